Source: an optimization exercise on an open RTL-to-GDS flow (aim: small area, a short achievable clock period and few clock cycles). Production flows keep margins and buffers that such runs may drop.
Only simulation tests tie the RTL to the original design; equivalence was not proved.
Order is by start time. A run may have started before the one above it ended, and the first run may already hold edits.
Some runs may be left out. An edit can pass the tests and still lose a function that they never use.
Power is estimated from default activity; no workload was simulated.

## flow/flow/run.sh

```bash
#!/bin/bash
# The standard layout, with repair_timing aiming further below the clock period
# and the smallest buffer on the ports (the resizer upsizes where timing needs it).
set -uo pipefail
bash standard.sh SETUP_SLACK_MARGIN=5.5 "BUFFER_PORTS_ARGS=-buffer_cell sky130_fd_sc_hd__buf_1" finish > standard_make.log 2>&1
```

## flow/standard.sh

```bash
#!/bin/bash
# synth_recipe.tcl (not shown) runs the flow's synth.tcl, then flattens the netlist and writes it again
# the make line also repeats each setting of config.mk as NAME=value (left out here)
make -C /OpenROAD-flow-scripts/flow DESIGN_CONFIG=/design/flow/config.mk WORK_HOME=/design/flow/orfs CLKGATE_MAP_FILE= SYNTH_SCRIPT=/design/flow/synth_recipe.tcl "${@:-finish}"
```

## flow/config.mk

```make
export PLATFORM = sky130hd
export DESIGN_NAME = seq_datapath
export DESIGN_NICKNAME = seq_datapath
export VERILOG_FILES = /design/flow/design.v
export SDC_FILE = /design/flow/constraint.sdc
export NUM_CORES = 4
export LEC_CHECK = 0
export ABC_AREA = 1
export CAP_MARGIN = 20
export CORE_MARGIN = 2
export CORE_UTILIZATION = 40
export CTS_BUF_LIST = sky130_fd_sc_hd__clkbuf_8
export CTS_CLUSTER_DIAMETER = 55
export CTS_CLUSTER_SIZE = 14
export PLACE_DENSITY = 0.55
export SETUP_SLACK_MARGIN = 5.0
export SLEW_MARGIN = 20
```

## flow/constraint.sdc

```tcl
create_clock -name core_clock -period 12.0 [get_ports {clk}]
set_input_delay 2.4000 -clock core_clock [delete_from_list [all_inputs] [get_ports {clk}]]
set_output_delay 2.4000 -clock core_clock [all_outputs]
set_load 0.01 [all_outputs]
```

## flow/design.v

```verilog
package datapath_pkg;
    typedef enum logic [3:0] {
        OP_ADD  = 4'd0,
        OP_SUB  = 4'd1,
        OP_AND  = 4'd2,
        OP_OR   = 4'd3,
        OP_SHL  = 4'd4,
        OP_SHR  = 4'd5,
        OP_SHRA = 4'd6,
        OP_MUL  = 4'd7,
        OP_NOT  = 4'd8,
        OP_NEG  = 4'd9
    } op_t;
    localparam logic [3:0] OP_LAST_LEGAL = 4'd9;
    typedef enum logic [1:0] {
        RES_ADD = 2'd0,
        RES_AND = 2'd1,
        RES_OR  = 2'd2,
        RES_SH  = 2'd3
    } res_t;
endpackage
import datapath_pkg::*;
module datapath_alu #(
    parameter int W = 32
) (
    input  logic [W-1:0] i_a,
    input  logic [W-1:0] i_b,
    input  logic         i_sub,     
    input  logic         i_neg,     
    input  logic         i_inv,     
    input  logic         i_shl,     
    input  logic         i_sra,     
    input  logic [1:0]   i_sel,
    output logic [W-1:0] o_y
);
    localparam int SW = $clog2(W);
    logic [W-1:0] w_p;
    logic [W-1:0] w_q;
    logic [W-1:0] w_sum;
    logic [W-1:0] w_logic_b;
    logic [W-1:0] w_sh_in;
    logic [W-1:0] w_sh_out;
    logic [W-1:0] w_sh_res;
    logic         w_fill;
    assign w_p   = i_neg ? '0 : i_a;
    assign w_q   = (i_neg ? i_a : i_b) ^ {W{i_sub}};
    datapath_add32c u_add (
        .i_a (w_p),
        .i_b (w_q),
        .i_c (i_sub),
        .o_s (w_sum)
    );
    assign w_logic_b = i_inv ? '0 : i_b;
    always_comb begin
        for (int i = 0; i < W; i++) begin
            w_sh_in[i] = i_shl ? i_a[W-1-i] : i_a[i];
        end
    end
    assign w_fill   = i_sra & i_a[W-1];
    assign w_sh_out = W'($signed({w_fill, w_sh_in}) >>> i_b[SW-1:0]);
    always_comb begin
        for (int i = 0; i < W; i++) begin
            w_sh_res[i] = i_shl ? w_sh_out[W-1-i] : w_sh_out[i];
        end
    end
    always_comb begin
        case (i_sel)
            RES_ADD: o_y = w_sum;
            RES_AND: o_y = i_a & i_b;
            RES_OR:  o_y = (i_a | w_logic_b) ^ {W{i_inv}};
            default: o_y = w_sh_res;
        endcase
    end
endmodule
module datapath_mul #(
    parameter int W = 32
) (
    input  logic [W-1:0]   i_a,
    input  logic [W-1:0]   i_b,
    output logic [2*W-1:0] o_s,
    output logic [2*W-1:0] o_c
);
    logic [15:0] w_one, w_two, w_neg;
    assign w_one[0] = i_b[0] ^ 1'b0;
    assign w_two[0] = (i_b[1] & ~i_b[0] & ~1'b0) | (~i_b[1] & i_b[0] & 1'b0);
    assign w_neg[0] = i_b[1];
    assign w_one[1] = i_b[2] ^ i_b[1];
    assign w_two[1] = (i_b[3] & ~i_b[2] & ~i_b[1]) | (~i_b[3] & i_b[2] & i_b[1]);
    assign w_neg[1] = i_b[3];
    assign w_one[2] = i_b[4] ^ i_b[3];
    assign w_two[2] = (i_b[5] & ~i_b[4] & ~i_b[3]) | (~i_b[5] & i_b[4] & i_b[3]);
    assign w_neg[2] = i_b[5];
    assign w_one[3] = i_b[6] ^ i_b[5];
    assign w_two[3] = (i_b[7] & ~i_b[6] & ~i_b[5]) | (~i_b[7] & i_b[6] & i_b[5]);
    assign w_neg[3] = i_b[7];
    assign w_one[4] = i_b[8] ^ i_b[7];
    assign w_two[4] = (i_b[9] & ~i_b[8] & ~i_b[7]) | (~i_b[9] & i_b[8] & i_b[7]);
    assign w_neg[4] = i_b[9];
    assign w_one[5] = i_b[10] ^ i_b[9];
    assign w_two[5] = (i_b[11] & ~i_b[10] & ~i_b[9]) | (~i_b[11] & i_b[10] & i_b[9]);
    assign w_neg[5] = i_b[11];
    assign w_one[6] = i_b[12] ^ i_b[11];
    assign w_two[6] = (i_b[13] & ~i_b[12] & ~i_b[11]) | (~i_b[13] & i_b[12] & i_b[11]);
    assign w_neg[6] = i_b[13];
    assign w_one[7] = i_b[14] ^ i_b[13];
    assign w_two[7] = (i_b[15] & ~i_b[14] & ~i_b[13]) | (~i_b[15] & i_b[14] & i_b[13]);
    assign w_neg[7] = i_b[15];
    assign w_one[8] = i_b[16] ^ i_b[15];
    assign w_two[8] = (i_b[17] & ~i_b[16] & ~i_b[15]) | (~i_b[17] & i_b[16] & i_b[15]);
    assign w_neg[8] = i_b[17];
    assign w_one[9] = i_b[18] ^ i_b[17];
    assign w_two[9] = (i_b[19] & ~i_b[18] & ~i_b[17]) | (~i_b[19] & i_b[18] & i_b[17]);
    assign w_neg[9] = i_b[19];
    assign w_one[10] = i_b[20] ^ i_b[19];
    assign w_two[10] = (i_b[21] & ~i_b[20] & ~i_b[19]) | (~i_b[21] & i_b[20] & i_b[19]);
    assign w_neg[10] = i_b[21];
    assign w_one[11] = i_b[22] ^ i_b[21];
    assign w_two[11] = (i_b[23] & ~i_b[22] & ~i_b[21]) | (~i_b[23] & i_b[22] & i_b[21]);
    assign w_neg[11] = i_b[23];
    assign w_one[12] = i_b[24] ^ i_b[23];
    assign w_two[12] = (i_b[25] & ~i_b[24] & ~i_b[23]) | (~i_b[25] & i_b[24] & i_b[23]);
    assign w_neg[12] = i_b[25];
    assign w_one[13] = i_b[26] ^ i_b[25];
    assign w_two[13] = (i_b[27] & ~i_b[26] & ~i_b[25]) | (~i_b[27] & i_b[26] & i_b[25]);
    assign w_neg[13] = i_b[27];
    assign w_one[14] = i_b[28] ^ i_b[27];
    assign w_two[14] = (i_b[29] & ~i_b[28] & ~i_b[27]) | (~i_b[29] & i_b[28] & i_b[27]);
    assign w_neg[14] = i_b[29];
    assign w_one[15] = i_b[30] ^ i_b[29];
    assign w_two[15] = (i_b[31] & ~i_b[30] & ~i_b[29]) | (~i_b[31] & i_b[30] & i_b[29]);
    assign w_neg[15] = i_b[31];
    logic [32:0] w_pp0;
    logic [32:0] w_pp1;
    logic [32:0] w_pp2;
    logic [32:0] w_pp3;
    logic [32:0] w_pp4;
    logic [32:0] w_pp5;
    logic [32:0] w_pp6;
    logic [32:0] w_pp7;
    logic [32:0] w_pp8;
    logic [32:0] w_pp9;
    logic [32:0] w_pp10;
    logic [32:0] w_pp11;
    logic [32:0] w_pp12;
    logic [32:0] w_pp13;
    logic [32:0] w_pp14;
    logic [32:0] w_pp15;
    assign w_pp0[0] = ((w_one[0] & i_a[0]) | (w_two[0] & 1'b0)) ^ w_neg[0];
    assign w_pp0[1] = ((w_one[0] & i_a[1]) | (w_two[0] & i_a[0])) ^ w_neg[0];
    assign w_pp0[2] = ((w_one[0] & i_a[2]) | (w_two[0] & i_a[1])) ^ w_neg[0];
    assign w_pp0[3] = ((w_one[0] & i_a[3]) | (w_two[0] & i_a[2])) ^ w_neg[0];
    assign w_pp0[4] = ((w_one[0] & i_a[4]) | (w_two[0] & i_a[3])) ^ w_neg[0];
    assign w_pp0[5] = ((w_one[0] & i_a[5]) | (w_two[0] & i_a[4])) ^ w_neg[0];
    assign w_pp0[6] = ((w_one[0] & i_a[6]) | (w_two[0] & i_a[5])) ^ w_neg[0];
    assign w_pp0[7] = ((w_one[0] & i_a[7]) | (w_two[0] & i_a[6])) ^ w_neg[0];
    assign w_pp0[8] = ((w_one[0] & i_a[8]) | (w_two[0] & i_a[7])) ^ w_neg[0];
    assign w_pp0[9] = ((w_one[0] & i_a[9]) | (w_two[0] & i_a[8])) ^ w_neg[0];
    assign w_pp0[10] = ((w_one[0] & i_a[10]) | (w_two[0] & i_a[9])) ^ w_neg[0];
    assign w_pp0[11] = ((w_one[0] & i_a[11]) | (w_two[0] & i_a[10])) ^ w_neg[0];
    assign w_pp0[12] = ((w_one[0] & i_a[12]) | (w_two[0] & i_a[11])) ^ w_neg[0];
    assign w_pp0[13] = ((w_one[0] & i_a[13]) | (w_two[0] & i_a[12])) ^ w_neg[0];
    assign w_pp0[14] = ((w_one[0] & i_a[14]) | (w_two[0] & i_a[13])) ^ w_neg[0];
    assign w_pp0[15] = ((w_one[0] & i_a[15]) | (w_two[0] & i_a[14])) ^ w_neg[0];
    assign w_pp0[16] = ((w_one[0] & i_a[16]) | (w_two[0] & i_a[15])) ^ w_neg[0];
    assign w_pp0[17] = ((w_one[0] & i_a[17]) | (w_two[0] & i_a[16])) ^ w_neg[0];
    assign w_pp0[18] = ((w_one[0] & i_a[18]) | (w_two[0] & i_a[17])) ^ w_neg[0];
    assign w_pp0[19] = ((w_one[0] & i_a[19]) | (w_two[0] & i_a[18])) ^ w_neg[0];
    assign w_pp0[20] = ((w_one[0] & i_a[20]) | (w_two[0] & i_a[19])) ^ w_neg[0];
    assign w_pp0[21] = ((w_one[0] & i_a[21]) | (w_two[0] & i_a[20])) ^ w_neg[0];
    assign w_pp0[22] = ((w_one[0] & i_a[22]) | (w_two[0] & i_a[21])) ^ w_neg[0];
    assign w_pp0[23] = ((w_one[0] & i_a[23]) | (w_two[0] & i_a[22])) ^ w_neg[0];
    assign w_pp0[24] = ((w_one[0] & i_a[24]) | (w_two[0] & i_a[23])) ^ w_neg[0];
    assign w_pp0[25] = ((w_one[0] & i_a[25]) | (w_two[0] & i_a[24])) ^ w_neg[0];
    assign w_pp0[26] = ((w_one[0] & i_a[26]) | (w_two[0] & i_a[25])) ^ w_neg[0];
    assign w_pp0[27] = ((w_one[0] & i_a[27]) | (w_two[0] & i_a[26])) ^ w_neg[0];
    assign w_pp0[28] = ((w_one[0] & i_a[28]) | (w_two[0] & i_a[27])) ^ w_neg[0];
    assign w_pp0[29] = ((w_one[0] & i_a[29]) | (w_two[0] & i_a[28])) ^ w_neg[0];
    assign w_pp0[30] = ((w_one[0] & i_a[30]) | (w_two[0] & i_a[29])) ^ w_neg[0];
    assign w_pp0[31] = ((w_one[0] & i_a[31]) | (w_two[0] & i_a[30])) ^ w_neg[0];
    assign w_pp0[32] = ((w_one[0] & i_a[31]) | (w_two[0] & i_a[31])) ^ w_neg[0];
    assign w_pp1[0] = ((w_one[1] & i_a[0]) | (w_two[1] & 1'b0)) ^ w_neg[1];
    assign w_pp1[1] = ((w_one[1] & i_a[1]) | (w_two[1] & i_a[0])) ^ w_neg[1];
    assign w_pp1[2] = ((w_one[1] & i_a[2]) | (w_two[1] & i_a[1])) ^ w_neg[1];
    assign w_pp1[3] = ((w_one[1] & i_a[3]) | (w_two[1] & i_a[2])) ^ w_neg[1];
    assign w_pp1[4] = ((w_one[1] & i_a[4]) | (w_two[1] & i_a[3])) ^ w_neg[1];
    assign w_pp1[5] = ((w_one[1] & i_a[5]) | (w_two[1] & i_a[4])) ^ w_neg[1];
    assign w_pp1[6] = ((w_one[1] & i_a[6]) | (w_two[1] & i_a[5])) ^ w_neg[1];
    assign w_pp1[7] = ((w_one[1] & i_a[7]) | (w_two[1] & i_a[6])) ^ w_neg[1];
    assign w_pp1[8] = ((w_one[1] & i_a[8]) | (w_two[1] & i_a[7])) ^ w_neg[1];
    assign w_pp1[9] = ((w_one[1] & i_a[9]) | (w_two[1] & i_a[8])) ^ w_neg[1];
    assign w_pp1[10] = ((w_one[1] & i_a[10]) | (w_two[1] & i_a[9])) ^ w_neg[1];
    assign w_pp1[11] = ((w_one[1] & i_a[11]) | (w_two[1] & i_a[10])) ^ w_neg[1];
    assign w_pp1[12] = ((w_one[1] & i_a[12]) | (w_two[1] & i_a[11])) ^ w_neg[1];
    assign w_pp1[13] = ((w_one[1] & i_a[13]) | (w_two[1] & i_a[12])) ^ w_neg[1];
    assign w_pp1[14] = ((w_one[1] & i_a[14]) | (w_two[1] & i_a[13])) ^ w_neg[1];
    assign w_pp1[15] = ((w_one[1] & i_a[15]) | (w_two[1] & i_a[14])) ^ w_neg[1];
    assign w_pp1[16] = ((w_one[1] & i_a[16]) | (w_two[1] & i_a[15])) ^ w_neg[1];
    assign w_pp1[17] = ((w_one[1] & i_a[17]) | (w_two[1] & i_a[16])) ^ w_neg[1];
    assign w_pp1[18] = ((w_one[1] & i_a[18]) | (w_two[1] & i_a[17])) ^ w_neg[1];
    assign w_pp1[19] = ((w_one[1] & i_a[19]) | (w_two[1] & i_a[18])) ^ w_neg[1];
    assign w_pp1[20] = ((w_one[1] & i_a[20]) | (w_two[1] & i_a[19])) ^ w_neg[1];
    assign w_pp1[21] = ((w_one[1] & i_a[21]) | (w_two[1] & i_a[20])) ^ w_neg[1];
    assign w_pp1[22] = ((w_one[1] & i_a[22]) | (w_two[1] & i_a[21])) ^ w_neg[1];
    assign w_pp1[23] = ((w_one[1] & i_a[23]) | (w_two[1] & i_a[22])) ^ w_neg[1];
    assign w_pp1[24] = ((w_one[1] & i_a[24]) | (w_two[1] & i_a[23])) ^ w_neg[1];
    assign w_pp1[25] = ((w_one[1] & i_a[25]) | (w_two[1] & i_a[24])) ^ w_neg[1];
    assign w_pp1[26] = ((w_one[1] & i_a[26]) | (w_two[1] & i_a[25])) ^ w_neg[1];
    assign w_pp1[27] = ((w_one[1] & i_a[27]) | (w_two[1] & i_a[26])) ^ w_neg[1];
    assign w_pp1[28] = ((w_one[1] & i_a[28]) | (w_two[1] & i_a[27])) ^ w_neg[1];
    assign w_pp1[29] = ((w_one[1] & i_a[29]) | (w_two[1] & i_a[28])) ^ w_neg[1];
    assign w_pp1[30] = ((w_one[1] & i_a[30]) | (w_two[1] & i_a[29])) ^ w_neg[1];
    assign w_pp1[31] = ((w_one[1] & i_a[31]) | (w_two[1] & i_a[30])) ^ w_neg[1];
    assign w_pp1[32] = ((w_one[1] & i_a[31]) | (w_two[1] & i_a[31])) ^ w_neg[1];
    assign w_pp2[0] = ((w_one[2] & i_a[0]) | (w_two[2] & 1'b0)) ^ w_neg[2];
    assign w_pp2[1] = ((w_one[2] & i_a[1]) | (w_two[2] & i_a[0])) ^ w_neg[2];
    assign w_pp2[2] = ((w_one[2] & i_a[2]) | (w_two[2] & i_a[1])) ^ w_neg[2];
    assign w_pp2[3] = ((w_one[2] & i_a[3]) | (w_two[2] & i_a[2])) ^ w_neg[2];
    assign w_pp2[4] = ((w_one[2] & i_a[4]) | (w_two[2] & i_a[3])) ^ w_neg[2];
    assign w_pp2[5] = ((w_one[2] & i_a[5]) | (w_two[2] & i_a[4])) ^ w_neg[2];
    assign w_pp2[6] = ((w_one[2] & i_a[6]) | (w_two[2] & i_a[5])) ^ w_neg[2];
    assign w_pp2[7] = ((w_one[2] & i_a[7]) | (w_two[2] & i_a[6])) ^ w_neg[2];
    assign w_pp2[8] = ((w_one[2] & i_a[8]) | (w_two[2] & i_a[7])) ^ w_neg[2];
    assign w_pp2[9] = ((w_one[2] & i_a[9]) | (w_two[2] & i_a[8])) ^ w_neg[2];
    assign w_pp2[10] = ((w_one[2] & i_a[10]) | (w_two[2] & i_a[9])) ^ w_neg[2];
    assign w_pp2[11] = ((w_one[2] & i_a[11]) | (w_two[2] & i_a[10])) ^ w_neg[2];
    assign w_pp2[12] = ((w_one[2] & i_a[12]) | (w_two[2] & i_a[11])) ^ w_neg[2];
    assign w_pp2[13] = ((w_one[2] & i_a[13]) | (w_two[2] & i_a[12])) ^ w_neg[2];
    assign w_pp2[14] = ((w_one[2] & i_a[14]) | (w_two[2] & i_a[13])) ^ w_neg[2];
    assign w_pp2[15] = ((w_one[2] & i_a[15]) | (w_two[2] & i_a[14])) ^ w_neg[2];
    assign w_pp2[16] = ((w_one[2] & i_a[16]) | (w_two[2] & i_a[15])) ^ w_neg[2];
    assign w_pp2[17] = ((w_one[2] & i_a[17]) | (w_two[2] & i_a[16])) ^ w_neg[2];
    assign w_pp2[18] = ((w_one[2] & i_a[18]) | (w_two[2] & i_a[17])) ^ w_neg[2];
    assign w_pp2[19] = ((w_one[2] & i_a[19]) | (w_two[2] & i_a[18])) ^ w_neg[2];
    assign w_pp2[20] = ((w_one[2] & i_a[20]) | (w_two[2] & i_a[19])) ^ w_neg[2];
    assign w_pp2[21] = ((w_one[2] & i_a[21]) | (w_two[2] & i_a[20])) ^ w_neg[2];
    assign w_pp2[22] = ((w_one[2] & i_a[22]) | (w_two[2] & i_a[21])) ^ w_neg[2];
    assign w_pp2[23] = ((w_one[2] & i_a[23]) | (w_two[2] & i_a[22])) ^ w_neg[2];
    assign w_pp2[24] = ((w_one[2] & i_a[24]) | (w_two[2] & i_a[23])) ^ w_neg[2];
    assign w_pp2[25] = ((w_one[2] & i_a[25]) | (w_two[2] & i_a[24])) ^ w_neg[2];
    assign w_pp2[26] = ((w_one[2] & i_a[26]) | (w_two[2] & i_a[25])) ^ w_neg[2];
    assign w_pp2[27] = ((w_one[2] & i_a[27]) | (w_two[2] & i_a[26])) ^ w_neg[2];
    assign w_pp2[28] = ((w_one[2] & i_a[28]) | (w_two[2] & i_a[27])) ^ w_neg[2];
    assign w_pp2[29] = ((w_one[2] & i_a[29]) | (w_two[2] & i_a[28])) ^ w_neg[2];
    assign w_pp2[30] = ((w_one[2] & i_a[30]) | (w_two[2] & i_a[29])) ^ w_neg[2];
    assign w_pp2[31] = ((w_one[2] & i_a[31]) | (w_two[2] & i_a[30])) ^ w_neg[2];
    assign w_pp2[32] = ((w_one[2] & i_a[31]) | (w_two[2] & i_a[31])) ^ w_neg[2];
    assign w_pp3[0] = ((w_one[3] & i_a[0]) | (w_two[3] & 1'b0)) ^ w_neg[3];
    assign w_pp3[1] = ((w_one[3] & i_a[1]) | (w_two[3] & i_a[0])) ^ w_neg[3];
    assign w_pp3[2] = ((w_one[3] & i_a[2]) | (w_two[3] & i_a[1])) ^ w_neg[3];
    assign w_pp3[3] = ((w_one[3] & i_a[3]) | (w_two[3] & i_a[2])) ^ w_neg[3];
    assign w_pp3[4] = ((w_one[3] & i_a[4]) | (w_two[3] & i_a[3])) ^ w_neg[3];
    assign w_pp3[5] = ((w_one[3] & i_a[5]) | (w_two[3] & i_a[4])) ^ w_neg[3];
    assign w_pp3[6] = ((w_one[3] & i_a[6]) | (w_two[3] & i_a[5])) ^ w_neg[3];
    assign w_pp3[7] = ((w_one[3] & i_a[7]) | (w_two[3] & i_a[6])) ^ w_neg[3];
    assign w_pp3[8] = ((w_one[3] & i_a[8]) | (w_two[3] & i_a[7])) ^ w_neg[3];
    assign w_pp3[9] = ((w_one[3] & i_a[9]) | (w_two[3] & i_a[8])) ^ w_neg[3];
    assign w_pp3[10] = ((w_one[3] & i_a[10]) | (w_two[3] & i_a[9])) ^ w_neg[3];
    assign w_pp3[11] = ((w_one[3] & i_a[11]) | (w_two[3] & i_a[10])) ^ w_neg[3];
    assign w_pp3[12] = ((w_one[3] & i_a[12]) | (w_two[3] & i_a[11])) ^ w_neg[3];
    assign w_pp3[13] = ((w_one[3] & i_a[13]) | (w_two[3] & i_a[12])) ^ w_neg[3];
    assign w_pp3[14] = ((w_one[3] & i_a[14]) | (w_two[3] & i_a[13])) ^ w_neg[3];
    assign w_pp3[15] = ((w_one[3] & i_a[15]) | (w_two[3] & i_a[14])) ^ w_neg[3];
    assign w_pp3[16] = ((w_one[3] & i_a[16]) | (w_two[3] & i_a[15])) ^ w_neg[3];
    assign w_pp3[17] = ((w_one[3] & i_a[17]) | (w_two[3] & i_a[16])) ^ w_neg[3];
    assign w_pp3[18] = ((w_one[3] & i_a[18]) | (w_two[3] & i_a[17])) ^ w_neg[3];
    assign w_pp3[19] = ((w_one[3] & i_a[19]) | (w_two[3] & i_a[18])) ^ w_neg[3];
    assign w_pp3[20] = ((w_one[3] & i_a[20]) | (w_two[3] & i_a[19])) ^ w_neg[3];
    assign w_pp3[21] = ((w_one[3] & i_a[21]) | (w_two[3] & i_a[20])) ^ w_neg[3];
    assign w_pp3[22] = ((w_one[3] & i_a[22]) | (w_two[3] & i_a[21])) ^ w_neg[3];
    assign w_pp3[23] = ((w_one[3] & i_a[23]) | (w_two[3] & i_a[22])) ^ w_neg[3];
    assign w_pp3[24] = ((w_one[3] & i_a[24]) | (w_two[3] & i_a[23])) ^ w_neg[3];
    assign w_pp3[25] = ((w_one[3] & i_a[25]) | (w_two[3] & i_a[24])) ^ w_neg[3];
    assign w_pp3[26] = ((w_one[3] & i_a[26]) | (w_two[3] & i_a[25])) ^ w_neg[3];
    assign w_pp3[27] = ((w_one[3] & i_a[27]) | (w_two[3] & i_a[26])) ^ w_neg[3];
    assign w_pp3[28] = ((w_one[3] & i_a[28]) | (w_two[3] & i_a[27])) ^ w_neg[3];
    assign w_pp3[29] = ((w_one[3] & i_a[29]) | (w_two[3] & i_a[28])) ^ w_neg[3];
    assign w_pp3[30] = ((w_one[3] & i_a[30]) | (w_two[3] & i_a[29])) ^ w_neg[3];
    assign w_pp3[31] = ((w_one[3] & i_a[31]) | (w_two[3] & i_a[30])) ^ w_neg[3];
    assign w_pp3[32] = ((w_one[3] & i_a[31]) | (w_two[3] & i_a[31])) ^ w_neg[3];
    assign w_pp4[0] = ((w_one[4] & i_a[0]) | (w_two[4] & 1'b0)) ^ w_neg[4];
    assign w_pp4[1] = ((w_one[4] & i_a[1]) | (w_two[4] & i_a[0])) ^ w_neg[4];
    assign w_pp4[2] = ((w_one[4] & i_a[2]) | (w_two[4] & i_a[1])) ^ w_neg[4];
    assign w_pp4[3] = ((w_one[4] & i_a[3]) | (w_two[4] & i_a[2])) ^ w_neg[4];
    assign w_pp4[4] = ((w_one[4] & i_a[4]) | (w_two[4] & i_a[3])) ^ w_neg[4];
    assign w_pp4[5] = ((w_one[4] & i_a[5]) | (w_two[4] & i_a[4])) ^ w_neg[4];
    assign w_pp4[6] = ((w_one[4] & i_a[6]) | (w_two[4] & i_a[5])) ^ w_neg[4];
    assign w_pp4[7] = ((w_one[4] & i_a[7]) | (w_two[4] & i_a[6])) ^ w_neg[4];
    assign w_pp4[8] = ((w_one[4] & i_a[8]) | (w_two[4] & i_a[7])) ^ w_neg[4];
    assign w_pp4[9] = ((w_one[4] & i_a[9]) | (w_two[4] & i_a[8])) ^ w_neg[4];
    assign w_pp4[10] = ((w_one[4] & i_a[10]) | (w_two[4] & i_a[9])) ^ w_neg[4];
    assign w_pp4[11] = ((w_one[4] & i_a[11]) | (w_two[4] & i_a[10])) ^ w_neg[4];
    assign w_pp4[12] = ((w_one[4] & i_a[12]) | (w_two[4] & i_a[11])) ^ w_neg[4];
    assign w_pp4[13] = ((w_one[4] & i_a[13]) | (w_two[4] & i_a[12])) ^ w_neg[4];
    assign w_pp4[14] = ((w_one[4] & i_a[14]) | (w_two[4] & i_a[13])) ^ w_neg[4];
    assign w_pp4[15] = ((w_one[4] & i_a[15]) | (w_two[4] & i_a[14])) ^ w_neg[4];
    assign w_pp4[16] = ((w_one[4] & i_a[16]) | (w_two[4] & i_a[15])) ^ w_neg[4];
    assign w_pp4[17] = ((w_one[4] & i_a[17]) | (w_two[4] & i_a[16])) ^ w_neg[4];
    assign w_pp4[18] = ((w_one[4] & i_a[18]) | (w_two[4] & i_a[17])) ^ w_neg[4];
    assign w_pp4[19] = ((w_one[4] & i_a[19]) | (w_two[4] & i_a[18])) ^ w_neg[4];
    assign w_pp4[20] = ((w_one[4] & i_a[20]) | (w_two[4] & i_a[19])) ^ w_neg[4];
    assign w_pp4[21] = ((w_one[4] & i_a[21]) | (w_two[4] & i_a[20])) ^ w_neg[4];
    assign w_pp4[22] = ((w_one[4] & i_a[22]) | (w_two[4] & i_a[21])) ^ w_neg[4];
    assign w_pp4[23] = ((w_one[4] & i_a[23]) | (w_two[4] & i_a[22])) ^ w_neg[4];
    assign w_pp4[24] = ((w_one[4] & i_a[24]) | (w_two[4] & i_a[23])) ^ w_neg[4];
    assign w_pp4[25] = ((w_one[4] & i_a[25]) | (w_two[4] & i_a[24])) ^ w_neg[4];
    assign w_pp4[26] = ((w_one[4] & i_a[26]) | (w_two[4] & i_a[25])) ^ w_neg[4];
    assign w_pp4[27] = ((w_one[4] & i_a[27]) | (w_two[4] & i_a[26])) ^ w_neg[4];
    assign w_pp4[28] = ((w_one[4] & i_a[28]) | (w_two[4] & i_a[27])) ^ w_neg[4];
    assign w_pp4[29] = ((w_one[4] & i_a[29]) | (w_two[4] & i_a[28])) ^ w_neg[4];
    assign w_pp4[30] = ((w_one[4] & i_a[30]) | (w_two[4] & i_a[29])) ^ w_neg[4];
    assign w_pp4[31] = ((w_one[4] & i_a[31]) | (w_two[4] & i_a[30])) ^ w_neg[4];
    assign w_pp4[32] = ((w_one[4] & i_a[31]) | (w_two[4] & i_a[31])) ^ w_neg[4];
    assign w_pp5[0] = ((w_one[5] & i_a[0]) | (w_two[5] & 1'b0)) ^ w_neg[5];
    assign w_pp5[1] = ((w_one[5] & i_a[1]) | (w_two[5] & i_a[0])) ^ w_neg[5];
    assign w_pp5[2] = ((w_one[5] & i_a[2]) | (w_two[5] & i_a[1])) ^ w_neg[5];
    assign w_pp5[3] = ((w_one[5] & i_a[3]) | (w_two[5] & i_a[2])) ^ w_neg[5];
    assign w_pp5[4] = ((w_one[5] & i_a[4]) | (w_two[5] & i_a[3])) ^ w_neg[5];
    assign w_pp5[5] = ((w_one[5] & i_a[5]) | (w_two[5] & i_a[4])) ^ w_neg[5];
    assign w_pp5[6] = ((w_one[5] & i_a[6]) | (w_two[5] & i_a[5])) ^ w_neg[5];
    assign w_pp5[7] = ((w_one[5] & i_a[7]) | (w_two[5] & i_a[6])) ^ w_neg[5];
    assign w_pp5[8] = ((w_one[5] & i_a[8]) | (w_two[5] & i_a[7])) ^ w_neg[5];
    assign w_pp5[9] = ((w_one[5] & i_a[9]) | (w_two[5] & i_a[8])) ^ w_neg[5];
    assign w_pp5[10] = ((w_one[5] & i_a[10]) | (w_two[5] & i_a[9])) ^ w_neg[5];
    assign w_pp5[11] = ((w_one[5] & i_a[11]) | (w_two[5] & i_a[10])) ^ w_neg[5];
    assign w_pp5[12] = ((w_one[5] & i_a[12]) | (w_two[5] & i_a[11])) ^ w_neg[5];
    assign w_pp5[13] = ((w_one[5] & i_a[13]) | (w_two[5] & i_a[12])) ^ w_neg[5];
    assign w_pp5[14] = ((w_one[5] & i_a[14]) | (w_two[5] & i_a[13])) ^ w_neg[5];
    assign w_pp5[15] = ((w_one[5] & i_a[15]) | (w_two[5] & i_a[14])) ^ w_neg[5];
    assign w_pp5[16] = ((w_one[5] & i_a[16]) | (w_two[5] & i_a[15])) ^ w_neg[5];
    assign w_pp5[17] = ((w_one[5] & i_a[17]) | (w_two[5] & i_a[16])) ^ w_neg[5];
    assign w_pp5[18] = ((w_one[5] & i_a[18]) | (w_two[5] & i_a[17])) ^ w_neg[5];
    assign w_pp5[19] = ((w_one[5] & i_a[19]) | (w_two[5] & i_a[18])) ^ w_neg[5];
    assign w_pp5[20] = ((w_one[5] & i_a[20]) | (w_two[5] & i_a[19])) ^ w_neg[5];
    assign w_pp5[21] = ((w_one[5] & i_a[21]) | (w_two[5] & i_a[20])) ^ w_neg[5];
    assign w_pp5[22] = ((w_one[5] & i_a[22]) | (w_two[5] & i_a[21])) ^ w_neg[5];
    assign w_pp5[23] = ((w_one[5] & i_a[23]) | (w_two[5] & i_a[22])) ^ w_neg[5];
    assign w_pp5[24] = ((w_one[5] & i_a[24]) | (w_two[5] & i_a[23])) ^ w_neg[5];
    assign w_pp5[25] = ((w_one[5] & i_a[25]) | (w_two[5] & i_a[24])) ^ w_neg[5];
    assign w_pp5[26] = ((w_one[5] & i_a[26]) | (w_two[5] & i_a[25])) ^ w_neg[5];
    assign w_pp5[27] = ((w_one[5] & i_a[27]) | (w_two[5] & i_a[26])) ^ w_neg[5];
    assign w_pp5[28] = ((w_one[5] & i_a[28]) | (w_two[5] & i_a[27])) ^ w_neg[5];
    assign w_pp5[29] = ((w_one[5] & i_a[29]) | (w_two[5] & i_a[28])) ^ w_neg[5];
    assign w_pp5[30] = ((w_one[5] & i_a[30]) | (w_two[5] & i_a[29])) ^ w_neg[5];
    assign w_pp5[31] = ((w_one[5] & i_a[31]) | (w_two[5] & i_a[30])) ^ w_neg[5];
    assign w_pp5[32] = ((w_one[5] & i_a[31]) | (w_two[5] & i_a[31])) ^ w_neg[5];
    assign w_pp6[0] = ((w_one[6] & i_a[0]) | (w_two[6] & 1'b0)) ^ w_neg[6];
    assign w_pp6[1] = ((w_one[6] & i_a[1]) | (w_two[6] & i_a[0])) ^ w_neg[6];
    assign w_pp6[2] = ((w_one[6] & i_a[2]) | (w_two[6] & i_a[1])) ^ w_neg[6];
    assign w_pp6[3] = ((w_one[6] & i_a[3]) | (w_two[6] & i_a[2])) ^ w_neg[6];
    assign w_pp6[4] = ((w_one[6] & i_a[4]) | (w_two[6] & i_a[3])) ^ w_neg[6];
    assign w_pp6[5] = ((w_one[6] & i_a[5]) | (w_two[6] & i_a[4])) ^ w_neg[6];
    assign w_pp6[6] = ((w_one[6] & i_a[6]) | (w_two[6] & i_a[5])) ^ w_neg[6];
    assign w_pp6[7] = ((w_one[6] & i_a[7]) | (w_two[6] & i_a[6])) ^ w_neg[6];
    assign w_pp6[8] = ((w_one[6] & i_a[8]) | (w_two[6] & i_a[7])) ^ w_neg[6];
    assign w_pp6[9] = ((w_one[6] & i_a[9]) | (w_two[6] & i_a[8])) ^ w_neg[6];
    assign w_pp6[10] = ((w_one[6] & i_a[10]) | (w_two[6] & i_a[9])) ^ w_neg[6];
    assign w_pp6[11] = ((w_one[6] & i_a[11]) | (w_two[6] & i_a[10])) ^ w_neg[6];
    assign w_pp6[12] = ((w_one[6] & i_a[12]) | (w_two[6] & i_a[11])) ^ w_neg[6];
    assign w_pp6[13] = ((w_one[6] & i_a[13]) | (w_two[6] & i_a[12])) ^ w_neg[6];
    assign w_pp6[14] = ((w_one[6] & i_a[14]) | (w_two[6] & i_a[13])) ^ w_neg[6];
    assign w_pp6[15] = ((w_one[6] & i_a[15]) | (w_two[6] & i_a[14])) ^ w_neg[6];
    assign w_pp6[16] = ((w_one[6] & i_a[16]) | (w_two[6] & i_a[15])) ^ w_neg[6];
    assign w_pp6[17] = ((w_one[6] & i_a[17]) | (w_two[6] & i_a[16])) ^ w_neg[6];
    assign w_pp6[18] = ((w_one[6] & i_a[18]) | (w_two[6] & i_a[17])) ^ w_neg[6];
    assign w_pp6[19] = ((w_one[6] & i_a[19]) | (w_two[6] & i_a[18])) ^ w_neg[6];
    assign w_pp6[20] = ((w_one[6] & i_a[20]) | (w_two[6] & i_a[19])) ^ w_neg[6];
    assign w_pp6[21] = ((w_one[6] & i_a[21]) | (w_two[6] & i_a[20])) ^ w_neg[6];
    assign w_pp6[22] = ((w_one[6] & i_a[22]) | (w_two[6] & i_a[21])) ^ w_neg[6];
    assign w_pp6[23] = ((w_one[6] & i_a[23]) | (w_two[6] & i_a[22])) ^ w_neg[6];
    assign w_pp6[24] = ((w_one[6] & i_a[24]) | (w_two[6] & i_a[23])) ^ w_neg[6];
    assign w_pp6[25] = ((w_one[6] & i_a[25]) | (w_two[6] & i_a[24])) ^ w_neg[6];
    assign w_pp6[26] = ((w_one[6] & i_a[26]) | (w_two[6] & i_a[25])) ^ w_neg[6];
    assign w_pp6[27] = ((w_one[6] & i_a[27]) | (w_two[6] & i_a[26])) ^ w_neg[6];
    assign w_pp6[28] = ((w_one[6] & i_a[28]) | (w_two[6] & i_a[27])) ^ w_neg[6];
    assign w_pp6[29] = ((w_one[6] & i_a[29]) | (w_two[6] & i_a[28])) ^ w_neg[6];
    assign w_pp6[30] = ((w_one[6] & i_a[30]) | (w_two[6] & i_a[29])) ^ w_neg[6];
    assign w_pp6[31] = ((w_one[6] & i_a[31]) | (w_two[6] & i_a[30])) ^ w_neg[6];
    assign w_pp6[32] = ((w_one[6] & i_a[31]) | (w_two[6] & i_a[31])) ^ w_neg[6];
    assign w_pp7[0] = ((w_one[7] & i_a[0]) | (w_two[7] & 1'b0)) ^ w_neg[7];
    assign w_pp7[1] = ((w_one[7] & i_a[1]) | (w_two[7] & i_a[0])) ^ w_neg[7];
    assign w_pp7[2] = ((w_one[7] & i_a[2]) | (w_two[7] & i_a[1])) ^ w_neg[7];
    assign w_pp7[3] = ((w_one[7] & i_a[3]) | (w_two[7] & i_a[2])) ^ w_neg[7];
    assign w_pp7[4] = ((w_one[7] & i_a[4]) | (w_two[7] & i_a[3])) ^ w_neg[7];
    assign w_pp7[5] = ((w_one[7] & i_a[5]) | (w_two[7] & i_a[4])) ^ w_neg[7];
    assign w_pp7[6] = ((w_one[7] & i_a[6]) | (w_two[7] & i_a[5])) ^ w_neg[7];
    assign w_pp7[7] = ((w_one[7] & i_a[7]) | (w_two[7] & i_a[6])) ^ w_neg[7];
    assign w_pp7[8] = ((w_one[7] & i_a[8]) | (w_two[7] & i_a[7])) ^ w_neg[7];
    assign w_pp7[9] = ((w_one[7] & i_a[9]) | (w_two[7] & i_a[8])) ^ w_neg[7];
    assign w_pp7[10] = ((w_one[7] & i_a[10]) | (w_two[7] & i_a[9])) ^ w_neg[7];
    assign w_pp7[11] = ((w_one[7] & i_a[11]) | (w_two[7] & i_a[10])) ^ w_neg[7];
    assign w_pp7[12] = ((w_one[7] & i_a[12]) | (w_two[7] & i_a[11])) ^ w_neg[7];
    assign w_pp7[13] = ((w_one[7] & i_a[13]) | (w_two[7] & i_a[12])) ^ w_neg[7];
    assign w_pp7[14] = ((w_one[7] & i_a[14]) | (w_two[7] & i_a[13])) ^ w_neg[7];
    assign w_pp7[15] = ((w_one[7] & i_a[15]) | (w_two[7] & i_a[14])) ^ w_neg[7];
    assign w_pp7[16] = ((w_one[7] & i_a[16]) | (w_two[7] & i_a[15])) ^ w_neg[7];
    assign w_pp7[17] = ((w_one[7] & i_a[17]) | (w_two[7] & i_a[16])) ^ w_neg[7];
    assign w_pp7[18] = ((w_one[7] & i_a[18]) | (w_two[7] & i_a[17])) ^ w_neg[7];
    assign w_pp7[19] = ((w_one[7] & i_a[19]) | (w_two[7] & i_a[18])) ^ w_neg[7];
    assign w_pp7[20] = ((w_one[7] & i_a[20]) | (w_two[7] & i_a[19])) ^ w_neg[7];
    assign w_pp7[21] = ((w_one[7] & i_a[21]) | (w_two[7] & i_a[20])) ^ w_neg[7];
    assign w_pp7[22] = ((w_one[7] & i_a[22]) | (w_two[7] & i_a[21])) ^ w_neg[7];
    assign w_pp7[23] = ((w_one[7] & i_a[23]) | (w_two[7] & i_a[22])) ^ w_neg[7];
    assign w_pp7[24] = ((w_one[7] & i_a[24]) | (w_two[7] & i_a[23])) ^ w_neg[7];
    assign w_pp7[25] = ((w_one[7] & i_a[25]) | (w_two[7] & i_a[24])) ^ w_neg[7];
    assign w_pp7[26] = ((w_one[7] & i_a[26]) | (w_two[7] & i_a[25])) ^ w_neg[7];
    assign w_pp7[27] = ((w_one[7] & i_a[27]) | (w_two[7] & i_a[26])) ^ w_neg[7];
    assign w_pp7[28] = ((w_one[7] & i_a[28]) | (w_two[7] & i_a[27])) ^ w_neg[7];
    assign w_pp7[29] = ((w_one[7] & i_a[29]) | (w_two[7] & i_a[28])) ^ w_neg[7];
    assign w_pp7[30] = ((w_one[7] & i_a[30]) | (w_two[7] & i_a[29])) ^ w_neg[7];
    assign w_pp7[31] = ((w_one[7] & i_a[31]) | (w_two[7] & i_a[30])) ^ w_neg[7];
    assign w_pp7[32] = ((w_one[7] & i_a[31]) | (w_two[7] & i_a[31])) ^ w_neg[7];
    assign w_pp8[0] = ((w_one[8] & i_a[0]) | (w_two[8] & 1'b0)) ^ w_neg[8];
    assign w_pp8[1] = ((w_one[8] & i_a[1]) | (w_two[8] & i_a[0])) ^ w_neg[8];
    assign w_pp8[2] = ((w_one[8] & i_a[2]) | (w_two[8] & i_a[1])) ^ w_neg[8];
    assign w_pp8[3] = ((w_one[8] & i_a[3]) | (w_two[8] & i_a[2])) ^ w_neg[8];
    assign w_pp8[4] = ((w_one[8] & i_a[4]) | (w_two[8] & i_a[3])) ^ w_neg[8];
    assign w_pp8[5] = ((w_one[8] & i_a[5]) | (w_two[8] & i_a[4])) ^ w_neg[8];
    assign w_pp8[6] = ((w_one[8] & i_a[6]) | (w_two[8] & i_a[5])) ^ w_neg[8];
    assign w_pp8[7] = ((w_one[8] & i_a[7]) | (w_two[8] & i_a[6])) ^ w_neg[8];
    assign w_pp8[8] = ((w_one[8] & i_a[8]) | (w_two[8] & i_a[7])) ^ w_neg[8];
    assign w_pp8[9] = ((w_one[8] & i_a[9]) | (w_two[8] & i_a[8])) ^ w_neg[8];
    assign w_pp8[10] = ((w_one[8] & i_a[10]) | (w_two[8] & i_a[9])) ^ w_neg[8];
    assign w_pp8[11] = ((w_one[8] & i_a[11]) | (w_two[8] & i_a[10])) ^ w_neg[8];
    assign w_pp8[12] = ((w_one[8] & i_a[12]) | (w_two[8] & i_a[11])) ^ w_neg[8];
    assign w_pp8[13] = ((w_one[8] & i_a[13]) | (w_two[8] & i_a[12])) ^ w_neg[8];
    assign w_pp8[14] = ((w_one[8] & i_a[14]) | (w_two[8] & i_a[13])) ^ w_neg[8];
    assign w_pp8[15] = ((w_one[8] & i_a[15]) | (w_two[8] & i_a[14])) ^ w_neg[8];
    assign w_pp8[16] = ((w_one[8] & i_a[16]) | (w_two[8] & i_a[15])) ^ w_neg[8];
    assign w_pp8[17] = ((w_one[8] & i_a[17]) | (w_two[8] & i_a[16])) ^ w_neg[8];
    assign w_pp8[18] = ((w_one[8] & i_a[18]) | (w_two[8] & i_a[17])) ^ w_neg[8];
    assign w_pp8[19] = ((w_one[8] & i_a[19]) | (w_two[8] & i_a[18])) ^ w_neg[8];
    assign w_pp8[20] = ((w_one[8] & i_a[20]) | (w_two[8] & i_a[19])) ^ w_neg[8];
    assign w_pp8[21] = ((w_one[8] & i_a[21]) | (w_two[8] & i_a[20])) ^ w_neg[8];
    assign w_pp8[22] = ((w_one[8] & i_a[22]) | (w_two[8] & i_a[21])) ^ w_neg[8];
    assign w_pp8[23] = ((w_one[8] & i_a[23]) | (w_two[8] & i_a[22])) ^ w_neg[8];
    assign w_pp8[24] = ((w_one[8] & i_a[24]) | (w_two[8] & i_a[23])) ^ w_neg[8];
    assign w_pp8[25] = ((w_one[8] & i_a[25]) | (w_two[8] & i_a[24])) ^ w_neg[8];
    assign w_pp8[26] = ((w_one[8] & i_a[26]) | (w_two[8] & i_a[25])) ^ w_neg[8];
    assign w_pp8[27] = ((w_one[8] & i_a[27]) | (w_two[8] & i_a[26])) ^ w_neg[8];
    assign w_pp8[28] = ((w_one[8] & i_a[28]) | (w_two[8] & i_a[27])) ^ w_neg[8];
    assign w_pp8[29] = ((w_one[8] & i_a[29]) | (w_two[8] & i_a[28])) ^ w_neg[8];
    assign w_pp8[30] = ((w_one[8] & i_a[30]) | (w_two[8] & i_a[29])) ^ w_neg[8];
    assign w_pp8[31] = ((w_one[8] & i_a[31]) | (w_two[8] & i_a[30])) ^ w_neg[8];
    assign w_pp8[32] = ((w_one[8] & i_a[31]) | (w_two[8] & i_a[31])) ^ w_neg[8];
    assign w_pp9[0] = ((w_one[9] & i_a[0]) | (w_two[9] & 1'b0)) ^ w_neg[9];
    assign w_pp9[1] = ((w_one[9] & i_a[1]) | (w_two[9] & i_a[0])) ^ w_neg[9];
    assign w_pp9[2] = ((w_one[9] & i_a[2]) | (w_two[9] & i_a[1])) ^ w_neg[9];
    assign w_pp9[3] = ((w_one[9] & i_a[3]) | (w_two[9] & i_a[2])) ^ w_neg[9];
    assign w_pp9[4] = ((w_one[9] & i_a[4]) | (w_two[9] & i_a[3])) ^ w_neg[9];
    assign w_pp9[5] = ((w_one[9] & i_a[5]) | (w_two[9] & i_a[4])) ^ w_neg[9];
    assign w_pp9[6] = ((w_one[9] & i_a[6]) | (w_two[9] & i_a[5])) ^ w_neg[9];
    assign w_pp9[7] = ((w_one[9] & i_a[7]) | (w_two[9] & i_a[6])) ^ w_neg[9];
    assign w_pp9[8] = ((w_one[9] & i_a[8]) | (w_two[9] & i_a[7])) ^ w_neg[9];
    assign w_pp9[9] = ((w_one[9] & i_a[9]) | (w_two[9] & i_a[8])) ^ w_neg[9];
    assign w_pp9[10] = ((w_one[9] & i_a[10]) | (w_two[9] & i_a[9])) ^ w_neg[9];
    assign w_pp9[11] = ((w_one[9] & i_a[11]) | (w_two[9] & i_a[10])) ^ w_neg[9];
    assign w_pp9[12] = ((w_one[9] & i_a[12]) | (w_two[9] & i_a[11])) ^ w_neg[9];
    assign w_pp9[13] = ((w_one[9] & i_a[13]) | (w_two[9] & i_a[12])) ^ w_neg[9];
    assign w_pp9[14] = ((w_one[9] & i_a[14]) | (w_two[9] & i_a[13])) ^ w_neg[9];
    assign w_pp9[15] = ((w_one[9] & i_a[15]) | (w_two[9] & i_a[14])) ^ w_neg[9];
    assign w_pp9[16] = ((w_one[9] & i_a[16]) | (w_two[9] & i_a[15])) ^ w_neg[9];
    assign w_pp9[17] = ((w_one[9] & i_a[17]) | (w_two[9] & i_a[16])) ^ w_neg[9];
    assign w_pp9[18] = ((w_one[9] & i_a[18]) | (w_two[9] & i_a[17])) ^ w_neg[9];
    assign w_pp9[19] = ((w_one[9] & i_a[19]) | (w_two[9] & i_a[18])) ^ w_neg[9];
    assign w_pp9[20] = ((w_one[9] & i_a[20]) | (w_two[9] & i_a[19])) ^ w_neg[9];
    assign w_pp9[21] = ((w_one[9] & i_a[21]) | (w_two[9] & i_a[20])) ^ w_neg[9];
    assign w_pp9[22] = ((w_one[9] & i_a[22]) | (w_two[9] & i_a[21])) ^ w_neg[9];
    assign w_pp9[23] = ((w_one[9] & i_a[23]) | (w_two[9] & i_a[22])) ^ w_neg[9];
    assign w_pp9[24] = ((w_one[9] & i_a[24]) | (w_two[9] & i_a[23])) ^ w_neg[9];
    assign w_pp9[25] = ((w_one[9] & i_a[25]) | (w_two[9] & i_a[24])) ^ w_neg[9];
    assign w_pp9[26] = ((w_one[9] & i_a[26]) | (w_two[9] & i_a[25])) ^ w_neg[9];
    assign w_pp9[27] = ((w_one[9] & i_a[27]) | (w_two[9] & i_a[26])) ^ w_neg[9];
    assign w_pp9[28] = ((w_one[9] & i_a[28]) | (w_two[9] & i_a[27])) ^ w_neg[9];
    assign w_pp9[29] = ((w_one[9] & i_a[29]) | (w_two[9] & i_a[28])) ^ w_neg[9];
    assign w_pp9[30] = ((w_one[9] & i_a[30]) | (w_two[9] & i_a[29])) ^ w_neg[9];
    assign w_pp9[31] = ((w_one[9] & i_a[31]) | (w_two[9] & i_a[30])) ^ w_neg[9];
    assign w_pp9[32] = ((w_one[9] & i_a[31]) | (w_two[9] & i_a[31])) ^ w_neg[9];
    assign w_pp10[0] = ((w_one[10] & i_a[0]) | (w_two[10] & 1'b0)) ^ w_neg[10];
    assign w_pp10[1] = ((w_one[10] & i_a[1]) | (w_two[10] & i_a[0])) ^ w_neg[10];
    assign w_pp10[2] = ((w_one[10] & i_a[2]) | (w_two[10] & i_a[1])) ^ w_neg[10];
    assign w_pp10[3] = ((w_one[10] & i_a[3]) | (w_two[10] & i_a[2])) ^ w_neg[10];
    assign w_pp10[4] = ((w_one[10] & i_a[4]) | (w_two[10] & i_a[3])) ^ w_neg[10];
    assign w_pp10[5] = ((w_one[10] & i_a[5]) | (w_two[10] & i_a[4])) ^ w_neg[10];
    assign w_pp10[6] = ((w_one[10] & i_a[6]) | (w_two[10] & i_a[5])) ^ w_neg[10];
    assign w_pp10[7] = ((w_one[10] & i_a[7]) | (w_two[10] & i_a[6])) ^ w_neg[10];
    assign w_pp10[8] = ((w_one[10] & i_a[8]) | (w_two[10] & i_a[7])) ^ w_neg[10];
    assign w_pp10[9] = ((w_one[10] & i_a[9]) | (w_two[10] & i_a[8])) ^ w_neg[10];
    assign w_pp10[10] = ((w_one[10] & i_a[10]) | (w_two[10] & i_a[9])) ^ w_neg[10];
    assign w_pp10[11] = ((w_one[10] & i_a[11]) | (w_two[10] & i_a[10])) ^ w_neg[10];
    assign w_pp10[12] = ((w_one[10] & i_a[12]) | (w_two[10] & i_a[11])) ^ w_neg[10];
    assign w_pp10[13] = ((w_one[10] & i_a[13]) | (w_two[10] & i_a[12])) ^ w_neg[10];
    assign w_pp10[14] = ((w_one[10] & i_a[14]) | (w_two[10] & i_a[13])) ^ w_neg[10];
    assign w_pp10[15] = ((w_one[10] & i_a[15]) | (w_two[10] & i_a[14])) ^ w_neg[10];
    assign w_pp10[16] = ((w_one[10] & i_a[16]) | (w_two[10] & i_a[15])) ^ w_neg[10];
    assign w_pp10[17] = ((w_one[10] & i_a[17]) | (w_two[10] & i_a[16])) ^ w_neg[10];
    assign w_pp10[18] = ((w_one[10] & i_a[18]) | (w_two[10] & i_a[17])) ^ w_neg[10];
    assign w_pp10[19] = ((w_one[10] & i_a[19]) | (w_two[10] & i_a[18])) ^ w_neg[10];
    assign w_pp10[20] = ((w_one[10] & i_a[20]) | (w_two[10] & i_a[19])) ^ w_neg[10];
    assign w_pp10[21] = ((w_one[10] & i_a[21]) | (w_two[10] & i_a[20])) ^ w_neg[10];
    assign w_pp10[22] = ((w_one[10] & i_a[22]) | (w_two[10] & i_a[21])) ^ w_neg[10];
    assign w_pp10[23] = ((w_one[10] & i_a[23]) | (w_two[10] & i_a[22])) ^ w_neg[10];
    assign w_pp10[24] = ((w_one[10] & i_a[24]) | (w_two[10] & i_a[23])) ^ w_neg[10];
    assign w_pp10[25] = ((w_one[10] & i_a[25]) | (w_two[10] & i_a[24])) ^ w_neg[10];
    assign w_pp10[26] = ((w_one[10] & i_a[26]) | (w_two[10] & i_a[25])) ^ w_neg[10];
    assign w_pp10[27] = ((w_one[10] & i_a[27]) | (w_two[10] & i_a[26])) ^ w_neg[10];
    assign w_pp10[28] = ((w_one[10] & i_a[28]) | (w_two[10] & i_a[27])) ^ w_neg[10];
    assign w_pp10[29] = ((w_one[10] & i_a[29]) | (w_two[10] & i_a[28])) ^ w_neg[10];
    assign w_pp10[30] = ((w_one[10] & i_a[30]) | (w_two[10] & i_a[29])) ^ w_neg[10];
    assign w_pp10[31] = ((w_one[10] & i_a[31]) | (w_two[10] & i_a[30])) ^ w_neg[10];
    assign w_pp10[32] = ((w_one[10] & i_a[31]) | (w_two[10] & i_a[31])) ^ w_neg[10];
    assign w_pp11[0] = ((w_one[11] & i_a[0]) | (w_two[11] & 1'b0)) ^ w_neg[11];
    assign w_pp11[1] = ((w_one[11] & i_a[1]) | (w_two[11] & i_a[0])) ^ w_neg[11];
    assign w_pp11[2] = ((w_one[11] & i_a[2]) | (w_two[11] & i_a[1])) ^ w_neg[11];
    assign w_pp11[3] = ((w_one[11] & i_a[3]) | (w_two[11] & i_a[2])) ^ w_neg[11];
    assign w_pp11[4] = ((w_one[11] & i_a[4]) | (w_two[11] & i_a[3])) ^ w_neg[11];
    assign w_pp11[5] = ((w_one[11] & i_a[5]) | (w_two[11] & i_a[4])) ^ w_neg[11];
    assign w_pp11[6] = ((w_one[11] & i_a[6]) | (w_two[11] & i_a[5])) ^ w_neg[11];
    assign w_pp11[7] = ((w_one[11] & i_a[7]) | (w_two[11] & i_a[6])) ^ w_neg[11];
    assign w_pp11[8] = ((w_one[11] & i_a[8]) | (w_two[11] & i_a[7])) ^ w_neg[11];
    assign w_pp11[9] = ((w_one[11] & i_a[9]) | (w_two[11] & i_a[8])) ^ w_neg[11];
    assign w_pp11[10] = ((w_one[11] & i_a[10]) | (w_two[11] & i_a[9])) ^ w_neg[11];
    assign w_pp11[11] = ((w_one[11] & i_a[11]) | (w_two[11] & i_a[10])) ^ w_neg[11];
    assign w_pp11[12] = ((w_one[11] & i_a[12]) | (w_two[11] & i_a[11])) ^ w_neg[11];
    assign w_pp11[13] = ((w_one[11] & i_a[13]) | (w_two[11] & i_a[12])) ^ w_neg[11];
    assign w_pp11[14] = ((w_one[11] & i_a[14]) | (w_two[11] & i_a[13])) ^ w_neg[11];
    assign w_pp11[15] = ((w_one[11] & i_a[15]) | (w_two[11] & i_a[14])) ^ w_neg[11];
    assign w_pp11[16] = ((w_one[11] & i_a[16]) | (w_two[11] & i_a[15])) ^ w_neg[11];
    assign w_pp11[17] = ((w_one[11] & i_a[17]) | (w_two[11] & i_a[16])) ^ w_neg[11];
    assign w_pp11[18] = ((w_one[11] & i_a[18]) | (w_two[11] & i_a[17])) ^ w_neg[11];
    assign w_pp11[19] = ((w_one[11] & i_a[19]) | (w_two[11] & i_a[18])) ^ w_neg[11];
    assign w_pp11[20] = ((w_one[11] & i_a[20]) | (w_two[11] & i_a[19])) ^ w_neg[11];
    assign w_pp11[21] = ((w_one[11] & i_a[21]) | (w_two[11] & i_a[20])) ^ w_neg[11];
    assign w_pp11[22] = ((w_one[11] & i_a[22]) | (w_two[11] & i_a[21])) ^ w_neg[11];
    assign w_pp11[23] = ((w_one[11] & i_a[23]) | (w_two[11] & i_a[22])) ^ w_neg[11];
    assign w_pp11[24] = ((w_one[11] & i_a[24]) | (w_two[11] & i_a[23])) ^ w_neg[11];
    assign w_pp11[25] = ((w_one[11] & i_a[25]) | (w_two[11] & i_a[24])) ^ w_neg[11];
    assign w_pp11[26] = ((w_one[11] & i_a[26]) | (w_two[11] & i_a[25])) ^ w_neg[11];
    assign w_pp11[27] = ((w_one[11] & i_a[27]) | (w_two[11] & i_a[26])) ^ w_neg[11];
    assign w_pp11[28] = ((w_one[11] & i_a[28]) | (w_two[11] & i_a[27])) ^ w_neg[11];
    assign w_pp11[29] = ((w_one[11] & i_a[29]) | (w_two[11] & i_a[28])) ^ w_neg[11];
    assign w_pp11[30] = ((w_one[11] & i_a[30]) | (w_two[11] & i_a[29])) ^ w_neg[11];
    assign w_pp11[31] = ((w_one[11] & i_a[31]) | (w_two[11] & i_a[30])) ^ w_neg[11];
    assign w_pp11[32] = ((w_one[11] & i_a[31]) | (w_two[11] & i_a[31])) ^ w_neg[11];
    assign w_pp12[0] = ((w_one[12] & i_a[0]) | (w_two[12] & 1'b0)) ^ w_neg[12];
    assign w_pp12[1] = ((w_one[12] & i_a[1]) | (w_two[12] & i_a[0])) ^ w_neg[12];
    assign w_pp12[2] = ((w_one[12] & i_a[2]) | (w_two[12] & i_a[1])) ^ w_neg[12];
    assign w_pp12[3] = ((w_one[12] & i_a[3]) | (w_two[12] & i_a[2])) ^ w_neg[12];
    assign w_pp12[4] = ((w_one[12] & i_a[4]) | (w_two[12] & i_a[3])) ^ w_neg[12];
    assign w_pp12[5] = ((w_one[12] & i_a[5]) | (w_two[12] & i_a[4])) ^ w_neg[12];
    assign w_pp12[6] = ((w_one[12] & i_a[6]) | (w_two[12] & i_a[5])) ^ w_neg[12];
    assign w_pp12[7] = ((w_one[12] & i_a[7]) | (w_two[12] & i_a[6])) ^ w_neg[12];
    assign w_pp12[8] = ((w_one[12] & i_a[8]) | (w_two[12] & i_a[7])) ^ w_neg[12];
    assign w_pp12[9] = ((w_one[12] & i_a[9]) | (w_two[12] & i_a[8])) ^ w_neg[12];
    assign w_pp12[10] = ((w_one[12] & i_a[10]) | (w_two[12] & i_a[9])) ^ w_neg[12];
    assign w_pp12[11] = ((w_one[12] & i_a[11]) | (w_two[12] & i_a[10])) ^ w_neg[12];
    assign w_pp12[12] = ((w_one[12] & i_a[12]) | (w_two[12] & i_a[11])) ^ w_neg[12];
    assign w_pp12[13] = ((w_one[12] & i_a[13]) | (w_two[12] & i_a[12])) ^ w_neg[12];
    assign w_pp12[14] = ((w_one[12] & i_a[14]) | (w_two[12] & i_a[13])) ^ w_neg[12];
    assign w_pp12[15] = ((w_one[12] & i_a[15]) | (w_two[12] & i_a[14])) ^ w_neg[12];
    assign w_pp12[16] = ((w_one[12] & i_a[16]) | (w_two[12] & i_a[15])) ^ w_neg[12];
    assign w_pp12[17] = ((w_one[12] & i_a[17]) | (w_two[12] & i_a[16])) ^ w_neg[12];
    assign w_pp12[18] = ((w_one[12] & i_a[18]) | (w_two[12] & i_a[17])) ^ w_neg[12];
    assign w_pp12[19] = ((w_one[12] & i_a[19]) | (w_two[12] & i_a[18])) ^ w_neg[12];
    assign w_pp12[20] = ((w_one[12] & i_a[20]) | (w_two[12] & i_a[19])) ^ w_neg[12];
    assign w_pp12[21] = ((w_one[12] & i_a[21]) | (w_two[12] & i_a[20])) ^ w_neg[12];
    assign w_pp12[22] = ((w_one[12] & i_a[22]) | (w_two[12] & i_a[21])) ^ w_neg[12];
    assign w_pp12[23] = ((w_one[12] & i_a[23]) | (w_two[12] & i_a[22])) ^ w_neg[12];
    assign w_pp12[24] = ((w_one[12] & i_a[24]) | (w_two[12] & i_a[23])) ^ w_neg[12];
    assign w_pp12[25] = ((w_one[12] & i_a[25]) | (w_two[12] & i_a[24])) ^ w_neg[12];
    assign w_pp12[26] = ((w_one[12] & i_a[26]) | (w_two[12] & i_a[25])) ^ w_neg[12];
    assign w_pp12[27] = ((w_one[12] & i_a[27]) | (w_two[12] & i_a[26])) ^ w_neg[12];
    assign w_pp12[28] = ((w_one[12] & i_a[28]) | (w_two[12] & i_a[27])) ^ w_neg[12];
    assign w_pp12[29] = ((w_one[12] & i_a[29]) | (w_two[12] & i_a[28])) ^ w_neg[12];
    assign w_pp12[30] = ((w_one[12] & i_a[30]) | (w_two[12] & i_a[29])) ^ w_neg[12];
    assign w_pp12[31] = ((w_one[12] & i_a[31]) | (w_two[12] & i_a[30])) ^ w_neg[12];
    assign w_pp12[32] = ((w_one[12] & i_a[31]) | (w_two[12] & i_a[31])) ^ w_neg[12];
    assign w_pp13[0] = ((w_one[13] & i_a[0]) | (w_two[13] & 1'b0)) ^ w_neg[13];
    assign w_pp13[1] = ((w_one[13] & i_a[1]) | (w_two[13] & i_a[0])) ^ w_neg[13];
    assign w_pp13[2] = ((w_one[13] & i_a[2]) | (w_two[13] & i_a[1])) ^ w_neg[13];
    assign w_pp13[3] = ((w_one[13] & i_a[3]) | (w_two[13] & i_a[2])) ^ w_neg[13];
    assign w_pp13[4] = ((w_one[13] & i_a[4]) | (w_two[13] & i_a[3])) ^ w_neg[13];
    assign w_pp13[5] = ((w_one[13] & i_a[5]) | (w_two[13] & i_a[4])) ^ w_neg[13];
    assign w_pp13[6] = ((w_one[13] & i_a[6]) | (w_two[13] & i_a[5])) ^ w_neg[13];
    assign w_pp13[7] = ((w_one[13] & i_a[7]) | (w_two[13] & i_a[6])) ^ w_neg[13];
    assign w_pp13[8] = ((w_one[13] & i_a[8]) | (w_two[13] & i_a[7])) ^ w_neg[13];
    assign w_pp13[9] = ((w_one[13] & i_a[9]) | (w_two[13] & i_a[8])) ^ w_neg[13];
    assign w_pp13[10] = ((w_one[13] & i_a[10]) | (w_two[13] & i_a[9])) ^ w_neg[13];
    assign w_pp13[11] = ((w_one[13] & i_a[11]) | (w_two[13] & i_a[10])) ^ w_neg[13];
    assign w_pp13[12] = ((w_one[13] & i_a[12]) | (w_two[13] & i_a[11])) ^ w_neg[13];
    assign w_pp13[13] = ((w_one[13] & i_a[13]) | (w_two[13] & i_a[12])) ^ w_neg[13];
    assign w_pp13[14] = ((w_one[13] & i_a[14]) | (w_two[13] & i_a[13])) ^ w_neg[13];
    assign w_pp13[15] = ((w_one[13] & i_a[15]) | (w_two[13] & i_a[14])) ^ w_neg[13];
    assign w_pp13[16] = ((w_one[13] & i_a[16]) | (w_two[13] & i_a[15])) ^ w_neg[13];
    assign w_pp13[17] = ((w_one[13] & i_a[17]) | (w_two[13] & i_a[16])) ^ w_neg[13];
    assign w_pp13[18] = ((w_one[13] & i_a[18]) | (w_two[13] & i_a[17])) ^ w_neg[13];
    assign w_pp13[19] = ((w_one[13] & i_a[19]) | (w_two[13] & i_a[18])) ^ w_neg[13];
    assign w_pp13[20] = ((w_one[13] & i_a[20]) | (w_two[13] & i_a[19])) ^ w_neg[13];
    assign w_pp13[21] = ((w_one[13] & i_a[21]) | (w_two[13] & i_a[20])) ^ w_neg[13];
    assign w_pp13[22] = ((w_one[13] & i_a[22]) | (w_two[13] & i_a[21])) ^ w_neg[13];
    assign w_pp13[23] = ((w_one[13] & i_a[23]) | (w_two[13] & i_a[22])) ^ w_neg[13];
    assign w_pp13[24] = ((w_one[13] & i_a[24]) | (w_two[13] & i_a[23])) ^ w_neg[13];
    assign w_pp13[25] = ((w_one[13] & i_a[25]) | (w_two[13] & i_a[24])) ^ w_neg[13];
    assign w_pp13[26] = ((w_one[13] & i_a[26]) | (w_two[13] & i_a[25])) ^ w_neg[13];
    assign w_pp13[27] = ((w_one[13] & i_a[27]) | (w_two[13] & i_a[26])) ^ w_neg[13];
    assign w_pp13[28] = ((w_one[13] & i_a[28]) | (w_two[13] & i_a[27])) ^ w_neg[13];
    assign w_pp13[29] = ((w_one[13] & i_a[29]) | (w_two[13] & i_a[28])) ^ w_neg[13];
    assign w_pp13[30] = ((w_one[13] & i_a[30]) | (w_two[13] & i_a[29])) ^ w_neg[13];
    assign w_pp13[31] = ((w_one[13] & i_a[31]) | (w_two[13] & i_a[30])) ^ w_neg[13];
    assign w_pp13[32] = ((w_one[13] & i_a[31]) | (w_two[13] & i_a[31])) ^ w_neg[13];
    assign w_pp14[0] = ((w_one[14] & i_a[0]) | (w_two[14] & 1'b0)) ^ w_neg[14];
    assign w_pp14[1] = ((w_one[14] & i_a[1]) | (w_two[14] & i_a[0])) ^ w_neg[14];
    assign w_pp14[2] = ((w_one[14] & i_a[2]) | (w_two[14] & i_a[1])) ^ w_neg[14];
    assign w_pp14[3] = ((w_one[14] & i_a[3]) | (w_two[14] & i_a[2])) ^ w_neg[14];
    assign w_pp14[4] = ((w_one[14] & i_a[4]) | (w_two[14] & i_a[3])) ^ w_neg[14];
    assign w_pp14[5] = ((w_one[14] & i_a[5]) | (w_two[14] & i_a[4])) ^ w_neg[14];
    assign w_pp14[6] = ((w_one[14] & i_a[6]) | (w_two[14] & i_a[5])) ^ w_neg[14];
    assign w_pp14[7] = ((w_one[14] & i_a[7]) | (w_two[14] & i_a[6])) ^ w_neg[14];
    assign w_pp14[8] = ((w_one[14] & i_a[8]) | (w_two[14] & i_a[7])) ^ w_neg[14];
    assign w_pp14[9] = ((w_one[14] & i_a[9]) | (w_two[14] & i_a[8])) ^ w_neg[14];
    assign w_pp14[10] = ((w_one[14] & i_a[10]) | (w_two[14] & i_a[9])) ^ w_neg[14];
    assign w_pp14[11] = ((w_one[14] & i_a[11]) | (w_two[14] & i_a[10])) ^ w_neg[14];
    assign w_pp14[12] = ((w_one[14] & i_a[12]) | (w_two[14] & i_a[11])) ^ w_neg[14];
    assign w_pp14[13] = ((w_one[14] & i_a[13]) | (w_two[14] & i_a[12])) ^ w_neg[14];
    assign w_pp14[14] = ((w_one[14] & i_a[14]) | (w_two[14] & i_a[13])) ^ w_neg[14];
    assign w_pp14[15] = ((w_one[14] & i_a[15]) | (w_two[14] & i_a[14])) ^ w_neg[14];
    assign w_pp14[16] = ((w_one[14] & i_a[16]) | (w_two[14] & i_a[15])) ^ w_neg[14];
    assign w_pp14[17] = ((w_one[14] & i_a[17]) | (w_two[14] & i_a[16])) ^ w_neg[14];
    assign w_pp14[18] = ((w_one[14] & i_a[18]) | (w_two[14] & i_a[17])) ^ w_neg[14];
    assign w_pp14[19] = ((w_one[14] & i_a[19]) | (w_two[14] & i_a[18])) ^ w_neg[14];
    assign w_pp14[20] = ((w_one[14] & i_a[20]) | (w_two[14] & i_a[19])) ^ w_neg[14];
    assign w_pp14[21] = ((w_one[14] & i_a[21]) | (w_two[14] & i_a[20])) ^ w_neg[14];
    assign w_pp14[22] = ((w_one[14] & i_a[22]) | (w_two[14] & i_a[21])) ^ w_neg[14];
    assign w_pp14[23] = ((w_one[14] & i_a[23]) | (w_two[14] & i_a[22])) ^ w_neg[14];
    assign w_pp14[24] = ((w_one[14] & i_a[24]) | (w_two[14] & i_a[23])) ^ w_neg[14];
    assign w_pp14[25] = ((w_one[14] & i_a[25]) | (w_two[14] & i_a[24])) ^ w_neg[14];
    assign w_pp14[26] = ((w_one[14] & i_a[26]) | (w_two[14] & i_a[25])) ^ w_neg[14];
    assign w_pp14[27] = ((w_one[14] & i_a[27]) | (w_two[14] & i_a[26])) ^ w_neg[14];
    assign w_pp14[28] = ((w_one[14] & i_a[28]) | (w_two[14] & i_a[27])) ^ w_neg[14];
    assign w_pp14[29] = ((w_one[14] & i_a[29]) | (w_two[14] & i_a[28])) ^ w_neg[14];
    assign w_pp14[30] = ((w_one[14] & i_a[30]) | (w_two[14] & i_a[29])) ^ w_neg[14];
    assign w_pp14[31] = ((w_one[14] & i_a[31]) | (w_two[14] & i_a[30])) ^ w_neg[14];
    assign w_pp14[32] = ((w_one[14] & i_a[31]) | (w_two[14] & i_a[31])) ^ w_neg[14];
    assign w_pp15[0] = ((w_one[15] & i_a[0]) | (w_two[15] & 1'b0)) ^ w_neg[15];
    assign w_pp15[1] = ((w_one[15] & i_a[1]) | (w_two[15] & i_a[0])) ^ w_neg[15];
    assign w_pp15[2] = ((w_one[15] & i_a[2]) | (w_two[15] & i_a[1])) ^ w_neg[15];
    assign w_pp15[3] = ((w_one[15] & i_a[3]) | (w_two[15] & i_a[2])) ^ w_neg[15];
    assign w_pp15[4] = ((w_one[15] & i_a[4]) | (w_two[15] & i_a[3])) ^ w_neg[15];
    assign w_pp15[5] = ((w_one[15] & i_a[5]) | (w_two[15] & i_a[4])) ^ w_neg[15];
    assign w_pp15[6] = ((w_one[15] & i_a[6]) | (w_two[15] & i_a[5])) ^ w_neg[15];
    assign w_pp15[7] = ((w_one[15] & i_a[7]) | (w_two[15] & i_a[6])) ^ w_neg[15];
    assign w_pp15[8] = ((w_one[15] & i_a[8]) | (w_two[15] & i_a[7])) ^ w_neg[15];
    assign w_pp15[9] = ((w_one[15] & i_a[9]) | (w_two[15] & i_a[8])) ^ w_neg[15];
    assign w_pp15[10] = ((w_one[15] & i_a[10]) | (w_two[15] & i_a[9])) ^ w_neg[15];
    assign w_pp15[11] = ((w_one[15] & i_a[11]) | (w_two[15] & i_a[10])) ^ w_neg[15];
    assign w_pp15[12] = ((w_one[15] & i_a[12]) | (w_two[15] & i_a[11])) ^ w_neg[15];
    assign w_pp15[13] = ((w_one[15] & i_a[13]) | (w_two[15] & i_a[12])) ^ w_neg[15];
    assign w_pp15[14] = ((w_one[15] & i_a[14]) | (w_two[15] & i_a[13])) ^ w_neg[15];
    assign w_pp15[15] = ((w_one[15] & i_a[15]) | (w_two[15] & i_a[14])) ^ w_neg[15];
    assign w_pp15[16] = ((w_one[15] & i_a[16]) | (w_two[15] & i_a[15])) ^ w_neg[15];
    assign w_pp15[17] = ((w_one[15] & i_a[17]) | (w_two[15] & i_a[16])) ^ w_neg[15];
    assign w_pp15[18] = ((w_one[15] & i_a[18]) | (w_two[15] & i_a[17])) ^ w_neg[15];
    assign w_pp15[19] = ((w_one[15] & i_a[19]) | (w_two[15] & i_a[18])) ^ w_neg[15];
    assign w_pp15[20] = ((w_one[15] & i_a[20]) | (w_two[15] & i_a[19])) ^ w_neg[15];
    assign w_pp15[21] = ((w_one[15] & i_a[21]) | (w_two[15] & i_a[20])) ^ w_neg[15];
    assign w_pp15[22] = ((w_one[15] & i_a[22]) | (w_two[15] & i_a[21])) ^ w_neg[15];
    assign w_pp15[23] = ((w_one[15] & i_a[23]) | (w_two[15] & i_a[22])) ^ w_neg[15];
    assign w_pp15[24] = ((w_one[15] & i_a[24]) | (w_two[15] & i_a[23])) ^ w_neg[15];
    assign w_pp15[25] = ((w_one[15] & i_a[25]) | (w_two[15] & i_a[24])) ^ w_neg[15];
    assign w_pp15[26] = ((w_one[15] & i_a[26]) | (w_two[15] & i_a[25])) ^ w_neg[15];
    assign w_pp15[27] = ((w_one[15] & i_a[27]) | (w_two[15] & i_a[26])) ^ w_neg[15];
    assign w_pp15[28] = ((w_one[15] & i_a[28]) | (w_two[15] & i_a[27])) ^ w_neg[15];
    assign w_pp15[29] = ((w_one[15] & i_a[29]) | (w_two[15] & i_a[28])) ^ w_neg[15];
    assign w_pp15[30] = ((w_one[15] & i_a[30]) | (w_two[15] & i_a[29])) ^ w_neg[15];
    assign w_pp15[31] = ((w_one[15] & i_a[31]) | (w_two[15] & i_a[30])) ^ w_neg[15];
    assign w_pp15[32] = ((w_one[15] & i_a[31]) | (w_two[15] & i_a[31])) ^ w_neg[15];
    logic w_t1, w_t2, w_t3, w_t4, w_t5, w_t6, w_t7, w_t8, w_t9, w_t10, w_t11, w_t12, w_t13, w_t14, w_t15, w_t16, w_t17, w_t18, w_t19, w_t20, w_t21, w_t22, w_t23, w_t24, w_t25, w_t26, w_t27, w_t28, w_t29, w_t30, w_t31, w_t32, w_t33, w_t34, w_t35, w_t36, w_t37, w_t38, w_t39, w_t40, w_t41, w_t42, w_t43, w_t44, w_t45, w_t46, w_t47, w_t48, w_t49, w_t50, w_t51, w_t52, w_t53, w_t54, w_t55, w_t56, w_t57, w_t58, w_t59, w_t60, w_t61, w_t62, w_t63, w_t64, w_t65, w_t66, w_t67, w_t68, w_t69, w_t70, w_t71, w_t72, w_t73, w_t74, w_t75, w_t76, w_t77, w_t78, w_t79, w_t80, w_t81, w_t82, w_t83, w_t84, w_t85, w_t86, w_t87, w_t88, w_t89, w_t90, w_t91, w_t92, w_t93, w_t94, w_t95, w_t96, w_t97, w_t98, w_t99, w_t100, w_t101, w_t102, w_t103, w_t104, w_t105, w_t106, w_t107, w_t108, w_t109, w_t110, w_t111, w_t112, w_t113, w_t114, w_t115, w_t116, w_t117, w_t118, w_t119, w_t120, w_t121, w_t122, w_t123, w_t124, w_t125, w_t126, w_t127, w_t128, w_t129, w_t130, w_t131, w_t132, w_t133, w_t134, w_t135, w_t136, w_t137, w_t138, w_t139, w_t140, w_t141, w_t142, w_t143, w_t144, w_t145, w_t146, w_t147, w_t148, w_t149, w_t150, w_t151, w_t152, w_t153, w_t154, w_t155, w_t156, w_t157, w_t158, w_t159, w_t160, w_t161, w_t162, w_t163, w_t164, w_t165, w_t166, w_t167, w_t168, w_t169, w_t170, w_t171, w_t172, w_t173, w_t174, w_t175, w_t176, w_t177, w_t178, w_t179, w_t180, w_t181, w_t182, w_t183, w_t184, w_t185, w_t186, w_t187, w_t188, w_t189, w_t190, w_t191, w_t192, w_t193, w_t194, w_t195, w_t196, w_t197, w_t198, w_t199, w_t200, w_t201, w_t202, w_t203, w_t204, w_t205, w_t206, w_t207, w_t208, w_t209, w_t210, w_t211, w_t212, w_t213, w_t214, w_t215, w_t216, w_t217, w_t218, w_t219, w_t220, w_t221, w_t222, w_t223, w_t224, w_t225, w_t226, w_t227, w_t228, w_t229, w_t230, w_t231, w_t232, w_t233, w_t234, w_t235, w_t236, w_t237, w_t238, w_t239, w_t240, w_t241, w_t242, w_t243, w_t244, w_t245, w_t246, w_t247, w_t248, w_t249, w_t250, w_t251, w_t252, w_t253, w_t254, w_t255, w_t256, w_t257, w_t258, w_t259, w_t260, w_t261, w_t262, w_t263, w_t264, w_t265, w_t266, w_t267, w_t268, w_t269, w_t270, w_t271, w_t272, w_t273, w_t274, w_t275, w_t276, w_t277, w_t278, w_t279, w_t280, w_t281, w_t282, w_t283, w_t284, w_t285, w_t286, w_t287, w_t288, w_t289, w_t290, w_t291, w_t292, w_t293, w_t294, w_t295, w_t296, w_t297, w_t298, w_t299, w_t300, w_t301, w_t302, w_t303, w_t304, w_t305, w_t306, w_t307, w_t308, w_t309, w_t310, w_t311, w_t312, w_t313, w_t314, w_t315, w_t316, w_t317, w_t318, w_t319, w_t320, w_t321, w_t322, w_t323, w_t324, w_t325, w_t326, w_t327, w_t328, w_t329, w_t330, w_t331, w_t332, w_t333, w_t334, w_t335, w_t336, w_t337, w_t338, w_t339, w_t340, w_t341, w_t342, w_t343, w_t344, w_t345, w_t346, w_t347, w_t348, w_t349, w_t350, w_t351, w_t352, w_t353, w_t354, w_t355, w_t356, w_t357, w_t358, w_t359, w_t360, w_t361, w_t362, w_t363, w_t364, w_t365, w_t366, w_t367, w_t368, w_t369, w_t370, w_t371, w_t372, w_t373, w_t374, w_t375, w_t376, w_t377, w_t378, w_t379, w_t380, w_t381, w_t382, w_t383, w_t384, w_t385, w_t386, w_t387, w_t388, w_t389, w_t390, w_t391, w_t392, w_t393, w_t394, w_t395, w_t396, w_t397, w_t398, w_t399, w_t400, w_t401, w_t402, w_t403, w_t404, w_t405, w_t406, w_t407, w_t408, w_t409, w_t410, w_t411, w_t412, w_t413, w_t414, w_t415, w_t416, w_t417, w_t418, w_t419, w_t420, w_t421, w_t422, w_t423, w_t424, w_t425, w_t426, w_t427, w_t428, w_t429, w_t430, w_t431, w_t432, w_t433, w_t434, w_t435, w_t436, w_t437, w_t438, w_t439, w_t440, w_t441, w_t442, w_t443, w_t444, w_t445, w_t446, w_t447, w_t448, w_t449, w_t450, w_t451, w_t452, w_t453, w_t454, w_t455, w_t456, w_t457, w_t458, w_t459, w_t460, w_t461, w_t462, w_t463, w_t464, w_t465, w_t466, w_t467, w_t468, w_t469, w_t470, w_t471, w_t472, w_t473, w_t474, w_t475, w_t476, w_t477, w_t478, w_t479, w_t480, w_t481, w_t482, w_t483, w_t484, w_t485, w_t486, w_t487, w_t488, w_t489, w_t490, w_t491, w_t492, w_t493, w_t494, w_t495, w_t496, w_t497, w_t498, w_t499, w_t500, w_t501, w_t502, w_t503, w_t504, w_t505, w_t506, w_t507, w_t508, w_t509, w_t510, w_t511, w_t512, w_t513, w_t514, w_t515, w_t516, w_t517, w_t518, w_t519, w_t520, w_t521, w_t522, w_t523, w_t524, w_t525, w_t526, w_t527, w_t528, w_t529, w_t530, w_t531, w_t532, w_t533, w_t534, w_t535, w_t536, w_t537, w_t538, w_t539, w_t540, w_t541, w_t542, w_t543, w_t544, w_t545, w_t546, w_t547, w_t548, w_t549, w_t550, w_t551, w_t552, w_t553, w_t554, w_t555, w_t556, w_t557, w_t558, w_t559, w_t560, w_t561, w_t562, w_t563, w_t564, w_t565, w_t566, w_t567, w_t568, w_t569, w_t570, w_t571, w_t572, w_t573, w_t574, w_t575, w_t576, w_t577, w_t578, w_t579, w_t580, w_t581, w_t582, w_t583, w_t584, w_t585, w_t586, w_t587, w_t588, w_t589, w_t590, w_t591, w_t592, w_t593, w_t594, w_t595, w_t596, w_t597, w_t598, w_t599, w_t600, w_t601, w_t602, w_t603, w_t604, w_t605, w_t606, w_t607, w_t608, w_t609, w_t610, w_t611, w_t612, w_t613, w_t614, w_t615, w_t616, w_t617, w_t618, w_t619, w_t620, w_t621, w_t622, w_t623, w_t624, w_t625, w_t626, w_t627, w_t628, w_t629, w_t630, w_t631, w_t632, w_t633, w_t634, w_t635, w_t636, w_t637, w_t638, w_t639, w_t640, w_t641, w_t642, w_t643, w_t644, w_t645, w_t646, w_t647, w_t648, w_t649, w_t650, w_t651, w_t652, w_t653, w_t654, w_t655, w_t656, w_t657, w_t658, w_t659, w_t660, w_t661, w_t662, w_t663, w_t664, w_t665, w_t666, w_t667, w_t668, w_t669, w_t670, w_t671, w_t672, w_t673, w_t674, w_t675, w_t676, w_t677, w_t678, w_t679, w_t680, w_t681, w_t682, w_t683, w_t684, w_t685, w_t686, w_t687, w_t688, w_t689, w_t690, w_t691, w_t692, w_t693, w_t694, w_t695, w_t696, w_t697, w_t698, w_t699, w_t700, w_t701, w_t702, w_t703, w_t704, w_t705, w_t706, w_t707, w_t708, w_t709, w_t710, w_t711, w_t712, w_t713, w_t714, w_t715, w_t716, w_t717, w_t718, w_t719, w_t720, w_t721, w_t722, w_t723, w_t724, w_t725, w_t726, w_t727, w_t728, w_t729, w_t730, w_t731, w_t732, w_t733, w_t734, w_t735, w_t736, w_t737, w_t738, w_t739, w_t740, w_t741, w_t742, w_t743, w_t744, w_t745, w_t746, w_t747, w_t748, w_t749, w_t750, w_t751, w_t752, w_t753, w_t754, w_t755, w_t756, w_t757, w_t758, w_t759, w_t760, w_t761, w_t762, w_t763, w_t764, w_t765, w_t766, w_t767, w_t768, w_t769, w_t770, w_t771, w_t772, w_t773, w_t774, w_t775, w_t776, w_t777, w_t778, w_t779, w_t780, w_t781, w_t782, w_t783, w_t784, w_t785, w_t786, w_t787, w_t788, w_t789, w_t790, w_t791, w_t792, w_t793, w_t794, w_t795, w_t796, w_t797, w_t798, w_t799, w_t800, w_t801, w_t802, w_t803, w_t804, w_t805, w_t806, w_t807, w_t808, w_t809, w_t810, w_t811, w_t812, w_t813, w_t814, w_t815, w_t816, w_t817, w_t818, w_t819, w_t820, w_t821, w_t822, w_t823, w_t824, w_t825, w_t826, w_t827, w_t828, w_t829, w_t830, w_t831, w_t832, w_t833, w_t834, w_t835, w_t836, w_t837, w_t838, w_t839, w_t840, w_t841, w_t842, w_t843, w_t844, w_t845, w_t846, w_t847, w_t848, w_t849, w_t850, w_t851, w_t852, w_t853, w_t854, w_t855, w_t856, w_t857, w_t858, w_t859, w_t860, w_t861, w_t862, w_t863, w_t864, w_t865, w_t866, w_t867, w_t868, w_t869, w_t870, w_t871, w_t872, w_t873, w_t874, w_t875, w_t876, w_t877, w_t878, w_t879, w_t880, w_t881, w_t882, w_t883, w_t884, w_t885, w_t886, w_t887, w_t888, w_t889, w_t890, w_t891, w_t892, w_t893, w_t894, w_t895, w_t896, w_t897, w_t898, w_t899, w_t900, w_t901, w_t902, w_t903, w_t904, w_t905, w_t906, w_t907, w_t908, w_t909, w_t910, w_t911, w_t912, w_t913, w_t914, w_t915, w_t916, w_t917, w_t918, w_t919, w_t920, w_t921, w_t922, w_t923, w_t924, w_t925, w_t926, w_t927, w_t928, w_t929, w_t930, w_t931, w_t932, w_t933, w_t934, w_t935, w_t936, w_t937, w_t938, w_t939, w_t940, w_t941, w_t942, w_t943, w_t944, w_t945, w_t946, w_t947, w_t948, w_t949, w_t950, w_t951, w_t952, w_t953, w_t954, w_t955, w_t956, w_t957, w_t958, w_t959, w_t960;
    assign w_t1 = w_pp0[24] ^ w_pp1[22];
    assign w_t2 = w_pp0[24] & w_pp1[22];
    assign w_t3 = w_pp0[25] ^ w_pp1[23];
    assign w_t4 = w_pp0[25] & w_pp1[23];
    assign w_t5 = w_pp0[26] ^ w_pp1[24] ^ w_pp2[22];
    assign w_t6 = (w_pp0[26] & w_pp1[24]) | (w_pp0[26] & w_pp2[22]) | (w_pp1[24] & w_pp2[22]);
    assign w_t7 = w_pp3[20] ^ w_pp4[18];
    assign w_t8 = w_pp3[20] & w_pp4[18];
    assign w_t9 = w_pp0[27] ^ w_pp1[25] ^ w_pp2[23];
    assign w_t10 = (w_pp0[27] & w_pp1[25]) | (w_pp0[27] & w_pp2[23]) | (w_pp1[25] & w_pp2[23]);
    assign w_t11 = w_pp3[21] ^ w_pp4[19];
    assign w_t12 = w_pp3[21] & w_pp4[19];
    assign w_t13 = w_pp0[28] ^ w_pp1[26] ^ w_pp2[24];
    assign w_t14 = (w_pp0[28] & w_pp1[26]) | (w_pp0[28] & w_pp2[24]) | (w_pp1[26] & w_pp2[24]);
    assign w_t15 = w_pp3[22] ^ w_pp4[20] ^ w_pp5[18];
    assign w_t16 = (w_pp3[22] & w_pp4[20]) | (w_pp3[22] & w_pp5[18]) | (w_pp4[20] & w_pp5[18]);
    assign w_t17 = w_pp6[16] ^ w_pp7[14];
    assign w_t18 = w_pp6[16] & w_pp7[14];
    assign w_t19 = w_pp0[29] ^ w_pp1[27] ^ w_pp2[25];
    assign w_t20 = (w_pp0[29] & w_pp1[27]) | (w_pp0[29] & w_pp2[25]) | (w_pp1[27] & w_pp2[25]);
    assign w_t21 = w_pp3[23] ^ w_pp4[21] ^ w_pp5[19];
    assign w_t22 = (w_pp3[23] & w_pp4[21]) | (w_pp3[23] & w_pp5[19]) | (w_pp4[21] & w_pp5[19]);
    assign w_t23 = w_pp6[17] ^ w_pp7[15];
    assign w_t24 = w_pp6[17] & w_pp7[15];
    assign w_t25 = w_pp0[30] ^ w_pp1[28] ^ w_pp2[26];
    assign w_t26 = (w_pp0[30] & w_pp1[28]) | (w_pp0[30] & w_pp2[26]) | (w_pp1[28] & w_pp2[26]);
    assign w_t27 = w_pp3[24] ^ w_pp4[22] ^ w_pp5[20];
    assign w_t28 = (w_pp3[24] & w_pp4[22]) | (w_pp3[24] & w_pp5[20]) | (w_pp4[22] & w_pp5[20]);
    assign w_t29 = w_pp6[18] ^ w_pp7[16] ^ w_pp8[14];
    assign w_t30 = (w_pp6[18] & w_pp7[16]) | (w_pp6[18] & w_pp8[14]) | (w_pp7[16] & w_pp8[14]);
    assign w_t31 = w_pp9[12] ^ w_pp10[10];
    assign w_t32 = w_pp9[12] & w_pp10[10];
    assign w_t33 = w_pp0[31] ^ w_pp1[29] ^ w_pp2[27];
    assign w_t34 = (w_pp0[31] & w_pp1[29]) | (w_pp0[31] & w_pp2[27]) | (w_pp1[29] & w_pp2[27]);
    assign w_t35 = w_pp3[25] ^ w_pp4[23] ^ w_pp5[21];
    assign w_t36 = (w_pp3[25] & w_pp4[23]) | (w_pp3[25] & w_pp5[21]) | (w_pp4[23] & w_pp5[21]);
    assign w_t37 = w_pp6[19] ^ w_pp7[17] ^ w_pp8[15];
    assign w_t38 = (w_pp6[19] & w_pp7[17]) | (w_pp6[19] & w_pp8[15]) | (w_pp7[17] & w_pp8[15]);
    assign w_t39 = w_pp9[13] ^ w_pp10[11];
    assign w_t40 = w_pp9[13] & w_pp10[11];
    assign w_t41 = ~w_pp0[32] ^ w_pp1[30] ^ w_pp2[28];
    assign w_t42 = (~w_pp0[32] & w_pp1[30]) | (~w_pp0[32] & w_pp2[28]) | (w_pp1[30] & w_pp2[28]);
    assign w_t43 = w_pp3[26] ^ w_pp4[24] ^ w_pp5[22];
    assign w_t44 = (w_pp3[26] & w_pp4[24]) | (w_pp3[26] & w_pp5[22]) | (w_pp4[24] & w_pp5[22]);
    assign w_t45 = w_pp6[20] ^ w_pp7[18] ^ w_pp8[16];
    assign w_t46 = (w_pp6[20] & w_pp7[18]) | (w_pp6[20] & w_pp8[16]) | (w_pp7[18] & w_pp8[16]);
    assign w_t47 = w_pp9[14] ^ w_pp10[12] ^ w_pp11[10];
    assign w_t48 = (w_pp9[14] & w_pp10[12]) | (w_pp9[14] & w_pp11[10]) | (w_pp10[12] & w_pp11[10]);
    assign w_t49 = w_pp1[31] ^ w_pp2[29] ^ w_pp3[27];
    assign w_t50 = (w_pp1[31] & w_pp2[29]) | (w_pp1[31] & w_pp3[27]) | (w_pp2[29] & w_pp3[27]);
    assign w_t51 = w_pp4[25] ^ w_pp5[23] ^ w_pp6[21];
    assign w_t52 = (w_pp4[25] & w_pp5[23]) | (w_pp4[25] & w_pp6[21]) | (w_pp5[23] & w_pp6[21]);
    assign w_t53 = w_pp7[19] ^ w_pp8[17] ^ w_pp9[15];
    assign w_t54 = (w_pp7[19] & w_pp8[17]) | (w_pp7[19] & w_pp9[15]) | (w_pp8[17] & w_pp9[15]);
    assign w_t55 = w_pp10[13] ^ w_pp11[11];
    assign w_t56 = w_pp10[13] & w_pp11[11];
    assign w_t57 = ~w_pp1[32] ^ w_pp2[30] ^ w_pp3[28];
    assign w_t58 = (~w_pp1[32] & w_pp2[30]) | (~w_pp1[32] & w_pp3[28]) | (w_pp2[30] & w_pp3[28]);
    assign w_t59 = w_pp4[26] ^ w_pp5[24] ^ w_pp6[22];
    assign w_t60 = (w_pp4[26] & w_pp5[24]) | (w_pp4[26] & w_pp6[22]) | (w_pp5[24] & w_pp6[22]);
    assign w_t61 = w_pp7[20] ^ w_pp8[18] ^ w_pp9[16];
    assign w_t62 = (w_pp7[20] & w_pp8[18]) | (w_pp7[20] & w_pp9[16]) | (w_pp8[18] & w_pp9[16]);
    assign w_t63 = w_pp2[31] ^ w_pp3[29] ^ w_pp4[27];
    assign w_t64 = (w_pp2[31] & w_pp3[29]) | (w_pp2[31] & w_pp4[27]) | (w_pp3[29] & w_pp4[27]);
    assign w_t65 = w_pp5[25] ^ w_pp6[23] ^ w_pp7[21];
    assign w_t66 = (w_pp5[25] & w_pp6[23]) | (w_pp5[25] & w_pp7[21]) | (w_pp6[23] & w_pp7[21]);
    assign w_t67 = w_pp8[19] ^ w_pp9[17];
    assign w_t68 = w_pp8[19] & w_pp9[17];
    assign w_t69 = ~w_pp2[32] ^ w_pp3[30] ^ w_pp4[28];
    assign w_t70 = (~w_pp2[32] & w_pp3[30]) | (~w_pp2[32] & w_pp4[28]) | (w_pp3[30] & w_pp4[28]);
    assign w_t71 = w_pp5[26] ^ w_pp6[24] ^ w_pp7[22];
    assign w_t72 = (w_pp5[26] & w_pp6[24]) | (w_pp5[26] & w_pp7[22]) | (w_pp6[24] & w_pp7[22]);
    assign w_t73 = w_pp3[31] ^ w_pp4[29] ^ w_pp5[27];
    assign w_t74 = (w_pp3[31] & w_pp4[29]) | (w_pp3[31] & w_pp5[27]) | (w_pp4[29] & w_pp5[27]);
    assign w_t75 = w_pp6[25] ^ w_pp7[23];
    assign w_t76 = w_pp6[25] & w_pp7[23];
    assign w_t77 = ~w_pp3[32] ^ w_pp4[30] ^ w_pp5[28];
    assign w_t78 = (~w_pp3[32] & w_pp4[30]) | (~w_pp3[32] & w_pp5[28]) | (w_pp4[30] & w_pp5[28]);
    assign w_t79 = w_pp4[31] ^ w_pp5[29];
    assign w_t80 = w_pp4[31] & w_pp5[29];
    assign w_t81 = w_pp0[16] ^ w_pp1[14];
    assign w_t82 = w_pp0[16] & w_pp1[14];
    assign w_t83 = w_pp0[17] ^ w_pp1[15];
    assign w_t84 = w_pp0[17] & w_pp1[15];
    assign w_t85 = w_pp0[18] ^ w_pp1[16] ^ w_pp2[14];
    assign w_t86 = (w_pp0[18] & w_pp1[16]) | (w_pp0[18] & w_pp2[14]) | (w_pp1[16] & w_pp2[14]);
    assign w_t87 = w_pp3[12] ^ w_pp4[10];
    assign w_t88 = w_pp3[12] & w_pp4[10];
    assign w_t89 = w_pp0[19] ^ w_pp1[17] ^ w_pp2[15];
    assign w_t90 = (w_pp0[19] & w_pp1[17]) | (w_pp0[19] & w_pp2[15]) | (w_pp1[17] & w_pp2[15]);
    assign w_t91 = w_pp3[13] ^ w_pp4[11];
    assign w_t92 = w_pp3[13] & w_pp4[11];
    assign w_t93 = w_pp0[20] ^ w_pp1[18] ^ w_pp2[16];
    assign w_t94 = (w_pp0[20] & w_pp1[18]) | (w_pp0[20] & w_pp2[16]) | (w_pp1[18] & w_pp2[16]);
    assign w_t95 = w_pp3[14] ^ w_pp4[12] ^ w_pp5[10];
    assign w_t96 = (w_pp3[14] & w_pp4[12]) | (w_pp3[14] & w_pp5[10]) | (w_pp4[12] & w_pp5[10]);
    assign w_t97 = w_pp6[8] ^ w_pp7[6];
    assign w_t98 = w_pp6[8] & w_pp7[6];
    assign w_t99 = w_pp0[21] ^ w_pp1[19] ^ w_pp2[17];
    assign w_t100 = (w_pp0[21] & w_pp1[19]) | (w_pp0[21] & w_pp2[17]) | (w_pp1[19] & w_pp2[17]);
    assign w_t101 = w_pp3[15] ^ w_pp4[13] ^ w_pp5[11];
    assign w_t102 = (w_pp3[15] & w_pp4[13]) | (w_pp3[15] & w_pp5[11]) | (w_pp4[13] & w_pp5[11]);
    assign w_t103 = w_pp6[9] ^ w_pp7[7];
    assign w_t104 = w_pp6[9] & w_pp7[7];
    assign w_t105 = w_pp0[22] ^ w_pp1[20] ^ w_pp2[18];
    assign w_t106 = (w_pp0[22] & w_pp1[20]) | (w_pp0[22] & w_pp2[18]) | (w_pp1[20] & w_pp2[18]);
    assign w_t107 = w_pp3[16] ^ w_pp4[14] ^ w_pp5[12];
    assign w_t108 = (w_pp3[16] & w_pp4[14]) | (w_pp3[16] & w_pp5[12]) | (w_pp4[14] & w_pp5[12]);
    assign w_t109 = w_pp6[10] ^ w_pp7[8] ^ w_pp8[6];
    assign w_t110 = (w_pp6[10] & w_pp7[8]) | (w_pp6[10] & w_pp8[6]) | (w_pp7[8] & w_pp8[6]);
    assign w_t111 = w_pp9[4] ^ w_pp10[2];
    assign w_t112 = w_pp9[4] & w_pp10[2];
    assign w_t113 = w_pp0[23] ^ w_pp1[21] ^ w_pp2[19];
    assign w_t114 = (w_pp0[23] & w_pp1[21]) | (w_pp0[23] & w_pp2[19]) | (w_pp1[21] & w_pp2[19]);
    assign w_t115 = w_pp3[17] ^ w_pp4[15] ^ w_pp5[13];
    assign w_t116 = (w_pp3[17] & w_pp4[15]) | (w_pp3[17] & w_pp5[13]) | (w_pp4[15] & w_pp5[13]);
    assign w_t117 = w_pp6[11] ^ w_pp7[9] ^ w_pp8[7];
    assign w_t118 = (w_pp6[11] & w_pp7[9]) | (w_pp6[11] & w_pp8[7]) | (w_pp7[9] & w_pp8[7]);
    assign w_t119 = w_pp9[5] ^ w_pp10[3];
    assign w_t120 = w_pp9[5] & w_pp10[3];
    assign w_t121 = w_pp2[20] ^ w_pp3[18] ^ w_pp4[16];
    assign w_t122 = (w_pp2[20] & w_pp3[18]) | (w_pp2[20] & w_pp4[16]) | (w_pp3[18] & w_pp4[16]);
    assign w_t123 = w_pp5[14] ^ w_pp6[12] ^ w_pp7[10];
    assign w_t124 = (w_pp5[14] & w_pp6[12]) | (w_pp5[14] & w_pp7[10]) | (w_pp6[12] & w_pp7[10]);
    assign w_t125 = w_pp8[8] ^ w_pp9[6] ^ w_pp10[4];
    assign w_t126 = (w_pp8[8] & w_pp9[6]) | (w_pp8[8] & w_pp10[4]) | (w_pp9[6] & w_pp10[4]);
    assign w_t127 = w_pp11[2] ^ w_pp12[0] ^ w_neg[12];
    assign w_t128 = (w_pp11[2] & w_pp12[0]) | (w_pp11[2] & w_neg[12]) | (w_pp12[0] & w_neg[12]);
    assign w_t129 = w_pp2[21] ^ w_pp3[19] ^ w_pp4[17];
    assign w_t130 = (w_pp2[21] & w_pp3[19]) | (w_pp2[21] & w_pp4[17]) | (w_pp3[19] & w_pp4[17]);
    assign w_t131 = w_pp5[15] ^ w_pp6[13] ^ w_pp7[11];
    assign w_t132 = (w_pp5[15] & w_pp6[13]) | (w_pp5[15] & w_pp7[11]) | (w_pp6[13] & w_pp7[11]);
    assign w_t133 = w_pp8[9] ^ w_pp9[7] ^ w_pp10[5];
    assign w_t134 = (w_pp8[9] & w_pp9[7]) | (w_pp8[9] & w_pp10[5]) | (w_pp9[7] & w_pp10[5]);
    assign w_t135 = w_pp11[3] ^ w_pp12[1] ^ w_t3;
    assign w_t136 = (w_pp11[3] & w_pp12[1]) | (w_pp11[3] & w_t3) | (w_pp12[1] & w_t3);
    assign w_t137 = w_pp5[16] ^ w_pp6[14] ^ w_pp7[12];
    assign w_t138 = (w_pp5[16] & w_pp6[14]) | (w_pp5[16] & w_pp7[12]) | (w_pp6[14] & w_pp7[12]);
    assign w_t139 = w_pp8[10] ^ w_pp9[8] ^ w_pp10[6];
    assign w_t140 = (w_pp8[10] & w_pp9[8]) | (w_pp8[10] & w_pp10[6]) | (w_pp9[8] & w_pp10[6]);
    assign w_t141 = w_pp11[4] ^ w_pp12[2] ^ w_pp13[0];
    assign w_t142 = (w_pp11[4] & w_pp12[2]) | (w_pp11[4] & w_pp13[0]) | (w_pp12[2] & w_pp13[0]);
    assign w_t143 = w_neg[13] ^ w_t5 ^ w_t7;
    assign w_t144 = (w_neg[13] & w_t5) | (w_neg[13] & w_t7) | (w_t5 & w_t7);
    assign w_t145 = w_pp5[17] ^ w_pp6[15] ^ w_pp7[13];
    assign w_t146 = (w_pp5[17] & w_pp6[15]) | (w_pp5[17] & w_pp7[13]) | (w_pp6[15] & w_pp7[13]);
    assign w_t147 = w_pp8[11] ^ w_pp9[9] ^ w_pp10[7];
    assign w_t148 = (w_pp8[11] & w_pp9[9]) | (w_pp8[11] & w_pp10[7]) | (w_pp9[9] & w_pp10[7]);
    assign w_t149 = w_pp11[5] ^ w_pp12[3] ^ w_pp13[1];
    assign w_t150 = (w_pp11[5] & w_pp12[3]) | (w_pp11[5] & w_pp13[1]) | (w_pp12[3] & w_pp13[1]);
    assign w_t151 = w_t9 ^ w_t11 ^ w_t6;
    assign w_t152 = (w_t9 & w_t11) | (w_t9 & w_t6) | (w_t11 & w_t6);
    assign w_t153 = w_pp8[12] ^ w_pp9[10] ^ w_pp10[8];
    assign w_t154 = (w_pp8[12] & w_pp9[10]) | (w_pp8[12] & w_pp10[8]) | (w_pp9[10] & w_pp10[8]);
    assign w_t155 = w_pp11[6] ^ w_pp12[4] ^ w_pp13[2];
    assign w_t156 = (w_pp11[6] & w_pp12[4]) | (w_pp11[6] & w_pp13[2]) | (w_pp12[4] & w_pp13[2]);
    assign w_t157 = w_pp14[0] ^ w_neg[14] ^ w_t13;
    assign w_t158 = (w_pp14[0] & w_neg[14]) | (w_pp14[0] & w_t13) | (w_neg[14] & w_t13);
    assign w_t159 = w_t15 ^ w_t17 ^ w_t10;
    assign w_t160 = (w_t15 & w_t17) | (w_t15 & w_t10) | (w_t17 & w_t10);
    assign w_t161 = w_pp8[13] ^ w_pp9[11] ^ w_pp10[9];
    assign w_t162 = (w_pp8[13] & w_pp9[11]) | (w_pp8[13] & w_pp10[9]) | (w_pp9[11] & w_pp10[9]);
    assign w_t163 = w_pp11[7] ^ w_pp12[5] ^ w_pp13[3];
    assign w_t164 = (w_pp11[7] & w_pp12[5]) | (w_pp11[7] & w_pp13[3]) | (w_pp12[5] & w_pp13[3]);
    assign w_t165 = w_pp14[1] ^ w_t19 ^ w_t21;
    assign w_t166 = (w_pp14[1] & w_t19) | (w_pp14[1] & w_t21) | (w_t19 & w_t21);
    assign w_t167 = w_t23 ^ w_t14 ^ w_t16;
    assign w_t168 = (w_t23 & w_t14) | (w_t23 & w_t16) | (w_t14 & w_t16);
    assign w_t169 = w_pp11[8] ^ w_pp12[6] ^ w_pp13[4];
    assign w_t170 = (w_pp11[8] & w_pp12[6]) | (w_pp11[8] & w_pp13[4]) | (w_pp12[6] & w_pp13[4]);
    assign w_t171 = w_pp14[2] ^ w_pp15[0] ^ w_neg[15];
    assign w_t172 = (w_pp14[2] & w_pp15[0]) | (w_pp14[2] & w_neg[15]) | (w_pp15[0] & w_neg[15]);
    assign w_t173 = w_t25 ^ w_t27 ^ w_t29;
    assign w_t174 = (w_t25 & w_t27) | (w_t25 & w_t29) | (w_t27 & w_t29);
    assign w_t175 = w_t31 ^ w_t20 ^ w_t22;
    assign w_t176 = (w_t31 & w_t20) | (w_t31 & w_t22) | (w_t20 & w_t22);
    assign w_t177 = w_pp11[9] ^ w_pp12[7] ^ w_pp13[5];
    assign w_t178 = (w_pp11[9] & w_pp12[7]) | (w_pp11[9] & w_pp13[5]) | (w_pp12[7] & w_pp13[5]);
    assign w_t179 = w_pp14[3] ^ w_pp15[1] ^ w_t33;
    assign w_t180 = (w_pp14[3] & w_pp15[1]) | (w_pp14[3] & w_t33) | (w_pp15[1] & w_t33);
    assign w_t181 = w_t35 ^ w_t37 ^ w_t39;
    assign w_t182 = (w_t35 & w_t37) | (w_t35 & w_t39) | (w_t37 & w_t39);
    assign w_t183 = w_t26 ^ w_t28 ^ w_t30;
    assign w_t184 = (w_t26 & w_t28) | (w_t26 & w_t30) | (w_t28 & w_t30);
    assign w_t185 = w_pp12[8] ^ w_pp13[6] ^ w_pp14[4];
    assign w_t186 = (w_pp12[8] & w_pp13[6]) | (w_pp12[8] & w_pp14[4]) | (w_pp13[6] & w_pp14[4]);
    assign w_t187 = w_pp15[2] ^ 1'b1 ^ w_t41;
    assign w_t188 = (w_pp15[2] & 1'b1) | (w_pp15[2] & w_t41) | (1'b1 & w_t41);
    assign w_t189 = w_t43 ^ w_t45 ^ w_t47;
    assign w_t190 = (w_t43 & w_t45) | (w_t43 & w_t47) | (w_t45 & w_t47);
    assign w_t191 = w_t34 ^ w_t36 ^ w_t38;
    assign w_t192 = (w_t34 & w_t36) | (w_t34 & w_t38) | (w_t36 & w_t38);
    assign w_t193 = w_pp12[9] ^ w_pp13[7] ^ w_pp14[5];
    assign w_t194 = (w_pp12[9] & w_pp13[7]) | (w_pp12[9] & w_pp14[5]) | (w_pp13[7] & w_pp14[5]);
    assign w_t195 = w_pp15[3] ^ 1'b1 ^ w_t49;
    assign w_t196 = (w_pp15[3] & 1'b1) | (w_pp15[3] & w_t49) | (1'b1 & w_t49);
    assign w_t197 = w_t51 ^ w_t53 ^ w_t55;
    assign w_t198 = (w_t51 & w_t53) | (w_t51 & w_t55) | (w_t53 & w_t55);
    assign w_t199 = w_t42 ^ w_t44 ^ w_t46;
    assign w_t200 = (w_t42 & w_t44) | (w_t42 & w_t46) | (w_t44 & w_t46);
    assign w_t201 = w_pp10[14] ^ w_pp11[12] ^ w_pp12[10];
    assign w_t202 = (w_pp10[14] & w_pp11[12]) | (w_pp10[14] & w_pp12[10]) | (w_pp11[12] & w_pp12[10]);
    assign w_t203 = w_pp13[8] ^ w_pp14[6] ^ w_pp15[4];
    assign w_t204 = (w_pp13[8] & w_pp14[6]) | (w_pp13[8] & w_pp15[4]) | (w_pp14[6] & w_pp15[4]);
    assign w_t205 = w_t57 ^ w_t59 ^ w_t61;
    assign w_t206 = (w_t57 & w_t59) | (w_t57 & w_t61) | (w_t59 & w_t61);
    assign w_t207 = w_t50 ^ w_t52 ^ w_t54;
    assign w_t208 = (w_t50 & w_t52) | (w_t50 & w_t54) | (w_t52 & w_t54);
    assign w_t209 = w_pp10[15] ^ w_pp11[13] ^ w_pp12[11];
    assign w_t210 = (w_pp10[15] & w_pp11[13]) | (w_pp10[15] & w_pp12[11]) | (w_pp11[13] & w_pp12[11]);
    assign w_t211 = w_pp13[9] ^ w_pp14[7] ^ w_pp15[5];
    assign w_t212 = (w_pp13[9] & w_pp14[7]) | (w_pp13[9] & w_pp15[5]) | (w_pp14[7] & w_pp15[5]);
    assign w_t213 = 1'b1 ^ w_t63 ^ w_t65;
    assign w_t214 = (1'b1 & w_t63) | (1'b1 & w_t65) | (w_t63 & w_t65);
    assign w_t215 = w_t67 ^ w_t58 ^ w_t60;
    assign w_t216 = (w_t67 & w_t58) | (w_t67 & w_t60) | (w_t58 & w_t60);
    assign w_t217 = w_pp8[20] ^ w_pp9[18] ^ w_pp10[16];
    assign w_t218 = (w_pp8[20] & w_pp9[18]) | (w_pp8[20] & w_pp10[16]) | (w_pp9[18] & w_pp10[16]);
    assign w_t219 = w_pp11[14] ^ w_pp12[12] ^ w_pp13[10];
    assign w_t220 = (w_pp11[14] & w_pp12[12]) | (w_pp11[14] & w_pp13[10]) | (w_pp12[12] & w_pp13[10]);
    assign w_t221 = w_pp14[8] ^ w_pp15[6] ^ w_t69;
    assign w_t222 = (w_pp14[8] & w_pp15[6]) | (w_pp14[8] & w_t69) | (w_pp15[6] & w_t69);
    assign w_t223 = w_t71 ^ w_t64 ^ w_t66;
    assign w_t224 = (w_t71 & w_t64) | (w_t71 & w_t66) | (w_t64 & w_t66);
    assign w_t225 = w_pp8[21] ^ w_pp9[19] ^ w_pp10[17];
    assign w_t226 = (w_pp8[21] & w_pp9[19]) | (w_pp8[21] & w_pp10[17]) | (w_pp9[19] & w_pp10[17]);
    assign w_t227 = w_pp11[15] ^ w_pp12[13] ^ w_pp13[11];
    assign w_t228 = (w_pp11[15] & w_pp12[13]) | (w_pp11[15] & w_pp13[11]) | (w_pp12[13] & w_pp13[11]);
    assign w_t229 = w_pp14[9] ^ w_pp15[7] ^ 1'b1;
    assign w_t230 = (w_pp14[9] & w_pp15[7]) | (w_pp14[9] & 1'b1) | (w_pp15[7] & 1'b1);
    assign w_t231 = w_t73 ^ w_t75 ^ w_t70;
    assign w_t232 = (w_t73 & w_t75) | (w_t73 & w_t70) | (w_t75 & w_t70);
    assign w_t233 = w_pp6[26] ^ w_pp7[24] ^ w_pp8[22];
    assign w_t234 = (w_pp6[26] & w_pp7[24]) | (w_pp6[26] & w_pp8[22]) | (w_pp7[24] & w_pp8[22]);
    assign w_t235 = w_pp9[20] ^ w_pp10[18] ^ w_pp11[16];
    assign w_t236 = (w_pp9[20] & w_pp10[18]) | (w_pp9[20] & w_pp11[16]) | (w_pp10[18] & w_pp11[16]);
    assign w_t237 = w_pp12[14] ^ w_pp13[12] ^ w_pp14[10];
    assign w_t238 = (w_pp12[14] & w_pp13[12]) | (w_pp12[14] & w_pp14[10]) | (w_pp13[12] & w_pp14[10]);
    assign w_t239 = w_pp15[8] ^ w_t77 ^ w_t74;
    assign w_t240 = (w_pp15[8] & w_t77) | (w_pp15[8] & w_t74) | (w_t77 & w_t74);
    assign w_t241 = w_pp6[27] ^ w_pp7[25] ^ w_pp8[23];
    assign w_t242 = (w_pp6[27] & w_pp7[25]) | (w_pp6[27] & w_pp8[23]) | (w_pp7[25] & w_pp8[23]);
    assign w_t243 = w_pp9[21] ^ w_pp10[19] ^ w_pp11[17];
    assign w_t244 = (w_pp9[21] & w_pp10[19]) | (w_pp9[21] & w_pp11[17]) | (w_pp10[19] & w_pp11[17]);
    assign w_t245 = w_pp12[15] ^ w_pp13[13] ^ w_pp14[11];
    assign w_t246 = (w_pp12[15] & w_pp13[13]) | (w_pp12[15] & w_pp14[11]) | (w_pp13[13] & w_pp14[11]);
    assign w_t247 = w_pp15[9] ^ 1'b1 ^ w_t79;
    assign w_t248 = (w_pp15[9] & 1'b1) | (w_pp15[9] & w_t79) | (1'b1 & w_t79);
    assign w_t249 = ~w_pp4[32] ^ w_pp5[30] ^ w_pp6[28];
    assign w_t250 = (~w_pp4[32] & w_pp5[30]) | (~w_pp4[32] & w_pp6[28]) | (w_pp5[30] & w_pp6[28]);
    assign w_t251 = w_pp7[26] ^ w_pp8[24] ^ w_pp9[22];
    assign w_t252 = (w_pp7[26] & w_pp8[24]) | (w_pp7[26] & w_pp9[22]) | (w_pp8[24] & w_pp9[22]);
    assign w_t253 = w_pp10[20] ^ w_pp11[18] ^ w_pp12[16];
    assign w_t254 = (w_pp10[20] & w_pp11[18]) | (w_pp10[20] & w_pp12[16]) | (w_pp11[18] & w_pp12[16]);
    assign w_t255 = w_pp13[14] ^ w_pp14[12] ^ w_pp15[10];
    assign w_t256 = (w_pp13[14] & w_pp14[12]) | (w_pp13[14] & w_pp15[10]) | (w_pp14[12] & w_pp15[10]);
    assign w_t257 = w_pp5[31] ^ w_pp6[29] ^ w_pp7[27];
    assign w_t258 = (w_pp5[31] & w_pp6[29]) | (w_pp5[31] & w_pp7[27]) | (w_pp6[29] & w_pp7[27]);
    assign w_t259 = w_pp8[25] ^ w_pp9[23] ^ w_pp10[21];
    assign w_t260 = (w_pp8[25] & w_pp9[23]) | (w_pp8[25] & w_pp10[21]) | (w_pp9[23] & w_pp10[21]);
    assign w_t261 = w_pp11[19] ^ w_pp12[17] ^ w_pp13[15];
    assign w_t262 = (w_pp11[19] & w_pp12[17]) | (w_pp11[19] & w_pp13[15]) | (w_pp12[17] & w_pp13[15]);
    assign w_t263 = w_pp14[13] ^ w_pp15[11];
    assign w_t264 = w_pp14[13] & w_pp15[11];
    assign w_t265 = ~w_pp5[32] ^ w_pp6[30] ^ w_pp7[28];
    assign w_t266 = (~w_pp5[32] & w_pp6[30]) | (~w_pp5[32] & w_pp7[28]) | (w_pp6[30] & w_pp7[28]);
    assign w_t267 = w_pp8[26] ^ w_pp9[24] ^ w_pp10[22];
    assign w_t268 = (w_pp8[26] & w_pp9[24]) | (w_pp8[26] & w_pp10[22]) | (w_pp9[24] & w_pp10[22]);
    assign w_t269 = w_pp11[20] ^ w_pp12[18] ^ w_pp13[16];
    assign w_t270 = (w_pp11[20] & w_pp12[18]) | (w_pp11[20] & w_pp13[16]) | (w_pp12[18] & w_pp13[16]);
    assign w_t271 = w_pp6[31] ^ w_pp7[29] ^ w_pp8[27];
    assign w_t272 = (w_pp6[31] & w_pp7[29]) | (w_pp6[31] & w_pp8[27]) | (w_pp7[29] & w_pp8[27]);
    assign w_t273 = w_pp9[25] ^ w_pp10[23] ^ w_pp11[21];
    assign w_t274 = (w_pp9[25] & w_pp10[23]) | (w_pp9[25] & w_pp11[21]) | (w_pp10[23] & w_pp11[21]);
    assign w_t275 = w_pp12[19] ^ w_pp13[17];
    assign w_t276 = w_pp12[19] & w_pp13[17];
    assign w_t277 = ~w_pp6[32] ^ w_pp7[30] ^ w_pp8[28];
    assign w_t278 = (~w_pp6[32] & w_pp7[30]) | (~w_pp6[32] & w_pp8[28]) | (w_pp7[30] & w_pp8[28]);
    assign w_t279 = w_pp9[26] ^ w_pp10[24] ^ w_pp11[22];
    assign w_t280 = (w_pp9[26] & w_pp10[24]) | (w_pp9[26] & w_pp11[22]) | (w_pp10[24] & w_pp11[22]);
    assign w_t281 = w_pp7[31] ^ w_pp8[29] ^ w_pp9[27];
    assign w_t282 = (w_pp7[31] & w_pp8[29]) | (w_pp7[31] & w_pp9[27]) | (w_pp8[29] & w_pp9[27]);
    assign w_t283 = w_pp10[25] ^ w_pp11[23];
    assign w_t284 = w_pp10[25] & w_pp11[23];
    assign w_t285 = ~w_pp7[32] ^ w_pp8[30] ^ w_pp9[28];
    assign w_t286 = (~w_pp7[32] & w_pp8[30]) | (~w_pp7[32] & w_pp9[28]) | (w_pp8[30] & w_pp9[28]);
    assign w_t287 = w_pp8[31] ^ w_pp9[29];
    assign w_t288 = w_pp8[31] & w_pp9[29];
    assign w_t289 = w_pp0[10] ^ w_pp1[8];
    assign w_t290 = w_pp0[10] & w_pp1[8];
    assign w_t291 = w_pp0[11] ^ w_pp1[9];
    assign w_t292 = w_pp0[11] & w_pp1[9];
    assign w_t293 = w_pp0[12] ^ w_pp1[10] ^ w_pp2[8];
    assign w_t294 = (w_pp0[12] & w_pp1[10]) | (w_pp0[12] & w_pp2[8]) | (w_pp1[10] & w_pp2[8]);
    assign w_t295 = w_pp3[6] ^ w_pp4[4];
    assign w_t296 = w_pp3[6] & w_pp4[4];
    assign w_t297 = w_pp0[13] ^ w_pp1[11] ^ w_pp2[9];
    assign w_t298 = (w_pp0[13] & w_pp1[11]) | (w_pp0[13] & w_pp2[9]) | (w_pp1[11] & w_pp2[9]);
    assign w_t299 = w_pp3[7] ^ w_pp4[5];
    assign w_t300 = w_pp3[7] & w_pp4[5];
    assign w_t301 = w_pp0[14] ^ w_pp1[12] ^ w_pp2[10];
    assign w_t302 = (w_pp0[14] & w_pp1[12]) | (w_pp0[14] & w_pp2[10]) | (w_pp1[12] & w_pp2[10]);
    assign w_t303 = w_pp3[8] ^ w_pp4[6] ^ w_pp5[4];
    assign w_t304 = (w_pp3[8] & w_pp4[6]) | (w_pp3[8] & w_pp5[4]) | (w_pp4[6] & w_pp5[4]);
    assign w_t305 = w_pp6[2] ^ w_pp7[0];
    assign w_t306 = w_pp6[2] & w_pp7[0];
    assign w_t307 = w_pp0[15] ^ w_pp1[13] ^ w_pp2[11];
    assign w_t308 = (w_pp0[15] & w_pp1[13]) | (w_pp0[15] & w_pp2[11]) | (w_pp1[13] & w_pp2[11]);
    assign w_t309 = w_pp3[9] ^ w_pp4[7] ^ w_pp5[5];
    assign w_t310 = (w_pp3[9] & w_pp4[7]) | (w_pp3[9] & w_pp5[5]) | (w_pp4[7] & w_pp5[5]);
    assign w_t311 = w_pp6[3] ^ w_pp7[1];
    assign w_t312 = w_pp6[3] & w_pp7[1];
    assign w_t313 = w_pp2[12] ^ w_pp3[10] ^ w_pp4[8];
    assign w_t314 = (w_pp2[12] & w_pp3[10]) | (w_pp2[12] & w_pp4[8]) | (w_pp3[10] & w_pp4[8]);
    assign w_t315 = w_pp5[6] ^ w_pp6[4] ^ w_pp7[2];
    assign w_t316 = (w_pp5[6] & w_pp6[4]) | (w_pp5[6] & w_pp7[2]) | (w_pp6[4] & w_pp7[2]);
    assign w_t317 = w_pp8[0] ^ w_neg[8] ^ w_t81;
    assign w_t318 = (w_pp8[0] & w_neg[8]) | (w_pp8[0] & w_t81) | (w_neg[8] & w_t81);
    assign w_t319 = w_pp2[13] ^ w_pp3[11] ^ w_pp4[9];
    assign w_t320 = (w_pp2[13] & w_pp3[11]) | (w_pp2[13] & w_pp4[9]) | (w_pp3[11] & w_pp4[9]);
    assign w_t321 = w_pp5[7] ^ w_pp6[5] ^ w_pp7[3];
    assign w_t322 = (w_pp5[7] & w_pp6[5]) | (w_pp5[7] & w_pp7[3]) | (w_pp6[5] & w_pp7[3]);
    assign w_t323 = w_pp8[1] ^ w_t83 ^ w_t82;
    assign w_t324 = (w_pp8[1] & w_t83) | (w_pp8[1] & w_t82) | (w_t83 & w_t82);
    assign w_t325 = w_pp5[8] ^ w_pp6[6] ^ w_pp7[4];
    assign w_t326 = (w_pp5[8] & w_pp6[6]) | (w_pp5[8] & w_pp7[4]) | (w_pp6[6] & w_pp7[4]);
    assign w_t327 = w_pp8[2] ^ w_pp9[0] ^ w_neg[9];
    assign w_t328 = (w_pp8[2] & w_pp9[0]) | (w_pp8[2] & w_neg[9]) | (w_pp9[0] & w_neg[9]);
    assign w_t329 = w_t85 ^ w_t87 ^ w_t84;
    assign w_t330 = (w_t85 & w_t87) | (w_t85 & w_t84) | (w_t87 & w_t84);
    assign w_t331 = w_pp5[9] ^ w_pp6[7] ^ w_pp7[5];
    assign w_t332 = (w_pp5[9] & w_pp6[7]) | (w_pp5[9] & w_pp7[5]) | (w_pp6[7] & w_pp7[5]);
    assign w_t333 = w_pp8[3] ^ w_pp9[1] ^ w_t89;
    assign w_t334 = (w_pp8[3] & w_pp9[1]) | (w_pp8[3] & w_t89) | (w_pp9[1] & w_t89);
    assign w_t335 = w_t91 ^ w_t86 ^ w_t88;
    assign w_t336 = (w_t91 & w_t86) | (w_t91 & w_t88) | (w_t86 & w_t88);
    assign w_t337 = w_pp8[4] ^ w_pp9[2] ^ w_pp10[0];
    assign w_t338 = (w_pp8[4] & w_pp9[2]) | (w_pp8[4] & w_pp10[0]) | (w_pp9[2] & w_pp10[0]);
    assign w_t339 = w_neg[10] ^ w_t93 ^ w_t95;
    assign w_t340 = (w_neg[10] & w_t93) | (w_neg[10] & w_t95) | (w_t93 & w_t95);
    assign w_t341 = w_t97 ^ w_t90 ^ w_t92;
    assign w_t342 = (w_t97 & w_t90) | (w_t97 & w_t92) | (w_t90 & w_t92);
    assign w_t343 = w_pp8[5] ^ w_pp9[3] ^ w_pp10[1];
    assign w_t344 = (w_pp8[5] & w_pp9[3]) | (w_pp8[5] & w_pp10[1]) | (w_pp9[3] & w_pp10[1]);
    assign w_t345 = w_t99 ^ w_t101 ^ w_t103;
    assign w_t346 = (w_t99 & w_t101) | (w_t99 & w_t103) | (w_t101 & w_t103);
    assign w_t347 = w_t94 ^ w_t96 ^ w_t98;
    assign w_t348 = (w_t94 & w_t96) | (w_t94 & w_t98) | (w_t96 & w_t98);
    assign w_t349 = w_pp11[0] ^ w_neg[11] ^ w_t105;
    assign w_t350 = (w_pp11[0] & w_neg[11]) | (w_pp11[0] & w_t105) | (w_neg[11] & w_t105);
    assign w_t351 = w_t107 ^ w_t109 ^ w_t111;
    assign w_t352 = (w_t107 & w_t109) | (w_t107 & w_t111) | (w_t109 & w_t111);
    assign w_t353 = w_t100 ^ w_t102 ^ w_t104;
    assign w_t354 = (w_t100 & w_t102) | (w_t100 & w_t104) | (w_t102 & w_t104);
    assign w_t355 = w_pp11[1] ^ w_t113 ^ w_t115;
    assign w_t356 = (w_pp11[1] & w_t113) | (w_pp11[1] & w_t115) | (w_t113 & w_t115);
    assign w_t357 = w_t117 ^ w_t119 ^ w_t106;
    assign w_t358 = (w_t117 & w_t119) | (w_t117 & w_t106) | (w_t119 & w_t106);
    assign w_t359 = w_t108 ^ w_t110 ^ w_t112;
    assign w_t360 = (w_t108 & w_t110) | (w_t108 & w_t112) | (w_t110 & w_t112);
    assign w_t361 = w_t1 ^ w_t121 ^ w_t123;
    assign w_t362 = (w_t1 & w_t121) | (w_t1 & w_t123) | (w_t121 & w_t123);
    assign w_t363 = w_t125 ^ w_t127 ^ w_t114;
    assign w_t364 = (w_t125 & w_t127) | (w_t125 & w_t114) | (w_t127 & w_t114);
    assign w_t365 = w_t116 ^ w_t118 ^ w_t120;
    assign w_t366 = (w_t116 & w_t118) | (w_t116 & w_t120) | (w_t118 & w_t120);
    assign w_t367 = w_t2 ^ w_t129 ^ w_t131;
    assign w_t368 = (w_t2 & w_t129) | (w_t2 & w_t131) | (w_t129 & w_t131);
    assign w_t369 = w_t133 ^ w_t135 ^ w_t122;
    assign w_t370 = (w_t133 & w_t135) | (w_t133 & w_t122) | (w_t135 & w_t122);
    assign w_t371 = w_t124 ^ w_t126 ^ w_t128;
    assign w_t372 = (w_t124 & w_t126) | (w_t124 & w_t128) | (w_t126 & w_t128);
    assign w_t373 = w_t4 ^ w_t137 ^ w_t139;
    assign w_t374 = (w_t4 & w_t137) | (w_t4 & w_t139) | (w_t137 & w_t139);
    assign w_t375 = w_t141 ^ w_t143 ^ w_t130;
    assign w_t376 = (w_t141 & w_t143) | (w_t141 & w_t130) | (w_t143 & w_t130);
    assign w_t377 = w_t132 ^ w_t134 ^ w_t136;
    assign w_t378 = (w_t132 & w_t134) | (w_t132 & w_t136) | (w_t134 & w_t136);
    assign w_t379 = w_t8 ^ w_t145 ^ w_t147;
    assign w_t380 = (w_t8 & w_t145) | (w_t8 & w_t147) | (w_t145 & w_t147);
    assign w_t381 = w_t149 ^ w_t151 ^ w_t138;
    assign w_t382 = (w_t149 & w_t151) | (w_t149 & w_t138) | (w_t151 & w_t138);
    assign w_t383 = w_t140 ^ w_t142 ^ w_t144;
    assign w_t384 = (w_t140 & w_t142) | (w_t140 & w_t144) | (w_t142 & w_t144);
    assign w_t385 = w_t12 ^ w_t153 ^ w_t155;
    assign w_t386 = (w_t12 & w_t153) | (w_t12 & w_t155) | (w_t153 & w_t155);
    assign w_t387 = w_t157 ^ w_t159 ^ w_t146;
    assign w_t388 = (w_t157 & w_t159) | (w_t157 & w_t146) | (w_t159 & w_t146);
    assign w_t389 = w_t148 ^ w_t150 ^ w_t152;
    assign w_t390 = (w_t148 & w_t150) | (w_t148 & w_t152) | (w_t150 & w_t152);
    assign w_t391 = w_t18 ^ w_t161 ^ w_t163;
    assign w_t392 = (w_t18 & w_t161) | (w_t18 & w_t163) | (w_t161 & w_t163);
    assign w_t393 = w_t165 ^ w_t167 ^ w_t154;
    assign w_t394 = (w_t165 & w_t167) | (w_t165 & w_t154) | (w_t167 & w_t154);
    assign w_t395 = w_t156 ^ w_t158 ^ w_t160;
    assign w_t396 = (w_t156 & w_t158) | (w_t156 & w_t160) | (w_t158 & w_t160);
    assign w_t397 = w_t24 ^ w_t169 ^ w_t171;
    assign w_t398 = (w_t24 & w_t169) | (w_t24 & w_t171) | (w_t169 & w_t171);
    assign w_t399 = w_t173 ^ w_t175 ^ w_t162;
    assign w_t400 = (w_t173 & w_t175) | (w_t173 & w_t162) | (w_t175 & w_t162);
    assign w_t401 = w_t164 ^ w_t166 ^ w_t168;
    assign w_t402 = (w_t164 & w_t166) | (w_t164 & w_t168) | (w_t166 & w_t168);
    assign w_t403 = w_t32 ^ w_t177 ^ w_t179;
    assign w_t404 = (w_t32 & w_t177) | (w_t32 & w_t179) | (w_t177 & w_t179);
    assign w_t405 = w_t181 ^ w_t183 ^ w_t170;
    assign w_t406 = (w_t181 & w_t183) | (w_t181 & w_t170) | (w_t183 & w_t170);
    assign w_t407 = w_t172 ^ w_t174 ^ w_t176;
    assign w_t408 = (w_t172 & w_t174) | (w_t172 & w_t176) | (w_t174 & w_t176);
    assign w_t409 = w_t40 ^ w_t185 ^ w_t187;
    assign w_t410 = (w_t40 & w_t185) | (w_t40 & w_t187) | (w_t185 & w_t187);
    assign w_t411 = w_t189 ^ w_t191 ^ w_t178;
    assign w_t412 = (w_t189 & w_t191) | (w_t189 & w_t178) | (w_t191 & w_t178);
    assign w_t413 = w_t180 ^ w_t182 ^ w_t184;
    assign w_t414 = (w_t180 & w_t182) | (w_t180 & w_t184) | (w_t182 & w_t184);
    assign w_t415 = w_t48 ^ w_t193 ^ w_t195;
    assign w_t416 = (w_t48 & w_t193) | (w_t48 & w_t195) | (w_t193 & w_t195);
    assign w_t417 = w_t197 ^ w_t199 ^ w_t186;
    assign w_t418 = (w_t197 & w_t199) | (w_t197 & w_t186) | (w_t199 & w_t186);
    assign w_t419 = w_t188 ^ w_t190 ^ w_t192;
    assign w_t420 = (w_t188 & w_t190) | (w_t188 & w_t192) | (w_t190 & w_t192);
    assign w_t421 = w_t56 ^ w_t201 ^ w_t203;
    assign w_t422 = (w_t56 & w_t201) | (w_t56 & w_t203) | (w_t201 & w_t203);
    assign w_t423 = w_t205 ^ w_t207 ^ w_t194;
    assign w_t424 = (w_t205 & w_t207) | (w_t205 & w_t194) | (w_t207 & w_t194);
    assign w_t425 = w_t196 ^ w_t198 ^ w_t200;
    assign w_t426 = (w_t196 & w_t198) | (w_t196 & w_t200) | (w_t198 & w_t200);
    assign w_t427 = w_t62 ^ w_t209 ^ w_t211;
    assign w_t428 = (w_t62 & w_t209) | (w_t62 & w_t211) | (w_t209 & w_t211);
    assign w_t429 = w_t213 ^ w_t215 ^ w_t202;
    assign w_t430 = (w_t213 & w_t215) | (w_t213 & w_t202) | (w_t215 & w_t202);
    assign w_t431 = w_t204 ^ w_t206 ^ w_t208;
    assign w_t432 = (w_t204 & w_t206) | (w_t204 & w_t208) | (w_t206 & w_t208);
    assign w_t433 = w_t68 ^ w_t217 ^ w_t219;
    assign w_t434 = (w_t68 & w_t217) | (w_t68 & w_t219) | (w_t217 & w_t219);
    assign w_t435 = w_t221 ^ w_t223 ^ w_t210;
    assign w_t436 = (w_t221 & w_t223) | (w_t221 & w_t210) | (w_t223 & w_t210);
    assign w_t437 = w_t212 ^ w_t214 ^ w_t216;
    assign w_t438 = (w_t212 & w_t214) | (w_t212 & w_t216) | (w_t214 & w_t216);
    assign w_t439 = w_t72 ^ w_t225 ^ w_t227;
    assign w_t440 = (w_t72 & w_t225) | (w_t72 & w_t227) | (w_t225 & w_t227);
    assign w_t441 = w_t229 ^ w_t231 ^ w_t218;
    assign w_t442 = (w_t229 & w_t231) | (w_t229 & w_t218) | (w_t231 & w_t218);
    assign w_t443 = w_t220 ^ w_t222 ^ w_t224;
    assign w_t444 = (w_t220 & w_t222) | (w_t220 & w_t224) | (w_t222 & w_t224);
    assign w_t445 = w_t76 ^ w_t233 ^ w_t235;
    assign w_t446 = (w_t76 & w_t233) | (w_t76 & w_t235) | (w_t233 & w_t235);
    assign w_t447 = w_t237 ^ w_t239 ^ w_t226;
    assign w_t448 = (w_t237 & w_t239) | (w_t237 & w_t226) | (w_t239 & w_t226);
    assign w_t449 = w_t228 ^ w_t230 ^ w_t232;
    assign w_t450 = (w_t228 & w_t230) | (w_t228 & w_t232) | (w_t230 & w_t232);
    assign w_t451 = w_t78 ^ w_t241 ^ w_t243;
    assign w_t452 = (w_t78 & w_t241) | (w_t78 & w_t243) | (w_t241 & w_t243);
    assign w_t453 = w_t245 ^ w_t247 ^ w_t234;
    assign w_t454 = (w_t245 & w_t247) | (w_t245 & w_t234) | (w_t247 & w_t234);
    assign w_t455 = w_t236 ^ w_t238 ^ w_t240;
    assign w_t456 = (w_t236 & w_t238) | (w_t236 & w_t240) | (w_t238 & w_t240);
    assign w_t457 = w_t80 ^ w_t249 ^ w_t251;
    assign w_t458 = (w_t80 & w_t249) | (w_t80 & w_t251) | (w_t249 & w_t251);
    assign w_t459 = w_t253 ^ w_t255 ^ w_t242;
    assign w_t460 = (w_t253 & w_t255) | (w_t253 & w_t242) | (w_t255 & w_t242);
    assign w_t461 = w_t244 ^ w_t246 ^ w_t248;
    assign w_t462 = (w_t244 & w_t246) | (w_t244 & w_t248) | (w_t246 & w_t248);
    assign w_t463 = 1'b1 ^ w_t257 ^ w_t259;
    assign w_t464 = (1'b1 & w_t257) | (1'b1 & w_t259) | (w_t257 & w_t259);
    assign w_t465 = w_t261 ^ w_t263 ^ w_t250;
    assign w_t466 = (w_t261 & w_t263) | (w_t261 & w_t250) | (w_t263 & w_t250);
    assign w_t467 = w_t252 ^ w_t254 ^ w_t256;
    assign w_t468 = (w_t252 & w_t254) | (w_t252 & w_t256) | (w_t254 & w_t256);
    assign w_t469 = w_pp14[14] ^ w_pp15[12] ^ w_t265;
    assign w_t470 = (w_pp14[14] & w_pp15[12]) | (w_pp14[14] & w_t265) | (w_pp15[12] & w_t265);
    assign w_t471 = w_t267 ^ w_t269 ^ w_t258;
    assign w_t472 = (w_t267 & w_t269) | (w_t267 & w_t258) | (w_t269 & w_t258);
    assign w_t473 = w_t260 ^ w_t262 ^ w_t264;
    assign w_t474 = (w_t260 & w_t262) | (w_t260 & w_t264) | (w_t262 & w_t264);
    assign w_t475 = w_pp14[15] ^ w_pp15[13] ^ 1'b1;
    assign w_t476 = (w_pp14[15] & w_pp15[13]) | (w_pp14[15] & 1'b1) | (w_pp15[13] & 1'b1);
    assign w_t477 = w_t271 ^ w_t273 ^ w_t275;
    assign w_t478 = (w_t271 & w_t273) | (w_t271 & w_t275) | (w_t273 & w_t275);
    assign w_t479 = w_t266 ^ w_t268 ^ w_t270;
    assign w_t480 = (w_t266 & w_t268) | (w_t266 & w_t270) | (w_t268 & w_t270);
    assign w_t481 = w_pp12[20] ^ w_pp13[18] ^ w_pp14[16];
    assign w_t482 = (w_pp12[20] & w_pp13[18]) | (w_pp12[20] & w_pp14[16]) | (w_pp13[18] & w_pp14[16]);
    assign w_t483 = w_pp15[14] ^ w_t277 ^ w_t279;
    assign w_t484 = (w_pp15[14] & w_t277) | (w_pp15[14] & w_t279) | (w_t277 & w_t279);
    assign w_t485 = w_t272 ^ w_t274 ^ w_t276;
    assign w_t486 = (w_t272 & w_t274) | (w_t272 & w_t276) | (w_t274 & w_t276);
    assign w_t487 = w_pp12[21] ^ w_pp13[19] ^ w_pp14[17];
    assign w_t488 = (w_pp12[21] & w_pp13[19]) | (w_pp12[21] & w_pp14[17]) | (w_pp13[19] & w_pp14[17]);
    assign w_t489 = w_pp15[15] ^ 1'b1 ^ w_t281;
    assign w_t490 = (w_pp15[15] & 1'b1) | (w_pp15[15] & w_t281) | (1'b1 & w_t281);
    assign w_t491 = w_t283 ^ w_t278 ^ w_t280;
    assign w_t492 = (w_t283 & w_t278) | (w_t283 & w_t280) | (w_t278 & w_t280);
    assign w_t493 = w_pp10[26] ^ w_pp11[24] ^ w_pp12[22];
    assign w_t494 = (w_pp10[26] & w_pp11[24]) | (w_pp10[26] & w_pp12[22]) | (w_pp11[24] & w_pp12[22]);
    assign w_t495 = w_pp13[20] ^ w_pp14[18] ^ w_pp15[16];
    assign w_t496 = (w_pp13[20] & w_pp14[18]) | (w_pp13[20] & w_pp15[16]) | (w_pp14[18] & w_pp15[16]);
    assign w_t497 = w_t285 ^ w_t282 ^ w_t284;
    assign w_t498 = (w_t285 & w_t282) | (w_t285 & w_t284) | (w_t282 & w_t284);
    assign w_t499 = w_pp10[27] ^ w_pp11[25] ^ w_pp12[23];
    assign w_t500 = (w_pp10[27] & w_pp11[25]) | (w_pp10[27] & w_pp12[23]) | (w_pp11[25] & w_pp12[23]);
    assign w_t501 = w_pp13[21] ^ w_pp14[19] ^ w_pp15[17];
    assign w_t502 = (w_pp13[21] & w_pp14[19]) | (w_pp13[21] & w_pp15[17]) | (w_pp14[19] & w_pp15[17]);
    assign w_t503 = 1'b1 ^ w_t287 ^ w_t286;
    assign w_t504 = (1'b1 & w_t287) | (1'b1 & w_t286) | (w_t287 & w_t286);
    assign w_t505 = ~w_pp8[32] ^ w_pp9[30] ^ w_pp10[28];
    assign w_t506 = (~w_pp8[32] & w_pp9[30]) | (~w_pp8[32] & w_pp10[28]) | (w_pp9[30] & w_pp10[28]);
    assign w_t507 = w_pp11[26] ^ w_pp12[24] ^ w_pp13[22];
    assign w_t508 = (w_pp11[26] & w_pp12[24]) | (w_pp11[26] & w_pp13[22]) | (w_pp12[24] & w_pp13[22]);
    assign w_t509 = w_pp14[20] ^ w_pp15[18] ^ w_t288;
    assign w_t510 = (w_pp14[20] & w_pp15[18]) | (w_pp14[20] & w_t288) | (w_pp15[18] & w_t288);
    assign w_t511 = w_pp9[31] ^ w_pp10[29] ^ w_pp11[27];
    assign w_t512 = (w_pp9[31] & w_pp10[29]) | (w_pp9[31] & w_pp11[27]) | (w_pp10[29] & w_pp11[27]);
    assign w_t513 = w_pp12[25] ^ w_pp13[23] ^ w_pp14[21];
    assign w_t514 = (w_pp12[25] & w_pp13[23]) | (w_pp12[25] & w_pp14[21]) | (w_pp13[23] & w_pp14[21]);
    assign w_t515 = w_pp15[19] ^ 1'b1;
    assign w_t516 = w_pp15[19] & 1'b1;
    assign w_t517 = ~w_pp9[32] ^ w_pp10[30] ^ w_pp11[28];
    assign w_t518 = (~w_pp9[32] & w_pp10[30]) | (~w_pp9[32] & w_pp11[28]) | (w_pp10[30] & w_pp11[28]);
    assign w_t519 = w_pp12[26] ^ w_pp13[24] ^ w_pp14[22];
    assign w_t520 = (w_pp12[26] & w_pp13[24]) | (w_pp12[26] & w_pp14[22]) | (w_pp13[24] & w_pp14[22]);
    assign w_t521 = w_pp10[31] ^ w_pp11[29] ^ w_pp12[27];
    assign w_t522 = (w_pp10[31] & w_pp11[29]) | (w_pp10[31] & w_pp12[27]) | (w_pp11[29] & w_pp12[27]);
    assign w_t523 = w_pp13[25] ^ w_pp14[23];
    assign w_t524 = w_pp13[25] & w_pp14[23];
    assign w_t525 = ~w_pp10[32] ^ w_pp11[30] ^ w_pp12[28];
    assign w_t526 = (~w_pp10[32] & w_pp11[30]) | (~w_pp10[32] & w_pp12[28]) | (w_pp11[30] & w_pp12[28]);
    assign w_t527 = w_pp11[31] ^ w_pp12[29];
    assign w_t528 = w_pp11[31] & w_pp12[29];
    assign w_t529 = w_pp0[6] ^ w_pp1[4];
    assign w_t530 = w_pp0[6] & w_pp1[4];
    assign w_t531 = w_pp0[7] ^ w_pp1[5];
    assign w_t532 = w_pp0[7] & w_pp1[5];
    assign w_t533 = w_pp0[8] ^ w_pp1[6] ^ w_pp2[4];
    assign w_t534 = (w_pp0[8] & w_pp1[6]) | (w_pp0[8] & w_pp2[4]) | (w_pp1[6] & w_pp2[4]);
    assign w_t535 = w_pp3[2] ^ w_pp4[0];
    assign w_t536 = w_pp3[2] & w_pp4[0];
    assign w_t537 = w_pp0[9] ^ w_pp1[7] ^ w_pp2[5];
    assign w_t538 = (w_pp0[9] & w_pp1[7]) | (w_pp0[9] & w_pp2[5]) | (w_pp1[7] & w_pp2[5]);
    assign w_t539 = w_pp3[3] ^ w_pp4[1];
    assign w_t540 = w_pp3[3] & w_pp4[1];
    assign w_t541 = w_pp2[6] ^ w_pp3[4] ^ w_pp4[2];
    assign w_t542 = (w_pp2[6] & w_pp3[4]) | (w_pp2[6] & w_pp4[2]) | (w_pp3[4] & w_pp4[2]);
    assign w_t543 = w_pp5[0] ^ w_neg[5] ^ w_t289;
    assign w_t544 = (w_pp5[0] & w_neg[5]) | (w_pp5[0] & w_t289) | (w_neg[5] & w_t289);
    assign w_t545 = w_pp2[7] ^ w_pp3[5] ^ w_pp4[3];
    assign w_t546 = (w_pp2[7] & w_pp3[5]) | (w_pp2[7] & w_pp4[3]) | (w_pp3[5] & w_pp4[3]);
    assign w_t547 = w_pp5[1] ^ w_t291 ^ w_t290;
    assign w_t548 = (w_pp5[1] & w_t291) | (w_pp5[1] & w_t290) | (w_t291 & w_t290);
    assign w_t549 = w_pp5[2] ^ w_pp6[0] ^ w_neg[6];
    assign w_t550 = (w_pp5[2] & w_pp6[0]) | (w_pp5[2] & w_neg[6]) | (w_pp6[0] & w_neg[6]);
    assign w_t551 = w_t293 ^ w_t295 ^ w_t292;
    assign w_t552 = (w_t293 & w_t295) | (w_t293 & w_t292) | (w_t295 & w_t292);
    assign w_t553 = w_pp5[3] ^ w_pp6[1] ^ w_t297;
    assign w_t554 = (w_pp5[3] & w_pp6[1]) | (w_pp5[3] & w_t297) | (w_pp6[1] & w_t297);
    assign w_t555 = w_t299 ^ w_t294 ^ w_t296;
    assign w_t556 = (w_t299 & w_t294) | (w_t299 & w_t296) | (w_t294 & w_t296);
    assign w_t557 = w_neg[7] ^ w_t301 ^ w_t303;
    assign w_t558 = (w_neg[7] & w_t301) | (w_neg[7] & w_t303) | (w_t301 & w_t303);
    assign w_t559 = w_t305 ^ w_t298 ^ w_t300;
    assign w_t560 = (w_t305 & w_t298) | (w_t305 & w_t300) | (w_t298 & w_t300);
    assign w_t561 = w_t307 ^ w_t309 ^ w_t311;
    assign w_t562 = (w_t307 & w_t309) | (w_t307 & w_t311) | (w_t309 & w_t311);
    assign w_t563 = w_t302 ^ w_t304 ^ w_t306;
    assign w_t564 = (w_t302 & w_t304) | (w_t302 & w_t306) | (w_t304 & w_t306);
    assign w_t565 = w_t313 ^ w_t315 ^ w_t317;
    assign w_t566 = (w_t313 & w_t315) | (w_t313 & w_t317) | (w_t315 & w_t317);
    assign w_t567 = w_t308 ^ w_t310 ^ w_t312;
    assign w_t568 = (w_t308 & w_t310) | (w_t308 & w_t312) | (w_t310 & w_t312);
    assign w_t569 = w_t319 ^ w_t321 ^ w_t323;
    assign w_t570 = (w_t319 & w_t321) | (w_t319 & w_t323) | (w_t321 & w_t323);
    assign w_t571 = w_t314 ^ w_t316 ^ w_t318;
    assign w_t572 = (w_t314 & w_t316) | (w_t314 & w_t318) | (w_t316 & w_t318);
    assign w_t573 = w_t325 ^ w_t327 ^ w_t329;
    assign w_t574 = (w_t325 & w_t327) | (w_t325 & w_t329) | (w_t327 & w_t329);
    assign w_t575 = w_t320 ^ w_t322 ^ w_t324;
    assign w_t576 = (w_t320 & w_t322) | (w_t320 & w_t324) | (w_t322 & w_t324);
    assign w_t577 = w_t331 ^ w_t333 ^ w_t335;
    assign w_t578 = (w_t331 & w_t333) | (w_t331 & w_t335) | (w_t333 & w_t335);
    assign w_t579 = w_t326 ^ w_t328 ^ w_t330;
    assign w_t580 = (w_t326 & w_t328) | (w_t326 & w_t330) | (w_t328 & w_t330);
    assign w_t581 = w_t337 ^ w_t339 ^ w_t341;
    assign w_t582 = (w_t337 & w_t339) | (w_t337 & w_t341) | (w_t339 & w_t341);
    assign w_t583 = w_t332 ^ w_t334 ^ w_t336;
    assign w_t584 = (w_t332 & w_t334) | (w_t332 & w_t336) | (w_t334 & w_t336);
    assign w_t585 = w_t343 ^ w_t345 ^ w_t347;
    assign w_t586 = (w_t343 & w_t345) | (w_t343 & w_t347) | (w_t345 & w_t347);
    assign w_t587 = w_t338 ^ w_t340 ^ w_t342;
    assign w_t588 = (w_t338 & w_t340) | (w_t338 & w_t342) | (w_t340 & w_t342);
    assign w_t589 = w_t349 ^ w_t351 ^ w_t353;
    assign w_t590 = (w_t349 & w_t351) | (w_t349 & w_t353) | (w_t351 & w_t353);
    assign w_t591 = w_t344 ^ w_t346 ^ w_t348;
    assign w_t592 = (w_t344 & w_t346) | (w_t344 & w_t348) | (w_t346 & w_t348);
    assign w_t593 = w_t355 ^ w_t357 ^ w_t359;
    assign w_t594 = (w_t355 & w_t357) | (w_t355 & w_t359) | (w_t357 & w_t359);
    assign w_t595 = w_t350 ^ w_t352 ^ w_t354;
    assign w_t596 = (w_t350 & w_t352) | (w_t350 & w_t354) | (w_t352 & w_t354);
    assign w_t597 = w_t361 ^ w_t363 ^ w_t365;
    assign w_t598 = (w_t361 & w_t363) | (w_t361 & w_t365) | (w_t363 & w_t365);
    assign w_t599 = w_t356 ^ w_t358 ^ w_t360;
    assign w_t600 = (w_t356 & w_t358) | (w_t356 & w_t360) | (w_t358 & w_t360);
    assign w_t601 = w_t367 ^ w_t369 ^ w_t371;
    assign w_t602 = (w_t367 & w_t369) | (w_t367 & w_t371) | (w_t369 & w_t371);
    assign w_t603 = w_t362 ^ w_t364 ^ w_t366;
    assign w_t604 = (w_t362 & w_t364) | (w_t362 & w_t366) | (w_t364 & w_t366);
    assign w_t605 = w_t373 ^ w_t375 ^ w_t377;
    assign w_t606 = (w_t373 & w_t375) | (w_t373 & w_t377) | (w_t375 & w_t377);
    assign w_t607 = w_t368 ^ w_t370 ^ w_t372;
    assign w_t608 = (w_t368 & w_t370) | (w_t368 & w_t372) | (w_t370 & w_t372);
    assign w_t609 = w_t379 ^ w_t381 ^ w_t383;
    assign w_t610 = (w_t379 & w_t381) | (w_t379 & w_t383) | (w_t381 & w_t383);
    assign w_t611 = w_t374 ^ w_t376 ^ w_t378;
    assign w_t612 = (w_t374 & w_t376) | (w_t374 & w_t378) | (w_t376 & w_t378);
    assign w_t613 = w_t385 ^ w_t387 ^ w_t389;
    assign w_t614 = (w_t385 & w_t387) | (w_t385 & w_t389) | (w_t387 & w_t389);
    assign w_t615 = w_t380 ^ w_t382 ^ w_t384;
    assign w_t616 = (w_t380 & w_t382) | (w_t380 & w_t384) | (w_t382 & w_t384);
    assign w_t617 = w_t391 ^ w_t393 ^ w_t395;
    assign w_t618 = (w_t391 & w_t393) | (w_t391 & w_t395) | (w_t393 & w_t395);
    assign w_t619 = w_t386 ^ w_t388 ^ w_t390;
    assign w_t620 = (w_t386 & w_t388) | (w_t386 & w_t390) | (w_t388 & w_t390);
    assign w_t621 = w_t397 ^ w_t399 ^ w_t401;
    assign w_t622 = (w_t397 & w_t399) | (w_t397 & w_t401) | (w_t399 & w_t401);
    assign w_t623 = w_t392 ^ w_t394 ^ w_t396;
    assign w_t624 = (w_t392 & w_t394) | (w_t392 & w_t396) | (w_t394 & w_t396);
    assign w_t625 = w_t403 ^ w_t405 ^ w_t407;
    assign w_t626 = (w_t403 & w_t405) | (w_t403 & w_t407) | (w_t405 & w_t407);
    assign w_t627 = w_t398 ^ w_t400 ^ w_t402;
    assign w_t628 = (w_t398 & w_t400) | (w_t398 & w_t402) | (w_t400 & w_t402);
    assign w_t629 = w_t409 ^ w_t411 ^ w_t413;
    assign w_t630 = (w_t409 & w_t411) | (w_t409 & w_t413) | (w_t411 & w_t413);
    assign w_t631 = w_t404 ^ w_t406 ^ w_t408;
    assign w_t632 = (w_t404 & w_t406) | (w_t404 & w_t408) | (w_t406 & w_t408);
    assign w_t633 = w_t415 ^ w_t417 ^ w_t419;
    assign w_t634 = (w_t415 & w_t417) | (w_t415 & w_t419) | (w_t417 & w_t419);
    assign w_t635 = w_t410 ^ w_t412 ^ w_t414;
    assign w_t636 = (w_t410 & w_t412) | (w_t410 & w_t414) | (w_t412 & w_t414);
    assign w_t637 = w_t421 ^ w_t423 ^ w_t425;
    assign w_t638 = (w_t421 & w_t423) | (w_t421 & w_t425) | (w_t423 & w_t425);
    assign w_t639 = w_t416 ^ w_t418 ^ w_t420;
    assign w_t640 = (w_t416 & w_t418) | (w_t416 & w_t420) | (w_t418 & w_t420);
    assign w_t641 = w_t427 ^ w_t429 ^ w_t431;
    assign w_t642 = (w_t427 & w_t429) | (w_t427 & w_t431) | (w_t429 & w_t431);
    assign w_t643 = w_t422 ^ w_t424 ^ w_t426;
    assign w_t644 = (w_t422 & w_t424) | (w_t422 & w_t426) | (w_t424 & w_t426);
    assign w_t645 = w_t433 ^ w_t435 ^ w_t437;
    assign w_t646 = (w_t433 & w_t435) | (w_t433 & w_t437) | (w_t435 & w_t437);
    assign w_t647 = w_t428 ^ w_t430 ^ w_t432;
    assign w_t648 = (w_t428 & w_t430) | (w_t428 & w_t432) | (w_t430 & w_t432);
    assign w_t649 = w_t439 ^ w_t441 ^ w_t443;
    assign w_t650 = (w_t439 & w_t441) | (w_t439 & w_t443) | (w_t441 & w_t443);
    assign w_t651 = w_t434 ^ w_t436 ^ w_t438;
    assign w_t652 = (w_t434 & w_t436) | (w_t434 & w_t438) | (w_t436 & w_t438);
    assign w_t653 = w_t445 ^ w_t447 ^ w_t449;
    assign w_t654 = (w_t445 & w_t447) | (w_t445 & w_t449) | (w_t447 & w_t449);
    assign w_t655 = w_t440 ^ w_t442 ^ w_t444;
    assign w_t656 = (w_t440 & w_t442) | (w_t440 & w_t444) | (w_t442 & w_t444);
    assign w_t657 = w_t451 ^ w_t453 ^ w_t455;
    assign w_t658 = (w_t451 & w_t453) | (w_t451 & w_t455) | (w_t453 & w_t455);
    assign w_t659 = w_t446 ^ w_t448 ^ w_t450;
    assign w_t660 = (w_t446 & w_t448) | (w_t446 & w_t450) | (w_t448 & w_t450);
    assign w_t661 = w_t457 ^ w_t459 ^ w_t461;
    assign w_t662 = (w_t457 & w_t459) | (w_t457 & w_t461) | (w_t459 & w_t461);
    assign w_t663 = w_t452 ^ w_t454 ^ w_t456;
    assign w_t664 = (w_t452 & w_t454) | (w_t452 & w_t456) | (w_t454 & w_t456);
    assign w_t665 = w_t463 ^ w_t465 ^ w_t467;
    assign w_t666 = (w_t463 & w_t465) | (w_t463 & w_t467) | (w_t465 & w_t467);
    assign w_t667 = w_t458 ^ w_t460 ^ w_t462;
    assign w_t668 = (w_t458 & w_t460) | (w_t458 & w_t462) | (w_t460 & w_t462);
    assign w_t669 = w_t469 ^ w_t471 ^ w_t473;
    assign w_t670 = (w_t469 & w_t471) | (w_t469 & w_t473) | (w_t471 & w_t473);
    assign w_t671 = w_t464 ^ w_t466 ^ w_t468;
    assign w_t672 = (w_t464 & w_t466) | (w_t464 & w_t468) | (w_t466 & w_t468);
    assign w_t673 = w_t475 ^ w_t477 ^ w_t479;
    assign w_t674 = (w_t475 & w_t477) | (w_t475 & w_t479) | (w_t477 & w_t479);
    assign w_t675 = w_t470 ^ w_t472 ^ w_t474;
    assign w_t676 = (w_t470 & w_t472) | (w_t470 & w_t474) | (w_t472 & w_t474);
    assign w_t677 = w_t481 ^ w_t483 ^ w_t485;
    assign w_t678 = (w_t481 & w_t483) | (w_t481 & w_t485) | (w_t483 & w_t485);
    assign w_t679 = w_t476 ^ w_t478 ^ w_t480;
    assign w_t680 = (w_t476 & w_t478) | (w_t476 & w_t480) | (w_t478 & w_t480);
    assign w_t681 = w_t487 ^ w_t489 ^ w_t491;
    assign w_t682 = (w_t487 & w_t489) | (w_t487 & w_t491) | (w_t489 & w_t491);
    assign w_t683 = w_t482 ^ w_t484 ^ w_t486;
    assign w_t684 = (w_t482 & w_t484) | (w_t482 & w_t486) | (w_t484 & w_t486);
    assign w_t685 = w_t493 ^ w_t495 ^ w_t497;
    assign w_t686 = (w_t493 & w_t495) | (w_t493 & w_t497) | (w_t495 & w_t497);
    assign w_t687 = w_t488 ^ w_t490 ^ w_t492;
    assign w_t688 = (w_t488 & w_t490) | (w_t488 & w_t492) | (w_t490 & w_t492);
    assign w_t689 = w_t499 ^ w_t501 ^ w_t503;
    assign w_t690 = (w_t499 & w_t501) | (w_t499 & w_t503) | (w_t501 & w_t503);
    assign w_t691 = w_t494 ^ w_t496 ^ w_t498;
    assign w_t692 = (w_t494 & w_t496) | (w_t494 & w_t498) | (w_t496 & w_t498);
    assign w_t693 = w_t505 ^ w_t507 ^ w_t509;
    assign w_t694 = (w_t505 & w_t507) | (w_t505 & w_t509) | (w_t507 & w_t509);
    assign w_t695 = w_t500 ^ w_t502 ^ w_t504;
    assign w_t696 = (w_t500 & w_t502) | (w_t500 & w_t504) | (w_t502 & w_t504);
    assign w_t697 = w_t511 ^ w_t513 ^ w_t515;
    assign w_t698 = (w_t511 & w_t513) | (w_t511 & w_t515) | (w_t513 & w_t515);
    assign w_t699 = w_t506 ^ w_t508 ^ w_t510;
    assign w_t700 = (w_t506 & w_t508) | (w_t506 & w_t510) | (w_t508 & w_t510);
    assign w_t701 = w_pp15[20] ^ w_t517 ^ w_t519;
    assign w_t702 = (w_pp15[20] & w_t517) | (w_pp15[20] & w_t519) | (w_t517 & w_t519);
    assign w_t703 = w_t512 ^ w_t514 ^ w_t516;
    assign w_t704 = (w_t512 & w_t514) | (w_t512 & w_t516) | (w_t514 & w_t516);
    assign w_t705 = w_pp15[21] ^ 1'b1 ^ w_t521;
    assign w_t706 = (w_pp15[21] & 1'b1) | (w_pp15[21] & w_t521) | (1'b1 & w_t521);
    assign w_t707 = w_t523 ^ w_t518 ^ w_t520;
    assign w_t708 = (w_t523 & w_t518) | (w_t523 & w_t520) | (w_t518 & w_t520);
    assign w_t709 = w_pp13[26] ^ w_pp14[24] ^ w_pp15[22];
    assign w_t710 = (w_pp13[26] & w_pp14[24]) | (w_pp13[26] & w_pp15[22]) | (w_pp14[24] & w_pp15[22]);
    assign w_t711 = w_t525 ^ w_t522 ^ w_t524;
    assign w_t712 = (w_t525 & w_t522) | (w_t525 & w_t524) | (w_t522 & w_t524);
    assign w_t713 = w_pp13[27] ^ w_pp14[25] ^ w_pp15[23];
    assign w_t714 = (w_pp13[27] & w_pp14[25]) | (w_pp13[27] & w_pp15[23]) | (w_pp14[25] & w_pp15[23]);
    assign w_t715 = 1'b1 ^ w_t527 ^ w_t526;
    assign w_t716 = (1'b1 & w_t527) | (1'b1 & w_t526) | (w_t527 & w_t526);
    assign w_t717 = ~w_pp11[32] ^ w_pp12[30] ^ w_pp13[28];
    assign w_t718 = (~w_pp11[32] & w_pp12[30]) | (~w_pp11[32] & w_pp13[28]) | (w_pp12[30] & w_pp13[28]);
    assign w_t719 = w_pp14[26] ^ w_pp15[24] ^ w_t528;
    assign w_t720 = (w_pp14[26] & w_pp15[24]) | (w_pp14[26] & w_t528) | (w_pp15[24] & w_t528);
    assign w_t721 = w_pp12[31] ^ w_pp13[29] ^ w_pp14[27];
    assign w_t722 = (w_pp12[31] & w_pp13[29]) | (w_pp12[31] & w_pp14[27]) | (w_pp13[29] & w_pp14[27]);
    assign w_t723 = w_pp15[25] ^ 1'b1;
    assign w_t724 = w_pp15[25] & 1'b1;
    assign w_t725 = ~w_pp12[32] ^ w_pp13[30] ^ w_pp14[28];
    assign w_t726 = (~w_pp12[32] & w_pp13[30]) | (~w_pp12[32] & w_pp14[28]) | (w_pp13[30] & w_pp14[28]);
    assign w_t727 = w_pp13[31] ^ w_pp14[29];
    assign w_t728 = w_pp13[31] & w_pp14[29];
    assign w_t729 = w_pp0[4] ^ w_pp1[2];
    assign w_t730 = w_pp0[4] & w_pp1[2];
    assign w_t731 = w_pp0[5] ^ w_pp1[3];
    assign w_t732 = w_pp0[5] & w_pp1[3];
    assign w_t733 = w_pp2[2] ^ w_pp3[0] ^ w_neg[3];
    assign w_t734 = (w_pp2[2] & w_pp3[0]) | (w_pp2[2] & w_neg[3]) | (w_pp3[0] & w_neg[3]);
    assign w_t735 = w_pp2[3] ^ w_pp3[1] ^ w_t531;
    assign w_t736 = (w_pp2[3] & w_pp3[1]) | (w_pp2[3] & w_t531) | (w_pp3[1] & w_t531);
    assign w_t737 = w_neg[4] ^ w_t533 ^ w_t535;
    assign w_t738 = (w_neg[4] & w_t533) | (w_neg[4] & w_t535) | (w_t533 & w_t535);
    assign w_t739 = w_t537 ^ w_t539 ^ w_t534;
    assign w_t740 = (w_t537 & w_t539) | (w_t537 & w_t534) | (w_t539 & w_t534);
    assign w_t741 = w_t541 ^ w_t543 ^ w_t538;
    assign w_t742 = (w_t541 & w_t543) | (w_t541 & w_t538) | (w_t543 & w_t538);
    assign w_t743 = w_t545 ^ w_t547 ^ w_t542;
    assign w_t744 = (w_t545 & w_t547) | (w_t545 & w_t542) | (w_t547 & w_t542);
    assign w_t745 = w_t549 ^ w_t551 ^ w_t546;
    assign w_t746 = (w_t549 & w_t551) | (w_t549 & w_t546) | (w_t551 & w_t546);
    assign w_t747 = w_t553 ^ w_t555 ^ w_t550;
    assign w_t748 = (w_t553 & w_t555) | (w_t553 & w_t550) | (w_t555 & w_t550);
    assign w_t749 = w_t557 ^ w_t559 ^ w_t554;
    assign w_t750 = (w_t557 & w_t559) | (w_t557 & w_t554) | (w_t559 & w_t554);
    assign w_t751 = w_t561 ^ w_t563 ^ w_t558;
    assign w_t752 = (w_t561 & w_t563) | (w_t561 & w_t558) | (w_t563 & w_t558);
    assign w_t753 = w_t565 ^ w_t567 ^ w_t562;
    assign w_t754 = (w_t565 & w_t567) | (w_t565 & w_t562) | (w_t567 & w_t562);
    assign w_t755 = w_t569 ^ w_t571 ^ w_t566;
    assign w_t756 = (w_t569 & w_t571) | (w_t569 & w_t566) | (w_t571 & w_t566);
    assign w_t757 = w_t573 ^ w_t575 ^ w_t570;
    assign w_t758 = (w_t573 & w_t575) | (w_t573 & w_t570) | (w_t575 & w_t570);
    assign w_t759 = w_t577 ^ w_t579 ^ w_t574;
    assign w_t760 = (w_t577 & w_t579) | (w_t577 & w_t574) | (w_t579 & w_t574);
    assign w_t761 = w_t581 ^ w_t583 ^ w_t578;
    assign w_t762 = (w_t581 & w_t583) | (w_t581 & w_t578) | (w_t583 & w_t578);
    assign w_t763 = w_t585 ^ w_t587 ^ w_t582;
    assign w_t764 = (w_t585 & w_t587) | (w_t585 & w_t582) | (w_t587 & w_t582);
    assign w_t765 = w_t589 ^ w_t591 ^ w_t586;
    assign w_t766 = (w_t589 & w_t591) | (w_t589 & w_t586) | (w_t591 & w_t586);
    assign w_t767 = w_t593 ^ w_t595 ^ w_t590;
    assign w_t768 = (w_t593 & w_t595) | (w_t593 & w_t590) | (w_t595 & w_t590);
    assign w_t769 = w_t597 ^ w_t599 ^ w_t594;
    assign w_t770 = (w_t597 & w_t599) | (w_t597 & w_t594) | (w_t599 & w_t594);
    assign w_t771 = w_t601 ^ w_t603 ^ w_t598;
    assign w_t772 = (w_t601 & w_t603) | (w_t601 & w_t598) | (w_t603 & w_t598);
    assign w_t773 = w_t605 ^ w_t607 ^ w_t602;
    assign w_t774 = (w_t605 & w_t607) | (w_t605 & w_t602) | (w_t607 & w_t602);
    assign w_t775 = w_t609 ^ w_t611 ^ w_t606;
    assign w_t776 = (w_t609 & w_t611) | (w_t609 & w_t606) | (w_t611 & w_t606);
    assign w_t777 = w_t613 ^ w_t615 ^ w_t610;
    assign w_t778 = (w_t613 & w_t615) | (w_t613 & w_t610) | (w_t615 & w_t610);
    assign w_t779 = w_t617 ^ w_t619 ^ w_t614;
    assign w_t780 = (w_t617 & w_t619) | (w_t617 & w_t614) | (w_t619 & w_t614);
    assign w_t781 = w_t621 ^ w_t623 ^ w_t618;
    assign w_t782 = (w_t621 & w_t623) | (w_t621 & w_t618) | (w_t623 & w_t618);
    assign w_t783 = w_t625 ^ w_t627 ^ w_t622;
    assign w_t784 = (w_t625 & w_t627) | (w_t625 & w_t622) | (w_t627 & w_t622);
    assign w_t785 = w_t629 ^ w_t631 ^ w_t626;
    assign w_t786 = (w_t629 & w_t631) | (w_t629 & w_t626) | (w_t631 & w_t626);
    assign w_t787 = w_t633 ^ w_t635 ^ w_t630;
    assign w_t788 = (w_t633 & w_t635) | (w_t633 & w_t630) | (w_t635 & w_t630);
    assign w_t789 = w_t637 ^ w_t639 ^ w_t634;
    assign w_t790 = (w_t637 & w_t639) | (w_t637 & w_t634) | (w_t639 & w_t634);
    assign w_t791 = w_t641 ^ w_t643 ^ w_t638;
    assign w_t792 = (w_t641 & w_t643) | (w_t641 & w_t638) | (w_t643 & w_t638);
    assign w_t793 = w_t645 ^ w_t647 ^ w_t642;
    assign w_t794 = (w_t645 & w_t647) | (w_t645 & w_t642) | (w_t647 & w_t642);
    assign w_t795 = w_t649 ^ w_t651 ^ w_t646;
    assign w_t796 = (w_t649 & w_t651) | (w_t649 & w_t646) | (w_t651 & w_t646);
    assign w_t797 = w_t653 ^ w_t655 ^ w_t650;
    assign w_t798 = (w_t653 & w_t655) | (w_t653 & w_t650) | (w_t655 & w_t650);
    assign w_t799 = w_t657 ^ w_t659 ^ w_t654;
    assign w_t800 = (w_t657 & w_t659) | (w_t657 & w_t654) | (w_t659 & w_t654);
    assign w_t801 = w_t661 ^ w_t663 ^ w_t658;
    assign w_t802 = (w_t661 & w_t663) | (w_t661 & w_t658) | (w_t663 & w_t658);
    assign w_t803 = w_t665 ^ w_t667 ^ w_t662;
    assign w_t804 = (w_t665 & w_t667) | (w_t665 & w_t662) | (w_t667 & w_t662);
    assign w_t805 = w_t669 ^ w_t671 ^ w_t666;
    assign w_t806 = (w_t669 & w_t671) | (w_t669 & w_t666) | (w_t671 & w_t666);
    assign w_t807 = w_t673 ^ w_t675 ^ w_t670;
    assign w_t808 = (w_t673 & w_t675) | (w_t673 & w_t670) | (w_t675 & w_t670);
    assign w_t809 = w_t677 ^ w_t679 ^ w_t674;
    assign w_t810 = (w_t677 & w_t679) | (w_t677 & w_t674) | (w_t679 & w_t674);
    assign w_t811 = w_t681 ^ w_t683 ^ w_t678;
    assign w_t812 = (w_t681 & w_t683) | (w_t681 & w_t678) | (w_t683 & w_t678);
    assign w_t813 = w_t685 ^ w_t687 ^ w_t682;
    assign w_t814 = (w_t685 & w_t687) | (w_t685 & w_t682) | (w_t687 & w_t682);
    assign w_t815 = w_t689 ^ w_t691 ^ w_t686;
    assign w_t816 = (w_t689 & w_t691) | (w_t689 & w_t686) | (w_t691 & w_t686);
    assign w_t817 = w_t693 ^ w_t695 ^ w_t690;
    assign w_t818 = (w_t693 & w_t695) | (w_t693 & w_t690) | (w_t695 & w_t690);
    assign w_t819 = w_t697 ^ w_t699 ^ w_t694;
    assign w_t820 = (w_t697 & w_t699) | (w_t697 & w_t694) | (w_t699 & w_t694);
    assign w_t821 = w_t701 ^ w_t703 ^ w_t698;
    assign w_t822 = (w_t701 & w_t703) | (w_t701 & w_t698) | (w_t703 & w_t698);
    assign w_t823 = w_t705 ^ w_t707 ^ w_t702;
    assign w_t824 = (w_t705 & w_t707) | (w_t705 & w_t702) | (w_t707 & w_t702);
    assign w_t825 = w_t709 ^ w_t711 ^ w_t706;
    assign w_t826 = (w_t709 & w_t711) | (w_t709 & w_t706) | (w_t711 & w_t706);
    assign w_t827 = w_t713 ^ w_t715 ^ w_t710;
    assign w_t828 = (w_t713 & w_t715) | (w_t713 & w_t710) | (w_t715 & w_t710);
    assign w_t829 = w_t717 ^ w_t719 ^ w_t714;
    assign w_t830 = (w_t717 & w_t719) | (w_t717 & w_t714) | (w_t719 & w_t714);
    assign w_t831 = w_t721 ^ w_t723 ^ w_t718;
    assign w_t832 = (w_t721 & w_t723) | (w_t721 & w_t718) | (w_t723 & w_t718);
    assign w_t833 = w_pp15[26] ^ w_t725 ^ w_t722;
    assign w_t834 = (w_pp15[26] & w_t725) | (w_pp15[26] & w_t722) | (w_t725 & w_t722);
    assign w_t835 = w_pp15[27] ^ 1'b1 ^ w_t727;
    assign w_t836 = (w_pp15[27] & 1'b1) | (w_pp15[27] & w_t727) | (1'b1 & w_t727);
    assign w_t837 = ~w_pp13[32] ^ w_pp14[30] ^ w_pp15[28];
    assign w_t838 = (~w_pp13[32] & w_pp14[30]) | (~w_pp13[32] & w_pp15[28]) | (w_pp14[30] & w_pp15[28]);
    assign w_t839 = w_pp14[31] ^ w_pp15[29];
    assign w_t840 = w_pp14[31] & w_pp15[29];
    assign w_t841 = w_pp0[2] ^ w_pp1[0];
    assign w_t842 = w_pp0[2] & w_pp1[0];
    assign w_t843 = w_pp0[3] ^ w_pp1[1];
    assign w_t844 = w_pp0[3] & w_pp1[1];
    assign w_t845 = w_pp2[0] ^ w_neg[2] ^ w_t729;
    assign w_t846 = (w_pp2[0] & w_neg[2]) | (w_pp2[0] & w_t729) | (w_neg[2] & w_t729);
    assign w_t847 = w_pp2[1] ^ w_t731 ^ w_t730;
    assign w_t848 = (w_pp2[1] & w_t731) | (w_pp2[1] & w_t730) | (w_t731 & w_t730);
    assign w_t849 = w_t529 ^ w_t733 ^ w_t732;
    assign w_t850 = (w_t529 & w_t733) | (w_t529 & w_t732) | (w_t733 & w_t732);
    assign w_t851 = w_t530 ^ w_t735 ^ w_t734;
    assign w_t852 = (w_t530 & w_t735) | (w_t530 & w_t734) | (w_t735 & w_t734);
    assign w_t853 = w_t532 ^ w_t737 ^ w_t736;
    assign w_t854 = (w_t532 & w_t737) | (w_t532 & w_t736) | (w_t737 & w_t736);
    assign w_t855 = w_t536 ^ w_t739 ^ w_t738;
    assign w_t856 = (w_t536 & w_t739) | (w_t536 & w_t738) | (w_t739 & w_t738);
    assign w_t857 = w_t540 ^ w_t741 ^ w_t740;
    assign w_t858 = (w_t540 & w_t741) | (w_t540 & w_t740) | (w_t741 & w_t740);
    assign w_t859 = w_t544 ^ w_t743 ^ w_t742;
    assign w_t860 = (w_t544 & w_t743) | (w_t544 & w_t742) | (w_t743 & w_t742);
    assign w_t861 = w_t548 ^ w_t745 ^ w_t744;
    assign w_t862 = (w_t548 & w_t745) | (w_t548 & w_t744) | (w_t745 & w_t744);
    assign w_t863 = w_t552 ^ w_t747 ^ w_t746;
    assign w_t864 = (w_t552 & w_t747) | (w_t552 & w_t746) | (w_t747 & w_t746);
    assign w_t865 = w_t556 ^ w_t749 ^ w_t748;
    assign w_t866 = (w_t556 & w_t749) | (w_t556 & w_t748) | (w_t749 & w_t748);
    assign w_t867 = w_t560 ^ w_t751 ^ w_t750;
    assign w_t868 = (w_t560 & w_t751) | (w_t560 & w_t750) | (w_t751 & w_t750);
    assign w_t869 = w_t564 ^ w_t753 ^ w_t752;
    assign w_t870 = (w_t564 & w_t753) | (w_t564 & w_t752) | (w_t753 & w_t752);
    assign w_t871 = w_t568 ^ w_t755 ^ w_t754;
    assign w_t872 = (w_t568 & w_t755) | (w_t568 & w_t754) | (w_t755 & w_t754);
    assign w_t873 = w_t572 ^ w_t757 ^ w_t756;
    assign w_t874 = (w_t572 & w_t757) | (w_t572 & w_t756) | (w_t757 & w_t756);
    assign w_t875 = w_t576 ^ w_t759 ^ w_t758;
    assign w_t876 = (w_t576 & w_t759) | (w_t576 & w_t758) | (w_t759 & w_t758);
    assign w_t877 = w_t580 ^ w_t761 ^ w_t760;
    assign w_t878 = (w_t580 & w_t761) | (w_t580 & w_t760) | (w_t761 & w_t760);
    assign w_t879 = w_t584 ^ w_t763 ^ w_t762;
    assign w_t880 = (w_t584 & w_t763) | (w_t584 & w_t762) | (w_t763 & w_t762);
    assign w_t881 = w_t588 ^ w_t765 ^ w_t764;
    assign w_t882 = (w_t588 & w_t765) | (w_t588 & w_t764) | (w_t765 & w_t764);
    assign w_t883 = w_t592 ^ w_t767 ^ w_t766;
    assign w_t884 = (w_t592 & w_t767) | (w_t592 & w_t766) | (w_t767 & w_t766);
    assign w_t885 = w_t596 ^ w_t769 ^ w_t768;
    assign w_t886 = (w_t596 & w_t769) | (w_t596 & w_t768) | (w_t769 & w_t768);
    assign w_t887 = w_t600 ^ w_t771 ^ w_t770;
    assign w_t888 = (w_t600 & w_t771) | (w_t600 & w_t770) | (w_t771 & w_t770);
    assign w_t889 = w_t604 ^ w_t773 ^ w_t772;
    assign w_t890 = (w_t604 & w_t773) | (w_t604 & w_t772) | (w_t773 & w_t772);
    assign w_t891 = w_t608 ^ w_t775 ^ w_t774;
    assign w_t892 = (w_t608 & w_t775) | (w_t608 & w_t774) | (w_t775 & w_t774);
    assign w_t893 = w_t612 ^ w_t777 ^ w_t776;
    assign w_t894 = (w_t612 & w_t777) | (w_t612 & w_t776) | (w_t777 & w_t776);
    assign w_t895 = w_t616 ^ w_t779 ^ w_t778;
    assign w_t896 = (w_t616 & w_t779) | (w_t616 & w_t778) | (w_t779 & w_t778);
    assign w_t897 = w_t620 ^ w_t781 ^ w_t780;
    assign w_t898 = (w_t620 & w_t781) | (w_t620 & w_t780) | (w_t781 & w_t780);
    assign w_t899 = w_t624 ^ w_t783 ^ w_t782;
    assign w_t900 = (w_t624 & w_t783) | (w_t624 & w_t782) | (w_t783 & w_t782);
    assign w_t901 = w_t628 ^ w_t785 ^ w_t784;
    assign w_t902 = (w_t628 & w_t785) | (w_t628 & w_t784) | (w_t785 & w_t784);
    assign w_t903 = w_t632 ^ w_t787 ^ w_t786;
    assign w_t904 = (w_t632 & w_t787) | (w_t632 & w_t786) | (w_t787 & w_t786);
    assign w_t905 = w_t636 ^ w_t789 ^ w_t788;
    assign w_t906 = (w_t636 & w_t789) | (w_t636 & w_t788) | (w_t789 & w_t788);
    assign w_t907 = w_t640 ^ w_t791 ^ w_t790;
    assign w_t908 = (w_t640 & w_t791) | (w_t640 & w_t790) | (w_t791 & w_t790);
    assign w_t909 = w_t644 ^ w_t793 ^ w_t792;
    assign w_t910 = (w_t644 & w_t793) | (w_t644 & w_t792) | (w_t793 & w_t792);
    assign w_t911 = w_t648 ^ w_t795 ^ w_t794;
    assign w_t912 = (w_t648 & w_t795) | (w_t648 & w_t794) | (w_t795 & w_t794);
    assign w_t913 = w_t652 ^ w_t797 ^ w_t796;
    assign w_t914 = (w_t652 & w_t797) | (w_t652 & w_t796) | (w_t797 & w_t796);
    assign w_t915 = w_t656 ^ w_t799 ^ w_t798;
    assign w_t916 = (w_t656 & w_t799) | (w_t656 & w_t798) | (w_t799 & w_t798);
    assign w_t917 = w_t660 ^ w_t801 ^ w_t800;
    assign w_t918 = (w_t660 & w_t801) | (w_t660 & w_t800) | (w_t801 & w_t800);
    assign w_t919 = w_t664 ^ w_t803 ^ w_t802;
    assign w_t920 = (w_t664 & w_t803) | (w_t664 & w_t802) | (w_t803 & w_t802);
    assign w_t921 = w_t668 ^ w_t805 ^ w_t804;
    assign w_t922 = (w_t668 & w_t805) | (w_t668 & w_t804) | (w_t805 & w_t804);
    assign w_t923 = w_t672 ^ w_t807 ^ w_t806;
    assign w_t924 = (w_t672 & w_t807) | (w_t672 & w_t806) | (w_t807 & w_t806);
    assign w_t925 = w_t676 ^ w_t809 ^ w_t808;
    assign w_t926 = (w_t676 & w_t809) | (w_t676 & w_t808) | (w_t809 & w_t808);
    assign w_t927 = w_t680 ^ w_t811 ^ w_t810;
    assign w_t928 = (w_t680 & w_t811) | (w_t680 & w_t810) | (w_t811 & w_t810);
    assign w_t929 = w_t684 ^ w_t813 ^ w_t812;
    assign w_t930 = (w_t684 & w_t813) | (w_t684 & w_t812) | (w_t813 & w_t812);
    assign w_t931 = w_t688 ^ w_t815 ^ w_t814;
    assign w_t932 = (w_t688 & w_t815) | (w_t688 & w_t814) | (w_t815 & w_t814);
    assign w_t933 = w_t692 ^ w_t817 ^ w_t816;
    assign w_t934 = (w_t692 & w_t817) | (w_t692 & w_t816) | (w_t817 & w_t816);
    assign w_t935 = w_t696 ^ w_t819 ^ w_t818;
    assign w_t936 = (w_t696 & w_t819) | (w_t696 & w_t818) | (w_t819 & w_t818);
    assign w_t937 = w_t700 ^ w_t821 ^ w_t820;
    assign w_t938 = (w_t700 & w_t821) | (w_t700 & w_t820) | (w_t821 & w_t820);
    assign w_t939 = w_t704 ^ w_t823 ^ w_t822;
    assign w_t940 = (w_t704 & w_t823) | (w_t704 & w_t822) | (w_t823 & w_t822);
    assign w_t941 = w_t708 ^ w_t825 ^ w_t824;
    assign w_t942 = (w_t708 & w_t825) | (w_t708 & w_t824) | (w_t825 & w_t824);
    assign w_t943 = w_t712 ^ w_t827 ^ w_t826;
    assign w_t944 = (w_t712 & w_t827) | (w_t712 & w_t826) | (w_t827 & w_t826);
    assign w_t945 = w_t716 ^ w_t829 ^ w_t828;
    assign w_t946 = (w_t716 & w_t829) | (w_t716 & w_t828) | (w_t829 & w_t828);
    assign w_t947 = w_t720 ^ w_t831 ^ w_t830;
    assign w_t948 = (w_t720 & w_t831) | (w_t720 & w_t830) | (w_t831 & w_t830);
    assign w_t949 = w_t724 ^ w_t833 ^ w_t832;
    assign w_t950 = (w_t724 & w_t833) | (w_t724 & w_t832) | (w_t833 & w_t832);
    assign w_t951 = w_t726 ^ w_t835 ^ w_t834;
    assign w_t952 = (w_t726 & w_t835) | (w_t726 & w_t834) | (w_t835 & w_t834);
    assign w_t953 = w_t728 ^ w_t837 ^ w_t836;
    assign w_t954 = (w_t728 & w_t837) | (w_t728 & w_t836) | (w_t837 & w_t836);
    assign w_t955 = 1'b1 ^ w_t839 ^ w_t838;
    assign w_t956 = (1'b1 & w_t839) | (1'b1 & w_t838) | (w_t839 & w_t838);
    assign w_t957 = ~w_pp14[32] ^ w_pp15[30] ^ w_t840;
    assign w_t958 = (~w_pp14[32] & w_pp15[30]) | (~w_pp14[32] & w_t840) | (w_pp15[30] & w_t840);
    assign w_t959 = w_pp15[31] ^ 1'b1;
    assign w_t960 = w_pp15[31] & 1'b1;
    logic [63:0] w_ra, w_rb;
    assign w_ra[0] = w_pp0[0];
    assign w_rb[0] = w_neg[0];
    assign w_ra[1] = w_pp0[1];
    assign w_rb[1] = 1'b0;
    assign w_ra[2] = w_neg[1];
    assign w_rb[2] = w_t841;
    assign w_ra[3] = w_t843;
    assign w_rb[3] = w_t842;
    assign w_ra[4] = w_t845;
    assign w_rb[4] = w_t844;
    assign w_ra[5] = w_t847;
    assign w_rb[5] = w_t846;
    assign w_ra[6] = w_t849;
    assign w_rb[6] = w_t848;
    assign w_ra[7] = w_t851;
    assign w_rb[7] = w_t850;
    assign w_ra[8] = w_t853;
    assign w_rb[8] = w_t852;
    assign w_ra[9] = w_t855;
    assign w_rb[9] = w_t854;
    assign w_ra[10] = w_t857;
    assign w_rb[10] = w_t856;
    assign w_ra[11] = w_t859;
    assign w_rb[11] = w_t858;
    assign w_ra[12] = w_t861;
    assign w_rb[12] = w_t860;
    assign w_ra[13] = w_t863;
    assign w_rb[13] = w_t862;
    assign w_ra[14] = w_t865;
    assign w_rb[14] = w_t864;
    assign w_ra[15] = w_t867;
    assign w_rb[15] = w_t866;
    assign w_ra[16] = w_t869;
    assign w_rb[16] = w_t868;
    assign w_ra[17] = w_t871;
    assign w_rb[17] = w_t870;
    assign w_ra[18] = w_t873;
    assign w_rb[18] = w_t872;
    assign w_ra[19] = w_t875;
    assign w_rb[19] = w_t874;
    assign w_ra[20] = w_t877;
    assign w_rb[20] = w_t876;
    assign w_ra[21] = w_t879;
    assign w_rb[21] = w_t878;
    assign w_ra[22] = w_t881;
    assign w_rb[22] = w_t880;
    assign w_ra[23] = w_t883;
    assign w_rb[23] = w_t882;
    assign w_ra[24] = w_t885;
    assign w_rb[24] = w_t884;
    assign w_ra[25] = w_t887;
    assign w_rb[25] = w_t886;
    assign w_ra[26] = w_t889;
    assign w_rb[26] = w_t888;
    assign w_ra[27] = w_t891;
    assign w_rb[27] = w_t890;
    assign w_ra[28] = w_t893;
    assign w_rb[28] = w_t892;
    assign w_ra[29] = w_t895;
    assign w_rb[29] = w_t894;
    assign w_ra[30] = w_t897;
    assign w_rb[30] = w_t896;
    assign w_ra[31] = w_t899;
    assign w_rb[31] = w_t898;
    assign w_ra[32] = w_t901;
    assign w_rb[32] = w_t900;
    assign w_ra[33] = w_t903;
    assign w_rb[33] = w_t902;
    assign w_ra[34] = w_t905;
    assign w_rb[34] = w_t904;
    assign w_ra[35] = w_t907;
    assign w_rb[35] = w_t906;
    assign w_ra[36] = w_t909;
    assign w_rb[36] = w_t908;
    assign w_ra[37] = w_t911;
    assign w_rb[37] = w_t910;
    assign w_ra[38] = w_t913;
    assign w_rb[38] = w_t912;
    assign w_ra[39] = w_t915;
    assign w_rb[39] = w_t914;
    assign w_ra[40] = w_t917;
    assign w_rb[40] = w_t916;
    assign w_ra[41] = w_t919;
    assign w_rb[41] = w_t918;
    assign w_ra[42] = w_t921;
    assign w_rb[42] = w_t920;
    assign w_ra[43] = w_t923;
    assign w_rb[43] = w_t922;
    assign w_ra[44] = w_t925;
    assign w_rb[44] = w_t924;
    assign w_ra[45] = w_t927;
    assign w_rb[45] = w_t926;
    assign w_ra[46] = w_t929;
    assign w_rb[46] = w_t928;
    assign w_ra[47] = w_t931;
    assign w_rb[47] = w_t930;
    assign w_ra[48] = w_t933;
    assign w_rb[48] = w_t932;
    assign w_ra[49] = w_t935;
    assign w_rb[49] = w_t934;
    assign w_ra[50] = w_t937;
    assign w_rb[50] = w_t936;
    assign w_ra[51] = w_t939;
    assign w_rb[51] = w_t938;
    assign w_ra[52] = w_t941;
    assign w_rb[52] = w_t940;
    assign w_ra[53] = w_t943;
    assign w_rb[53] = w_t942;
    assign w_ra[54] = w_t945;
    assign w_rb[54] = w_t944;
    assign w_ra[55] = w_t947;
    assign w_rb[55] = w_t946;
    assign w_ra[56] = w_t949;
    assign w_rb[56] = w_t948;
    assign w_ra[57] = w_t951;
    assign w_rb[57] = w_t950;
    assign w_ra[58] = w_t953;
    assign w_rb[58] = w_t952;
    assign w_ra[59] = w_t955;
    assign w_rb[59] = w_t954;
    assign w_ra[60] = w_t957;
    assign w_rb[60] = w_t956;
    assign w_ra[61] = w_t959;
    assign w_rb[61] = w_t958;
    assign w_ra[62] = ~w_pp15[32];
    assign w_rb[62] = w_t960;
    assign w_ra[63] = 1'b1;
    assign w_rb[63] = 1'b0;
    assign o_s = w_ra;
    assign o_c = w_rb;
endmodule
module datapath_add64 (
    input  logic [63:0] i_a,
    input  logic [63:0] i_b,
    output logic [63:0] o_s
);
    logic [63:0] w_p0, w_g0;
    assign w_p0 = i_a ^ i_b;
    assign w_g0 = i_a & i_b;
    logic w_g_1, w_g_2, w_p_2, w_g_3, w_p_3, w_g_4, w_p_4, w_g_5, w_p_5, w_g_6, w_p_6, w_g_7, w_p_7, w_g_8, w_p_8, w_g_9, w_p_9, w_g_10, w_p_10, w_g_11, w_p_11, w_g_12, w_p_12, w_g_13, w_p_13, w_g_14, w_p_14, w_g_15, w_p_15, w_g_16, w_p_16, w_g_17, w_p_17, w_g_18, w_p_18, w_g_19, w_p_19, w_g_20, w_p_20, w_g_21, w_p_21, w_g_22, w_p_22, w_g_23, w_p_23, w_g_24, w_p_24, w_g_25, w_p_25, w_g_26, w_p_26, w_g_27, w_p_27, w_g_28, w_p_28, w_g_29, w_p_29, w_g_30, w_p_30, w_g_31, w_p_31, w_g_32, w_p_32, w_g_33, w_g_34, w_p_34, w_g_35, w_p_35, w_g_36, w_p_36, w_g_37, w_p_37, w_g_38, w_p_38, w_g_39, w_p_39, w_g_40, w_p_40, w_g_41, w_p_41, w_g_42, w_p_42, w_g_43, w_p_43, w_g_44, w_p_44, w_g_45, w_p_45, w_g_46, w_p_46, w_g_47, w_p_47, w_g_48, w_p_48, w_g_49, w_g_50, w_p_50, w_g_51, w_p_51, w_g_52, w_p_52, w_g_53, w_p_53, w_g_54, w_p_54, w_g_55, w_p_55, w_g_56, w_p_56, w_g_57, w_g_58, w_p_58, w_g_59, w_p_59, w_g_60, w_p_60, w_g_61, w_g_62, w_p_62, w_g_63, w_g_64, w_g_65, w_g_66, w_g_67, w_g_68, w_g_69, w_g_70, w_g_71, w_g_72, w_g_73, w_g_74, w_g_75, w_g_76, w_g_77, w_g_78, w_g_79, w_g_80, w_g_81, w_g_82, w_g_83, w_g_84, w_g_85, w_g_86, w_g_87, w_g_88, w_g_89, w_g_90, w_g_91, w_g_92, w_g_93, w_g_94, w_g_95, w_g_96, w_g_97, w_g_98, w_g_99, w_g_100, w_g_101, w_g_102, w_g_103, w_g_104, w_g_105, w_g_106, w_g_107, w_g_108, w_g_109, w_g_110, w_g_111, w_g_112, w_g_113, w_g_114, w_g_115, w_g_116, w_g_117, w_g_118, w_g_119, w_g_120;
    assign w_g_1 = w_g0[1] | (w_p0[1] & w_g0[0]);
    assign w_g_2 = w_g0[3] | (w_p0[3] & w_g0[2]);
    assign w_p_2 = w_p0[3] & w_p0[2];
    assign w_g_3 = w_g0[5] | (w_p0[5] & w_g0[4]);
    assign w_p_3 = w_p0[5] & w_p0[4];
    assign w_g_4 = w_g0[7] | (w_p0[7] & w_g0[6]);
    assign w_p_4 = w_p0[7] & w_p0[6];
    assign w_g_5 = w_g0[9] | (w_p0[9] & w_g0[8]);
    assign w_p_5 = w_p0[9] & w_p0[8];
    assign w_g_6 = w_g0[11] | (w_p0[11] & w_g0[10]);
    assign w_p_6 = w_p0[11] & w_p0[10];
    assign w_g_7 = w_g0[13] | (w_p0[13] & w_g0[12]);
    assign w_p_7 = w_p0[13] & w_p0[12];
    assign w_g_8 = w_g0[15] | (w_p0[15] & w_g0[14]);
    assign w_p_8 = w_p0[15] & w_p0[14];
    assign w_g_9 = w_g0[17] | (w_p0[17] & w_g0[16]);
    assign w_p_9 = w_p0[17] & w_p0[16];
    assign w_g_10 = w_g0[19] | (w_p0[19] & w_g0[18]);
    assign w_p_10 = w_p0[19] & w_p0[18];
    assign w_g_11 = w_g0[21] | (w_p0[21] & w_g0[20]);
    assign w_p_11 = w_p0[21] & w_p0[20];
    assign w_g_12 = w_g0[23] | (w_p0[23] & w_g0[22]);
    assign w_p_12 = w_p0[23] & w_p0[22];
    assign w_g_13 = w_g0[25] | (w_p0[25] & w_g0[24]);
    assign w_p_13 = w_p0[25] & w_p0[24];
    assign w_g_14 = w_g0[27] | (w_p0[27] & w_g0[26]);
    assign w_p_14 = w_p0[27] & w_p0[26];
    assign w_g_15 = w_g0[29] | (w_p0[29] & w_g0[28]);
    assign w_p_15 = w_p0[29] & w_p0[28];
    assign w_g_16 = w_g0[31] | (w_p0[31] & w_g0[30]);
    assign w_p_16 = w_p0[31] & w_p0[30];
    assign w_g_17 = w_g0[33] | (w_p0[33] & w_g0[32]);
    assign w_p_17 = w_p0[33] & w_p0[32];
    assign w_g_18 = w_g0[35] | (w_p0[35] & w_g0[34]);
    assign w_p_18 = w_p0[35] & w_p0[34];
    assign w_g_19 = w_g0[37] | (w_p0[37] & w_g0[36]);
    assign w_p_19 = w_p0[37] & w_p0[36];
    assign w_g_20 = w_g0[39] | (w_p0[39] & w_g0[38]);
    assign w_p_20 = w_p0[39] & w_p0[38];
    assign w_g_21 = w_g0[41] | (w_p0[41] & w_g0[40]);
    assign w_p_21 = w_p0[41] & w_p0[40];
    assign w_g_22 = w_g0[43] | (w_p0[43] & w_g0[42]);
    assign w_p_22 = w_p0[43] & w_p0[42];
    assign w_g_23 = w_g0[45] | (w_p0[45] & w_g0[44]);
    assign w_p_23 = w_p0[45] & w_p0[44];
    assign w_g_24 = w_g0[47] | (w_p0[47] & w_g0[46]);
    assign w_p_24 = w_p0[47] & w_p0[46];
    assign w_g_25 = w_g0[49] | (w_p0[49] & w_g0[48]);
    assign w_p_25 = w_p0[49] & w_p0[48];
    assign w_g_26 = w_g0[51] | (w_p0[51] & w_g0[50]);
    assign w_p_26 = w_p0[51] & w_p0[50];
    assign w_g_27 = w_g0[53] | (w_p0[53] & w_g0[52]);
    assign w_p_27 = w_p0[53] & w_p0[52];
    assign w_g_28 = w_g0[55] | (w_p0[55] & w_g0[54]);
    assign w_p_28 = w_p0[55] & w_p0[54];
    assign w_g_29 = w_g0[57] | (w_p0[57] & w_g0[56]);
    assign w_p_29 = w_p0[57] & w_p0[56];
    assign w_g_30 = w_g0[59] | (w_p0[59] & w_g0[58]);
    assign w_p_30 = w_p0[59] & w_p0[58];
    assign w_g_31 = w_g0[61] | (w_p0[61] & w_g0[60]);
    assign w_p_31 = w_p0[61] & w_p0[60];
    assign w_g_32 = w_g0[63] | (w_p0[63] & w_g0[62]);
    assign w_p_32 = w_p0[63] & w_p0[62];
    assign w_g_33 = w_g_2 | (w_p_2 & w_g_1);
    assign w_g_34 = w_g_4 | (w_p_4 & w_g_3);
    assign w_p_34 = w_p_4 & w_p_3;
    assign w_g_35 = w_g_6 | (w_p_6 & w_g_5);
    assign w_p_35 = w_p_6 & w_p_5;
    assign w_g_36 = w_g_8 | (w_p_8 & w_g_7);
    assign w_p_36 = w_p_8 & w_p_7;
    assign w_g_37 = w_g_10 | (w_p_10 & w_g_9);
    assign w_p_37 = w_p_10 & w_p_9;
    assign w_g_38 = w_g_12 | (w_p_12 & w_g_11);
    assign w_p_38 = w_p_12 & w_p_11;
    assign w_g_39 = w_g_14 | (w_p_14 & w_g_13);
    assign w_p_39 = w_p_14 & w_p_13;
    assign w_g_40 = w_g_16 | (w_p_16 & w_g_15);
    assign w_p_40 = w_p_16 & w_p_15;
    assign w_g_41 = w_g_18 | (w_p_18 & w_g_17);
    assign w_p_41 = w_p_18 & w_p_17;
    assign w_g_42 = w_g_20 | (w_p_20 & w_g_19);
    assign w_p_42 = w_p_20 & w_p_19;
    assign w_g_43 = w_g_22 | (w_p_22 & w_g_21);
    assign w_p_43 = w_p_22 & w_p_21;
    assign w_g_44 = w_g_24 | (w_p_24 & w_g_23);
    assign w_p_44 = w_p_24 & w_p_23;
    assign w_g_45 = w_g_26 | (w_p_26 & w_g_25);
    assign w_p_45 = w_p_26 & w_p_25;
    assign w_g_46 = w_g_28 | (w_p_28 & w_g_27);
    assign w_p_46 = w_p_28 & w_p_27;
    assign w_g_47 = w_g_30 | (w_p_30 & w_g_29);
    assign w_p_47 = w_p_30 & w_p_29;
    assign w_g_48 = w_g_32 | (w_p_32 & w_g_31);
    assign w_p_48 = w_p_32 & w_p_31;
    assign w_g_49 = w_g_34 | (w_p_34 & w_g_33);
    assign w_g_50 = w_g_36 | (w_p_36 & w_g_35);
    assign w_p_50 = w_p_36 & w_p_35;
    assign w_g_51 = w_g_38 | (w_p_38 & w_g_37);
    assign w_p_51 = w_p_38 & w_p_37;
    assign w_g_52 = w_g_40 | (w_p_40 & w_g_39);
    assign w_p_52 = w_p_40 & w_p_39;
    assign w_g_53 = w_g_42 | (w_p_42 & w_g_41);
    assign w_p_53 = w_p_42 & w_p_41;
    assign w_g_54 = w_g_44 | (w_p_44 & w_g_43);
    assign w_p_54 = w_p_44 & w_p_43;
    assign w_g_55 = w_g_46 | (w_p_46 & w_g_45);
    assign w_p_55 = w_p_46 & w_p_45;
    assign w_g_56 = w_g_48 | (w_p_48 & w_g_47);
    assign w_p_56 = w_p_48 & w_p_47;
    assign w_g_57 = w_g_50 | (w_p_50 & w_g_49);
    assign w_g_58 = w_g_52 | (w_p_52 & w_g_51);
    assign w_p_58 = w_p_52 & w_p_51;
    assign w_g_59 = w_g_54 | (w_p_54 & w_g_53);
    assign w_p_59 = w_p_54 & w_p_53;
    assign w_g_60 = w_g_56 | (w_p_56 & w_g_55);
    assign w_p_60 = w_p_56 & w_p_55;
    assign w_g_61 = w_g_58 | (w_p_58 & w_g_57);
    assign w_g_62 = w_g_60 | (w_p_60 & w_g_59);
    assign w_p_62 = w_p_60 & w_p_59;
    assign w_g_63 = w_g_62 | (w_p_62 & w_g_61);
    assign w_g_64 = w_g_59 | (w_p_59 & w_g_61);
    assign w_g_65 = w_g_51 | (w_p_51 & w_g_57);
    assign w_g_66 = w_g_53 | (w_p_53 & w_g_61);
    assign w_g_67 = w_g_55 | (w_p_55 & w_g_64);
    assign w_g_68 = w_g_35 | (w_p_35 & w_g_49);
    assign w_g_69 = w_g_37 | (w_p_37 & w_g_57);
    assign w_g_70 = w_g_39 | (w_p_39 & w_g_65);
    assign w_g_71 = w_g_41 | (w_p_41 & w_g_61);
    assign w_g_72 = w_g_43 | (w_p_43 & w_g_66);
    assign w_g_73 = w_g_45 | (w_p_45 & w_g_64);
    assign w_g_74 = w_g_47 | (w_p_47 & w_g_67);
    assign w_g_75 = w_g_3 | (w_p_3 & w_g_33);
    assign w_g_76 = w_g_5 | (w_p_5 & w_g_49);
    assign w_g_77 = w_g_7 | (w_p_7 & w_g_68);
    assign w_g_78 = w_g_9 | (w_p_9 & w_g_57);
    assign w_g_79 = w_g_11 | (w_p_11 & w_g_69);
    assign w_g_80 = w_g_13 | (w_p_13 & w_g_65);
    assign w_g_81 = w_g_15 | (w_p_15 & w_g_70);
    assign w_g_82 = w_g_17 | (w_p_17 & w_g_61);
    assign w_g_83 = w_g_19 | (w_p_19 & w_g_71);
    assign w_g_84 = w_g_21 | (w_p_21 & w_g_66);
    assign w_g_85 = w_g_23 | (w_p_23 & w_g_72);
    assign w_g_86 = w_g_25 | (w_p_25 & w_g_64);
    assign w_g_87 = w_g_27 | (w_p_27 & w_g_73);
    assign w_g_88 = w_g_29 | (w_p_29 & w_g_67);
    assign w_g_89 = w_g_31 | (w_p_31 & w_g_74);
    assign w_g_90 = w_g0[2] | (w_p0[2] & w_g_1);
    assign w_g_91 = w_g0[4] | (w_p0[4] & w_g_33);
    assign w_g_92 = w_g0[6] | (w_p0[6] & w_g_75);
    assign w_g_93 = w_g0[8] | (w_p0[8] & w_g_49);
    assign w_g_94 = w_g0[10] | (w_p0[10] & w_g_76);
    assign w_g_95 = w_g0[12] | (w_p0[12] & w_g_68);
    assign w_g_96 = w_g0[14] | (w_p0[14] & w_g_77);
    assign w_g_97 = w_g0[16] | (w_p0[16] & w_g_57);
    assign w_g_98 = w_g0[18] | (w_p0[18] & w_g_78);
    assign w_g_99 = w_g0[20] | (w_p0[20] & w_g_69);
    assign w_g_100 = w_g0[22] | (w_p0[22] & w_g_79);
    assign w_g_101 = w_g0[24] | (w_p0[24] & w_g_65);
    assign w_g_102 = w_g0[26] | (w_p0[26] & w_g_80);
    assign w_g_103 = w_g0[28] | (w_p0[28] & w_g_70);
    assign w_g_104 = w_g0[30] | (w_p0[30] & w_g_81);
    assign w_g_105 = w_g0[32] | (w_p0[32] & w_g_61);
    assign w_g_106 = w_g0[34] | (w_p0[34] & w_g_82);
    assign w_g_107 = w_g0[36] | (w_p0[36] & w_g_71);
    assign w_g_108 = w_g0[38] | (w_p0[38] & w_g_83);
    assign w_g_109 = w_g0[40] | (w_p0[40] & w_g_66);
    assign w_g_110 = w_g0[42] | (w_p0[42] & w_g_84);
    assign w_g_111 = w_g0[44] | (w_p0[44] & w_g_72);
    assign w_g_112 = w_g0[46] | (w_p0[46] & w_g_85);
    assign w_g_113 = w_g0[48] | (w_p0[48] & w_g_64);
    assign w_g_114 = w_g0[50] | (w_p0[50] & w_g_86);
    assign w_g_115 = w_g0[52] | (w_p0[52] & w_g_73);
    assign w_g_116 = w_g0[54] | (w_p0[54] & w_g_87);
    assign w_g_117 = w_g0[56] | (w_p0[56] & w_g_67);
    assign w_g_118 = w_g0[58] | (w_p0[58] & w_g_88);
    assign w_g_119 = w_g0[60] | (w_p0[60] & w_g_74);
    assign w_g_120 = w_g0[62] | (w_p0[62] & w_g_89);
    assign o_s[0] = w_p0[0];
    assign o_s[1] = w_p0[1] ^ w_g0[0];
    assign o_s[2] = w_p0[2] ^ w_g_1;
    assign o_s[3] = w_p0[3] ^ w_g_90;
    assign o_s[4] = w_p0[4] ^ w_g_33;
    assign o_s[5] = w_p0[5] ^ w_g_91;
    assign o_s[6] = w_p0[6] ^ w_g_75;
    assign o_s[7] = w_p0[7] ^ w_g_92;
    assign o_s[8] = w_p0[8] ^ w_g_49;
    assign o_s[9] = w_p0[9] ^ w_g_93;
    assign o_s[10] = w_p0[10] ^ w_g_76;
    assign o_s[11] = w_p0[11] ^ w_g_94;
    assign o_s[12] = w_p0[12] ^ w_g_68;
    assign o_s[13] = w_p0[13] ^ w_g_95;
    assign o_s[14] = w_p0[14] ^ w_g_77;
    assign o_s[15] = w_p0[15] ^ w_g_96;
    assign o_s[16] = w_p0[16] ^ w_g_57;
    assign o_s[17] = w_p0[17] ^ w_g_97;
    assign o_s[18] = w_p0[18] ^ w_g_78;
    assign o_s[19] = w_p0[19] ^ w_g_98;
    assign o_s[20] = w_p0[20] ^ w_g_69;
    assign o_s[21] = w_p0[21] ^ w_g_99;
    assign o_s[22] = w_p0[22] ^ w_g_79;
    assign o_s[23] = w_p0[23] ^ w_g_100;
    assign o_s[24] = w_p0[24] ^ w_g_65;
    assign o_s[25] = w_p0[25] ^ w_g_101;
    assign o_s[26] = w_p0[26] ^ w_g_80;
    assign o_s[27] = w_p0[27] ^ w_g_102;
    assign o_s[28] = w_p0[28] ^ w_g_70;
    assign o_s[29] = w_p0[29] ^ w_g_103;
    assign o_s[30] = w_p0[30] ^ w_g_81;
    assign o_s[31] = w_p0[31] ^ w_g_104;
    assign o_s[32] = w_p0[32] ^ w_g_61;
    assign o_s[33] = w_p0[33] ^ w_g_105;
    assign o_s[34] = w_p0[34] ^ w_g_82;
    assign o_s[35] = w_p0[35] ^ w_g_106;
    assign o_s[36] = w_p0[36] ^ w_g_71;
    assign o_s[37] = w_p0[37] ^ w_g_107;
    assign o_s[38] = w_p0[38] ^ w_g_83;
    assign o_s[39] = w_p0[39] ^ w_g_108;
    assign o_s[40] = w_p0[40] ^ w_g_66;
    assign o_s[41] = w_p0[41] ^ w_g_109;
    assign o_s[42] = w_p0[42] ^ w_g_84;
    assign o_s[43] = w_p0[43] ^ w_g_110;
    assign o_s[44] = w_p0[44] ^ w_g_72;
    assign o_s[45] = w_p0[45] ^ w_g_111;
    assign o_s[46] = w_p0[46] ^ w_g_85;
    assign o_s[47] = w_p0[47] ^ w_g_112;
    assign o_s[48] = w_p0[48] ^ w_g_64;
    assign o_s[49] = w_p0[49] ^ w_g_113;
    assign o_s[50] = w_p0[50] ^ w_g_86;
    assign o_s[51] = w_p0[51] ^ w_g_114;
    assign o_s[52] = w_p0[52] ^ w_g_73;
    assign o_s[53] = w_p0[53] ^ w_g_115;
    assign o_s[54] = w_p0[54] ^ w_g_87;
    assign o_s[55] = w_p0[55] ^ w_g_116;
    assign o_s[56] = w_p0[56] ^ w_g_67;
    assign o_s[57] = w_p0[57] ^ w_g_117;
    assign o_s[58] = w_p0[58] ^ w_g_88;
    assign o_s[59] = w_p0[59] ^ w_g_118;
    assign o_s[60] = w_p0[60] ^ w_g_74;
    assign o_s[61] = w_p0[61] ^ w_g_119;
    assign o_s[62] = w_p0[62] ^ w_g_89;
    assign o_s[63] = w_p0[63] ^ w_g_120;
endmodule
module datapath_add32c (
    input  logic [31:0] i_a,
    input  logic [31:0] i_b,
    input  logic        i_c,
    output logic [31:0] o_s
);
    logic [31:0] w_p0, w_g0;
    assign w_p0 = i_a ^ i_b;
    assign w_g0[0] = (i_a[0] & i_b[0]) | (w_p0[0] & i_c);
    assign w_g0[31:1] = i_a[31:1] & i_b[31:1];
    logic w_g_1, w_g_2, w_p_2, w_g_3, w_p_3, w_g_4, w_p_4, w_g_5, w_p_5, w_g_6, w_p_6, w_g_7, w_p_7, w_g_8, w_p_8, w_g_9, w_p_9, w_g_10, w_p_10, w_g_11, w_p_11, w_g_12, w_p_12, w_g_13, w_p_13, w_g_14, w_p_14, w_g_15, w_p_15, w_g_16, w_p_16, w_g_17, w_g_18, w_p_18, w_g_19, w_p_19, w_g_20, w_p_20, w_g_21, w_p_21, w_g_22, w_p_22, w_g_23, w_p_23, w_g_24, w_p_24, w_g_25, w_g_26, w_p_26, w_g_27, w_p_27, w_g_28, w_p_28, w_g_29, w_g_30, w_p_30, w_g_31, w_g_32, w_g_33, w_g_34, w_g_35, w_g_36, w_g_37, w_g_38, w_g_39, w_g_40, w_g_41, w_g_42, w_g_43, w_g_44, w_g_45, w_g_46, w_g_47, w_g_48, w_g_49, w_g_50, w_g_51, w_g_52, w_g_53, w_g_54, w_g_55, w_g_56, w_g_57;
    assign w_g_1 = w_g0[1] | (w_p0[1] & w_g0[0]);
    assign w_g_2 = w_g0[3] | (w_p0[3] & w_g0[2]);
    assign w_p_2 = w_p0[3] & w_p0[2];
    assign w_g_3 = w_g0[5] | (w_p0[5] & w_g0[4]);
    assign w_p_3 = w_p0[5] & w_p0[4];
    assign w_g_4 = w_g0[7] | (w_p0[7] & w_g0[6]);
    assign w_p_4 = w_p0[7] & w_p0[6];
    assign w_g_5 = w_g0[9] | (w_p0[9] & w_g0[8]);
    assign w_p_5 = w_p0[9] & w_p0[8];
    assign w_g_6 = w_g0[11] | (w_p0[11] & w_g0[10]);
    assign w_p_6 = w_p0[11] & w_p0[10];
    assign w_g_7 = w_g0[13] | (w_p0[13] & w_g0[12]);
    assign w_p_7 = w_p0[13] & w_p0[12];
    assign w_g_8 = w_g0[15] | (w_p0[15] & w_g0[14]);
    assign w_p_8 = w_p0[15] & w_p0[14];
    assign w_g_9 = w_g0[17] | (w_p0[17] & w_g0[16]);
    assign w_p_9 = w_p0[17] & w_p0[16];
    assign w_g_10 = w_g0[19] | (w_p0[19] & w_g0[18]);
    assign w_p_10 = w_p0[19] & w_p0[18];
    assign w_g_11 = w_g0[21] | (w_p0[21] & w_g0[20]);
    assign w_p_11 = w_p0[21] & w_p0[20];
    assign w_g_12 = w_g0[23] | (w_p0[23] & w_g0[22]);
    assign w_p_12 = w_p0[23] & w_p0[22];
    assign w_g_13 = w_g0[25] | (w_p0[25] & w_g0[24]);
    assign w_p_13 = w_p0[25] & w_p0[24];
    assign w_g_14 = w_g0[27] | (w_p0[27] & w_g0[26]);
    assign w_p_14 = w_p0[27] & w_p0[26];
    assign w_g_15 = w_g0[29] | (w_p0[29] & w_g0[28]);
    assign w_p_15 = w_p0[29] & w_p0[28];
    assign w_g_16 = w_g0[31] | (w_p0[31] & w_g0[30]);
    assign w_p_16 = w_p0[31] & w_p0[30];
    assign w_g_17 = w_g_2 | (w_p_2 & w_g_1);
    assign w_g_18 = w_g_4 | (w_p_4 & w_g_3);
    assign w_p_18 = w_p_4 & w_p_3;
    assign w_g_19 = w_g_6 | (w_p_6 & w_g_5);
    assign w_p_19 = w_p_6 & w_p_5;
    assign w_g_20 = w_g_8 | (w_p_8 & w_g_7);
    assign w_p_20 = w_p_8 & w_p_7;
    assign w_g_21 = w_g_10 | (w_p_10 & w_g_9);
    assign w_p_21 = w_p_10 & w_p_9;
    assign w_g_22 = w_g_12 | (w_p_12 & w_g_11);
    assign w_p_22 = w_p_12 & w_p_11;
    assign w_g_23 = w_g_14 | (w_p_14 & w_g_13);
    assign w_p_23 = w_p_14 & w_p_13;
    assign w_g_24 = w_g_16 | (w_p_16 & w_g_15);
    assign w_p_24 = w_p_16 & w_p_15;
    assign w_g_25 = w_g_18 | (w_p_18 & w_g_17);
    assign w_g_26 = w_g_20 | (w_p_20 & w_g_19);
    assign w_p_26 = w_p_20 & w_p_19;
    assign w_g_27 = w_g_22 | (w_p_22 & w_g_21);
    assign w_p_27 = w_p_22 & w_p_21;
    assign w_g_28 = w_g_24 | (w_p_24 & w_g_23);
    assign w_p_28 = w_p_24 & w_p_23;
    assign w_g_29 = w_g_26 | (w_p_26 & w_g_25);
    assign w_g_30 = w_g_28 | (w_p_28 & w_g_27);
    assign w_p_30 = w_p_28 & w_p_27;
    assign w_g_31 = w_g_30 | (w_p_30 & w_g_29);
    assign w_g_32 = w_g_27 | (w_p_27 & w_g_29);
    assign w_g_33 = w_g_19 | (w_p_19 & w_g_25);
    assign w_g_34 = w_g_21 | (w_p_21 & w_g_29);
    assign w_g_35 = w_g_23 | (w_p_23 & w_g_32);
    assign w_g_36 = w_g_3 | (w_p_3 & w_g_17);
    assign w_g_37 = w_g_5 | (w_p_5 & w_g_25);
    assign w_g_38 = w_g_7 | (w_p_7 & w_g_33);
    assign w_g_39 = w_g_9 | (w_p_9 & w_g_29);
    assign w_g_40 = w_g_11 | (w_p_11 & w_g_34);
    assign w_g_41 = w_g_13 | (w_p_13 & w_g_32);
    assign w_g_42 = w_g_15 | (w_p_15 & w_g_35);
    assign w_g_43 = w_g0[2] | (w_p0[2] & w_g_1);
    assign w_g_44 = w_g0[4] | (w_p0[4] & w_g_17);
    assign w_g_45 = w_g0[6] | (w_p0[6] & w_g_36);
    assign w_g_46 = w_g0[8] | (w_p0[8] & w_g_25);
    assign w_g_47 = w_g0[10] | (w_p0[10] & w_g_37);
    assign w_g_48 = w_g0[12] | (w_p0[12] & w_g_33);
    assign w_g_49 = w_g0[14] | (w_p0[14] & w_g_38);
    assign w_g_50 = w_g0[16] | (w_p0[16] & w_g_29);
    assign w_g_51 = w_g0[18] | (w_p0[18] & w_g_39);
    assign w_g_52 = w_g0[20] | (w_p0[20] & w_g_34);
    assign w_g_53 = w_g0[22] | (w_p0[22] & w_g_40);
    assign w_g_54 = w_g0[24] | (w_p0[24] & w_g_32);
    assign w_g_55 = w_g0[26] | (w_p0[26] & w_g_41);
    assign w_g_56 = w_g0[28] | (w_p0[28] & w_g_35);
    assign w_g_57 = w_g0[30] | (w_p0[30] & w_g_42);
    assign o_s[0] = w_p0[0] ^ i_c;
    assign o_s[1] = w_p0[1] ^ w_g0[0];
    assign o_s[2] = w_p0[2] ^ w_g_1;
    assign o_s[3] = w_p0[3] ^ w_g_43;
    assign o_s[4] = w_p0[4] ^ w_g_17;
    assign o_s[5] = w_p0[5] ^ w_g_44;
    assign o_s[6] = w_p0[6] ^ w_g_36;
    assign o_s[7] = w_p0[7] ^ w_g_45;
    assign o_s[8] = w_p0[8] ^ w_g_25;
    assign o_s[9] = w_p0[9] ^ w_g_46;
    assign o_s[10] = w_p0[10] ^ w_g_37;
    assign o_s[11] = w_p0[11] ^ w_g_47;
    assign o_s[12] = w_p0[12] ^ w_g_33;
    assign o_s[13] = w_p0[13] ^ w_g_48;
    assign o_s[14] = w_p0[14] ^ w_g_38;
    assign o_s[15] = w_p0[15] ^ w_g_49;
    assign o_s[16] = w_p0[16] ^ w_g_29;
    assign o_s[17] = w_p0[17] ^ w_g_50;
    assign o_s[18] = w_p0[18] ^ w_g_39;
    assign o_s[19] = w_p0[19] ^ w_g_51;
    assign o_s[20] = w_p0[20] ^ w_g_34;
    assign o_s[21] = w_p0[21] ^ w_g_52;
    assign o_s[22] = w_p0[22] ^ w_g_40;
    assign o_s[23] = w_p0[23] ^ w_g_53;
    assign o_s[24] = w_p0[24] ^ w_g_32;
    assign o_s[25] = w_p0[25] ^ w_g_54;
    assign o_s[26] = w_p0[26] ^ w_g_41;
    assign o_s[27] = w_p0[27] ^ w_g_55;
    assign o_s[28] = w_p0[28] ^ w_g_35;
    assign o_s[29] = w_p0[29] ^ w_g_56;
    assign o_s[30] = w_p0[30] ^ w_g_42;
    assign o_s[31] = w_p0[31] ^ w_g_57;
endmodule
import datapath_pkg::*;
module seq_datapath #(
    parameter int W       = 32,
    parameter int NREGS   = 16,
    parameter bit R0_ZERO = 1'b0,
    localparam int AW     = $clog2(NREGS)
) (
    input  logic          clk,
    input  logic          clr,
    input  logic          start,
    input  logic [3:0]    op,
    input  logic [AW-1:0] ra,
    input  logic [AW-1:0] rb,
    input  logic [AW-1:0] rc,
    input  logic          wr_en,
    input  logic [AW-1:0] wr_addr,
    input  logic [W-1:0]  wr_data,
    input  logic [AW-1:0] rd_addr,
    output logic [W-1:0]  rd_data,
    output logic [W-1:0]  hi,
    output logic [W-1:0]  lo,
    output logic          busy,
    output logic          done,
    output logic          err
);
    logic [W-1:0]   r_regs [NREGS];
    logic [NREGS-1:0] r_valid;
    logic           r_pv;
    logic [AW-1:0]  r_pa;
    logic [W-1:0]   r_pd;
    logic           r_wr_rej;
    logic           w_busy;
    logic           w_acc;
    logic           w_we;
    logic [AW-1:0]  w_waddr;
    logic [W-1:0]   w_wdata;
    logic [NREGS-1:0] w_wen;
    logic           r_ex_we;      
    logic           r_ex_mul;
    logic [AW-1:0]  r_ex_ra;
    logic [W-1:0]   r_a;
    logic [W-1:0]   r_b;
    logic           r_sub;
    logic           r_neg;
    logic           r_inv;
    logic           r_shl;
    logic           r_sra;
    logic [1:0]     r_sel;
    logic           r_ex_v;
    logic           r_ex_ill;
    logic           r_dn_v;
    logic           r_dn_ill;
    logic [2*W-1:0] r_ps;
    logic [2*W-1:0] r_pc;
    logic           r_pm;         
    logic [W-1:0]   r_hi;
    logic [W-1:0]   r_lo;
    logic           r_p2_v;
    logic           r_p2_ill;
    logic [W-1:0]   w_alu_y;
    logic           w_host_wr;
    logic           w_legal;
    logic [W-1:0]   w_rd_b;
    logic [W-1:0]   w_rd_c;
    logic [W-1:0]   w_fwd_b;
    logic [W-1:0]   w_fwd_c;
    logic [2*W-1:0] w_prod_s;
    logic [2*W-1:0] w_prod_c;
    logic [2*W-1:0] w_hilo;
    assign w_busy    = r_pv;
    assign w_acc     = start && !w_busy;
    assign w_host_wr = wr_en && !w_busy && !(R0_ZERO && (wr_addr == '0));
    assign w_legal   = (op <= OP_LAST_LEGAL);
    assign w_rd_b = {W{r_valid[rb]}} & r_regs[rb];
    assign w_rd_c = {W{r_valid[rc]}} & r_regs[rc];
    always_comb begin
        if (w_host_wr && (wr_addr == rb)) begin
            w_fwd_b = wr_data;
        end else if (r_ex_we && (r_ex_ra == rb)) begin
            w_fwd_b = w_alu_y;
        end else begin
            w_fwd_b = w_rd_b;
        end
        if (w_host_wr && (wr_addr == rc)) begin
            w_fwd_c = wr_data;
        end else if (r_ex_we && (r_ex_ra == rc)) begin
            w_fwd_c = w_alu_y;
        end else begin
            w_fwd_c = w_rd_c;
        end
    end
    datapath_alu #(
        .W (W)
    ) u_alu (
        .i_a   (r_a),
        .i_b   (r_b),
        .i_sub (r_sub),
        .i_neg (r_neg),
        .i_inv (r_inv),
        .i_shl (r_shl),
        .i_sra (r_sra),
        .i_sel (r_sel),
        .o_y   (w_alu_y)
    );
    datapath_mul #(
        .W (W)
    ) u_mul (
        .i_a (r_a),
        .i_b (r_b),
        .o_s (w_prod_s),
        .o_c (w_prod_c)
    );
    datapath_add64 u_hilo (
        .i_a (r_ps),
        .i_b (r_pc),
        .o_s (w_hilo)
    );
    always_comb begin
        if (w_host_wr) begin
            w_waddr = wr_addr;
            w_wdata = wr_data;
        end else if (r_ex_we) begin
            w_waddr = r_ex_ra;
            w_wdata = w_alu_y;
        end else begin
            w_waddr = r_pa;
            w_wdata = r_pd;
        end
        w_we = w_host_wr || r_ex_we || r_pv;
        for (int i = 0; i < NREGS; i++) begin
            w_wen[i] = w_we && (w_waddr == AW'(i));
        end
    end
    always_ff @(posedge clk) begin
        for (int i = 0; i < NREGS; i++) begin
            if (w_wen[i]) begin
                r_regs[i] <= w_wdata;
            end
        end
    end
    always_ff @(posedge clk or posedge clr) begin
        if (clr) begin
            r_valid <= '0;
        end else begin
            r_valid <= r_valid | w_wen;
        end
    end
    always_ff @(posedge clk or posedge clr) begin
        if (clr) begin
            r_pv     <= 1'b0;
            r_wr_rej <= 1'b0;
        end else begin
            r_wr_rej <= wr_en && w_busy;
            if (w_host_wr && r_ex_we) begin
                r_pv <= (r_ex_ra != wr_addr);
            end else if (r_ex_we) begin
                r_pv <= r_pv && (r_pa != r_ex_ra);
            end else begin
                r_pv <= 1'b0;
            end
        end
    end
    always_ff @(posedge clk) begin
        if (w_host_wr && r_ex_we) begin
            r_pa <= r_ex_ra;
            r_pd <= w_alu_y;
        end
    end
    always_ff @(posedge clk) begin
        r_ps <= w_prod_s;
        r_pc <= w_prod_c;
    end
    always_ff @(posedge clk) begin
        r_a   <= w_fwd_b;
        r_b   <= w_fwd_c;
        r_sub <= (op == OP_SUB) || (op == OP_NEG);
        r_neg <= (op == OP_NEG);
        r_inv <= (op == OP_NOT);
        r_shl <= (op == OP_SHL);
        r_sra <= (op == OP_SHRA);
        case (op)
            OP_AND:                  r_sel <= RES_AND;
            OP_OR, OP_NOT:           r_sel <= RES_OR;
            OP_SHL, OP_SHR, OP_SHRA: r_sel <= RES_SH;
            default:                 r_sel <= RES_ADD;
        endcase
        r_ex_ra <= ra;
    end
    always_ff @(posedge clk or posedge clr) begin
        if (clr) begin
            r_ex_v   <= 1'b0;
            r_ex_we  <= 1'b0;
            r_ex_mul <= 1'b0;
            r_ex_ill <= 1'b0;
            r_dn_v   <= 1'b0;
            r_dn_ill <= 1'b0;
            r_pm     <= 1'b0;
            r_p2_v   <= 1'b0;
            r_p2_ill <= 1'b0;
            r_hi     <= '0;
            r_lo     <= '0;
        end else begin
            r_ex_v   <= w_acc;
            r_ex_we  <= w_acc && w_legal && (op != OP_MUL) && !(R0_ZERO && (ra == '0));
            r_ex_mul <= w_acc && (op == OP_MUL);
            r_ex_ill <= w_acc && !w_legal;
            r_pm     <= r_ex_mul;
            r_p2_v   <= r_ex_v;
            r_p2_ill <= r_ex_ill;
            r_dn_v   <= r_p2_v;
            r_dn_ill <= r_p2_ill;
            if (r_pm) begin
                r_hi <= w_hilo[2*W-1:W];
                r_lo <= w_hilo[W-1:0];
            end
        end
    end
    always_comb begin
        logic [NREGS-1:0] sel;
        logic [W-1:0]     pr [NREGS/2];
        logic [W-1:0]     qd [NREGS/8];
        for (int i = 0; i < NREGS; i++) begin
            sel[i] = (rd_addr == AW'(i)) && r_valid[i];
        end
        for (int j = 0; j < NREGS/2; j++) begin
            pr[j] = ({W{sel[2*j]}} & r_regs[2*j]) | ({W{sel[2*j+1]}} & r_regs[2*j+1]);
        end
        for (int j = 0; j < NREGS/8; j++) begin
            qd[j] = (pr[4*j] | pr[4*j+1]) | (pr[4*j+2] | pr[4*j+3]);
        end
        rd_data = '0;
        for (int j = 0; j < NREGS/8; j++) begin
            rd_data = rd_data | qd[j];
        end
    end
    assign hi      = r_hi;
    assign lo      = r_lo;
    assign busy    = w_busy;
    assign done    = r_dn_v;
    assign err     = r_dn_ill || r_wr_rej;
endmodule
```

==> results of run 1 <==
-- report_power, final --
group	total, mW	internal [mW]	switching (mW)
logic	14.5	5.73	8.75
registers	4.32	4.00	0.315
clock network	2.21	0.945	1.26
-- cell families (layout without fill, tap and decap cells) --
group           after synthesis  after routing
simple gates               2181           2181
compound gates             1680           1680
buf+inv                    1533           1657
flops                       839            839
fa+ha+maj                   604            604
xor+xnor                    594            594
mux                           3              3
other cells                   0             20
-- metal layers --
layer,vias to the layer above,global-route usage [%],routed length (µm)
li1,25600,-,-
met1,30100,46.7,115000
met2,4992,53.3,127000
met3,1361,13.2,42600
met4,24,20.2,21900
met5,-,1.46,336
-- what timing repair did --
action	4_1_cts	5_1_grt
setup buffers	73	25
gates cloned	8	0
pin swaps	21	28
endpoints found under the setup margin	32	63
resized for setup	162	100
-- flip-flops by register name (all words and copies together), names as in the netlist, 2 cells and up --
name / count
r_lo: 32
r_b: 32
r_pd: 32
r_ex_ra: 4
r_hi: 32
r_valid: 16
r_a: 32
r_sel: 2
r_regs: 512
r_pa: 4
r_ps: 63
r_pc: 62
-- worst paths after layout --
kind                                      end  slack [ns]  cells after the start
min in group asynchronous            r_lo[10]        1.63                      2
worst max register to register  r_regs[4][16]        5.79                     19
max in group asynchronous            r_hi[26]        9.11                      3
worst min register to register       r_p2_ill        0.35                      0
worst min-delay path                 r_p2_ill        0.35                      0
worst max-delay path              rd_data[12]        5.43                     12
-- synthesized netlist by cell type (68+ instances only) --
library cell               instances  area, µm²
sky130_fd_sc_hd__o21ai_0         356       1780
sky130_fd_sc_hd__dfrtp_1          91       2280
sky130_fd_sc_hd__dfxtp_1         200       4000
sky130_fd_sc_hd__ha_1            145       1810
sky130_fd_sc_hd__xor2_1          543       4760
sky130_fd_sc_hd__nor2_1          386       1450
sky130_fd_sc_hd__inv_1           969       3640
sky130_fd_sc_hd__nor3_1           92        460
sky130_fd_sc_hd__edfxtp_1        548      16500
sky130_fd_sc_hd__buf_2            81        405
sky130_fd_sc_hd__a21oi_1         180        901
sky130_fd_sc_hd__a221oi_1         99        867
sky130_fd_sc_hd__o22ai_1         857       5360
sky130_fd_sc_hd__nand2_1        1108       4160
sky130_fd_sc_hd__nand4_1          70        438
sky130_fd_sc_hd__nand3_1         466       2330
sky130_fd_sc_hd__fa_1            459       9190
sky130_fd_sc_hd__buf_1            68        255
sky130_fd_sc_hd__clkbuf_1        347       1300
-- stage by stage --
step,worst slack (ns),utilization [%]
after floorplan,5.97,-
after global placement,4.16,42.2
after detailed placement,4.11,42.2
after CTS,5.44,44.4
after global routing,5.41,44.8
final,5.43,44.9
-- final cells by class --
type	count	area, µm²
Timing Repair Buffer	466	3620
Clock inverter	69	677
Clock buffer	101	1390
Tap cell	2160	2700
Fill cell	15800	88400
Inverter	1021	3950
Antenna cell	20	50.0
Sequential cell	839	22700
Multi-Input combinational cell	5062	36800
==> flow_summary_export.csv, run 1 <==
group,metric,value,unit
grt,grt_pass1_vias,58600,
floorplanning,core,160000,µm²
cells_and_area,final_common_cell,"sky130_fd_sc_hd__nand2_1",
floorplanning,number_of_top_level_design_ports,159,
sta,final_period_minus_worst_setup_slack,6.57,ns
worst_setup_path,criticalPathCategory,"in -> out",
worst_setup_path,critical_path_required,9.60,ns
grt,grtUsageTotal,36.5,%
yosys,synth_area_per_cell,8.68,µm²
floorplanning,initial_core_util,40.2,%
worst_setup_path,cp_cell_sequence,"buf_6, nand2_4, inv_4, nand3_4, clkinvlp_4, buf_12, buf_12, nand2_1, o2111ai_1, a2111oi_2, nand2_1, buf_2",
place,dpl.hpwl,194000,µm
worst_setup_path,crit-reg2reg-launch,"r_sub",
yosys,post_synthesis_mux_area_share,0.0485,%
yosys,ys_seq_elements,839,
cells_and_area,syn2layout_area_growth,11.5,%
routing,drc_errors,0,
cells_and_area,commonest_cells_after_routing_fill_and_taps_aside,"1,074 x sky130_fd_sc_hd__nand2_1, 956 x sky130_fd_sc_hd__inv_1, 857 x sky130_fd_sc_hd__o22ai_1",
clocking,cts_max_path_buffers,3,
clocking,clock_insertion_delay_worst_skew,0.87,ns
routing,route.vias.total,62000,
yosys,yosys.area_share.xor_xnor,8.06,%
sta,maxSlewHeadroom,12.5,%
sta,setup_violations,0,
yosys,yosys.cell_types.count,54,
yosys,post_synthesis_instance_area,64500,µm²
worst_setup_path,cp_num_buf_inv,6,
sta,timing_worst_slew_pin_value,1.31,ns
grt,grt_start_max_net_pins,101,
place,placed_cell_area,67700,µm²
cells_and_area,final_net_count,8150,
routing,drt_first_iter_violations,10300,
cells_and_area,final_cell_area,71900,µm²
pwr,power_per_cell_area,292,nW/µm²
yosys,synth_seq_area_share,35.2,%
worst_hold_path,hold_path_startpoint,"r_ex_ill",
clocking,tritoncts,"built",
grt,antenna_found_initial,32,
sta,rsz0062_at_grt,"yes",
worst_setup_path,category_of_the_worst_setup_path_capture_point,"primary output",
floorplanning,design.die.area,165000,µm²
place,port_buffers,158,
worst_setup_path,critical-path-slowest-cell,"sky130_fd_sc_hd__a2111oi_2",
yosys,main_combinational_cell_family_by_area_after_synthesis,"adder cells",
yosys,synth_enable_flop_cells,548,
sta,slew_violations,0,
yosys,synth_compound_gate_area_share,16.2,%
yosys,postSynthCellCount,7434,
worst_setup_path,launch_point_of_the_worst_path,"rd_addr[1]",
worst_setup_path,timing.critical_path.fanout_max,5,
sta,final.hold.worst_slack,0.351,ns
clocking,clock_transition_at_the_register_clock_pins_on_the_worst_setup_and_hold_paths_after_cts,0.08,ns
routing,avgRoutedWirePerCell,31.5,µm
worst_setup_path,cp.arrival,4.17,ns
worst_setup_path,critPathLaunchType,"primary input",
yosys,synthesized_area_fraction_occupied_by_adder_cells,17.0,%
routing,drt_wl_total,307000,µm
place,place_congestion,1.01,
sta,final.period_utilization,54.8,%
yosys,yosys_warnings,5,
sta,final.setup.tns,0,ns
worst_hold_path,hp-class,"reg -> reg",
floorplanning,die_y,406,µm
yosys,syn_nets,8098,
clocking,cts-htree-levels,3,
place,total_placed_cells_including_tap_cells,9442,
clocking,numClockSinks,839,
outcome,outcome,"finished clean",
routing,vias_per_cell,6.37,
pwr,p_leak,30.1,nW
worst_setup_path,slowest_delay,0.36,ns
job,drv_cap,0,
sta,finalHoldViolations,0,
floorplanning,placementRows,147,
clocking,post_cts_hold_buffers,0,
clocking,cts_buffers,96,
pwr,max-vdd-ir-drop,0.000381,V
floorplanning,die_w,406,µm
worst_setup_path,cell_family_contributing_the_most_delay_on_the_critical_path,"buffers and inverters",
yosys,ys_async_sr_fraction,10.8,%
grt,globalRouteOverflowTotal,0,
grt,first_pass_grt_wire_length,432000,µm
yosys,postSynth.topFlopCell,"sky130_fd_sc_hd__edfxtp_1",
cells_and_area,drive_above_1_share,9.46,%
clocking,cts_root_buffer,"sky130_fd_sc_hd__clkbuf_8",
sta,achievable-frequency,152,MHz
cells_and_area,stdcell_count,9738,
routing,postRouteAntennaNets,0,
yosys,simple_gate_share_of_the_synthesized_area,14.3,%
pwr,power.total,21.0,mW
routing,dr.pass1.iters,10,
sta,finClkSkew,0.0720,ns
Testbench counts, summed over its fixed seeds: cycles 3,224.
==> run 2: changes to the inputs <==
--- a/flow/config.mk
+++ b/flow/config.mk
@@ -8,10 +8,10 @@
 export ABC_AREA = 1
 export CAP_MARGIN = 20
 export CORE_MARGIN = 2
-export CORE_UTILIZATION = 40
+export CORE_UTILIZATION = 50
 export CTS_BUF_LIST = sky130_fd_sc_hd__clkbuf_8
 export CTS_CLUSTER_DIAMETER = 55
 export CTS_CLUSTER_SIZE = 14
-export PLACE_DENSITY = 0.55
+export PLACE_DENSITY = 0.62
 export SETUP_SLACK_MARGIN = 5.0
 export SLEW_MARGIN = 20
==> flow_summary_export.csv, run 2 <==
group,metric,value,unit
sta,finalHoldViolations,0,
sta,rsz0062_at_grt,"yes",
pwr,max-vdd-ir-drop,0.000383,V
worst_hold_path,hp-class,"reg -> reg",
sta,final.period_utilization,55.3,%
place,port_buffers,158,
clocking,post_cts_hold_buffers,0,
worst_setup_path,criticalPathCategory,"in -> out",
cells_and_area,syn2layout_area_growth,11.0,%
floorplanning,die_w,363,µm
worst_setup_path,slowest_delay,0.39,ns
cells_and_area,final_net_count,8149,
pwr,p_sw,10.6,mW
yosys,syn_nets,8098,
yosys,post_synthesis_instance_area,64500,µm²
routing,avgRoutedWirePerCell,33.2,µm
cells_and_area,drive_above_1_share,9.46,%
yosys,synth_enable_flop_cells,548,
routing,postRouteAntennaNets,0,
grt,globalRouteOverflowTotal,0,
clocking,clock_insertion_delay_worst_skew,0.92,ns
clocking,cts_buffers,96,
cells_and_area,final_common_cell,"sky130_fd_sc_hd__nand2_1",
cells_and_area,commonest_cells_after_routing_fill_and_taps_aside,"1,075 x sky130_fd_sc_hd__nand2_1, 961 x sky130_fd_sc_hd__inv_1, 855 x sky130_fd_sc_hd__o22ai_1",
worst_setup_path,timing.critical_path.fanout_max,7,
floorplanning,initial_core_util,50.5,%
yosys,postSynth.topFlopCell,"sky130_fd_sc_hd__edfxtp_1",
grt,antenna_found_initial,29,
pwr,p_sw_share,49.1,%
floorplanning,number_of_top_level_design_ports,159,
yosys,postSynthCellCount,7434,
grt,grtUsageTotal,45.8,%
place,place_congestion,1.03,
yosys,yosys_warnings,5,
routing,dr.pass1.iters,9,
routing,drt_wl_total,307000,µm
job,drv_cap,0,
cells_and_area,num-fill-cells,11800,
worst_setup_path,cp_cell_sequence,"buf_12, clkinv_8, nor2_4, nand3_4, clkinvlp_4, buf_4, buf_6, nand2_1, o21ai_0, a221oi_2, nand4_1, buf_2",
floorplanning,design.die.area,132000,µm²
yosys,ys_seq_elements,839,
clocking,cts-htree-levels,3,
yosys,yosys-top-cells-area,"sky130_fd_sc_hd__edfxtp_1 25%, sky130_fd_sc_hd__fa_1 14%, sky130_fd_sc_hd__o22ai_1 8.3%",
yosys,yosys.cell_count.top_type,"sky130_fd_sc_hd__nand2_1",
yosys,synth_top_cells_by_count,"1,108 x sky130_fd_sc_hd__nand2_1, 969 x sky130_fd_sc_hd__inv_1, 857 x sky130_fd_sc_hd__o22ai_1",
sta,achievable-frequency,151,MHz
routing,vias_per_cell,6.75,
sta,setup_ws,5.37,ns
sta,finClkSkew,0.0952,ns
yosys,ys_async_sr_fraction,10.8,%
outcome,outcome,"finished clean",
clocking,numClockSinks,839,
worst_setup_path,category_of_the_worst_setup_path_capture_point,"primary output",
routing,route.vias.total,62400,
clocking,clock_transition_at_the_register_clock_pins_on_the_worst_setup_and_hold_paths_after_cts,0.09,ns
pwr,power_per_cell_area,302,nW/µm²
cells_and_area,flip_flop_count_of_the_largest_register_after_layout,512,
worst_setup_path,critical-path-slowest-cell,"sky130_fd_sc_hd__nand4_1",
cells_and_area,top_regs,"r_regs x512, r_ps x63, r_pc x62",
place,dpl.hpwl,195000,µm
grt,grt_start_max_net_pins,92,
clocking,tritoncts,"built",
clocking,cts_max_path_buffers,3,
pwr,power_report.internal_total,11.0,mW
pwr,seqPwrFrac,20.0,%
sta,final.setup.tns,0,ns
yosys,post-synth-top-area-cell,"sky130_fd_sc_hd__edfxtp_1",
grt,first_pass_grt_wire_length,433000,µm
clocking,cts_root_buffer,"sky130_fd_sc_hd__clkbuf_8",
yosys,area_share_of_the_leading_cell_type_in_the_synthesized_netlist,25.5,%
worst_setup_path,critical_path_required,9.60,ns
routing,drt_first_iter_violations,9843,
worst_setup_path,cp.arrival,4.23,ns
pwr,comb_power_share,69.3,%
pwr,p_leak,30.2,nW
routing,drc_errors,0,
sta,final_period_minus_worst_setup_slack,6.63,ns
sta,timing_worst_slew_pin_value,1.25,ns
sta,maxSlewHeadroom,16.3,%
yosys,yosys.cell_types.count,54,
sta,slew_violations,0,
worst_setup_path,critPathLaunchType,"primary input",
yosys,synth_seq_area_share,35.2,%
sta,setup_violations,0,
place,worst_setup_slack_post_dpl,4.01,ns
cells_and_area,register_with_the_highest_flop_count,"r_regs",
grt,grt_pass1_vias,60200,
floorplanning,core,128000,µm²
pwr,power.clock.fraction,10.7,%
floorplanning,die_y,363,µm
yosys,synth_area_per_cell,8.68,µm²
floorplanning,placementRows,131,
run 2: cell counts after synthesis:
No cell type changed its count.
run 2: area by class of cell:
class,instances,area (µm²),share of cell area [%]
tap,1662,2080,2.90
clock buffer,101,1390,1.94
clock inverter,70,843,1.18
sequential,839,22700,31.8
timing repair buffer,465,3710,5.18
inverter,1021,3920,5.47
multi-input combinational,5062,36900,51.5
antenna,19,47.5,0.0664
run 2: layer usage:
| layer | up-vias | wire [µm] | track usage, % |
|---|---|---|---|
| met5 | - | 180 | 0 |
| met3 | 1675 | 42800 | 15.9 |
| met2 | 5229 | 127000 | 67.4 |
| met4 | 24 | 29800 | 34.3 |
| li1 | 25600 | - | - |
| met1 | 29900 | 107000 | 55.3 |
run 2: cells by family (layout without fill, tap and decap cells):
kind of cell    Yosys count  in the layout  synth area share, %
fa+ha+maj               604            604                 17.0
compound gates         1680           1680                 16.2
other cells               0             19                    0
simple gates           2181           2181                 14.3
xor+xnor                594            594                 8.06
mux                       3              3               0.0485
buf+inv                1533           1657                 9.16
flops                   839            839                 35.2
run 2: critical path, delay by kind of cell:
family | cells | cell delay, ns
AOI/OAI and AO/OA | 2 | 0.27
buffers and inverters | 6 | 0.92
and+or+nand+nor | 4 | 0.61
run 2: power by group through the flow:
stage | Clock, mW | Sequential, mW | Combinational [mW]
after global placement | 0 | 4.37 | 14.7
after detailed placement | 0 | 4.37 | 15.0
after global routing | 2.46 | 4.36 | 17.5
after floorplan | 0 | 4.31 | 10.4
final | 2.32 | 4.32 | 15.0
after CTS | 2.35 | 4.31 | 15.1
run 2: path summary, 6_finish.rpt:
| path | from | to | slack [ns] | cells after the start |
|---|---|---|---|---|
| setup / recovery | rd_addr[0] | rd_data[3] | 5.37 | 12 |
| hold / removal | r_ex_mul | r_pm | 0.34 | 0 |
| setup reg to reg | r_sub | r_regs[14][31] | 5.84 | 25 |
| hold reg to reg | r_ex_mul | r_pm | 0.34 | 0 |
| max in group asynchronous | clr | r_hi[10] | 9.16 | 3 |
| min in group asynchronous | clr | r_lo[0] | 1.64 | 2 |
run 2: metrics by stage:
stage	instance area, µm²	instances	total power [mW]	hold WS, ns	util [%]
floorplan	64500	7434	14.7	0.331	-
global placement	67200	8964	19.0	0.332	52.6
detailed placement	67200	8965	19.4	0.337	52.6
CTS	70900	9207	21.8	0.350	55.5
global route	71600	9224	24.3	0.367	56.0
finish	71600	9239	21.6	0.345	56.0
run 2: what timing repair did:
action	in CTS	in global routing
resized for setup	164	111
setup buffers	64	12
cloned	7	1
pin swaps	26	38
endpoints found under the setup margin	32	45
==> run 3: changes to the inputs <==
--- a/flow/config.mk
+++ b/flow/config.mk
@@ -8,10 +8,10 @@
 export ABC_AREA = 1
 export CAP_MARGIN = 20
 export CORE_MARGIN = 2
-export CORE_UTILIZATION = 50
+export CORE_UTILIZATION = 45
 export CTS_BUF_LIST = sky130_fd_sc_hd__clkbuf_8
 export CTS_CLUSTER_DIAMETER = 55
 export CTS_CLUSTER_SIZE = 14
-export PLACE_DENSITY = 0.62
+export PLACE_DENSITY = 0.58
 export SETUP_SLACK_MARGIN = 5.0
 export SLEW_MARGIN = 20
==> flow_summary_export.csv, run 3 <==
group,metric,value,unit
clocking,cts_max_path_buffers,3,
grt,first_pass_grt_wire_length,422000,µm
yosys,synth_top_cells_by_count,"1,108 x sky130_fd_sc_hd__nand2_1, 969 x sky130_fd_sc_hd__inv_1, 857 x sky130_fd_sc_hd__o22ai_1",
floorplanning,design.die.area,146000,µm²
routing,postRouteAntennaNets,0,
sta,setup_violations,0,
yosys,post-synth-top-area-cell,"sky130_fd_sc_hd__edfxtp_1",
sta,finalHoldViolations,0,
routing,vias_per_cell,6.60,
clocking,cts-htree-levels,3,
clocking,cts_root_buffer,"sky130_fd_sc_hd__clkbuf_8",
floorplanning,die_w,383,µm
worst_setup_path,cp.arrival,4.15,ns
worst_hold_path,timing.hold.worst_endpoint,"r_p2_ill",
cells_and_area,num-fill-cells,13600,
clocking,clock_insertion_delay_worst_skew,0.93,ns
worst_hold_path,hold_path_startpoint,"r_ex_ill",
routing,drt_first_iter_violations,10400,
routing,drt_wl_total,299000,µm
worst_setup_path,critPathLaunchType,"primary input",
sta,maxSlewHeadroom,13.8,%
cells_and_area,flip_flop_count_of_the_largest_register_after_layout,512,
clocking,post_cts_hold_buffers,0,
place,dpl.hpwl,190000,µm
place,port_buffers,158,
pwr,power.total,21.1,mW
cells_and_area,regArea,22700,µm²
cells_and_area,multi_input_area,36700,µm²
sta,finClkSkew,0.0995,ns
pwr,power_per_cell_area,296,nW/µm²
grt,grt_start_max_net_pins,92,
cells_and_area,drive_above_1_share,8.72,%
worst_setup_path,critical_path_required,9.60,ns
cells_and_area,final_net_count,8133,
worst_setup_path,criticalPathCategory,"in -> out",
yosys,post_synthesis_instance_area,64500,µm²
worst_setup_path,worst-r2r-setup-slack,5.79,ns
yosys,yosys_warnings,5,
yosys,syn_nets,8098,
grt,grtUsageTotal,39.7,%
routing,drc_errors,0,
grt,antenna_found_initial,31,
routing,avgRoutedWirePerCell,31.6,µm
clocking,tritoncts,"built",
yosys,synth_area_per_cell,8.68,µm²
cells_and_area,post-route-util,50.3,%
worst_setup_path,reg2reg_to,"r_regs[5][31]",
cells_and_area,register_with_the_highest_flop_count,"r_regs",
worst_setup_path,timing.critical_path.fanout_max,13,
yosys,yosys.cell_types.count,54,
clocking,clock_transition_at_the_register_clock_pins_on_the_worst_setup_and_hold_paths_after_cts,0.09,ns
sta,final.period_utilization,54.6,%
yosys,yosys.cell_count.top_type,"sky130_fd_sc_hd__nand2_1",
pwr,p_leak,30.0,nW
pwr,max-vdd-ir-drop,0.000462,V
yosys,area_share_of_the_leading_cell_type_in_the_synthesized_netlist,25.5,%
yosys,ys_async_sr_fraction,10.8,%
routing,dr.pass1.iters,12,
sta,final.setup.tns,0,ns
yosys,postSynth.topFlopCell,"sky130_fd_sc_hd__edfxtp_1",
cells_and_area,syn2layout_area_growth,10.5,%
cells_and_area,final_common_cell,"sky130_fd_sc_hd__nand2_1",
yosys,yosys-top-cells-area,"sky130_fd_sc_hd__edfxtp_1 25%, sky130_fd_sc_hd__fa_1 14%, sky130_fd_sc_hd__o22ai_1 8.3%",
sta,achievable-frequency,153,MHz
worst_hold_path,hp-class,"reg -> reg",
floorplanning,placementRows,138,
floorplanning,initial_core_util,45.5,%
sta,slew_violations,0,
worst_setup_path,rr_worst_depth,24,
routing,route.vias.total,62400,
grt,globalRouteOverflowTotal,0,
worst_setup_path,crit-reg2reg-launch,"r_b[1]",
place,place_congestion,1.02,
worst_hold_path,worstHoldPathCells,0,
floorplanning,core,142000,µm²
yosys,synth_seq_area_share,35.2,%
sta,final_period_minus_worst_setup_slack,6.55,ns
job,drv_cap,0,
cells_and_area,commonest_cells_after_routing_fill_and_taps_aside,"1,086 x sky130_fd_sc_hd__nand2_1, 960 x sky130_fd_sc_hd__inv_1, 856 x sky130_fd_sc_hd__o22ai_1",
yosys,synth_enable_flop_cells,548,
yosys,postSynthCellCount,7434,
clocking,cts_buffers,97,
clocking,numClockSinks,839,
worst_setup_path,category_of_the_worst_setup_path_capture_point,"primary output",
sta,rsz0062_at_grt,"no",
yosys,ys_seq_elements,839,
sta,timing_worst_slew_pin_value,1.29,ns
outcome,outcome,"finished clean",
floorplanning,number_of_top_level_design_ports,159,
floorplanning,die_y,383,µm
cells_and_area,top_regs,"r_regs x512, r_ps x63, r_pc x62",
grt,grt_pass1_vias,59600,
==> run 3: cell families after synthesis <==
family | Yosys count | share of synthesized area, %
XOR/XNOR | 594 | 8.06
adder cells (fa/ha/maj) | 604 | 17.0
flip-flops | 839 | 35.2
AO/OA/AOI/OAI | 1680 | 16.2
AND/OR/NAND/NOR | 2181 | 14.3
multiplexers | 3 | 0.0485
buffers and inverters | 1533 | 9.16
==> run 3: worst max-delay path, stage by stage <==
cell                        delay (ns)
sky130_fd_sc_hd__buf_4            0.15
sky130_fd_sc_hd__inv_2            0.05
sky130_fd_sc_hd__nor2_4           0.25
sky130_fd_sc_hd__nand3_4          0.13
sky130_fd_sc_hd__buf_4            0.21
sky130_fd_sc_hd__bufbuf_16        0.32
sky130_fd_sc_hd__o22ai_1          0.13
sky130_fd_sc_hd__a221oi_1         0.07
sky130_fd_sc_hd__nand3_1          0.24
sky130_fd_sc_hd__clkbuf_2         0.19
==> run 3: cell type report <==
class / instances / area share [%]
flip-flops and latches: 839 / 31.9
clock buffers: 98 / 1.89
diodes: 19 / 0.0666
clock inverters: 74 / 1.14
well taps: 1890 / 3.31
multi-input cells: 5062 / 51.4
inverters: 1021 / 5.50
repair buffers: 448 / 4.79
==> run 3: how the worst max path moves through the flow <==
| stage | start | endpoint | cells after the start |
|---|---|---|---|
| after floorplan | rd_addr[1] | rd_data[1] | 8 |
| after global placement | rd_addr[3] | rd_data[19] | 10 |
| after detailed placement | rd_addr[1] | rd_data[23] | 10 |
| after CTS | rd_addr[1] | rd_data[19] | 11 |
| after global routing | rd_addr[1] | rd_data[23] | 11 |
| final | rd_addr[1] | rd_data[24] | 10 |
==> run 3: per-stage QoR <==
stage / area [µm²] / cells / setup slack (ns) / hold slack [ns]
5_1_grt: 71300 / 9440 / 5.45 / 0.368
3_3_place_gp: 67400 / 9174 / 4.27 / 0.333
2_1_floorplan: 64500 / 7434 / 5.97 / 0.331
6_report: 71300 / 9451 / 5.45 / 0.355
3_5_place_dp: 67400 / 9174 / 4.29 / 0.335
4_1_cts: 70700 / 9405 / 5.44 / 0.356
==> run 3: per-layer routing <==
| layer | track usage (%) | wire, µm |
|---|---|---|
| met4 | 25.7 | 25200 |
| met3 | 14.3 | 43200 |
| met5 | 0.562 | 309 |
| met2 | 58.1 | 124000 |
| met1 | 49.6 | 106000 |
==> run 3: what timing repair did <==
item                                    4_1_cts  5_1_grt
pin swaps                                    22       34
gates resized for setup                     115       92
gates cloned                                  6        2
endpoints found under the setup margin       32       34
setup buffers                                53       24
==> run 3: power breakdown <==
group	switching [mW]	leakage, nW	internal, mW	total [mW]
Clock	1.28	1.10	1.00	2.28
Combinational	8.76	21.1	5.77	14.5
Sequential	0.315	7.76	4.00	4.32
Total	10.3	30.0	10.8	21.1
==> run 4: changes to the inputs <==
--- a/flow/config.mk
+++ b/flow/config.mk
@@ -6,7 +6,7 @@
 export NUM_CORES = 4
 export LEC_CHECK = 0
 export ABC_AREA = 1
-export CAP_MARGIN = 20
+export CAP_MARGIN = 10
 export CORE_MARGIN = 2
 export CORE_UTILIZATION = 45
 export CTS_BUF_LIST = sky130_fd_sc_hd__clkbuf_8
@@ -14,4 +14,4 @@
 export CTS_CLUSTER_SIZE = 14
 export PLACE_DENSITY = 0.58
 export SETUP_SLACK_MARGIN = 5.0
-export SLEW_MARGIN = 20
+export SLEW_MARGIN = 10
==> flow_summary_export.csv, run 4 <==
group,metric,value,unit
yosys,post-synth-top-area-cell,"sky130_fd_sc_hd__edfxtp_1",
yosys,area_share_of_the_leading_cell_type_in_the_synthesized_netlist,25.5,%
routing,drt_wl_total,298000,µm
clocking,clock_transition_at_the_register_clock_pins_on_the_worst_setup_and_hold_paths_after_cts,0.09,ns
sta,final.period_utilization,54.9,%
sta,finalHoldViolations,0,
sta,setup_violations,0,
clocking,cts_buffers,98,
routing,drt_first_iter_violations,10600,
cells_and_area,multi_input_area,36600,µm²
routing,vias_per_cell,6.59,
yosys,yosys.cell_count.top_type,"sky130_fd_sc_hd__nand2_1",
sta,timing_worst_slew_pin_value,1.41,ns
sta,finClkSkew,0.0801,ns
sta,rsz0062_at_grt,"yes",
clocking,cts-htree-levels,3,
pwr,p_leak,29.9,nW
worst_setup_path,category_of_the_worst_setup_path_capture_point,"primary output",
yosys,syn_nets,8098,
outcome,outcome,"finished clean",
clocking,cts_max_path_buffers,3,
worst_setup_path,critical_path_required,9.60,ns
worst_hold_path,hp-class,"reg -> reg",
clocking,clock_insertion_delay_worst_skew,0.92,ns
cells_and_area,flip_flop_count_of_the_largest_register_after_layout,512,
worst_setup_path,cp_cell_sequence,"buf_12, nand2_8, buf_4, inv_1, nand3_4, buf_4, o22ai_1, nor4_1, nand3_2, buf_1",
place,place_congestion,1.02,
job,drv_cap,0,
pwr,power_per_cell_area,296,nW/µm²
yosys,yosys.cell_types.count,54,
clocking,cts_root_buffer,"sky130_fd_sc_hd__clkbuf_8",
yosys,synth_enable_flop_cells,548,
grt,grtUsageTotal,39.8,%
cells_and_area,register_with_the_highest_flop_count,"r_regs",
cells_and_area,syn2layout_area_growth,10.3,%
grt,globalRouteOverflowTotal,0,
place,dpl.hpwl,190000,µm
grt,grt_pass1_vias,59600,
cells_and_area,commonest_cells_after_routing_fill_and_taps_aside,"1,087 x sky130_fd_sc_hd__nand2_1, 960 x sky130_fd_sc_hd__inv_1, 857 x sky130_fd_sc_hd__o22ai_1",
floorplanning,die_y,383,µm
yosys,synth_top_cells_by_count,"1,108 x sky130_fd_sc_hd__nand2_1, 969 x sky130_fd_sc_hd__inv_1, 857 x sky130_fd_sc_hd__o22ai_1",
sta,achievable-frequency,152,MHz
grt,grt_start_max_net_pins,92,
cells_and_area,final_common_cell,"sky130_fd_sc_hd__nand2_1",
yosys,post_synthesis_instance_area,64500,µm²
sta,final.hold.worst_slack,0.351,ns
cells_and_area,drive_above_1_share,8.39,%
yosys,yosys_warnings,5,
floorplanning,design.die.area,146000,µm²
floorplanning,core,142000,µm²
sta,maxSlewHeadroom,6.12,%
grt,first_pass_grt_wire_length,423000,µm
worst_setup_path,critical_path.most_common_cell,"sky130_fd_sc_hd__buf_4",
worst_setup_path,critPathLaunchType,"primary input",
routing,avgRoutedWirePerCell,31.5,µm
cells_and_area,top_regs,"r_regs x512, r_ps x63, r_pc x62",
routing,dr.pass1.iters,9,
place,worst_setup_slack_post_dpl,4.25,ns
clocking,numClockSinks,839,
worst_setup_path,criticalPathCategory,"in -> out",
worst_setup_path,worst-r2r-setup-slack,5.85,ns
sta,final.setup.tns,0,ns
yosys,postSynth.topFlopCell,"sky130_fd_sc_hd__edfxtp_1",
cells_and_area,regArea,22700,µm²
routing,postRouteAntennaNets,0,
place,port_buffers,158,
yosys,synth_seq_area_share,35.2,%
sta,slew_violations,0,
floorplanning,die_w,383,µm
worst_setup_path,critical-path-slowest-cell,"sky130_fd_sc_hd__nor4_1",
grt,antenna_found_initial,37,
pwr,max-vdd-ir-drop,0.000474,V
worst_setup_path,cp.arrival,4.19,ns
yosys,postSynthCellCount,7434,
routing,route.vias.total,62300,
floorplanning,number_of_top_level_design_ports,159,
yosys,yosys-top-cells-area,"sky130_fd_sc_hd__edfxtp_1 25%, sky130_fd_sc_hd__fa_1 14%, sky130_fd_sc_hd__o22ai_1 8.3%",
sta,final_period_minus_worst_setup_slack,6.59,ns
floorplanning,initial_core_util,45.5,%
cells_and_area,num-fill-cells,13500,
floorplanning,placementRows,138,
clocking,tritoncts,"built",
cells_and_area,final_net_count,8120,
clocking,post_cts_hold_buffers,0,
worst_setup_path,timing.critical_path.fanout_max,10,
routing,drc_errors,0,
yosys,ys_async_sr_fraction,10.8,%
sta,setup_ws,5.41,ns
yosys,synth_area_per_cell,8.68,µm²
yosys,ys_seq_elements,839,
worst_setup_path,slowest_delay,0.39,ns
[run 4: stage by stage]
| step | util (%) | cells | cell area [µm²] | power [mW] |
|---|---|---|---|---|
| final | 50.2 | 9441 | 71200 | 21.0 |
| after global routing | 50.1 | 9426 | 71100 | 23.8 |
| after CTS | 49.9 | 9404 | 70800 | 21.3 |
| after detailed placement | 47.5 | 9174 | 67400 | 19.0 |
| after global placement | 47.5 | 9174 | 67400 | 18.6 |
| after floorplan | - | 7434 | 64500 | 14.7 |
[run 4: cell families (layout without fill, tap and decap cells)]
kind of cell / count (synthesis) / count (layout) / share of synthesized area (%)
other: 0 / 21 / 0
buffers and inverters: 1533 / 1629 / 9.16
xor gates and xnor gates: 594 / 594 / 8.06
adders and majority gates: 604 / 604 / 17.0
and+or+nand+nor: 2181 / 2181 / 14.3
AOI/OAI and AO/OA: 1680 / 1680 / 16.2
DFF: 839 / 839 / 35.2
muxes: 3 / 3 / 0.0485
[run 4: layout make-up]
type | instances | share of cell area, %
clock inverters | 72 | 1.02
clock buffers | 102 | 1.97
inverters | 1021 | 5.52
well taps | 1890 | 3.32
repair buffers | 434 | 4.71
flip-flops and latches | 839 | 32.0
multi-input cells | 5062 | 51.4
diodes | 21 | 0.0738
[run 4: metal layers]
layer,GRT usage [%],up-vias,routed length (µm)
met4,25.4,28,24900
met3,14.9,1602,42900
met2,58.1,5233,123000
met5,0.265,-,269
met1,49.4,29800,106000
li1,-,25500,-
[run 4: power breakdown]
part	switching [mW]	leakage, nW	internal [mW]
Sequential	0.313	7.76	4.00
Combinational	8.74	21.0	5.75
Clock	1.28	1.09	0.964
[run 4: what timing repair did]
action,CTS,global route
setup buffers,49,16
setup endpoints to repair,32,48
gates resized for setup,126,62
cloned,7,0
pin swaps,22,25
[run 4: critical path: cells and delay by family]
kind,cells,cell delay (ns)
buffers and inverters,5,0.80
and+or+nand+nor,4,0.83
AOI/OAI and AO/OA,1,0.12
[run 4: final timing paths]
path,cells after the start,from,to
setup / recovery,10,rd_addr[1],rd_data[7]
hold / removal,0,r_ex_v,r_p2_v
setup reg to reg,24,r_b[1],r_regs[0][31]
hold reg to reg,0,r_ex_v,r_p2_v
max in group asynchronous,3,clr,r_hi[4]
min in group asynchronous,2,clr,r_valid[15]

[re-timing with driven ports]
How much do the figures lean on ideal ports? The routed layouts below were timed once more, with nothing changed but the port constraints. Step 1 assumes that a clkbuf_16 drives the clock port and a buf_2 every other input. Step 2 also shifts input and output timing later by t, the mid clock arrival at the registers, as if the neighbouring blocks saw the same clock. Slacks: ideal ports / drivers / drivers and shift; pairs: ideal ports / drivers.
run | t, ns | slack for setup (ns) | clock arrival spread, ns | worst register clock-pin slew, ns | worst data-port slew with drivers (ns)
run 1 | 0.914 | 5.426 / 5.376 / 5.376 | 0.072 / 0.072 | 0.10 / 0.10 | 0.26
run 2 | 0.958 | 5.367 / 5.310 / 5.310 | 0.095 / 0.095 | 0.11 / 0.11 | 0.25
run 3 | 0.956 | 5.449 / 5.380 / 5.380 | 0.111 / 0.111 | 0.10 / 0.10 | 0.24
run 4 | 0.953 | 5.413 / 5.352 / 5.352 | 0.089 / 0.089 | 0.10 / 0.10 | 0.25
After both steps setup and hold are still met in every run listed. The setup slack of run 3, which loses most, moves by -0.069 ns with the drivers and by -0.069 ns with both steps.
